Background: an optimization exercise with open tools, aiming at small area, a short achievable clock period and few clock cycles. Do not read the settings as production practice. RTL that was checked went through simulation tests only; none was proved equivalent to the original. Order is by start time. A run may have started before the one above it ended, and the first run may already hold edits. Some runs may be left out. An edit can pass the tests and still lose a function that they never use. The RTL of runs 2 and 6 was laid out without a check of its function.

[config.mk]
export PLATFORM = sky130hd
export DESIGN_NAME = table_linear_interpolator_core
export DESIGN_NICKNAME = table_linear_interpolator_core
export VERILOG_FILES = /design/flow/design.v
export SDC_FILE = /design/flow/constraint.sdc
export NUM_CORES = 4
export LEC_CHECK = 0
export CAP_MARGIN = 20
export CORE_MARGIN = 2
export CORE_UTILIZATION = 40
export SLEW_MARGIN = 20
[constraint.sdc]
create_clock -name core_clock -period 10.0 [get_ports {clk_i}]
set_input_delay 2.0000 -clock core_clock [delete_from_list [all_inputs] [get_ports {clk_i}]]
set_output_delay 2.0000 -clock core_clock [all_outputs]
set_load 0.01 [all_outputs]
[design.v]
package tbli_pkg;
  localparam int unsigned POINTS    = 12;
  localparam int unsigned CNT_W     = (POINTS > 1) ? $clog2(POINTS) : 1;
  localparam int unsigned DATA_W    = 16;
  localparam int unsigned IDX_W     = 4;
  localparam int unsigned DIFF_W    = DATA_W + 1;
  localparam int unsigned PROD_W    = 2 * DIFF_W;
  localparam int unsigned MAG_W     = 2 * DATA_W;
  localparam int unsigned SUM_W     = MAG_W + 2;
  localparam int unsigned DIV_CNT_W = $clog2(MAG_W);
  typedef enum logic {
    FUNC_WRITE = 1'b0,
    FUNC_QUERY = 1'b1
  } func_e;
  typedef enum logic [1:0] {
    ST_EXACT  = 2'd0,
    ST_INTERP = 2'd1,
    ST_RANGE  = 2'd2,
    ST_BADSEG = 2'd3
  } status_e;
  typedef struct packed {
    logic signed [DATA_W-1:0] x;
    logic signed [DATA_W-1:0] y;
  } point_t;
endpackage
module tbli_cell (
  input  logic             clk_i,
  input  logic             ld_i,
  input  tbli_pkg::point_t ld_pt_i,
  output tbli_pkg::point_t pt_o
);
  typedef tbli_pkg::point_t point_t;
  point_t pt_q;
  always_ff @(posedge clk_i) begin
    if (ld_i) begin
      pt_q <= ld_pt_i;
    end
  end
  assign pt_o = pt_q;
endmodule
module tbli_div (
  input  logic [tbli_pkg::DATA_W-1:0] rem_i,    
  input  logic [tbli_pkg::DATA_W-1:0] sh_i,     
  input  logic [tbli_pkg::DATA_W-1:0] dvs_i,
  output logic [tbli_pkg::DATA_W-1:0] rem_o,
  output logic [tbli_pkg::DATA_W-1:0] sh_o
);
  localparam int unsigned DATA_W = tbli_pkg::DATA_W;
  logic [DATA_W:0] t;
  logic [DATA_W:0] d;
  logic            ge;
  assign t     = {rem_i, sh_i[DATA_W-1]};
  assign d     = t - {1'b0, dvs_i};
  assign ge    = !d[DATA_W];
  assign rem_o = ge ? d[DATA_W-1:0] : t[DATA_W-1:0];
  assign sh_o  = {sh_i[DATA_W-2:0], ge};
endmodule
module table_linear_interpolator_core (
  input  logic                                clk_i,
  input  logic                                rst_ni,
  input  logic                                start,
  output logic                                busy,
  input  logic                                func_i,
  input  logic [tbli_pkg::IDX_W-1:0]          point_index_i,
  input  logic signed [tbli_pkg::DATA_W-1:0]  point_x_i,
  input  logic signed [tbli_pkg::DATA_W-1:0]  point_y_i,
  input  logic signed [tbli_pkg::DATA_W-1:0]  query_x_i,
  output logic                                done_o,
  output logic signed [tbli_pkg::DATA_W-1:0]  result_y_o,
  output logic [1:0]                          status_o
);
  localparam int unsigned POINTS = tbli_pkg::POINTS;
  localparam int unsigned DATA_W = tbli_pkg::DATA_W;
  localparam int unsigned DIFF_W = tbli_pkg::DIFF_W;
  localparam int unsigned MAG_W  = tbli_pkg::MAG_W;
  typedef tbli_pkg::point_t point_t;
  localparam bit WR_REG   = 1'b1;   
  localparam bit CUT_CMP  = 1'b1;   
  localparam bit CUT_SEL  = 1'b1;   
  localparam bit CUT_DIFF = 1'b1;   
  localparam bit CUT_ABS  = 1'b1;   
  localparam bit MUL_SPLIT = 1'b1;  
  localparam logic [DATA_W-1:0] CUT_ROW = 16'b1111_1111_1111_1111;
  localparam logic [1:0] ST_EXACT  = 2'd0;
  localparam logic [1:0] ST_INTERP = 2'd1;
  localparam logic [1:0] ST_RANGE  = 2'd2;
  localparam logic [1:0] ST_BADSEG = 2'd3;
  assign busy = 1'b0;
  point_t wr_pt;
  point_t cell_pt [POINTS];
  logic signed [DATA_W-1:0] tx [POINTS];
  logic signed [DATA_W-1:0] ty [POINTS];
  logic                   wr_v;
  logic [tbli_pkg::IDX_W-1:0] wr_idx;
  if (WR_REG) begin : g_wr_reg
    logic                       v_q;
    logic [tbli_pkg::IDX_W-1:0] idx_q;
    point_t                     pt_q;
    always_ff @(posedge clk_i or negedge rst_ni) begin
      if (!rst_ni) v_q <= 1'b0;
      else         v_q <= start && (func_i == tbli_pkg::FUNC_WRITE);
    end
    always_ff @(posedge clk_i) begin
      idx_q   <= point_index_i;
      pt_q.x  <= point_x_i;
      pt_q.y  <= point_y_i;
    end
    assign wr_v = v_q; assign wr_idx = idx_q; assign wr_pt = pt_q;
  end else begin : g_wr_direct
    assign wr_v    = start && (func_i == tbli_pkg::FUNC_WRITE);
    assign wr_idx  = point_index_i;
    assign wr_pt.x = point_x_i;
    assign wr_pt.y = point_y_i;
  end
  for (genvar k = 0; k < POINTS; k++) begin : g_cell
    logic ld;
    point_t pt;
    assign ld = wr_v && (int'(wr_idx) == k);
    tbli_cell u_cell (
      .clk_i   (clk_i),
      .ld_i    (ld),
      .ld_pt_i (wr_pt),
      .pt_o    (pt)
    );
    assign tx[k] = pt.x;
    assign ty[k] = pt.y;
  end
  logic                     v1_q;
  logic signed [DATA_W-1:0] q1_q;
  always_ff @(posedge clk_i or negedge rst_ni) begin
    if (!rst_ni) v1_q <= 1'b0;
    else         v1_q <= start && (func_i == tbli_pkg::FUNC_QUERY);
  end
  always_ff @(posedge clk_i) q1_q <= query_x_i;
  logic [POINTS-1:0] c_eq, c_hit;
  always_comb begin
    for (int i = 0; i < POINTS; i++) begin
      c_eq[i]  = (tx[i] == q1_q);
      c_hit[i] = c_eq[i];
      if (i < POINTS - 1) c_hit[i] = c_hit[i] || (tx[i+1] > q1_q);
    end
  end
  logic                     k_v;
  logic signed [DATA_W-1:0] k_q;
  logic [POINTS-1:0]        eq, hit;
  if (CUT_CMP) begin : g_cut_cmp
    logic                     v_q;
    logic signed [DATA_W-1:0] q_q;
    logic [POINTS-1:0]        eq_q, hit_q;
    always_ff @(posedge clk_i or negedge rst_ni) begin
      if (!rst_ni) v_q <= 1'b0;
      else         v_q <= v1_q;
    end
    always_ff @(posedge clk_i) begin
      q_q   <= q1_q;
      eq_q  <= c_eq;
      hit_q <= c_hit;
    end
    assign k_v = v_q; assign k_q = q_q; assign eq = eq_q; assign hit = hit_q;
  end else begin : g_nocut_cmp
    assign k_v = v1_q; assign k_q = q1_q; assign eq = c_eq; assign hit = c_hit;
  end
  logic [POINTS-1:0] first;
  logic signed [DATA_W-1:0] s_x0, s_y0, s_x1, s_y1;
  logic              s_exact, s_any, seen;
  logic [1:0]        s_st;
  always_comb begin
    seen = 1'b0;
    for (int i = 0; i < POINTS; i++) begin
      first[i] = hit[i] && !seen;
      seen     = seen || hit[i];
    end
    s_x0 = '0; s_y0 = '0; s_x1 = '0; s_y1 = '0;
    for (int i = 0; i < POINTS; i++) begin
      s_x0 |= {DATA_W{first[i]}} & tx[i];
      s_y0 |= {DATA_W{first[i]}} & ty[i];
      if (i < POINTS - 1) begin
        s_x1 |= {DATA_W{first[i]}} & tx[i+1];
        s_y1 |= {DATA_W{first[i]}} & ty[i+1];
      end
    end
    s_exact = |(first & eq);
    s_any   = |hit;
    s_st    = !s_any ? ST_RANGE : s_exact ? ST_EXACT : ST_INTERP;
  end
  logic                     v2_q;
  logic [1:0]               st2_q;
  logic signed [DATA_W-1:0] q2_q, x0_2_q, y0_2_q, x1_2_q, y1_2_q;
  if (CUT_SEL) begin : g_cut_sel
    logic                     v_q;
    logic [1:0]               st_q;
    logic signed [DATA_W-1:0] q_q, x0_q, y0_q, x1_q, y1_q;
    always_ff @(posedge clk_i or negedge rst_ni) begin
      if (!rst_ni) v_q <= 1'b0;
      else         v_q <= k_v;
    end
    always_ff @(posedge clk_i) begin
      st_q <= s_st;
      q_q  <= k_q;
      x0_q <= s_x0;
      y0_q <= s_y0;
      x1_q <= s_x1;
      y1_q <= s_y1;
    end
    assign v2_q = v_q; assign st2_q = st_q; assign q2_q = q_q;
    assign x0_2_q = x0_q; assign y0_2_q = y0_q; assign x1_2_q = x1_q; assign y1_2_q = y1_q;
  end else begin : g_nocut_sel
    assign v2_q = k_v; assign st2_q = s_st; assign q2_q = k_q;
    assign x0_2_q = s_x0; assign y0_2_q = s_y0; assign x1_2_q = s_x1; assign y1_2_q = s_y1;
  end
  logic                     d_v;
  logic [1:0]               d_st;
  logic signed [DATA_W-1:0] d_y0;
  logic signed [DIFF_W-1:0] d_dx, d_dy, d_dqx;
  logic signed [DIFF_W-1:0] c_dx, c_dy, c_dqx;
  assign c_dx  = DIFF_W'(x1_2_q) - DIFF_W'(x0_2_q);
  assign c_dy  = DIFF_W'(y1_2_q) - DIFF_W'(y0_2_q);
  assign c_dqx = DIFF_W'(q2_q)   - DIFF_W'(x0_2_q);
  if (CUT_DIFF) begin : g_cut_diff
    logic                     v_q;
    logic [1:0]               st_q;
    logic signed [DATA_W-1:0] y0_q;
    logic signed [DIFF_W-1:0] dx_q, dy_q, dqx_q;
    always_ff @(posedge clk_i or negedge rst_ni) begin
      if (!rst_ni) v_q <= 1'b0;
      else         v_q <= v2_q;
    end
    always_ff @(posedge clk_i) begin
      st_q  <= st2_q;
      y0_q  <= y0_2_q;
      dx_q  <= c_dx;
      dy_q  <= c_dy;
      dqx_q <= c_dqx;
    end
    assign d_v = v_q; assign d_st = st_q; assign d_y0 = y0_q;
    assign d_dx = dx_q; assign d_dy = dy_q; assign d_dqx = dqx_q;
  end else begin : g_nocut_diff
    assign d_v = v2_q; assign d_st = st2_q; assign d_y0 = y0_2_q;
    assign d_dx = c_dx; assign d_dy = c_dy; assign d_dqx = c_dqx;
  end
  logic                     a_v;
  logic [1:0]               a_st;
  logic signed [DATA_W-1:0] a_y0;
  logic                     a_neg;
  logic [DATA_W-1:0]        a_dx, a_dy, a_dqx;
  logic [DATA_W-1:0] c_adx, c_ady, c_adqx;
  logic              c_neg;
  logic [1:0]        c_st;
  assign c_adx  = d_dx[DIFF_W-1]  ? DATA_W'(-d_dx)  : d_dx[DATA_W-1:0];
  assign c_ady  = d_dy[DIFF_W-1]  ? DATA_W'(-d_dy)  : d_dy[DATA_W-1:0];
  assign c_adqx = d_dqx[DIFF_W-1] ? DATA_W'(-d_dqx) : d_dqx[DATA_W-1:0];
  assign c_neg  = d_dx[DIFF_W-1] ^ d_dy[DIFF_W-1] ^ d_dqx[DIFF_W-1];
  assign c_st   = (d_st == ST_INTERP && d_dx == '0) ? ST_BADSEG : d_st;
  if (CUT_ABS) begin : g_cut_abs
    logic                     v_q;
    logic [1:0]               st_q;
    logic signed [DATA_W-1:0] y0_q;
    logic                     neg_q;
    logic [DATA_W-1:0]        dx_q, dy_q, dqx_q;
    always_ff @(posedge clk_i or negedge rst_ni) begin
      if (!rst_ni) v_q <= 1'b0;
      else         v_q <= d_v;
    end
    always_ff @(posedge clk_i) begin
      st_q  <= c_st;
      y0_q  <= d_y0;
      neg_q <= c_neg;
      dx_q  <= c_adx;
      dy_q  <= c_ady;
      dqx_q <= c_adqx;
    end
    assign a_v = v_q; assign a_st = st_q; assign a_y0 = y0_q; assign a_neg = neg_q;
    assign a_dx = dx_q; assign a_dy = dy_q; assign a_dqx = dqx_q;
  end else begin : g_nocut_abs
    assign a_v = d_v; assign a_st = c_st; assign a_y0 = d_y0; assign a_neg = c_neg;
    assign a_dx = c_adx; assign a_dy = c_ady; assign a_dqx = c_adqx;
  end
  logic                     m_v;
  logic [1:0]               m_st;
  logic signed [DATA_W-1:0] m_y0;
  logic                     m_neg;
  logic [DATA_W-1:0]        m_dvs;
  logic [MAG_W-1:0]         m_n;
  if (MUL_SPLIT) begin : g_mul2
    logic                     v_q;
    logic [1:0]               st_q;
    logic signed [DATA_W-1:0] y0_q;
    logic                     neg_q;
    logic [DATA_W-1:0]        dvs_q;
    logic [DATA_W+3:0]        pp_q [4];
    always_ff @(posedge clk_i or negedge rst_ni) begin
      if (!rst_ni) begin
        v_q <= 1'b0;
        m_v <= 1'b0;
      end else begin
        v_q <= a_v;
        m_v <= v_q;
      end
    end
    always_ff @(posedge clk_i) begin
      st_q  <= a_st;
      y0_q  <= a_y0;
      neg_q <= a_neg;
      dvs_q <= a_dx;
      for (int j = 0; j < 4; j++) pp_q[j] <= a_dy * a_dqx[4*j +: 4];
      m_st  <= st_q;
      m_y0  <= y0_q;
      m_neg <= neg_q;
      m_dvs <= dvs_q;
      m_n   <= MAG_W'(pp_q[0]) + {MAG_W'(pp_q[1]), 4'd0} + {MAG_W'(pp_q[2]), 8'd0}
             + {MAG_W'(pp_q[3]), 12'd0};
    end
  end else begin : g_mul1
    always_ff @(posedge clk_i or negedge rst_ni) begin
      if (!rst_ni) m_v <= 1'b0;
      else         m_v <= a_v;
    end
    always_ff @(posedge clk_i) begin
      m_st  <= a_st;
      m_y0  <= a_y0;
      m_neg <= a_neg;
      m_dvs <= a_dx;
      m_n   <= a_dy * a_dqx;
    end
  end
  localparam int unsigned PW = 2 + 1 + 1 + 3 * DATA_W + DATA_W;   
  logic          r_v  [DATA_W+1];
  logic [PW-1:0] r_pl [DATA_W+1];
  assign r_v[0]  = m_v;
  assign r_pl[0] = {m_st, m_neg, 1'b0, m_y0, m_dvs, m_n[MAG_W-1:DATA_W], m_n[DATA_W-1:0]};
  for (genvar r = 0; r < DATA_W; r++) begin : g_row
    logic [DATA_W-1:0] rem_n, sh_n;
    logic [PW-1:0]     pl_n;
    tbli_div u_row (
      .rem_i (r_pl[r][2*DATA_W-1:DATA_W]),
      .sh_i  (r_pl[r][DATA_W-1:0]),
      .dvs_i (r_pl[r][3*DATA_W-1:2*DATA_W]),
      .rem_o (rem_n),
      .sh_o  (sh_n)
    );
    if (r == 0) begin : g_ovf
      assign pl_n = {r_pl[r][PW-1:PW-3],
                     r_pl[r][2*DATA_W-1:DATA_W] >= r_pl[r][3*DATA_W-1:2*DATA_W],
                     r_pl[r][PW-5:2*DATA_W], rem_n, sh_n};
    end else begin : g_pass
      assign pl_n = {r_pl[r][PW-1:2*DATA_W], rem_n, sh_n};
    end
    if (CUT_ROW[r]) begin : g_cut
      logic          v_q;
      logic [PW-1:0] pl_q;
      always_ff @(posedge clk_i or negedge rst_ni) begin
        if (!rst_ni) v_q <= 1'b0;
        else         v_q <= r_v[r];
      end
      always_ff @(posedge clk_i) pl_q <= pl_n;
      assign r_v[r+1] = v_q; assign r_pl[r+1] = pl_q;
    end else begin : g_nocut
      assign r_v[r+1] = r_v[r]; assign r_pl[r+1] = pl_n;
    end
  end
  logic [1:0]               f_st;
  logic                     f_neg, f_ovf;
  logic signed [DATA_W-1:0] f_y0;
  logic [DATA_W-1:0]        f_quot;
  logic signed [DATA_W+1:0] f_sum;
  logic signed [DATA_W-1:0] f_sat, f_res;
  assign {f_st, f_neg, f_ovf, f_y0} = r_pl[DATA_W][PW-1:3*DATA_W];
  assign f_quot = r_pl[DATA_W][DATA_W-1:0];
  assign f_sum  = f_neg ? ((DATA_W+2)'(f_y0) - (DATA_W+2)'(f_quot))
                        : ((DATA_W+2)'(f_y0) + (DATA_W+2)'(f_quot));
  always_comb begin
    if (f_ovf)                                    f_sat = f_neg ? 16'sh8000 : 16'sh7FFF;
    else if (f_sum[DATA_W+1:DATA_W-1] == 3'b000 ||
             f_sum[DATA_W+1:DATA_W-1] == 3'b111) f_sat = f_sum[DATA_W-1:0];
    else                                          f_sat = f_sum[DATA_W+1] ? 16'sh8000 : 16'sh7FFF;
    unique case (f_st)
      ST_EXACT:  f_res = f_y0;
      ST_INTERP: f_res = f_sat;
      default:   f_res = '0;
    endcase
  end
  logic                     done_q;
  logic signed [DATA_W-1:0] res_q;
  logic [1:0]               stat_q;
  always_ff @(posedge clk_i or negedge rst_ni) begin
    if (!rst_ni) done_q <= 1'b0;
    else         done_q <= r_v[DATA_W];
  end
  always_ff @(posedge clk_i) begin
    res_q  <= f_res;
    stat_q <= f_st;
  end
  assign done_o     = done_q;
  assign result_y_o = res_q;
  assign status_o   = stat_q;
endmodule
[run.sh]
#!/bin/bash
# synth_recipe.tcl (not shown) runs the flow's synth.tcl, then flattens the netlist and writes it again
# the make line also repeats each setting of config.mk as NAME=value (left out here)
make -C /OpenROAD-flow-scripts/flow DESIGN_CONFIG=/design/flow/config.mk WORK_HOME=/design/flow/orfs CLKGATE_MAP_FILE= SYNTH_SCRIPT=/design/flow/synth_recipe.tcl finish
==> key figures, run 1 <==
Run status
  – Outcome: complete, no violations

Floorplan
  – Chip width: 451 um
  – Row count: 164
  – Starting Density: 40.1%
  – Core footprint: 0.199 mm2
  – I/O pin count: 76
  – Die height: 451 um
  – Die area: 0.203 mm2

Setup path
  – R2R Setup Slk: 5.23 ns
  – Crit end category: register
  – CP Class: reg -> reg
  – CP startpoint kind: register
  – Crit path max fanout: 16
  – Arrival @ worst endpoint: 5.46 ns
  – Critical path data required time: 10.70 ns

CTS
  – # resized after CTS: 0
  – Clk slew on worst S/H paths: 0.06 ns
  – Clock tree buffer depth: 3
  – Clock latency (worst-skew pair): 0.86 ns
  – CTS Buf Count: 202
  – Hold buffer count at cts: 0
  – H-tree levels: 4
  – Clock sinks: 1,974
  – Setup Fix Bufs, Post-CTS: 0
  – Root Buffer: clkbuf_16
  – TritonCTS clock tree: built

Logic synthesis
  – Synth area leader: dfxtp_1
  – Cell types occupying the most area after synthesis: dfxtp_1 (39%), edfxtp_1 (14%), ha_1 (10%)
  – Ys flop type: dfxtp_1
  – Netlist Area Pre-Place: 0.0799 mm2
  – Syn Inst Count: 6,817
  – Avg Inst Size Synth: 11.7 um2
  – Seq/Total Area, Yosys: 54.4%
  – Syn nets: 7,689
  – Async SR Flop Fraction: 1.27%
  – Area share of the largest cell type after synthesis: 39.2%
  – Yosys cell types: 82
  – Synth warn: 12
  – Post-synth EDFFs: 384
  – Flops & latches, synth: 1,974

Route
  – Vias: 49.5k
  – Detailed-route wire length: 167,000 um
  – TritonRoute pass-1 iters: 9
  – Vias per cell: 5.04
  – ANT nets after route: 0
  – DR iter-0 viols: 3,202
  – Routed wire per std cell: 17.1 um
  – DRC: 0

Global route
  – GRT Residual Overflow: 0
  – Initial antenna violation count: 12
  – Largest net degree at the start of global routing: 86
  – GRT Total Usage: 16.3%
  – First-pass GRT wire length: 268,000 um
  – Vias in the first global route: 50.3k

Place
  – Pre-CTS setup slack: 5.21 ns
  – Routability cong.: 0.852
  – Detailed placement HPWL: 122,000 um
  – IO Port Bufs: 74

STA
  – Unrepaired setup endpoints after global routing: no
  – Final Cycle Share: 47.7%
  – WHS: 0.292 ns
  – Post-route minimum period: 4.77 ns
  – TNS Setup: 0 ns
  – Max-slew violations: 0
  – Clock skew: 0.0583 ns
  – Slew HR: 32.8%
  – Setup ws final: 5.23 ns
  – Hold Fails Final Rpt: 0
  – Slew of the pin with the lowest slew margin: 1.01 ns
  – Peak Freq: 0.210 GHz
  – Final setup viols: 0

Finish
  – Fraction of layout cells with a size suffix above 1: 8.79%
  – Area delta synth->final: 13.5%
  – Nets@finish: 7,851
  – Flip-flop and latch area: 0.0435 mm2
  – Multi-input gate area: 0.0338 mm2
  – Fillers: 18.0k

Min path
  – Tightest Hold Check Type: reg -> reg

Job
  – MaxCap Viol Count: 0
==> cells in the final DEF, fill, tap and decap left out, types with 108 or more instances in the layout <==
cell	netlist	final
nand2_1	408	408
dfxtp_1	1565	1563
mux2_2	170	170
clkbuf_16	0	208
ha_1	660	660
edfxtp_1	384	384
o21ai_0	164	164
a221o_1	137	137
nand3_1	108	108
xnor2_1	275	274
nor2_1	362	351
a21oi_1	272	272
inv_1	563	563
fa_1	156	156
==> path summary, 6_finish.rpt <==
check | startpoint | to | cells after the start
max in group asynchronous | rst_ni | done_q | 1
min in group asynchronous | rst_ni | g_cut_sel.v_q | 1
setup / recovery | g_cut_abs.dy_q[2] | g_mul2.pp_q[1][19] | 14
hold / removal | g_row[0].g_cut.pl_q[11] | g_row[1].g_cut.pl_q[12] | 0
setup reg to reg | g_cut_abs.dy_q[2] | g_mul2.pp_q[1][19] | 14
hold reg to reg | g_row[0].g_cut.pl_q[11] | g_row[1].g_cut.pl_q[12] | 0
==> kinds of logic after synthesis <==
family | synth area share [%]
compound gates | 11.6
xor+xnor | 4.27
fa+ha+maj | 14.2
buf+inv | 3.44
flops | 54.4
mux | 3.51
other cells | 0.00469
simple gates | 8.50
==> synthesized netlist by cell type, types with 12 or more instances <==
cell / count
ha_1: 660
o311ai_0: 13
a2111oi_0: 19
o211ai_1: 14
o31ai_1: 23
o21bai_1: 48
edfxtp_1: 384
o41ai_1: 15
mux2_4: 28
xor2_1: 104
nor2_1: 362
nand2b_1: 61
nor3_1: 86
nand3_1: 108
a21o_1: 99
dfrtp_1: 25
fa_1: 156
nand4_1: 64
nor2b_1: 97
a21oi_1: 272
a31oi_1: 16
nand2_1: 408
o31a_1: 13
and2_1: 108
a22oi_1: 64
a221o_1: 137
mux2i_1: 36
nor4_1: 15
and3_1: 44
o2111ai_1: 12
a41o_1: 13
o21ai_0: 164
or4_1: 12
mux2_2: 170
xnor2_1: 275
a221oi_1: 71
or3_1: 15
a222oi_1: 65
dfxtp_1: 1565
clkbuf_1: 121
inv_1: 563
o21a_1: 106
==> stage by stage <==
step	utilization [%]	std cells	area, um2
4_1_cts	45.5	9809	90700
3_3_place_gp	42.0	9429	83700
5_1_grt	45.5	9812	90800
3_5_place_dp	42.0	9429	83700
6_report	45.6	9813	90800
2_1_floorplan	-	6817	79900
==> state kept, by name (all words and copies together) (netlist names), 17 cells and up <==
| register | cells |
|---|---|
| g_wr_reg.pt_q | 32 |
| m_n | 32 |
| g_row.g_cut.pl_q | 1056 |
| g_mul2.pp_q | 80 |
| g_cell.u_cell.pt_q | 384 |
| g_cut_diff.dx_q | 17 |
| g_cut_diff.dy_q | 17 |
| g_cut_diff.dqx_q | 17 |
==> metal layers <==
layer / part of all wire (%) / vias to the layer above / global-route usage (%) / wire [um]
met5: 0.034 / - / 0 / 57
met4: 3.7 / 8 / 6.92 / 6260
met3: 4.8 / 326 / 2.82 / 8020
met2: 48 / 1140 / 27.9 / 79900
met1: 44 / 23500 / 20.3 / 73300
li1: - / 24500 / - / -
==> critical path: stages (launching register included) <==
cell and delay, ns:
dfxtp_1 0.78, nand2_1 0.18, fa_1 0.52, fa_1 0.49
inv_1 0.06, ha_1 0.26, a21o_1 0.18, a21oi_1 0.21
o21ai_0 0.15, o41ai_1 0.56, o21ai_0 0.28, o211a_1 0.27
o21a_1 0.18, o21a_1 0.20, o311ai_0 0.31
==> area by class of cell <==
class	instances	area share [%]
Clock inverter	89	1.25
Clock buffer	291	6.46
Multi-Input combinational cell	4131	37.3
Timing Repair Buffer	107	1.09
Tap cell	2656	3.66
Inverter	563	2.33
Sequential cell	1974	47.9
Antenna cell	2	0.00551
Testbench counts, summed over its fixed seeds: cycles 1,911.
Power of run 1 is not shown: the default activity estimate is doubtful for this run.
==> run 2, diff against run 1 <==
==> design.v (replaced) <==
package tbli_pkg;
  localparam int unsigned POINTS    = 12;
  localparam int unsigned CNT_W     = (POINTS > 1) ? $clog2(POINTS) : 1;
  localparam int unsigned DATA_W    = 16;
  localparam int unsigned IDX_W     = 4;
  localparam int unsigned DIFF_W    = DATA_W + 1;
  localparam int unsigned PROD_W    = 2 * DIFF_W;
  localparam int unsigned MAG_W     = 2 * DATA_W;
  localparam int unsigned SUM_W     = MAG_W + 2;
  localparam int unsigned DIV_CNT_W = $clog2(MAG_W);
  typedef enum logic {
    FUNC_WRITE = 1'b0,
    FUNC_QUERY = 1'b1
  } func_e;
  typedef enum logic [1:0] {
    ST_EXACT  = 2'd0,
    ST_INTERP = 2'd1,
    ST_RANGE  = 2'd2,
    ST_BADSEG = 2'd3
  } status_e;
  typedef struct packed {
    logic signed [DATA_W-1:0] x;
    logic signed [DATA_W-1:0] y;
  } point_t;
endpackage
module tbli_cell (
  input  logic             clk_i,
  input  logic             ld_i,
  input  tbli_pkg::point_t ld_pt_i,
  output tbli_pkg::point_t pt_o
);
  typedef tbli_pkg::point_t point_t;
  point_t pt_q;
  always_ff @(posedge clk_i) begin
    if (ld_i) begin
      pt_q <= ld_pt_i;
    end
  end
  assign pt_o = pt_q;
endmodule
module tbli_div (
  input  logic [tbli_pkg::DATA_W-1:0] rem_i,    
  input  logic [tbli_pkg::DATA_W-1:0] sh_i,     
  input  logic [tbli_pkg::DATA_W-1:0] dvs_i,
  output logic [tbli_pkg::DATA_W-1:0] rem_o,
  output logic [tbli_pkg::DATA_W-1:0] sh_o
);
  localparam int unsigned DATA_W = tbli_pkg::DATA_W;
  logic [DATA_W:0] t;
  logic [DATA_W:0] d;
  logic            ge;
  assign t     = {rem_i, sh_i[DATA_W-1]};
  assign d     = t - {1'b0, dvs_i};
  assign ge    = !d[DATA_W];
  assign rem_o = ge ? d[DATA_W-1:0] : t[DATA_W-1:0];
  assign sh_o  = {sh_i[DATA_W-2:0], ge};
endmodule
module tbli_mul_csa (
  input  logic [15:0] a_i,
  input  logic [15:0] b_i,
  output logic [95:0] rows_o   
);
  logic [255:0] pp;
  logic fs0, fc0, fs1, fc1, fs2, fc2, fs3, fc3, fs4, fc4, fs5, fc5, fs6, fc6, fs7, fc7;
  logic fs8, fc8, fs9, fc9, fs10, fc10, fs11, fc11, fs12, fc12, fs13, fc13, fs14, fc14, fs15, fc15;
  logic fs16, fc16, fs17, fc17, fs18, fc18, fs19, fc19, fs20, fc20, fs21, fc21, fs22, fc22, fs23, fc23;
  logic fs24, fc24, fs25, fc25, fs26, fc26, fs27, fc27, fs28, fc28, fs29, fc29, fs30, fc30, fs31, fc31;
  logic fs32, fc32, fs33, fc33, fs34, fc34, fs35, fc35, fs36, fc36, fs37, fc37, fs38, fc38, fs39, fc39;
  logic fs40, fc40, fs41, fc41, fs42, fc42, fs43, fc43, fs44, fc44, fs45, fc45, fs46, fc46, fs47, fc47;
  logic fs48, fc48, fs49, fc49, fs50, fc50, fs51, fc51, fs52, fc52, fs53, fc53, fs54, fc54, fs55, fc55;
  logic fs56, fc56, fs57, fc57, fs58, fc58, fs59, fc59, fs60, fc60, fs61, fc61, fs62, fc62, fs63, fc63;
  logic fs64, fc64, fs65, fc65, fs66, fc66, fs67, fc67, fs68, fc68, fs69, fc69, fs70, fc70, fs71, fc71;
  logic fs72, fc72, fs73, fc73, fs74, fc74, fs75, fc75, fs76, fc76, fs77, fc77, fs78, fc78, fs79, fc79;
  logic fs80, fc80, fs81, fc81, fs82, fc82, fs83, fc83, fs84, fc84, fs85, fc85, fs86, fc86, fs87, fc87;
  logic fs88, fc88, fs89, fc89, fs90, fc90, fs91, fc91, fs92, fc92, fs93, fc93, fs94, fc94, fs95, fc95;
  logic fs96, fc96, fs97, fc97, fs98, fc98, fs99, fc99, fs100, fc100, fs101, fc101, fs102, fc102, fs103, fc103;
  logic fs104, fc104, fs105, fc105, fs106, fc106, fs107, fc107, fs108, fc108, fs109, fc109, fs110, fc110, fs111, fc111;
  logic fs112, fc112, fs113, fc113, fs114, fc114, fs115, fc115, fs116, fc116, fs117, fc117, fs118, fc118, fs119, fc119;
  logic fs120, fc120, fs121, fc121, fs122, fc122, fs123, fc123, fs124, fc124, fs125, fc125, fs126, fc126, fs127, fc127;
  logic fs128, fc128, fs129, fc129, fs130, fc130, fs131, fc131, fs132, fc132, fs133, fc133, fs134, fc134, fs135, fc135;
  logic fs136, fc136, fs137, fc137, fs138, fc138, fs139, fc139, fs140, fc140, fs141, fc141, fs142, fc142, fs143, fc143;
  logic fs144, fc144, fs145, fc145, fs146, fc146, fs147, fc147, fs148, fc148, fs149, fc149, fs150, fc150, fs151, fc151;
  logic fs152, fc152, fs153, fc153, fs154, fc154, fs155, fc155, fs156, fc156, fs157, fc157, fs158, fc158, fs159, fc159;
  logic fs160, fc160, fs161, fc161, fs162, fc162, fs163, fc163, fs164, fc164, fs165, fc165, fs166, fc166, fs167, fc167;
  logic hs0, hc0, hs1, hc1, hs2, hc2, hs3, hc3, hs4, hc4, hs5, hc5, hs6, hc6, hs7, hc7;
  logic hs8, hc8, hs9, hc9, hs10, hc10, hs11, hc11, hs12, hc12, hs13, hc13;
  for (genvar i = 0; i < 16; i++) begin : g_pp_i
    for (genvar j = 0; j < 16; j++) begin : g_pp_j
      assign pp[16*i+j] = b_i[i] & a_i[j];
    end
  end
  assign hs0 = pp[13] ^ pp[28];
  assign hc0 = pp[13] & pp[28];
  assign fs0 = pp[14] ^ pp[29] ^ pp[44];
  assign fc0 = (pp[14] & pp[29]) | (pp[14] & pp[44]) | (pp[29] & pp[44]);
  assign hs1 = pp[59] ^ pp[74];
  assign hc1 = pp[59] & pp[74];
  assign fs1 = pp[15] ^ pp[30] ^ pp[45];
  assign fc1 = (pp[15] & pp[30]) | (pp[15] & pp[45]) | (pp[30] & pp[45]);
  assign fs2 = pp[60] ^ pp[75] ^ pp[90];
  assign fc2 = (pp[60] & pp[75]) | (pp[60] & pp[90]) | (pp[75] & pp[90]);
  assign hs2 = pp[105] ^ pp[120];
  assign hc2 = pp[105] & pp[120];
  assign fs3 = pp[31] ^ pp[46] ^ pp[61];
  assign fc3 = (pp[31] & pp[46]) | (pp[31] & pp[61]) | (pp[46] & pp[61]);
  assign fs4 = pp[76] ^ pp[91] ^ pp[106];
  assign fc4 = (pp[76] & pp[91]) | (pp[76] & pp[106]) | (pp[91] & pp[106]);
  assign hs3 = pp[121] ^ pp[136];
  assign hc3 = pp[121] & pp[136];
  assign fs5 = pp[47] ^ pp[62] ^ pp[77];
  assign fc5 = (pp[47] & pp[62]) | (pp[47] & pp[77]) | (pp[62] & pp[77]);
  assign fs6 = pp[92] ^ pp[107] ^ pp[122];
  assign fc6 = (pp[92] & pp[107]) | (pp[92] & pp[122]) | (pp[107] & pp[122]);
  assign fs7 = pp[63] ^ pp[78] ^ pp[93];
  assign fc7 = (pp[63] & pp[78]) | (pp[63] & pp[93]) | (pp[78] & pp[93]);
  assign hs4 = pp[9] ^ pp[24];
  assign hc4 = pp[9] & pp[24];
  assign fs8 = pp[10] ^ pp[25] ^ pp[40];
  assign fc8 = (pp[10] & pp[25]) | (pp[10] & pp[40]) | (pp[25] & pp[40]);
  assign hs5 = pp[55] ^ pp[70];
  assign hc5 = pp[55] & pp[70];
  assign fs9 = pp[11] ^ pp[26] ^ pp[41];
  assign fc9 = (pp[11] & pp[26]) | (pp[11] & pp[41]) | (pp[26] & pp[41]);
  assign fs10 = pp[56] ^ pp[71] ^ pp[86];
  assign fc10 = (pp[56] & pp[71]) | (pp[56] & pp[86]) | (pp[71] & pp[86]);
  assign hs6 = pp[101] ^ pp[116];
  assign hc6 = pp[101] & pp[116];
  assign fs11 = pp[12] ^ pp[27] ^ pp[42];
  assign fc11 = (pp[12] & pp[27]) | (pp[12] & pp[42]) | (pp[27] & pp[42]);
  assign fs12 = pp[57] ^ pp[72] ^ pp[87];
  assign fc12 = (pp[57] & pp[72]) | (pp[57] & pp[87]) | (pp[72] & pp[87]);
  assign fs13 = pp[102] ^ pp[117] ^ pp[132];
  assign fc13 = (pp[102] & pp[117]) | (pp[102] & pp[132]) | (pp[117] & pp[132]);
  assign hs7 = pp[147] ^ pp[162];
  assign hc7 = pp[147] & pp[162];
  assign fs14 = hs0 ^ pp[43] ^ pp[58];
  assign fc14 = (hs0 & pp[43]) | (hs0 & pp[58]) | (pp[43] & pp[58]);
  assign fs15 = pp[73] ^ pp[88] ^ pp[103];
  assign fc15 = (pp[73] & pp[88]) | (pp[73] & pp[103]) | (pp[88] & pp[103]);
  assign fs16 = pp[118] ^ pp[133] ^ pp[148];
  assign fc16 = (pp[118] & pp[133]) | (pp[118] & pp[148]) | (pp[133] & pp[148]);
  assign fs17 = pp[163] ^ pp[178] ^ pp[193];
  assign fc17 = (pp[163] & pp[178]) | (pp[163] & pp[193]) | (pp[178] & pp[193]);
  assign fs18 = hc0 ^ fs0 ^ hs1;
  assign fc18 = (hc0 & fs0) | (hc0 & hs1) | (fs0 & hs1);
  assign fs19 = pp[89] ^ pp[104] ^ pp[119];
  assign fc19 = (pp[89] & pp[104]) | (pp[89] & pp[119]) | (pp[104] & pp[119]);
  assign fs20 = pp[134] ^ pp[149] ^ pp[164];
  assign fc20 = (pp[134] & pp[149]) | (pp[134] & pp[164]) | (pp[149] & pp[164]);
  assign fs21 = pp[179] ^ pp[194] ^ pp[209];
  assign fc21 = (pp[179] & pp[194]) | (pp[179] & pp[209]) | (pp[194] & pp[209]);
  assign fs22 = fc0 ^ hc1 ^ fs1;
  assign fc22 = (fc0 & hc1) | (fc0 & fs1) | (hc1 & fs1);
  assign fs23 = fs2 ^ hs2 ^ pp[135];
  assign fc23 = (fs2 & hs2) | (fs2 & pp[135]) | (hs2 & pp[135]);
  assign fs24 = pp[150] ^ pp[165] ^ pp[180];
  assign fc24 = (pp[150] & pp[165]) | (pp[150] & pp[180]) | (pp[165] & pp[180]);
  assign fs25 = pp[195] ^ pp[210] ^ pp[225];
  assign fc25 = (pp[195] & pp[210]) | (pp[195] & pp[225]) | (pp[210] & pp[225]);
  assign fs26 = fc1 ^ fc2 ^ hc2;
  assign fc26 = (fc1 & fc2) | (fc1 & hc2) | (fc2 & hc2);
  assign fs27 = fs3 ^ fs4 ^ hs3;
  assign fc27 = (fs3 & fs4) | (fs3 & hs3) | (fs4 & hs3);
  assign fs28 = pp[151] ^ pp[166] ^ pp[181];
  assign fc28 = (pp[151] & pp[166]) | (pp[151] & pp[181]) | (pp[166] & pp[181]);
  assign fs29 = pp[196] ^ pp[211] ^ pp[226];
  assign fc29 = (pp[196] & pp[211]) | (pp[196] & pp[226]) | (pp[211] & pp[226]);
  assign fs30 = fc3 ^ fc4 ^ hc3;
  assign fc30 = (fc3 & fc4) | (fc3 & hc3) | (fc4 & hc3);
  assign fs31 = fs5 ^ fs6 ^ pp[137];
  assign fc31 = (fs5 & fs6) | (fs5 & pp[137]) | (fs6 & pp[137]);
  assign fs32 = pp[152] ^ pp[167] ^ pp[182];
  assign fc32 = (pp[152] & pp[167]) | (pp[152] & pp[182]) | (pp[167] & pp[182]);
  assign fs33 = pp[197] ^ pp[212] ^ pp[227];
  assign fc33 = (pp[197] & pp[212]) | (pp[197] & pp[227]) | (pp[212] & pp[227]);
  assign fs34 = fc5 ^ fc6 ^ fs7;
  assign fc34 = (fc5 & fc6) | (fc5 & fs7) | (fc6 & fs7);
  assign fs35 = pp[108] ^ pp[123] ^ pp[138];
  assign fc35 = (pp[108] & pp[123]) | (pp[108] & pp[138]) | (pp[123] & pp[138]);
  assign fs36 = pp[153] ^ pp[168] ^ pp[183];
  assign fc36 = (pp[153] & pp[168]) | (pp[153] & pp[183]) | (pp[168] & pp[183]);
  assign fs37 = pp[198] ^ pp[213] ^ pp[228];
  assign fc37 = (pp[198] & pp[213]) | (pp[198] & pp[228]) | (pp[213] & pp[228]);
  assign fs38 = fc7 ^ pp[79] ^ pp[94];
  assign fc38 = (fc7 & pp[79]) | (fc7 & pp[94]) | (pp[79] & pp[94]);
  assign fs39 = pp[109] ^ pp[124] ^ pp[139];
  assign fc39 = (pp[109] & pp[124]) | (pp[109] & pp[139]) | (pp[124] & pp[139]);
  assign fs40 = pp[154] ^ pp[169] ^ pp[184];
  assign fc40 = (pp[154] & pp[169]) | (pp[154] & pp[184]) | (pp[169] & pp[184]);
  assign fs41 = pp[199] ^ pp[214] ^ pp[229];
  assign fc41 = (pp[199] & pp[214]) | (pp[199] & pp[229]) | (pp[214] & pp[229]);
  assign fs42 = pp[95] ^ pp[110] ^ pp[125];
  assign fc42 = (pp[95] & pp[110]) | (pp[95] & pp[125]) | (pp[110] & pp[125]);
  assign fs43 = pp[140] ^ pp[155] ^ pp[170];
  assign fc43 = (pp[140] & pp[155]) | (pp[140] & pp[170]) | (pp[155] & pp[170]);
  assign fs44 = pp[185] ^ pp[200] ^ pp[215];
  assign fc44 = (pp[185] & pp[200]) | (pp[185] & pp[215]) | (pp[200] & pp[215]);
  assign fs45 = pp[111] ^ pp[126] ^ pp[141];
  assign fc45 = (pp[111] & pp[126]) | (pp[111] & pp[141]) | (pp[126] & pp[141]);
  assign fs46 = pp[156] ^ pp[171] ^ pp[186];
  assign fc46 = (pp[156] & pp[171]) | (pp[156] & pp[186]) | (pp[171] & pp[186]);
  assign fs47 = pp[127] ^ pp[142] ^ pp[157];
  assign fc47 = (pp[127] & pp[142]) | (pp[127] & pp[157]) | (pp[142] & pp[157]);
  assign hs8 = pp[6] ^ pp[21];
  assign hc8 = pp[6] & pp[21];
  assign fs48 = pp[7] ^ pp[22] ^ pp[37];
  assign fc48 = (pp[7] & pp[22]) | (pp[7] & pp[37]) | (pp[22] & pp[37]);
  assign hs9 = pp[52] ^ pp[67];
  assign hc9 = pp[52] & pp[67];
  assign fs49 = pp[8] ^ pp[23] ^ pp[38];
  assign fc49 = (pp[8] & pp[23]) | (pp[8] & pp[38]) | (pp[23] & pp[38]);
  assign fs50 = pp[53] ^ pp[68] ^ pp[83];
  assign fc50 = (pp[53] & pp[68]) | (pp[53] & pp[83]) | (pp[68] & pp[83]);
  assign hs10 = pp[98] ^ pp[113];
  assign hc10 = pp[98] & pp[113];
  assign fs51 = hs4 ^ pp[39] ^ pp[54];
  assign fc51 = (hs4 & pp[39]) | (hs4 & pp[54]) | (pp[39] & pp[54]);
  assign fs52 = pp[69] ^ pp[84] ^ pp[99];
  assign fc52 = (pp[69] & pp[84]) | (pp[69] & pp[99]) | (pp[84] & pp[99]);
  assign fs53 = pp[114] ^ pp[129] ^ pp[144];
  assign fc53 = (pp[114] & pp[129]) | (pp[114] & pp[144]) | (pp[129] & pp[144]);
  assign fs54 = hc4 ^ fs8 ^ hs5;
  assign fc54 = (hc4 & fs8) | (hc4 & hs5) | (fs8 & hs5);
  assign fs55 = pp[85] ^ pp[100] ^ pp[115];
  assign fc55 = (pp[85] & pp[100]) | (pp[85] & pp[115]) | (pp[100] & pp[115]);
  assign fs56 = pp[130] ^ pp[145] ^ pp[160];
  assign fc56 = (pp[130] & pp[145]) | (pp[130] & pp[160]) | (pp[145] & pp[160]);
  assign fs57 = fc8 ^ hc5 ^ fs9;
  assign fc57 = (fc8 & hc5) | (fc8 & fs9) | (hc5 & fs9);
  assign fs58 = fs10 ^ hs6 ^ pp[131];
  assign fc58 = (fs10 & hs6) | (fs10 & pp[131]) | (hs6 & pp[131]);
  assign fs59 = pp[146] ^ pp[161] ^ pp[176];
  assign fc59 = (pp[146] & pp[161]) | (pp[146] & pp[176]) | (pp[161] & pp[176]);
  assign fs60 = fc9 ^ fc10 ^ hc6;
  assign fc60 = (fc9 & fc10) | (fc9 & hc6) | (fc10 & hc6);
  assign fs61 = fs11 ^ fs12 ^ fs13;
  assign fc61 = (fs11 & fs12) | (fs11 & fs13) | (fs12 & fs13);
  assign fs62 = hs7 ^ pp[177] ^ pp[192];
  assign fc62 = (hs7 & pp[177]) | (hs7 & pp[192]) | (pp[177] & pp[192]);
  assign fs63 = fc11 ^ fc12 ^ fc13;
  assign fc63 = (fc11 & fc12) | (fc11 & fc13) | (fc12 & fc13);
  assign fs64 = hc7 ^ fs14 ^ fs15;
  assign fc64 = (hc7 & fs14) | (hc7 & fs15) | (fs14 & fs15);
  assign fs65 = fs16 ^ fs17 ^ pp[208];
  assign fc65 = (fs16 & fs17) | (fs16 & pp[208]) | (fs17 & pp[208]);
  assign fs66 = fc14 ^ fc15 ^ fc16;
  assign fc66 = (fc14 & fc15) | (fc14 & fc16) | (fc15 & fc16);
  assign fs67 = fc17 ^ fs18 ^ fs19;
  assign fc67 = (fc17 & fs18) | (fc17 & fs19) | (fs18 & fs19);
  assign fs68 = fs20 ^ fs21 ^ pp[224];
  assign fc68 = (fs20 & fs21) | (fs20 & pp[224]) | (fs21 & pp[224]);
  assign fs69 = fc18 ^ fc19 ^ fc20;
  assign fc69 = (fc18 & fc19) | (fc18 & fc20) | (fc19 & fc20);
  assign fs70 = fc21 ^ fs22 ^ fs23;
  assign fc70 = (fc21 & fs22) | (fc21 & fs23) | (fs22 & fs23);
  assign fs71 = fs24 ^ fs25 ^ pp[240];
  assign fc71 = (fs24 & fs25) | (fs24 & pp[240]) | (fs25 & pp[240]);
  assign fs72 = fc22 ^ fc23 ^ fc24;
  assign fc72 = (fc22 & fc23) | (fc22 & fc24) | (fc23 & fc24);
  assign fs73 = fc25 ^ fs26 ^ fs27;
  assign fc73 = (fc25 & fs26) | (fc25 & fs27) | (fs26 & fs27);
  assign fs74 = fs28 ^ fs29 ^ pp[241];
  assign fc74 = (fs28 & fs29) | (fs28 & pp[241]) | (fs29 & pp[241]);
  assign fs75 = fc26 ^ fc27 ^ fc28;
  assign fc75 = (fc26 & fc27) | (fc26 & fc28) | (fc27 & fc28);
  assign fs76 = fc29 ^ fs30 ^ fs31;
  assign fc76 = (fc29 & fs30) | (fc29 & fs31) | (fs30 & fs31);
  assign fs77 = fs32 ^ fs33 ^ pp[242];
  assign fc77 = (fs32 & fs33) | (fs32 & pp[242]) | (fs33 & pp[242]);
  assign fs78 = fc30 ^ fc31 ^ fc32;
  assign fc78 = (fc30 & fc31) | (fc30 & fc32) | (fc31 & fc32);
  assign fs79 = fc33 ^ fs34 ^ fs35;
  assign fc79 = (fc33 & fs34) | (fc33 & fs35) | (fs34 & fs35);
  assign fs80 = fs36 ^ fs37 ^ pp[243];
  assign fc80 = (fs36 & fs37) | (fs36 & pp[243]) | (fs37 & pp[243]);
  assign fs81 = fc34 ^ fc35 ^ fc36;
  assign fc81 = (fc34 & fc35) | (fc34 & fc36) | (fc35 & fc36);
  assign fs82 = fc37 ^ fs38 ^ fs39;
  assign fc82 = (fc37 & fs38) | (fc37 & fs39) | (fs38 & fs39);
  assign fs83 = fs40 ^ fs41 ^ pp[244];
  assign fc83 = (fs40 & fs41) | (fs40 & pp[244]) | (fs41 & pp[244]);
  assign fs84 = fc38 ^ fc39 ^ fc40;
  assign fc84 = (fc38 & fc39) | (fc38 & fc40) | (fc39 & fc40);
  assign fs85 = fc41 ^ fs42 ^ fs43;
  assign fc85 = (fc41 & fs42) | (fc41 & fs43) | (fs42 & fs43);
  assign fs86 = fs44 ^ pp[230] ^ pp[245];
  assign fc86 = (fs44 & pp[230]) | (fs44 & pp[245]) | (pp[230] & pp[245]);
  assign fs87 = fc42 ^ fc43 ^ fc44;
  assign fc87 = (fc42 & fc43) | (fc42 & fc44) | (fc43 & fc44);
  assign fs88 = fs45 ^ fs46 ^ pp[201];
  assign fc88 = (fs45 & fs46) | (fs45 & pp[201]) | (fs46 & pp[201]);
  assign fs89 = pp[216] ^ pp[231] ^ pp[246];
  assign fc89 = (pp[216] & pp[231]) | (pp[216] & pp[246]) | (pp[231] & pp[246]);
  assign fs90 = fc45 ^ fc46 ^ fs47;
  assign fc90 = (fc45 & fc46) | (fc45 & fs47) | (fc46 & fs47);
  assign fs91 = pp[172] ^ pp[187] ^ pp[202];
  assign fc91 = (pp[172] & pp[187]) | (pp[172] & pp[202]) | (pp[187] & pp[202]);
  assign fs92 = pp[217] ^ pp[232] ^ pp[247];
  assign fc92 = (pp[217] & pp[232]) | (pp[217] & pp[247]) | (pp[232] & pp[247]);
  assign fs93 = fc47 ^ pp[143] ^ pp[158];
  assign fc93 = (fc47 & pp[143]) | (fc47 & pp[158]) | (pp[143] & pp[158]);
  assign fs94 = pp[173] ^ pp[188] ^ pp[203];
  assign fc94 = (pp[173] & pp[188]) | (pp[173] & pp[203]) | (pp[188] & pp[203]);
  assign fs95 = pp[218] ^ pp[233] ^ pp[248];
  assign fc95 = (pp[218] & pp[233]) | (pp[218] & pp[248]) | (pp[233] & pp[248]);
  assign fs96 = pp[159] ^ pp[174] ^ pp[189];
  assign fc96 = (pp[159] & pp[174]) | (pp[159] & pp[189]) | (pp[174] & pp[189]);
  assign fs97 = pp[204] ^ pp[219] ^ pp[234];
  assign fc97 = (pp[204] & pp[219]) | (pp[204] & pp[234]) | (pp[219] & pp[234]);
  assign fs98 = pp[175] ^ pp[190] ^ pp[205];
  assign fc98 = (pp[175] & pp[190]) | (pp[175] & pp[205]) | (pp[190] & pp[205]);
  assign hs11 = pp[4] ^ pp[19];
  assign hc11 = pp[4] & pp[19];
  assign fs99 = pp[5] ^ pp[20] ^ pp[35];
  assign fc99 = (pp[5] & pp[20]) | (pp[5] & pp[35]) | (pp[20] & pp[35]);
  assign hs12 = pp[50] ^ pp[65];
  assign hc12 = pp[50] & pp[65];
  assign fs100 = hs8 ^ pp[36] ^ pp[51];
  assign fc100 = (hs8 & pp[36]) | (hs8 & pp[51]) | (pp[36] & pp[51]);
  assign fs101 = pp[66] ^ pp[81] ^ pp[96];
  assign fc101 = (pp[66] & pp[81]) | (pp[66] & pp[96]) | (pp[81] & pp[96]);
  assign fs102 = hc8 ^ fs48 ^ hs9;
  assign fc102 = (hc8 & fs48) | (hc8 & hs9) | (fs48 & hs9);
  assign fs103 = pp[82] ^ pp[97] ^ pp[112];
  assign fc103 = (pp[82] & pp[97]) | (pp[82] & pp[112]) | (pp[97] & pp[112]);
  assign fs104 = fc48 ^ hc9 ^ fs49;
  assign fc104 = (fc48 & hc9) | (fc48 & fs49) | (hc9 & fs49);
  assign fs105 = fs50 ^ hs10 ^ pp[128];
  assign fc105 = (fs50 & hs10) | (fs50 & pp[128]) | (hs10 & pp[128]);
  assign fs106 = fc49 ^ fc50 ^ hc10;
  assign fc106 = (fc49 & fc50) | (fc49 & hc10) | (fc50 & hc10);
  assign fs107 = fs51 ^ fs52 ^ fs53;
  assign fc107 = (fs51 & fs52) | (fs51 & fs53) | (fs52 & fs53);
  assign fs108 = fc51 ^ fc52 ^ fc53;
  assign fc108 = (fc51 & fc52) | (fc51 & fc53) | (fc52 & fc53);
  assign fs109 = fs54 ^ fs55 ^ fs56;
  assign fc109 = (fs54 & fs55) | (fs54 & fs56) | (fs55 & fs56);
  assign fs110 = fc54 ^ fc55 ^ fc56;
  assign fc110 = (fc54 & fc55) | (fc54 & fc56) | (fc55 & fc56);
  assign fs111 = fs57 ^ fs58 ^ fs59;
  assign fc111 = (fs57 & fs58) | (fs57 & fs59) | (fs58 & fs59);
  assign fs112 = fc57 ^ fc58 ^ fc59;
  assign fc112 = (fc57 & fc58) | (fc57 & fc59) | (fc58 & fc59);
  assign fs113 = fs60 ^ fs61 ^ fs62;
  assign fc113 = (fs60 & fs61) | (fs60 & fs62) | (fs61 & fs62);
  assign fs114 = fc60 ^ fc61 ^ fc62;
  assign fc114 = (fc60 & fc61) | (fc60 & fc62) | (fc61 & fc62);
  assign fs115 = fs63 ^ fs64 ^ fs65;
  assign fc115 = (fs63 & fs64) | (fs63 & fs65) | (fs64 & fs65);
  assign fs116 = fc63 ^ fc64 ^ fc65;
  assign fc116 = (fc63 & fc64) | (fc63 & fc65) | (fc64 & fc65);
  assign fs117 = fs66 ^ fs67 ^ fs68;
  assign fc117 = (fs66 & fs67) | (fs66 & fs68) | (fs67 & fs68);
  assign fs118 = fc66 ^ fc67 ^ fc68;
  assign fc118 = (fc66 & fc67) | (fc66 & fc68) | (fc67 & fc68);
  assign fs119 = fs69 ^ fs70 ^ fs71;
  assign fc119 = (fs69 & fs70) | (fs69 & fs71) | (fs70 & fs71);
  assign fs120 = fc69 ^ fc70 ^ fc71;
  assign fc120 = (fc69 & fc70) | (fc69 & fc71) | (fc70 & fc71);
  assign fs121 = fs72 ^ fs73 ^ fs74;
  assign fc121 = (fs72 & fs73) | (fs72 & fs74) | (fs73 & fs74);
  assign fs122 = fc72 ^ fc73 ^ fc74;
  assign fc122 = (fc72 & fc73) | (fc72 & fc74) | (fc73 & fc74);
  assign fs123 = fs75 ^ fs76 ^ fs77;
  assign fc123 = (fs75 & fs76) | (fs75 & fs77) | (fs76 & fs77);
  assign fs124 = fc75 ^ fc76 ^ fc77;
  assign fc124 = (fc75 & fc76) | (fc75 & fc77) | (fc76 & fc77);
  assign fs125 = fs78 ^ fs79 ^ fs80;
  assign fc125 = (fs78 & fs79) | (fs78 & fs80) | (fs79 & fs80);
  assign fs126 = fc78 ^ fc79 ^ fc80;
  assign fc126 = (fc78 & fc79) | (fc78 & fc80) | (fc79 & fc80);
  assign fs127 = fs81 ^ fs82 ^ fs83;
  assign fc127 = (fs81 & fs82) | (fs81 & fs83) | (fs82 & fs83);
  assign fs128 = fc81 ^ fc82 ^ fc83;
  assign fc128 = (fc81 & fc82) | (fc81 & fc83) | (fc82 & fc83);
  assign fs129 = fs84 ^ fs85 ^ fs86;
  assign fc129 = (fs84 & fs85) | (fs84 & fs86) | (fs85 & fs86);
  assign fs130 = fc84 ^ fc85 ^ fc86;
  assign fc130 = (fc84 & fc85) | (fc84 & fc86) | (fc85 & fc86);
  assign fs131 = fs87 ^ fs88 ^ fs89;
  assign fc131 = (fs87 & fs88) | (fs87 & fs89) | (fs88 & fs89);
  assign fs132 = fc87 ^ fc88 ^ fc89;
  assign fc132 = (fc87 & fc88) | (fc87 & fc89) | (fc88 & fc89);
  assign fs133 = fs90 ^ fs91 ^ fs92;
  assign fc133 = (fs90 & fs91) | (fs90 & fs92) | (fs91 & fs92);
  assign fs134 = fc90 ^ fc91 ^ fc92;
  assign fc134 = (fc90 & fc91) | (fc90 & fc92) | (fc91 & fc92);
  assign fs135 = fs93 ^ fs94 ^ fs95;
  assign fc135 = (fs93 & fs94) | (fs93 & fs95) | (fs94 & fs95);
  assign fs136 = fc93 ^ fc94 ^ fc95;
  assign fc136 = (fc93 & fc94) | (fc93 & fc95) | (fc94 & fc95);
  assign fs137 = fs96 ^ fs97 ^ pp[249];
  assign fc137 = (fs96 & fs97) | (fs96 & pp[249]) | (fs97 & pp[249]);
  assign fs138 = fc96 ^ fc97 ^ fs98;
  assign fc138 = (fc96 & fc97) | (fc96 & fs98) | (fc97 & fs98);
  assign fs139 = pp[220] ^ pp[235] ^ pp[250];
  assign fc139 = (pp[220] & pp[235]) | (pp[220] & pp[250]) | (pp[235] & pp[250]);
  assign fs140 = fc98 ^ pp[191] ^ pp[206];
  assign fc140 = (fc98 & pp[191]) | (fc98 & pp[206]) | (pp[191] & pp[206]);
  assign fs141 = pp[221] ^ pp[236] ^ pp[251];
  assign fc141 = (pp[221] & pp[236]) | (pp[221] & pp[251]) | (pp[236] & pp[251]);
  assign fs142 = pp[207] ^ pp[222] ^ pp[237];
  assign fc142 = (pp[207] & pp[222]) | (pp[207] & pp[237]) | (pp[222] & pp[237]);
  assign hs13 = pp[3] ^ pp[18];
  assign hc13 = pp[3] & pp[18];
  assign fs143 = hs11 ^ pp[34] ^ pp[49];
  assign fc143 = (hs11 & pp[34]) | (hs11 & pp[49]) | (pp[34] & pp[49]);
  assign fs144 = hc11 ^ fs99 ^ hs12;
  assign fc144 = (hc11 & fs99) | (hc11 & hs12) | (fs99 & hs12);
  assign fs145 = fc99 ^ hc12 ^ fs100;
  assign fc145 = (fc99 & hc12) | (fc99 & fs100) | (hc12 & fs100);
  assign fs146 = fc100 ^ fc101 ^ fs102;
  assign fc146 = (fc100 & fc101) | (fc100 & fs102) | (fc101 & fs102);
  assign fs147 = fc102 ^ fc103 ^ fs104;
  assign fc147 = (fc102 & fc103) | (fc102 & fs104) | (fc103 & fs104);
  assign fs148 = fc104 ^ fc105 ^ fs106;
  assign fc148 = (fc104 & fc105) | (fc104 & fs106) | (fc105 & fs106);
  assign fs149 = fc106 ^ fc107 ^ fs108;
  assign fc149 = (fc106 & fc107) | (fc106 & fs108) | (fc107 & fs108);
  assign fs150 = fc108 ^ fc109 ^ fs110;
  assign fc150 = (fc108 & fc109) | (fc108 & fs110) | (fc109 & fs110);
  assign fs151 = fc110 ^ fc111 ^ fs112;
  assign fc151 = (fc110 & fc111) | (fc110 & fs112) | (fc111 & fs112);
  assign fs152 = fc112 ^ fc113 ^ fs114;
  assign fc152 = (fc112 & fc113) | (fc112 & fs114) | (fc113 & fs114);
  assign fs153 = fc114 ^ fc115 ^ fs116;
  assign fc153 = (fc114 & fc115) | (fc114 & fs116) | (fc115 & fs116);
  assign fs154 = fc116 ^ fc117 ^ fs118;
  assign fc154 = (fc116 & fc117) | (fc116 & fs118) | (fc117 & fs118);
  assign fs155 = fc118 ^ fc119 ^ fs120;
  assign fc155 = (fc118 & fc119) | (fc118 & fs120) | (fc119 & fs120);
  assign fs156 = fc120 ^ fc121 ^ fs122;
  assign fc156 = (fc120 & fc121) | (fc120 & fs122) | (fc121 & fs122);
  assign fs157 = fc122 ^ fc123 ^ fs124;
  assign fc157 = (fc122 & fc123) | (fc122 & fs124) | (fc123 & fs124);
  assign fs158 = fc124 ^ fc125 ^ fs126;
  assign fc158 = (fc124 & fc125) | (fc124 & fs126) | (fc125 & fs126);
  assign fs159 = fc126 ^ fc127 ^ fs128;
  assign fc159 = (fc126 & fc127) | (fc126 & fs128) | (fc127 & fs128);
  assign fs160 = fc128 ^ fc129 ^ fs130;
  assign fc160 = (fc128 & fc129) | (fc128 & fs130) | (fc129 & fs130);
  assign fs161 = fc130 ^ fc131 ^ fs132;
  assign fc161 = (fc130 & fc131) | (fc130 & fs132) | (fc131 & fs132);
  assign fs162 = fc132 ^ fc133 ^ fs134;
  assign fc162 = (fc132 & fc133) | (fc132 & fs134) | (fc133 & fs134);
  assign fs163 = fc134 ^ fc135 ^ fs136;
  assign fc163 = (fc134 & fc135) | (fc134 & fs136) | (fc135 & fs136);
  assign fs164 = fc136 ^ fc137 ^ fs138;
  assign fc164 = (fc136 & fc137) | (fc136 & fs138) | (fc137 & fs138);
  assign fs165 = fc138 ^ fc139 ^ fs140;
  assign fc165 = (fc138 & fc139) | (fc138 & fs140) | (fc139 & fs140);
  assign fs166 = fc140 ^ fc141 ^ fs142;
  assign fc166 = (fc140 & fc141) | (fc140 & fs142) | (fc141 & fs142);
  assign fs167 = fc142 ^ pp[223] ^ pp[238];
  assign fc167 = (fc142 & pp[223]) | (fc142 & pp[238]) | (pp[223] & pp[238]);
  assign rows_o[31:0] = {1'b0, pp[255], fc167, fc166, fc165, fc164, fc163, fc162, fc161, fc160, fc159, fc158, fc157, fc156, fc155, fc154, fc153, fc152, fc151, fc150, fc149, fc148, fc147, fc146, fc145, fc144, fc143, hc13, hs13, pp[2], pp[1], pp[0]};
  assign rows_o[63:32] = {1'b0, 1'b0, pp[239], fs167, fs166, fs165, fs164, fs163, fs162, fs161, fs160, fs159, fs158, fs157, fs156, fs155, fs154, fs153, fs152, fs151, fs150, fs149, fs148, fs147, fs146, fs145, fs144, fs143, pp[33], pp[17], pp[16], 1'b0};
  assign rows_o[95:64] = {1'b0, 1'b0, pp[254], pp[253], pp[252], fs141, fs139, fs137, fs135, fs133, fs131, fs129, fs127, fs125, fs123, fs121, fs119, fs117, fs115, fs113, fs111, fs109, fs107, fs105, fs103, fs101, pp[80], pp[64], pp[48], pp[32], 1'b0, 1'b0};
endmodule
module table_linear_interpolator_core (
  input  logic                                clk_i,
  input  logic                                rst_ni,
  input  logic                                start,
  output logic                                busy,
  input  logic                                func_i,
  input  logic [tbli_pkg::IDX_W-1:0]          point_index_i,
  input  logic signed [tbli_pkg::DATA_W-1:0]  point_x_i,
  input  logic signed [tbli_pkg::DATA_W-1:0]  point_y_i,
  input  logic signed [tbli_pkg::DATA_W-1:0]  query_x_i,
  output logic                                done_o,
  output logic signed [tbli_pkg::DATA_W-1:0]  result_y_o,
  output logic [1:0]                          status_o
);
  localparam int unsigned POINTS = tbli_pkg::POINTS;
  localparam int unsigned DATA_W = tbli_pkg::DATA_W;
  localparam int unsigned IDX_W  = tbli_pkg::IDX_W;
  localparam int unsigned DIFF_W = tbli_pkg::DIFF_W;
  localparam int unsigned MAG_W  = tbli_pkg::MAG_W;
  localparam int unsigned MROWS  = 3;                
  typedef tbli_pkg::point_t point_t;
  localparam logic [1:0] ST_EXACT  = 2'd0;
  localparam logic [1:0] ST_INTERP = 2'd1;
  localparam logic [1:0] ST_RANGE  = 2'd2;
  localparam logic [1:0] ST_BADSEG = 2'd3;
  assign busy = 1'b0;
  logic             wr_v_q;
  logic [IDX_W-1:0] wr_idx_q;
  point_t           wr_pt_q;
  always_ff @(posedge clk_i or negedge rst_ni) begin
    if (!rst_ni) wr_v_q <= 1'b0;
    else         wr_v_q <= start && (func_i == tbli_pkg::FUNC_WRITE);
  end
  always_ff @(posedge clk_i) begin
    wr_idx_q  <= point_index_i;
    wr_pt_q.x <= point_x_i;
    wr_pt_q.y <= point_y_i;
  end
  logic signed [DATA_W-1:0] tx [POINTS];
  logic signed [DATA_W-1:0] ty [POINTS];
  for (genvar k = 0; k < POINTS; k++) begin : g_cell
    logic   ld;
    point_t pt;
    assign ld = wr_v_q && (int'(wr_idx_q) == k);
    tbli_cell u_cell (
      .clk_i   (clk_i),
      .ld_i    (ld),
      .ld_pt_i (wr_pt_q),
      .pt_o    (pt)
    );
    assign tx[k] = pt.x;
    assign ty[k] = pt.y;
  end
  logic                     v1_q;
  logic signed [DATA_W-1:0] q1_q;
  always_ff @(posedge clk_i or negedge rst_ni) begin
    if (!rst_ni) v1_q <= 1'b0;
    else         v1_q <= start && (func_i == tbli_pkg::FUNC_QUERY);
  end
  always_ff @(posedge clk_i) q1_q <= query_x_i;
  logic [POINTS-1:0] c_eq, c_hit, c_first;
  logic              c_seen;
  logic [1:0]        c_st;
  always_comb begin
    for (int i = 0; i < POINTS; i++) begin
      c_eq[i]  = (tx[i] == q1_q);
      c_hit[i] = c_eq[i];
      if (i < POINTS - 1) c_hit[i] = c_hit[i] || (tx[i+1] > q1_q);
    end
    c_seen = 1'b0;
    for (int i = 0; i < POINTS; i++) begin
      c_first[i] = c_hit[i] && !c_seen;
      c_seen     = c_seen || c_hit[i];
    end
    c_st = !c_seen ? ST_RANGE : (|(c_first & c_eq)) ? ST_EXACT : ST_INTERP;
  end
  logic                     v2_q;
  logic [1:0]               st2_q;
  logic signed [DATA_W-1:0] q2_q;
  logic [POINTS-1:0]        first2_q;
  always_ff @(posedge clk_i or negedge rst_ni) begin
    if (!rst_ni) v2_q <= 1'b0;
    else         v2_q <= v1_q;
  end
  always_ff @(posedge clk_i) begin
    st2_q    <= c_st;
    q2_q     <= q1_q;
    first2_q <= c_first;
  end
  logic signed [DATA_W-1:0] s_x0, s_y0, s_x1, s_y1;
  always_comb begin
    s_x0 = '0; s_y0 = '0; s_x1 = '0; s_y1 = '0;
    for (int i = 0; i < POINTS; i++) begin
      s_x0 |= {DATA_W{first2_q[i]}} & tx[i];
      s_y0 |= {DATA_W{first2_q[i]}} & ty[i];
      if (i < POINTS - 1) begin
        s_x1 |= {DATA_W{first2_q[i]}} & tx[i+1];
        s_y1 |= {DATA_W{first2_q[i]}} & ty[i+1];
      end
    end
  end
  logic                     v3_q;
  logic [1:0]               st3_q;
  logic signed [DATA_W-1:0] q3_q, x0_3_q, y0_3_q, x1_3_q, y1_3_q;
  always_ff @(posedge clk_i or negedge rst_ni) begin
    if (!rst_ni) v3_q <= 1'b0;
    else         v3_q <= v2_q;
  end
  always_ff @(posedge clk_i) begin
    st3_q  <= st2_q;
    q3_q   <= q2_q;
    x0_3_q <= s_x0;
    y0_3_q <= s_y0;
    x1_3_q <= s_x1;
    y1_3_q <= s_y1;
  end
  logic                     v4_q;
  logic [1:0]               st4_q;
  logic signed [DATA_W-1:0] y0_4_q;
  logic signed [DIFF_W-1:0] dx4_q, dy4_q, dqx4_q;
  always_ff @(posedge clk_i or negedge rst_ni) begin
    if (!rst_ni) v4_q <= 1'b0;
    else         v4_q <= v3_q;
  end
  always_ff @(posedge clk_i) begin
    st4_q  <= st3_q;
    y0_4_q <= y0_3_q;
    dx4_q  <= DIFF_W'(x1_3_q) - DIFF_W'(x0_3_q);
    dy4_q  <= DIFF_W'(y1_3_q) - DIFF_W'(y0_3_q);
    dqx4_q <= DIFF_W'(q3_q)   - DIFF_W'(x0_3_q);
  end
  logic [DATA_W-1:0] c_adx, c_ady, c_adqx;
  assign c_adx  = dx4_q[DIFF_W-1]  ? DATA_W'(-dx4_q)  : dx4_q[DATA_W-1:0];
  assign c_ady  = dy4_q[DIFF_W-1]  ? DATA_W'(-dy4_q)  : dy4_q[DATA_W-1:0];
  assign c_adqx = dqx4_q[DIFF_W-1] ? DATA_W'(-dqx4_q) : dqx4_q[DATA_W-1:0];
  logic                     v5_q;
  logic [1:0]               st5_q;
  logic signed [DATA_W-1:0] y0_5_q;
  logic                     neg5_q;
  logic [DATA_W-1:0]        dx5_q, dy5_q, dqx5_q;
  always_ff @(posedge clk_i or negedge rst_ni) begin
    if (!rst_ni) v5_q <= 1'b0;
    else         v5_q <= v4_q;
  end
  always_ff @(posedge clk_i) begin
    st5_q  <= (st4_q == ST_INTERP && dx4_q == '0) ? ST_BADSEG : st4_q;
    y0_5_q <= y0_4_q;
    neg5_q <= dx4_q[DIFF_W-1] ^ dy4_q[DIFF_W-1] ^ dqx4_q[DIFF_W-1];
    dx5_q  <= c_adx;
    dy5_q  <= c_ady;
    dqx5_q <= c_adqx;
  end
  logic [MROWS*MAG_W-1:0] c_rows;
  tbli_mul_csa u_mul (
    .a_i   (dy5_q),
    .b_i   (dqx5_q),
    .rows_o (c_rows)
  );
  logic                     v6_q;
  logic [1:0]               st6_q;
  logic signed [DATA_W-1:0] y0_6_q;
  logic                     neg6_q;
  logic [DATA_W-1:0]        dx6_q;
  logic [MROWS*MAG_W-1:0]   rows6_q;
  always_ff @(posedge clk_i or negedge rst_ni) begin
    if (!rst_ni) v6_q <= 1'b0;
    else         v6_q <= v5_q;
  end
  always_ff @(posedge clk_i) begin
    st6_q   <= st5_q;
    y0_6_q  <= y0_5_q;
    neg6_q  <= neg5_q;
    dx6_q   <= dx5_q;
    rows6_q <= c_rows;
  end
  logic [MAG_W-1:0] c_prod;
  always_comb begin
    c_prod = '0;
    for (int r = 0; r < MROWS; r++) c_prod += rows6_q[r*MAG_W +: MAG_W];
  end
  logic                     v7_q;
  logic [1:0]               st7_q;
  logic signed [DATA_W-1:0] y0_7_q;
  logic                     neg7_q;
  logic [DATA_W-1:0]        dx7_q;
  logic [MAG_W-1:0]         n7_q;
  always_ff @(posedge clk_i or negedge rst_ni) begin
    if (!rst_ni) v7_q <= 1'b0;
    else         v7_q <= v6_q;
  end
  always_ff @(posedge clk_i) begin
    st7_q  <= st6_q;
    y0_7_q <= y0_6_q;
    neg7_q <= neg6_q;
    dx7_q  <= dx6_q;
    n7_q   <= c_prod;
  end
  localparam int unsigned PW = 2 + 1 + 1 + 4 * DATA_W;   
  logic          r_v  [DATA_W+1];
  logic [PW-1:0] r_pl [DATA_W+1];
  assign r_v[0]  = v7_q;
  assign r_pl[0] = {st7_q, neg7_q, 1'b0, y0_7_q, dx7_q, n7_q};
  for (genvar r = 0; r < DATA_W; r++) begin : g_row
    logic [DATA_W-1:0] rem_n, sh_n;
    logic [PW-1:0]     pl_n;
    tbli_div u_row (
      .rem_i (r_pl[r][2*DATA_W-1:DATA_W]),
      .sh_i  (r_pl[r][DATA_W-1:0]),
      .dvs_i (r_pl[r][3*DATA_W-1:2*DATA_W]),
      .rem_o (rem_n),
      .sh_o  (sh_n)
    );
    if (r == 0) begin : g_ovf
      assign pl_n = {r_pl[r][PW-1:PW-3],
                     r_pl[r][2*DATA_W-1:DATA_W] >= r_pl[r][3*DATA_W-1:2*DATA_W],
                     r_pl[r][PW-5:2*DATA_W], rem_n, sh_n};
    end else begin : g_pass
      assign pl_n = {r_pl[r][PW-1:2*DATA_W], rem_n, sh_n};
    end
    logic          v_q;
    logic [PW-1:0] pl_q;
    always_ff @(posedge clk_i or negedge rst_ni) begin
      if (!rst_ni) v_q <= 1'b0;
      else         v_q <= r_v[r];
    end
    always_ff @(posedge clk_i) pl_q <= pl_n;
    assign r_v[r+1]  = v_q;
    assign r_pl[r+1] = pl_q;
  end
  logic                     vq_q;
  logic [1:0]               stq_q;
  logic signed [DATA_W-1:0] y0q_q;
  logic                     negq_q, ovfq_q;
  logic [DATA_W-1:0]        quot_q;
  assign vq_q = r_v[DATA_W];
  assign {stq_q, negq_q, ovfq_q, y0q_q} = r_pl[DATA_W][PW-1:3*DATA_W];
  assign quot_q = r_pl[DATA_W][DATA_W-1:0];
  localparam int unsigned VW = DATA_W + 2;
  logic signed [VW-1:0] c_val;
  always_comb begin
    unique case (stq_q)
      ST_EXACT:  c_val = VW'(y0q_q);
      ST_INTERP: begin
        if (ovfq_q)      c_val = negq_q ? -VW'(65536) : VW'(65535);
        else if (negq_q) c_val = VW'(y0q_q) - VW'(quot_q);
        else             c_val = VW'(y0q_q) + VW'(quot_q);
      end
      default:   c_val = '0;
    endcase
  end
  logic                 vs_q;
  logic [1:0]           sts_q;
  logic signed [VW-1:0] val_q;
  always_ff @(posedge clk_i or negedge rst_ni) begin
    if (!rst_ni) vs_q <= 1'b0;
    else         vs_q <= vq_q;
  end
  always_ff @(posedge clk_i) begin
    sts_q <= stq_q;
    val_q <= c_val;
  end
  logic signed [DATA_W-1:0] c_res;
  always_comb begin
    if (val_q[VW-1:DATA_W-1] == 3'b000 || val_q[VW-1:DATA_W-1] == 3'b111)
      c_res = val_q[DATA_W-1:0];
    else
      c_res = val_q[VW-1] ? 16'sh8000 : 16'sh7FFF;
  end
  logic                     done_q;
  logic signed [DATA_W-1:0] res_q;
  logic [1:0]               stat_q;
  always_ff @(posedge clk_i or negedge rst_ni) begin
    if (!rst_ni) done_q <= 1'b0;
    else         done_q <= vs_q;
  end
  always_ff @(posedge clk_i) begin
    res_q  <= c_res;
    stat_q <= sts_q;
  end
  assign done_o     = done_q;
  assign result_y_o = res_q;
  assign status_o   = stat_q;
endmodule
--- a/config.mk
+++ b/config.mk
@@ -7,5 +7,8 @@
 export LEC_CHECK = 0
 export CAP_MARGIN = 20
 export CORE_MARGIN = 2
-export CORE_UTILIZATION = 40
+export CORE_UTILIZATION = 55
+export CTS_BUF_LIST = sky130_fd_sc_hd__clkbuf_8
+export CTS_CLUSTER_SIZE = 20
+export PLACE_DENSITY = 0.65
 export SLEW_MARGIN = 20
==> run 2 against run 1 <==
  * Worst hold slack got worse by 0.024 ns
  * Cell count fell by 7.6%
  * Clock skew rose by 0.0085 ns
  * Area after synthesis fell by 0.96%
  * Fmax rose by 21%
  * Register-to-register slack improved by 1.1 ns
  * Flip-flop and latch count rose by 20
  * Wire length rose by 10%
  * First-iteration DRC count rose by 11%
  * Sequential share of layout area rose by 1.6 points
  * Critical path type is now reg -> out
  * Critical endpoint is now result_y_o[15]
==> key figures, run 2 <==
Run status
  – Outcome: complete, no violations

Global route
  – Initial antenna violation count: 4
  – Largest net degree at the start of global routing: 65
  – GRT Residual Overflow: 0
  – First-pass GRT wire length: 286,000 um
  – Vias in the first global route: 51.2k
  – GRT Total Usage: 25.1%

Logic synthesis
  – Yosys cell types: 74
  – Adder-Cell Fraction of Synth Area: 14.3%
  – Netlist Area Pre-Place: 0.0792 mm2
  – XOR/XNOR Fraction of Synth Area: 3.71%
  – Top-count cell post-synth: dfxtp_1
  – Compound-Gate Fraction of Synth Area: 10.5%
  – Main combinational cell family by area after synthesis: adder cells
  – Mux contribution to synthesized area: 3.45%
  – Avg Inst Size Synth: 11.9 um2
  – Ys flop type: dfxtp_1
  – Seq/Total Area, Yosys: 55.4%
  – Synth warn: 10
  – Post-synth EDFFs: 384
  – Synth area leader: dfxtp_1
  – Syn Inst Count: 6,651
  – Area share of the largest cell type after synthesis: 40.1%
  – Simple-gate share of the synthesized area: 9.23%
  – Async SR Flop Fraction: 1.30%
  – Top cells by count, synth: dfxtp_1 (1,584), ha_1 (560), inv_1 (550), edfxtp_1 (384), nor2_1 (360)
  – Cell types occupying the most area after synthesis: dfxtp_1 (40%), edfxtp_1 (15%), ha_1 (8.8%)
  – Flops & latches, synth: 1,994
  – Syn nets: 7,483

Setup path
  – Critical path data required time: 8.00 ns
  – CP cell instances: clkdlybuf4s50_1
  – CP top delay family: buffers and inverters
  – FF-to-FF path depth: 7
  – Reg-to-Reg Start: dy5_q[14]
  – Arrival @ worst endpoint: 1.93 ns
  – Crit end category: output pin
  – Worst path bufs/invs: 1
  – Crit path max fanout: 1
  – Crit path max-delay cell type: clkdlybuf4s50_1
  – Reg2reg end: rows6_q[47]
  – CP startpoint kind: register
  – Worst path max stage delay: 0.58 ns
  – CP Class: reg -> out
  – R2R Setup Slk: 6.38 ns

STA
  – Clock skew: 0.0668 ns
  – Peak Freq: 0.255 GHz
  – Slew of the pin with the lowest slew margin: 1.07 ns
  – Final Cycle Share: 39.3%
  – Slew HR: 28.5%
  – TNS Setup: 0 ns
  – Max-slew violations: 0
  – Hold Fails Final Rpt: 0
  – Unrepaired setup endpoints after global routing: no
  – Final setup viols: 0
  – Post-route minimum period: 3.93 ns

CTS
  – CTS Buf Count: 324
  – Clock sinks: 1,994
  – H-tree levels: 5
  – # resized after CTS: 0
  – Root Buffer: clkbuf_8
  – Setup Fix Bufs, Post-CTS: 0
  – Clock latency (worst-skew pair): 0.98 ns
  – Clock tree buffer depth: 4
  – Clk slew on worst S/H paths: 0.06 ns
  – Hold buffer count at cts: 0
  – TritonCTS clock tree: built

Min path
  – Worst Hold Launch: g_row[10].pl_q[52]
  – Hold Path Sink: g_row[11].pl_q[52]
  – Tightest Hold Check Type: reg -> reg
  – Hold path cells: 0

Floorplan
  – Die height: 383 um
  – Core footprint: 0.143 mm2
  – Die area: 0.147 mm2
  – Starting Density: 55.2%
  – I/O pin count: 76
  – Row count: 139
  – Chip width: 383 um

Finish
  – Nets@finish: 7,756
  – Area delta synth->final: 12.0%
  – Fillers: 11.5k
  – Commonest cells after routing, fill and taps aside: dfxtp_1 (1,571), inv_1 (661), ha_1 (560)
  – Largest register FFs: 1,056
  – Biggest regs: g_row.pl_q (1056), g_cell.u_cell.pt_q (384), rows6_q (88)
  – Largest Register: g_row.pl_q
  – Flip-flop and latch area: 0.0439 mm2
  – Core Util, Final: 61.9%
  – Multi-input gate area: 0.0329 mm2
  – Most common cell after layout, fill and taps aside: dfxtp_1
  – Fraction of layout cells with a size suffix above 1: 10.3%

Place
  – Routability cong.: 1.01
  – Detailed placement HPWL: 130,000 um
  – IO Port Bufs: 74

Route
  – Routed wire per std cell: 20.4 um
  – TritonRoute pass-1 iters: 9
  – DR iter-0 viols: 3,566
  – Vias per cell: 5.56
  – Vias: 50.4k
  – DRC: 0
  – Detailed-route wire length: 185,000 um
  – ANT nets after route: 0

Job
  – MaxCap Viol Count: 0
[run 2: how the worst max path moves through the flow]
| stage | slack, ns | depth (start not counted) | endpoint | start |
|---|---|---|---|---|
| after CTS | 5.95 | 1 | result_y_o[15] | res_q[15] |
| final | 6.07 | 1 | result_y_o[15] | res_q[15] |
| after global placement | 6.21 | 12 | g_row[5].pl_q[18] | g_row[4].pl_q[15] |
| after floorplan | 6.50 | 2 | g_cell[0].u_cell.pt_q[0] | wr_v_q |
| after detailed placement | 6.18 | 12 | g_row[5].pl_q[20] | g_row[4].pl_q[15] |
| after global routing | 5.87 | 15 | val_q[17] | g_row[15].pl_q[3] |
[run 2: metal layers]
metal	global-route usage [%]	wire length (um)	vias to the layer above
li1	-	-	24000
met1	29.7	72400	24000
met2	43.6	91100	1842
met3	4.58	11500	563
met4	13.2	9910	0
met5	0	0	-
[run 2: worst register-to-register path, cell delays in order (launching register included)]
cell and delay [ns]:
dfxtp_1 0.75, nand2_1 0.19, fa_1 0.53, fa_1 0.53, inv_1 0.07, fa_1 0.49
fa_1 0.44, fa_1 0.49
[run 2: through the flow]
stage / worst slack (ns) / hold slack [ns] / std cells / area (um2)
2_1_floorplan: 6.50 / 0.310 / 6651 / 79200
3_3_place_gp: 6.21 / 0.310 / 8498 / 82000
3_5_place_dp: 6.18 / 0.312 / 8499 / 82000
4_1_cts: 5.95 / 0.248 / 9056 / 88600
5_1_grt: 5.87 / 0.263 / 9061 / 88700
6_report: 6.07 / 0.268 / 9063 / 88700
[run 2: layout make-up]
class	instances	share of cell area, %
Antenna cell	5	0.0141
Clock buffer	385	5.97
Clock inverter	172	1.38
Inverter	550	2.33
Multi-Input combinational cell	3959	37.1
Sequential cell	1994	49.5
Tap cell	1903	2.68
Timing Repair Buffer	95	1.03
[run 2: cell families (layout without fill, tap and decap cells)]
group / count (synthesis) / after routing
compound gates: 1138 / 1138
xor+xnor: 335 / 335
other cells: 1 / 6
mux: 246 / 246
fa+ha+maj: 776 / 776
simple gates: 1463 / 1463
flops: 1994 / 1994
buf+inv: 698 / 1202
Power of run 2 is not shown: the default activity estimate is doubtful for this run.
==> run 3, diff against run 2 <==
--- a/design.v
+++ b/design.v
@@ -700,7 +700,7 @@
     unique case (stq_q)
       ST_EXACT:  c_val = VW'(y0q_q);
       ST_INTERP: begin
-        if (ovfq_q)      c_val = negq_q ? -VW'(65536) : VW'(65535);
+        if (ovfq_q)      c_val = negq_q ? 18'sh30000 : 18'sh0FFFF;
         else if (negq_q) c_val = VW'(y0q_q) - VW'(quot_q);
         else             c_val = VW'(y0q_q) + VW'(quot_q);
       end
--- a/config.mk
+++ b/config.mk
@@ -7,8 +7,5 @@
 export LEC_CHECK = 0
 export CAP_MARGIN = 20
 export CORE_MARGIN = 2
-export CORE_UTILIZATION = 55
-export CTS_BUF_LIST = sky130_fd_sc_hd__clkbuf_8
-export CTS_CLUSTER_SIZE = 20
-export PLACE_DENSITY = 0.65
+export CORE_UTILIZATION = 40
 export SLEW_MARGIN = 20
==> run 3 against run 2 <==
  * Worst hold slack better by 0.045 ns
  * Flip-flop and latch count is the same
  * Count of clock-buffer cells in the layout shrank 129
  * Sequential share of layout area is 1.1 points lower
  * Wire length rose by 0.56%
  * Via count shrank 2.1%
  * First-iteration DRC count decreased by 2.7%
  * Register-to-register slack got worse by 0.41 ns
  * Cell area up 2.4%
  * Non-clock buffer count fell by 1
  * Critical path depth up 10
  * Synthesized cell count about the same
==> key figures, run 3 <==
Setup path
  – Worst path bufs/invs: 1
  – CP top delay family: simple AND/OR/NAND/NOR gates
  – Crit path max fanout: 11
  – CP startpoint kind: register
  – R2R Setup Slk: 5.97 ns
  – Reg-to-Reg Start: q1_q[13]
  – Most frequent CP cell: nand4_1
  – CP Class: reg -> reg
  – Worst path max stage delay: 0.58 ns
  – Crit end category: register
  – Critical path data required time: 10.73 ns
  – CP startpoint: q1_q[13]
  – CP cell instances: inv_1, ha_1, and4_1, nand4_1, or4_1, o311ai_0, a2111oi_0, nor3_1, nand4_1, nor4_1, nor3b_1
  – Arrival @ worst endpoint: 4.76 ns
  – Crit path max-delay cell type: or4_1

Floorplan
  – Row count: 164
  – I/O pin count: 76
  – Core footprint: 0.200 mm2
  – Starting Density: 40.3%
  – Die area: 0.205 mm2
  – Chip width: 453 um
  – Die height: 453 um

CTS
  – Setup Fix Bufs, Post-CTS: 0
  – Clock sinks: 1,994
  – H-tree levels: 4
  – # resized after CTS: 0
  – Clock latency (worst-skew pair): 0.83 ns
  – TritonCTS clock tree: built
  – Hold buffer count at cts: 0
  – Clk slew on worst S/H paths: 0.08 ns
  – Root Buffer: clkbuf_16
  – CTS Buf Count: 191
  – Clock tree buffer depth: 3

STA
  – Max-slew violations: 0
  – Final setup viols: 0
  – Clock skew: 0.0419 ns
  – Final Cycle Share: 40.3%
  – WHS: 0.312 ns
  – Unrepaired setup endpoints after global routing: no
  – Hold Fails Final Rpt: 0
  – Peak Freq: 0.248 GHz
  – Slew of the pin with the lowest slew margin: 1.13 ns
  – Slew HR: 24.7%
  – TNS Setup: 0 ns
  – Post-route minimum period: 4.03 ns

Place
  – Detailed placement HPWL: 130,000 um
  – IO Port Bufs: 74
  – Inst Count DP: 9,243
  – Routability cong.: 0.930

Global route
  – GRT Total Usage: 17.9%
  – Vias in the first global route: 50.1k
  – Initial antenna violation count: 9
  – First-pass GRT wire length: 286,000 um
  – GRT Residual Overflow: 0
  – Largest net degree at the start of global routing: 65

Finish
  – Largest register FFs: 1,056
  – Flip-flop and latch area: 0.0439 mm2
  – Commonest cells after routing, fill and taps aside: dfxtp_1 (1,572), inv_1 (563), ha_1 (560)
  – Core Util, Final: 45.4%
  – Largest Register: g_row.pl_q
  – Nets@finish: 7,612
  – Fillers: 18.0k
  – Fin cells: 9,601
  – Most common cell after layout, fill and taps aside: dfxtp_1
  – Multi-input gate area: 0.0338 mm2
  – Area delta synth->final: 12.7%
  – Fraction of layout cells with a size suffix above 1: 9.68%
  – Biggest regs: g_row.pl_q (1056), g_cell.u_cell.pt_q (384), rows6_q (88)

Logic synthesis
  – Cell types occupying the most area after synthesis: dfxtp_1 (39%), edfxtp_1 (14%), ha_1 (8.7%)
  – Ys flop type: dfxtp_1
  – Top-count cell post-synth: dfxtp_1
  – Netlist Area Pre-Place: 0.0806 mm2
  – Synth area leader: dfxtp_1
  – Seq/Total Area, Yosys: 54.5%
  – Async SR Flop Fraction: 1.30%
  – Avg Inst Size Synth: 12.1 um2
  – Syn nets: 7,478
  – Flops & latches, synth: 1,994
  – Yosys cell types: 81
  – Synth warn: 10
  – Syn Inst Count: 6,646
  – Post-synth EDFFs: 384
  – Top cells by count, synth: dfxtp_1 (1,584), inv_1 (563), ha_1 (560), edfxtp_1 (384), nor2_1 (362)
  – Area share of the largest cell type after synthesis: 39.4%

Route
  – Vias: 49.4k
  – TritonRoute pass-1 iters: 6
  – Vias per cell: 5.14
  – DRC: 0
  – DR iter-0 viols: 3,468
  – Routed wire per std cell: 19.4 um
  – Detailed-route wire length: 186,000 um
  – ANT nets after route: 0

Run status
  – Outcome: complete, no violations

Min path
  – Tightest Hold Check Type: reg -> reg
  – Worst Hold Launch: g_row[2].pl_q[65]

Job
  – MaxCap Viol Count: 0
## run 3: changes by cell type after synthesis, sizes merged, moves of 22 or more
cell,change
o211ai,-56
o41ai,+38
o21a,+23
a31o,-24
a21boi,-26
nand2,-27
o31a,+27
o21ai,+40
nor3,-22
or3,-33
## run 3: worst register-to-register path: stages (launching register included)
cell	delay, ns
dfxtp_1	0.38
inv_1	0.24
ha_1	0.43
and4_1	0.26
nand4_1	0.16
or4_1	0.58
o311ai_0	0.22
a2111oi_0	0.22
nor3_1	0.42
nand4_1	0.35
nor4_1	0.46
nor3b_1	0.24
## run 3: path summary, 6_finish.rpt
check                           cells past startpoint           endpoint
worst max register to register                     11       first2_q[11]
worst min register to register                      0  g_row[3].pl_q[65]
min in group asynchronous                           1               v2_q
worst min-delay path                                0  g_row[3].pl_q[65]
max in group asynchronous                           1             done_q
worst max-delay path                               11       first2_q[11]
## run 3: logic make-up after synthesis
logic type	count (synthesis)	synth area share, %
AOI/OAI and AO/OA	1237	12.1
xor gates and xnor gates	317	3.45
adders and majority gates	776	14.1
buffers and inverters	716	3.63
DFF	1994	54.5
muxes	243	3.80
other	1	0.00465
and+or+nand+nor	1362	8.50
## run 3: area by class of cell
| type | instances | area share, % |
|---|---|---|
| Inverter | 563 | 2.33 |
| Antenna cell | 3 | 0.00827 |
| Clock buffer | 256 | 5.89 |
| Tap cell | 2656 | 3.66 |
| Multi-Input combinational cell | 3936 | 37.3 |
| Clock inverter | 99 | 1.51 |
| Sequential cell | 1994 | 48.4 |
| Timing Repair Buffer | 94 | 0.976 |
## run 3: layer usage
layer | vias up | global-route usage (%) | wire length [um]
met3 | 407 | 3.06 | 9550
li1 | 23800 | - | -
met4 | 4 | 8.18 | 8270
met2 | 1360 | 32.1 | 93200
met1 | 23800 | 20.9 | 74900
met5 | - | 0 | 33
## run 3: per-stage QoR
step / area (um2) / worst slack (ns)
global placement: 84100 / 6.23
finish: 90800 / 5.97
detailed placement: 84100 / 6.22
CTS: 90800 / 6.10
floorplan: 80600 / 6.50
global route: 90800 / 5.71
Testbench counts for the RTL of run 3, summed over its fixed seeds: cycles 1,919.
Power of run 3 is not shown: the default activity estimate is doubtful for this run.
==> run 4, diff against run 3 <==
--- a/design.v
+++ b/design.v
@@ -573,25 +573,13 @@
     x1_3_q <= s_x1;
     y1_3_q <= s_y1;
   end
-  logic                     v4_q;
-  logic [1:0]               st4_q;
-  logic signed [DATA_W-1:0] y0_4_q;
-  logic signed [DIFF_W-1:0] dx4_q, dy4_q, dqx4_q;
-  always_ff @(posedge clk_i or negedge rst_ni) begin
-    if (!rst_ni) v4_q <= 1'b0;
-    else         v4_q <= v3_q;
-  end
-  always_ff @(posedge clk_i) begin
-    st4_q  <= st3_q;
-    y0_4_q <= y0_3_q;
-    dx4_q  <= DIFF_W'(x1_3_q) - DIFF_W'(x0_3_q);
-    dy4_q  <= DIFF_W'(y1_3_q) - DIFF_W'(y0_3_q);
-    dqx4_q <= DIFF_W'(q3_q)   - DIFF_W'(x0_3_q);
-  end
-  logic [DATA_W-1:0] c_adx, c_ady, c_adqx;
-  assign c_adx  = dx4_q[DIFF_W-1]  ? DATA_W'(-dx4_q)  : dx4_q[DATA_W-1:0];
-  assign c_ady  = dy4_q[DIFF_W-1]  ? DATA_W'(-dy4_q)  : dy4_q[DATA_W-1:0];
-  assign c_adqx = dqx4_q[DIFF_W-1] ? DATA_W'(-dqx4_q) : dqx4_q[DATA_W-1:0];
+  logic signed [DIFF_W-1:0] c_dx, c_dy, c_dqx, c_ndx, c_ndy, c_ndqx;
+  assign c_dx   = DIFF_W'(x1_3_q) - DIFF_W'(x0_3_q);
+  assign c_dy   = DIFF_W'(y1_3_q) - DIFF_W'(y0_3_q);
+  assign c_dqx  = DIFF_W'(q3_q)   - DIFF_W'(x0_3_q);
+  assign c_ndx  = DIFF_W'(x0_3_q) - DIFF_W'(x1_3_q);
+  assign c_ndy  = DIFF_W'(y0_3_q) - DIFF_W'(y1_3_q);
+  assign c_ndqx = DIFF_W'(x0_3_q) - DIFF_W'(q3_q);
   logic                     v5_q;
   logic [1:0]               st5_q;
   logic signed [DATA_W-1:0] y0_5_q;
@@ -599,15 +587,15 @@
   logic [DATA_W-1:0]        dx5_q, dy5_q, dqx5_q;
   always_ff @(posedge clk_i or negedge rst_ni) begin
     if (!rst_ni) v5_q <= 1'b0;
-    else         v5_q <= v4_q;
+    else         v5_q <= v3_q;
   end
   always_ff @(posedge clk_i) begin
-    st5_q  <= (st4_q == ST_INTERP && dx4_q == '0) ? ST_BADSEG : st4_q;
-    y0_5_q <= y0_4_q;
-    neg5_q <= dx4_q[DIFF_W-1] ^ dy4_q[DIFF_W-1] ^ dqx4_q[DIFF_W-1];
-    dx5_q  <= c_adx;
-    dy5_q  <= c_ady;
-    dqx5_q <= c_adqx;
+    st5_q  <= (st3_q == ST_INTERP && x1_3_q == x0_3_q) ? ST_BADSEG : st3_q;
+    y0_5_q <= y0_3_q;
+    neg5_q <= c_dx[DIFF_W-1] ^ c_dy[DIFF_W-1] ^ c_dqx[DIFF_W-1];
+    dx5_q  <= c_dx[DIFF_W-1]  ? c_ndx[DATA_W-1:0]  : c_dx[DATA_W-1:0];
+    dy5_q  <= c_dy[DIFF_W-1]  ? c_ndy[DATA_W-1:0]  : c_dy[DATA_W-1:0];
+    dqx5_q <= c_dqx[DIFF_W-1] ? c_ndqx[DATA_W-1:0] : c_dqx[DATA_W-1:0];
   end
   logic [MROWS*MAG_W-1:0] c_rows;
   tbli_mul_csa u_mul (
--- a/config.mk
+++ b/config.mk
@@ -7,5 +7,8 @@
 export LEC_CHECK = 0
 export CAP_MARGIN = 20
 export CORE_MARGIN = 2
-export CORE_UTILIZATION = 40
+export CORE_UTILIZATION = 55
+export CTS_BUF_LIST = sky130_fd_sc_hd__clkbuf_8
+export CTS_CLUSTER_SIZE = 20
+export PLACE_DENSITY = 0.65
 export SLEW_MARGIN = 20
==> run 4 against run 3 <==
  * Non-clock buffer count increased by 14
  * Area after synthesis decreased by 2.2%
  * Register-to-register slack improved by 0.09 ns
  * Flip-flop and latch count decreased by 70
  * Fmax decreased by 0.86%
  * Synthesized cell count increased by 0.84%
  * Cell count decreased by 5.5%
  * Via count increased by 1.7%
  * Wire length decreased by 1.7%
  * First-iteration DRC count decreased by 4.9%
  * Die area decreased by 29%
  * Worst hold slack got worse by 0.036 ns
==> key figures, run 4 <==
Finish
  – Biggest regs: g_row.pl_q (1056), g_cell.u_cell.pt_q (384), rows6_q (88)
  – Most common cell after layout, fill and taps aside: dfxtp_1
  – Commonest cells after routing, fill and taps aside: dfxtp_1 (1,503), inv_1 (683), ha_1 (602)
  – Area delta synth->final: 11.4%
  – Fraction of layout cells with a size suffix above 1: 10.3%
  – Largest Register: g_row.pl_q
  – Largest register FFs: 1,056
  – Nets@finish: 7,832

Min path
  – Worst Hold Launch: g_row[0].pl_q[50]
  – Hold Path Sink: g_row[1].pl_q[50]
  – Tightest Hold Check Type: reg -> reg
  – Hold path cells: 0

Place
  – IO Port Bufs: 74
  – Detailed placement HPWL: 129,000 um
  – Routability cong.: 0.990

Setup path
  – Reg-to-Reg Start: q1_q[1]
  – Worst path bufs/invs: 1
  – R2R Setup Slk: 6.06 ns
  – CP top delay family: buffers and inverters
  – Crit end category: output pin
  – CP Class: reg -> out
  – CP cell instances: clkdlybuf4s50_1
  – Arrival @ worst endpoint: 2.06 ns
  – Worst path max stage delay: 0.61 ns
  – CP startpoint kind: register
  – Critical path data required time: 8.00 ns
  – Crit path max fanout: 1
  – FF-to-FF path depth: 12
  – Crit path max-delay cell type: clkdlybuf4s50_1
  – Reg2reg end: st2_q[0]

Floorplan
  – Die height: 382 um
  – Row count: 138
  – Core footprint: 0.142 mm2
  – Starting Density: 55.5%
  – I/O pin count: 76
  – Die area: 0.146 mm2
  – Chip width: 382 um

Logic synthesis
  – XOR/XNOR Fraction of Synth Area: 3.60%
  – Adder-Cell Fraction of Synth Area: 15.1%
  – Synth warn: 10
  – Mux contribution to synthesized area: 3.94%
  – Syn Inst Count: 6,702
  – Compound-Gate Fraction of Synth Area: 10.6%
  – Yosys cell types: 86
  – Simple-gate share of the synthesized area: 9.00%
  – Netlist Area Pre-Place: 0.0788 mm2
  – Top cells by count, synth: dfxtp_1 (1,515), ha_1 (602), inv_1 (595), edfxtp_1 (384), nand2_1 (295)
  – Main combinational cell family by area after synthesis: adder cells
  – Synth area leader: dfxtp_1
  – Syn nets: 7,579
  – Flops & latches, synth: 1,924
  – Ys flop type: dfxtp_1
  – Top-count cell post-synth: dfxtp_1
  – Post-synth EDFFs: 384
  – Async SR Flop Fraction: 1.30%
  – Cell types occupying the most area after synthesis: dfxtp_1 (38%), edfxtp_1 (15%), ha_1 (9.6%)
  – Avg Inst Size Synth: 11.8 um2
  – Area share of the largest cell type after synthesis: 38.5%
  – Seq/Total Area, Yosys: 53.9%

Route
  – Routed wire per std cell: 20.2 um
  – TritonRoute pass-1 iters: 8
  – Vias per cell: 5.53
  – ANT nets after route: 0
  – Vias: 50.2k
  – DRC: 0
  – DR iter-0 viols: 3,297
  – Detailed-route wire length: 183,000 um

Global route
  – Largest net degree at the start of global routing: 65
  – Vias in the first global route: 51.4k
  – Initial antenna violation count: 5
  – GRT Residual Overflow: 0
  – GRT Total Usage: 24.9%
  – First-pass GRT wire length: 283,000 um

CTS
  – Clk slew on worst S/H paths: 0.06 ns
  – Clock tree buffer depth: 4
  – Clock latency (worst-skew pair): 1.00 ns
  – H-tree levels: 5
  – Setup Fix Bufs, Post-CTS: 0
  – CTS Buf Count: 320
  – Root Buffer: clkbuf_8
  – Clock sinks: 1,924
  – TritonCTS clock tree: built
  – # resized after CTS: 0
  – Hold buffer count at cts: 0

STA
  – TNS Setup: 0 ns
  – Slew HR: 27.3%
  – Final Cycle Share: 40.6%
  – Post-route minimum period: 4.06 ns
  – Clock skew: 0.0882 ns
  – Slew of the pin with the lowest slew margin: 1.09 ns
  – Max-slew violations: 0
  – Peak Freq: 0.246 GHz
  – Final setup viols: 0
  – Hold Fails Final Rpt: 0
  – Unrepaired setup endpoints after global routing: no

Run status
  – Outcome: complete, no violations

Job
  – MaxCap Viol Count: 0
[run 4: cell types whose count changed after synthesis, moves of 54 or more]
cell,delta
nor2_1,-70
nand3_1,+54
mux2_2,+87
nand2_1,+56
mux2_4,-98
dfxtp_1,-69
[run 4: cell type report]
class / instances / area (um2)
tap: 1890 / 2360
inverter: 596 / 2240
fill: 11400 / 54200
timing repair buffer: 108 / 991
clock inverter: 173 / 1080
antenna: 1 / 2.50
sequential: 1924 / 42500
clock buffer: 373 / 5130
multi-input combinational: 4005 / 33400
[run 4: routing by layer]
| metal | global-route usage (%) | share of wire (%) | wire, um |
|---|---|---|---|
| met1 | 28.6 | 39 | 71800 |
| met2 | 43.9 | 50 | 91500 |
| met3 | 5.09 | 6.0 | 11000 |
| met4 | 12.3 | 4.6 | 8500 |
| met5 | 0 | 0.013 | 23 |
[run 4: logic make-up after synthesis]
logic type | Yosys count
adders and majority gates | 821
buffers and inverters | 773
DFF | 1924
other | 1
xor gates and xnor gates | 322
and+or+nand+nor | 1412
AOI/OAI and AO/OA | 1164
muxes | 285
[run 4: through the flow]
step / hold WS, ns / std cells / area, um2 / setup slack, ns / util [%]
floorplan: 0.310 / 6702 / 78800 / 6.50 / -
global placement: 0.310 / 8523 / 81500 / 6.16 / 57.5
detailed placement: 0.312 / 8523 / 81500 / 6.10 / 57.5
CTS: 0.271 / 9069 / 87800 / 5.86 / 61.8
global route: 0.269 / 9070 / 87800 / 5.70 / 61.8
finish: 0.276 / 9070 / 87800 / 5.94 / 61.8
[run 4: worst max path at each step]
stage | startpoint | slack, ns | cells past startpoint | endpoint
finish | res_q[15] | 5.94 | 1 | result_y_o[15]
global route | g_row[11].pl_q[15] | 5.70 | 12 | g_row[12].pl_q[30]
CTS | res_q[15] | 5.86 | 1 | result_y_o[15]
detailed placement | g_row[1].pl_q[15] | 6.10 | 13 | g_row[2].pl_q[20]
global placement | g_row[11].pl_q[15] | 6.16 | 12 | g_row[12].pl_q[18]
floorplan | wr_v_q | 6.50 | 2 | g_cell[0].u_cell.pt_q[0]
Testbench counts for the RTL of run 4, summed over its fixed seeds: cycles 1,911.
Power of run 4 is not shown: the default activity estimate is doubtful for this run.
==> run 5, diff against run 4 <==
==> flow/run.sh (new file) <==
#!/bin/bash
# The standard layout, with the port buffers made of buf_4 cells instead of the
# cell buffer_ports picks by default (a slow delay buffer). Every port still gets
# its buffer. The whole make run's output goes to standard.log here.
set -euo pipefail
export BUFFER_PORTS_ARGS="-buffer_cell sky130_fd_sc_hd__buf_4"
bash standard.sh > standard.log 2>&1
==> standard.sh (new file) <==
#!/bin/bash
# synth_recipe.tcl (not shown) runs the flow's synth.tcl, then flattens the netlist and writes it again
# the make line also repeats each setting of config.mk as NAME=value (left out here)
make -C /OpenROAD-flow-scripts/flow DESIGN_CONFIG=/design/flow/config.mk WORK_HOME=/design/flow/orfs CLKGATE_MAP_FILE= SYNTH_SCRIPT=/design/flow/synth_recipe.tcl "${@:-finish}"
removed: run.sh
==> run 5 against run 4 <==
  * Largest cell class unchanged
  * Highest routed layer unchanged
  * Still clean
  * Cell area rose by 0.11%
  * Register-to-register slack improved by 0.02 ns
  * Die area unchanged
==> key figures, run 5 <==
Floorplan
  – I/O pin count: 76
  – Starting Density: 55.5%
  – Chip width: 382 um
  – Core footprint: 0.142 mm2
  – Die area: 0.146 mm2
  – Die height: 382 um
  – Row count: 138

Route
  – Detailed-route wire length: 183,000 um
  – DRC: 0
  – Vias per cell: 5.56
  – DR iter-0 viols: 3,172
  – Vias: 50.5k
  – Routed wire per std cell: 20.1 um
  – TritonRoute pass-1 iters: 6
  – ANT nets after route: 0

Min path
  – Hold path cells: 0
  – Tightest Hold Check Type: reg -> reg
  – Worst Hold Launch: g_row[1].pl_q[4]
  – Hold Path Sink: g_row[2].pl_q[5]

STA
  – Slew of the pin with the lowest slew margin: 1.11 ns
  – Clock skew: 0.0795 ns
  – TNS Setup: 0 ns
  – Final Cycle Share: 39.2%
  – Setup ws final: 6.08 ns
  – Max-slew violations: 0
  – Slew HR: 26.1%
  – Hold Fails Final Rpt: 0
  – Unrepaired setup endpoints after global routing: no
  – Post-route minimum period: 3.92 ns
  – Peak Freq: 0.255 GHz
  – Final setup viols: 0

Finish
  – Most common cell after layout, fill and taps aside: dfxtp_1
  – Fillers: 11.5k
  – Nets@finish: 7,827
  – Largest Register: g_row.pl_q
  – Biggest regs: g_row.pl_q (1056), g_cell.u_cell.pt_q (384), rows6_q (88)
  – Largest register FFs: 1,056
  – Fraction of layout cells with a size suffix above 1: 11.5%
  – Area delta synth->final: 11.5%
  – Commonest cells after routing, fill and taps aside: dfxtp_1 (1,503), inv_1 (675), ha_1 (602)

Logic synthesis
  – Synth warn: 10
  – Avg Inst Size Synth: 11.8 um2
  – Synth area leader: dfxtp_1
  – Seq/Total Area, Yosys: 53.9%
  – Syn nets: 7,579
  – Netlist Area Pre-Place: 0.0788 mm2
  – Yosys cell types: 86
  – Post-synth EDFFs: 384
  – Ys flop type: dfxtp_1
  – Top-count cell post-synth: dfxtp_1
  – Area share of the largest cell type after synthesis: 38.5%
  – Top cells by count, synth: dfxtp_1 (1,515), ha_1 (602), inv_1 (595), edfxtp_1 (384), nand2_1 (295)
  – Flops & latches, synth: 1,924
  – Cell types occupying the most area after synthesis: dfxtp_1 (38%), edfxtp_1 (15%), ha_1 (9.6%)
  – Async SR Flop Fraction: 1.30%
  – Syn Inst Count: 6,702

Setup path
  – Most frequent CP cell: o21ai_0
  – Reg-to-Reg Start: g_row[11].pl_q[15]
  – Arrival @ worst endpoint: 4.75 ns
  – Crit path max fanout: 20
  – Critical path data required time: 10.84 ns
  – R2R Setup Slk: 6.08 ns
  – CP Class: reg -> reg
  – CP startpoint kind: register
  – FF-to-FF path depth: 12
  – Crit end category: register
  – Worst path max stage delay: 0.85 ns
  – CP cell instances: inv_1, ha_1, fa_1, nor2b_1, o21ai_0, a21boi_0, o21ai_0, a21oi_1, nand4_1, a31oi_1, xor2_2, mux2_2
  – Crit path max-delay cell type: xor2_2
  – Reg2reg end: g_row[12].pl_q[18]

Global route
  – GRT Total Usage: 24.8%
  – First-pass GRT wire length: 283,000 um
  – Initial antenna violation count: 8
  – Vias in the first global route: 51.1k
  – Largest net degree at the start of global routing: 65
  – GRT Residual Overflow: 0

CTS
  – H-tree levels: 5
  – Root Buffer: clkbuf_8
  – Setup Fix Bufs, Post-CTS: 0
  – Clock sinks: 1,924
  – Clk slew on worst S/H paths: 0.06 ns
  – CTS Buf Count: 317
  – # resized after CTS: 0
  – Clock latency (worst-skew pair): 0.99 ns
  – Clock tree buffer depth: 4
  – TritonCTS clock tree: built
  – Hold buffer count at cts: 0

Place
  – Detailed placement HPWL: 128,000 um
  – Pre-CTS setup slack: 6.09 ns
  – IO Port Bufs: 74
  – Routability cong.: 0.939

Job
  – MaxCap Viol Count: 0

Run status
  – Outcome: complete, no violations
[run 5: worst max path at each step]
stage / from / endpoint / depth (start not counted)
after floorplan: wr_v_q / g_cell[0].u_cell.pt_q[0] / 2
after global placement: g_row[11].pl_q[15] / g_row[12].pl_q[18] / 12
after detailed placement: rows6_q[2] / n7_q[30] / 14
after CTS: rows6_q[2] / n7_q[30] / 14
after global routing: g_row[11].pl_q[15] / g_row[12].pl_q[18] / 12
final: g_row[11].pl_q[15] / g_row[12].pl_q[18] / 12
[run 5: logic make-up after synthesis]
group | share of synthesized area (%)
xor gates and xnor gates | 3.60
buffers and inverters | 3.77
adders and majority gates | 15.1
and+or+nand+nor | 9.00
AOI/OAI and AO/OA | 10.6
other | 0.00476
DFF | 53.9
muxes | 3.94
[run 5: per-layer routing]
layer	up-vias	wire length (um)	part of all wire (%)	global-route usage [%]
met5	-	85	0.047	0.331
li1	24100	-	-	-
met4	6	9090	5.0	13.0
met3	531	10900	6.0	4.51
met1	24100	72600	40	29.2
met2	1692	90000	49	43.2
[run 5: stage by stage]
| stage | cell area (um2) | utilization, % | hold slack (ns) | cells |
|---|---|---|---|---|
| floorplan | 78800 | - | 0.310 | 6702 |
| global placement | 81300 | 57.3 | 0.310 | 8521 |
| detailed placement | 81300 | 57.3 | 0.312 | 8521 |
| CTS | 87800 | 61.9 | 0.265 | 9076 |
| global route | 87800 | 61.9 | 0.271 | 9077 |
| finish | 87900 | 61.9 | 0.277 | 9079 |
[run 5: final cells by class]
| cell class | instances | area [um2] | share of cell area [%] |
|---|---|---|---|
| tap | 1890 | 2360 | 2.69 |
| timing repair buffer | 106 | 796 | 0.906 |
| clock inverter | 169 | 1180 | 1.35 |
| multi-input combinational | 4005 | 33400 | 38.1 |
| sequential | 1924 | 42500 | 48.4 |
| antenna | 3 | 7.51 | 0.00855 |
| clock buffer | 386 | 5310 | 6.05 |
| inverter | 596 | 2240 | 2.55 |
[run 5: critical path: cells and delay by family, from the launching register on]
kind / cells / cell delay, ns
xor gates and xnor gates: 1 / 0.85
DFF: 1 / 0.33
AOI/OAI and AO/OA: 5 / 1.24
adders and majority gates: 2 / 0.63
buffers and inverters: 1 / 0.05
and+or+nand+nor: 2 / 0.26
muxes: 1 / 0.41
Power of run 5 is not shown: the default activity estimate is doubtful for this run.
==> run 6, diff against run 5 <==
--- a/design.v
+++ b/design.v
@@ -483,28 +483,19 @@
   localparam logic [1:0] ST_RANGE  = 2'd2;
   localparam logic [1:0] ST_BADSEG = 2'd3;
   assign busy = 1'b0;
-  logic             wr_v_q;
-  logic [IDX_W-1:0] wr_idx_q;
-  point_t           wr_pt_q;
-  always_ff @(posedge clk_i or negedge rst_ni) begin
-    if (!rst_ni) wr_v_q <= 1'b0;
-    else         wr_v_q <= start && (func_i == tbli_pkg::FUNC_WRITE);
-  end
-  always_ff @(posedge clk_i) begin
-    wr_idx_q  <= point_index_i;
-    wr_pt_q.x <= point_x_i;
-    wr_pt_q.y <= point_y_i;
-  end
   logic signed [DATA_W-1:0] tx [POINTS];
   logic signed [DATA_W-1:0] ty [POINTS];
+  point_t                   wr_pt;
+  assign wr_pt.x = point_x_i;
+  assign wr_pt.y = point_y_i;
   for (genvar k = 0; k < POINTS; k++) begin : g_cell
     logic   ld;
     point_t pt;
-    assign ld = wr_v_q && (int'(wr_idx_q) == k);
+    assign ld = start && (func_i == tbli_pkg::FUNC_WRITE) && (int'(point_index_i) == k);
     tbli_cell u_cell (
       .clk_i   (clk_i),
       .ld_i    (ld),
-      .ld_pt_i (wr_pt_q),
+      .ld_pt_i (wr_pt),
       .pt_o    (pt)
     );
     assign tx[k] = pt.x;
@@ -512,11 +503,8 @@
   end
   logic                     v1_q;
   logic signed [DATA_W-1:0] q1_q;
-  always_ff @(posedge clk_i or negedge rst_ni) begin
-    if (!rst_ni) v1_q <= 1'b0;
-    else         v1_q <= start && (func_i == tbli_pkg::FUNC_QUERY);
-  end
-  always_ff @(posedge clk_i) q1_q <= query_x_i;
+  assign v1_q = start && (func_i == tbli_pkg::FUNC_QUERY);
+  assign q1_q = query_x_i;
   logic [POINTS-1:0] c_eq, c_hit, c_first;
   logic              c_seen;
   logic [1:0]        c_st;
==> run 6 against run 5 <==
  * Global-route usage grew 0.78 points
  * Non-clock buffer count shrank 2
  * Still clean
  * Largest cell class unchanged
  * Die area shrank 0.87%
  * First-iteration DRC count grew 11%
  * Cell area shrank 1.0%
  * Clock skew grew 0.0032 ns
  * Core utilization shrank 0.34 points
  * Wire length grew 2.4%
  * Register-to-register slack lost 0.53 ns
  * Setup slack lost 1.0 ns
  * Area after synthesis shrank 0.88%
==> key figures, run 6 <==
Setup path
  – Reg-to-Reg Start: x0_3_q[2]
  – FF-to-FF path depth: 11
  – Arrival @ worst endpoint: 5.73 ns
  – CP Class: in -> reg
  – Critical path data required time: 10.80 ns
  – Crit path max fanout: 11
  – Reg2reg end: dqx5_q[4]
  – CP startpoint kind: primary input
  – Crit end category: register
  – Crit path to: st2_q[0]
  – CP startpoint: query_x_i[13]
  – R2R Setup Slk: 5.55 ns

Floorplan
  – Die height: 381 um
  – I/O pin count: 76
  – Starting Density: 55.3%
  – Row count: 138
  – Die area: 0.145 mm2
  – Core footprint: 0.141 mm2
  – Chip width: 381 um

Global route
  – Largest net degree at the start of global routing: 65
  – GRT Total Usage: 25.6%
  – Vias in the first global route: 51.7k
  – GRT Residual Overflow: 0
  – First-pass GRT wire length: 288,000 um
  – Initial antenna violation count: 17

Route
  – Vias: 50.3k
  – ANT nets after route: 0
  – DRC: 0
  – Routed wire per std cell: 20.8 um
  – DR iter-0 viols: 3,535
  – Detailed-route wire length: 187,000 um
  – TritonRoute pass-1 iters: 8
  – Vias per cell: 5.60

Finish
  – Biggest regs: g_row.pl_q (1056), g_cell.u_cell.pt_q (384), rows6_q (88)
  – Commonest cells after routing, fill and taps aside: dfxtp_1 (1,452), inv_1 (651), ha_1 (602)
  – Fraction of layout cells with a size suffix above 1: 11.2%
  – Core Util, Final: 61.6%
  – Largest register FFs: 1,056
  – Nets@finish: 7,736
  – Area delta synth->final: 11.3%
  – Largest Register: g_row.pl_q
  – Most common cell after layout, fill and taps aside: dfxtp_1

CTS
  – CTS Buf Count: 310
  – TritonCTS clock tree: built
  – Clock tree buffer depth: 4
  – Clk slew on worst S/H paths: 0.06 ns
  – Clock sinks: 1,870
  – Root Buffer: clkbuf_8
  – Setup Fix Bufs, Post-CTS: 0
  – Hold buffer count at cts: 0
  – H-tree levels: 5
  – # resized after CTS: 0
  – Clock latency (worst-skew pair): 0.99 ns

Logic synthesis
  – Top cells by count, synth: dfxtp_1 (1,463), ha_1 (602), inv_1 (574), edfxtp_1 (384), a21oi_1 (299)
  – Async SR Flop Fraction: 1.23%
  – Syn nets: 7,503
  – Netlist Area Pre-Place: 0.0781 mm2
  – Area share of the largest cell type after synthesis: 37.5%
  – Post-synth EDFFs: 384
  – Seq/Total Area, Yosys: 53.0%
  – Yosys cell types: 75
  – Top-count cell post-synth: dfxtp_1
  – Ys flop type: dfxtp_1
  – Syn Inst Count: 6,626
  – Flops & latches, synth: 1,870
  – Avg Inst Size Synth: 11.8 um2
  – Synth warn: 10
  – Synth area leader: dfxtp_1
  – Cell types occupying the most area after synthesis: dfxtp_1 (38%), edfxtp_1 (15%), ha_1 (9.6%)

Place
  – IO Port Bufs: 74
  – Detailed placement HPWL: 133,000 um
  – Routability cong.: 0.940
  – Pre-CTS setup slack: 4.22 ns

STA
  – TNS Setup: 0 ns
  – Final setup viols: 0
  – Setup ws final: 5.08 ns
  – Unrepaired setup endpoints after global routing: no
  – Max-slew violations: 0
  – Clock skew: 0.0827 ns
  – Final Cycle Share: 49.2%
  – Post-route minimum period: 4.92 ns
  – Slew HR: 25.3%
  – Slew of the pin with the lowest slew margin: 1.12 ns
  – Hold Fails Final Rpt: 0
  – Peak Freq: 0.203 GHz

Min path
  – Tightest Hold Check Type: reg -> reg

Run status
  – Outcome: complete, no violations

Job
  – MaxCap Viol Count: 0
==> run 6: changes by cell type after synthesis, moves of 20 or more <==
cell,delta
nor3_1,-36
mux2_2,-90
inv_1,-21
mux2i_1,-20
nor2_1,-61
a21o_1,+35
or3_1,+21
nand3_1,-38
a21oi_1,+47
mux2_1,+42
o21ai_0,+33
dfxtp_1,-52
mux2_4,+63
==> run 6: stage by stage <==
step           std cells  area [um2]  hold WS (ns)
6_report            8983       86900         0.273
3_3_place_gp        8437       80700         0.309
2_1_floorplan       6626       78100         0.310
4_1_cts             8965       86900         0.279
3_5_place_dp        8437       80700         0.312
5_1_grt             8978       86900         0.281
==> run 6: cells by family (layout without fill, tap and decap cells) <==
group           Yosys count  in the layout  synth area share (%)
xor+xnor                304            304                  3.45
mux                     279            279                  4.22
other cells               1             19               0.00480
simple gates           1304           1304                  8.48
compound gates         1290           1290                  11.8
flops                  1870           1870                  53.0
buf+inv                 757           1206                  3.76
fa+ha+maj               821            821                  15.3
==> run 6: worst min-delay path by stage <==
stage	from	endpoint	slack, ns	cells after the start
2_1_floorplan	dx5_q[0]	dx6_q[0]	0.31	0
3_3_place_gp	sts_q[1]	stat_q[1]	0.31	0
3_5_place_dp	g_row[1].pl_q[66]	g_row[2].pl_q[66]	0.31	0
4_1_cts	dx6_q[4]	dx7_q[4]	0.28	0
5_1_grt	dx6_q[6]	dx7_q[6]	0.28	0
6_report	g_row[5].pl_q[49]	g_row[6].pl_q[49]	0.27	0
==> run 6: worst max-delay path, stage by stage <==
cell and delay [ns]:
buf_4 0.15, inv_1 0.48, ha_1 0.26, and4_1 0.21, nand3_1 0.18, nor4_1 0.79
a211o_1 0.22, and3_1 0.22, nand3_1 0.22, nor3_1 0.38, nand4_1 0.31, o211a_1 0.30
==> run 6: layout make-up <==
cell class	instances	area, um2
clock buffers	368	5060
fillers	11500	54300
repair buffers	104	781
well taps	1890	2360
clock inverters	160	1130
multi-input cells	3999	34000
diodes	18	45.0
inverters	574	2150
flip-flops and latches	1870	41400
==> run 6: metal layers <==
metal / routed length (um) / GRT usage, %
met4: 10600 / 14.9
met5: 13 / 0
met2: 94100 / 45.4
met1: 70900 / 28.8
met3: 11400 / 4.60
Power of run 6 is not shown: the default activity estimate is doubtful for this run.
==> run 7, diff against run 6 <==
--- a/design.v
+++ b/design.v
@@ -483,19 +483,28 @@
   localparam logic [1:0] ST_RANGE  = 2'd2;
   localparam logic [1:0] ST_BADSEG = 2'd3;
   assign busy = 1'b0;
+  logic             wr_v_q;
+  logic [IDX_W-1:0] wr_idx_q;
+  point_t           wr_pt_q;
+  always_ff @(posedge clk_i or negedge rst_ni) begin
+    if (!rst_ni) wr_v_q <= 1'b0;
+    else         wr_v_q <= start && (func_i == tbli_pkg::FUNC_WRITE);
+  end
+  always_ff @(posedge clk_i) begin
+    wr_idx_q  <= point_index_i;
+    wr_pt_q.x <= point_x_i;
+    wr_pt_q.y <= point_y_i;
+  end
   logic signed [DATA_W-1:0] tx [POINTS];
   logic signed [DATA_W-1:0] ty [POINTS];
-  point_t                   wr_pt;
-  assign wr_pt.x = point_x_i;
-  assign wr_pt.y = point_y_i;
   for (genvar k = 0; k < POINTS; k++) begin : g_cell
     logic   ld;
     point_t pt;
-    assign ld = start && (func_i == tbli_pkg::FUNC_WRITE) && (int'(point_index_i) == k);
+    assign ld = wr_v_q && (int'(wr_idx_q) == k);
     tbli_cell u_cell (
       .clk_i   (clk_i),
       .ld_i    (ld),
-      .ld_pt_i (wr_pt),
+      .ld_pt_i (wr_pt_q),
       .pt_o    (pt)
     );
     assign tx[k] = pt.x;
@@ -503,8 +512,11 @@
   end
   logic                     v1_q;
   logic signed [DATA_W-1:0] q1_q;
-  assign v1_q = start && (func_i == tbli_pkg::FUNC_QUERY);
-  assign q1_q = query_x_i;
+  always_ff @(posedge clk_i or negedge rst_ni) begin
+    if (!rst_ni) v1_q <= 1'b0;
+    else         v1_q <= start && (func_i == tbli_pkg::FUNC_QUERY);
+  end
+  always_ff @(posedge clk_i) q1_q <= query_x_i;
   logic [POINTS-1:0] c_eq, c_hit, c_first;
   logic              c_seen;
   logic [1:0]        c_st;
==> run.sh (new file) <==
#!/bin/bash
# synth_recipe.tcl (not shown) runs the flow's synth.tcl, then flattens the netlist and writes it again
# the make line also repeats each setting of config.mk as NAME=value (left out here)
make -C /OpenROAD-flow-scripts/flow DESIGN_CONFIG=/design/flow/config.mk WORK_HOME=/design/flow/orfs CLKGATE_MAP_FILE= SYNTH_SCRIPT=/design/flow/synth_recipe.tcl finish
--- a/config.mk
+++ b/config.mk
@@ -5,10 +5,10 @@
 export SDC_FILE = /design/flow/constraint.sdc
 export NUM_CORES = 4
 export LEC_CHECK = 0
-export CAP_MARGIN = 20
+export CAP_MARGIN = 40
 export CORE_MARGIN = 2
 export CORE_UTILIZATION = 55
 export CTS_BUF_LIST = sky130_fd_sc_hd__clkbuf_8
 export CTS_CLUSTER_SIZE = 20
 export PLACE_DENSITY = 0.65
-export SLEW_MARGIN = 20
+export SLEW_MARGIN = 70
removed: flow/run.sh
removed: standard.sh
==> run 7 against run 6 <==
  * Area after synthesis grew 0.88%
  * Via count up 0.92%
  * Worst hold slack got worse by 0.0044 ns
  * Register-to-register slack better by 0.49 ns
  * Wire length is 1.5% lower
  * Cell count is 1.6% higher
  * Count of clock-buffer cells in the layout increased by 23
  * Flip-flop and latch count grew 54
  * Fmax increased by 22%
  * First-iteration DRC count is 8.8% lower
  * Non-clock buffer count up 54
  * Die area increased by 0.88%
==> key figures, run 7 <==
Logic synthesis
  – Syn nets: 7,579
  – Synth area leader: dfxtp_1
  – Top-count cell post-synth: dfxtp_1
  – Seq/Total Area, Yosys: 53.9%
  – Netlist Area Pre-Place: 0.0788 mm2
  – Ys flop type: dfxtp_1
  – Yosys cell types: 86
  – Top cells by count, synth: dfxtp_1 (1,515), ha_1 (602), inv_1 (595), edfxtp_1 (384), nand2_1 (295)
  – Syn Inst Count: 6,702
  – Cell types occupying the most area after synthesis: dfxtp_1 (38%), edfxtp_1 (15%), ha_1 (9.6%)
  – Area share of the largest cell type after synthesis: 38.5%
  – Flops & latches, synth: 1,924
  – Post-synth EDFFs: 384
  – Async SR Flop Fraction: 1.30%
  – Synth warn: 10
  – Avg Inst Size Synth: 11.8 um2

Floorplan
  – Chip width: 382 um
  – I/O pin count: 76
  – Row count: 138
  – Die height: 382 um
  – Core footprint: 0.142 mm2
  – Starting Density: 55.5%
  – Die area: 0.146 mm2

Route
  – Vias per cell: 5.57
  – DR iter-0 viols: 3,224
  – Routed wire per std cell: 20.2 um
  – Vias: 50.8k
  – DRC: 0
  – TritonRoute pass-1 iters: 7
  – ANT nets after route: 0
  – Detailed-route wire length: 184,000 um

CTS
  – # resized after CTS: 0
  – TritonCTS clock tree: built
  – Clock sinks: 1,924
  – Hold buffer count at cts: 0
  – Clk slew on worst S/H paths: 0.06 ns
  – Setup Fix Bufs, Post-CTS: 0
  – Root Buffer: clkbuf_8
  – Clock latency (worst-skew pair): 1.01 ns
  – H-tree levels: 5
  – CTS Buf Count: 321
  – Clock tree buffer depth: 4

Place
  – IO Port Bufs: 74
  – Detailed placement HPWL: 133,000 um
  – Routability cong.: 0.990

Setup path
  – CP startpoint: res_q[15]
  – FF-to-FF path depth: 12
  – Arrival @ worst endpoint: 2.04 ns
  – Crit path max-delay cell type: clkdlybuf4s50_1
  – CP cell instances: clkdlybuf4s50_1
  – Worst path max stage delay: 0.60 ns
  – CP Class: reg -> out
  – R2R Setup Slk: 6.04 ns
  – Critical path data required time: 8.00 ns
  – Reg-to-Reg Start: q1_q[5]
  – CP Depth: 1
  – Crit path max fanout: 1
  – Reg2reg end: st2_q[0]
  – CP startpoint kind: register
  – CP top delay family: buffers and inverters
  – Crit path to: result_y_o[15]
  – Crit end category: output pin
  – Worst path bufs/invs: 1

Global route
  – Initial antenna violation count: 6
  – GRT Residual Overflow: 0
  – GRT Total Usage: 25.1%
  – First-pass GRT wire length: 286,000 um
  – Vias in the first global route: 52.0k
  – Largest net degree at the start of global routing: 49

Finish
  – Largest register FFs: 1,056
  – Area delta synth->final: 13.4%
  – Largest Register: g_row.pl_q
  – Most common cell after layout, fill and taps aside: dfxtp_1
  – Nets@finish: 7,883
  – Fraction of layout cells with a size suffix above 1: 12.4%
  – Biggest regs: g_row.pl_q (1056), g_cell.u_cell.pt_q (384), rows6_q (88)
  – Commonest cells after routing, fill and taps aside: dfxtp_1 (1,451), inv_1 (672), ha_1 (602)
  – Fillers: 11.3k

STA
  – Max-slew violations: 0
  – Peak Freq: 0.248 GHz
  – Post-route minimum period: 4.04 ns
  – Unrepaired setup endpoints after global routing: no
  – Clock skew: 0.0919 ns
  – Final setup viols: 0
  – Hold Fails Final Rpt: 0
  – TNS Setup: 0 ns
  – Final Cycle Share: 40.4%

Min path
  – Hold path cells: 0
  – Tightest Hold Check Type: reg -> reg

Run status
  – Outcome: complete, no violations

Job
  – MaxCap Viol Count: 0
## run 7: final cells by class
| class | count | area (um2) | share of cell area, % |
|---|---|---|---|
| flip-flops and latches | 1924 | 42600 | 47.7 |
| multi-input cells | 4005 | 33900 | 37.9 |
| clock buffers | 391 | 5380 | 6.03 |
| well taps | 1890 | 2360 | 2.65 |
| inverters | 596 | 2240 | 2.50 |
| repair buffers | 158 | 1820 | 2.04 |
| clock inverters | 154 | 993 | 1.11 |
| diodes | 5 | 12.5 | 0.0140 |
## run 7: routing by layer
| layer | wire length [um] | share of wire, % | global-route usage [%] | vias up |
|---|---|---|---|---|
| met5 | 0 | 0 | 0 | - |
| met4 | 10100 | 5.5 | 13.6 | 0 |
| met3 | 11400 | 6.2 | 4.69 | 554 |
| met2 | 91400 | 50 | 44.1 | 1751 |
| met1 | 71300 | 39 | 28.9 | 24300 |
| li1 | - | - | - | 24200 |
## run 7: metrics by stage
step	cells	utilization, %	hold WS (ns)	instance area [um2]	worst slack [ns]
floorplan	6702	-	0.310	78800	6.50
detailed placement	8566	58.2	0.312	82700	6.31
global placement	8523	57.5	0.310	81500	6.16
CTS	9111	62.7	0.262	89000	5.86
global route	9122	62.9	0.267	89300	5.86
finish	9123	62.9	0.269	89300	5.96
## run 7: logic make-up (layout without fill, tap and decap cells)
family	count (synthesis)	after routing	share of synthesized area, %
buffers and inverters	773	1299	3.77
AO/OA/AOI/OAI	1164	1164	10.6
multiplexers	285	285	3.94
XOR/XNOR	322	322	3.60
other	1	6	0.00476
flip-flops	1924	1924	53.9
adder cells (fa/ha/maj)	821	821	15.1
AND/OR/NAND/NOR	1412	1412	9.00
## run 7: how the worst min path moves through the flow
| stage | from | to |
|---|---|---|
| finish | g_row[3].pl_q[56] | g_row[4].pl_q[56] |
| detailed placement | g_row[14].pl_q[64] | g_row[15].pl_q[64] |
| CTS | g_row[3].pl_q[56] | g_row[4].pl_q[56] |
| floorplan | dx5_q[0] | dx6_q[0] |
| global placement | g_row[6].pl_q[67] | g_row[7].pl_q[67] |
| global route | g_row[4].pl_q[61] | g_row[5].pl_q[61] |
Testbench counts for the RTL of run 7, summed over its fixed seeds: cycles 1,911.
Power of run 7 is not shown: the default activity estimate is doubtful for this run.
==> run 8, diff against run 7 <==
==> config.mk (replaced) <==
export PLATFORM = sky130hd
export DESIGN_NAME = table_linear_interpolator_core
export DESIGN_NICKNAME = table_linear_interpolator_core
export VERILOG_FILES = /design/flow/design.v
export SDC_FILE = /design/flow/constraint.sdc
export NUM_CORES = 4
export LEC_CHECK = 0
export CAP_MARGIN = 20
export CORE_MARGIN = 2
export CORE_UTILIZATION = 55
export CTS_BUF_LIST = sky130_fd_sc_hd__clkbuf_16
export CTS_CLUSTER_DIAMETER = 110
export CTS_CLUSTER_SIZE = 22
export PLACE_DENSITY = 0.65
export SLEW_MARGIN = 20
==> run 8 against run 7 <==
  * Still clean
  * Sequential share of layout area up 2.7 points
  * Fmax up 2.6%
  * Area after synthesis is the same
  * Critical path type is now reg -> reg
  * Critical endpoint is now st2_q[0]
  * Largest cell class unchanged
==> key figures, run 8 <==
Floorplan
  – Die height: 382 um
  – Core footprint: 0.142 mm2
  – Starting Density: 55.5%
  – I/O pin count: 76
  – Chip width: 382 um
  – Row count: 138
  – Die area: 0.146 mm2

Logic synthesis
  – Area share of the largest cell type after synthesis: 38.5%
  – Ys flop type: dfxtp_1
  – Syn nets: 7,579
  – Netlist Area Pre-Place: 0.0788 mm2
  – Top-count cell post-synth: dfxtp_1
  – Flops & latches, synth: 1,924
  – Top cells by count, synth: dfxtp_1 (1,515), ha_1 (602), inv_1 (595), edfxtp_1 (384), nand2_1 (295)
  – Cell types occupying the most area after synthesis: dfxtp_1 (38%), edfxtp_1 (15%), ha_1 (9.6%)
  – Async SR Flop Fraction: 1.30%
  – Seq/Total Area, Yosys: 53.9%
  – Syn Inst Count: 6,702
  – Yosys cell types: 86
  – Avg Inst Size Synth: 11.8 um2
  – Post-synth EDFFs: 384
  – Synth area leader: dfxtp_1
  – Synth warn: 10

Place
  – Inst Count DP: 8,523
  – Routability cong.: 0.990
  – Detailed placement HPWL: 129,000 um
  – IO Port Bufs: 74

STA
  – Slew HR: 28.3%
  – Hold Fails Final Rpt: 0
  – TNS Setup: 0 ns
  – Final Cycle Share: 39.4%
  – Post-route minimum period: 3.94 ns
  – Unrepaired setup endpoints after global routing: no
  – Clock skew: 0.0502 ns
  – Max-slew violations: 0
  – Peak Freq: 0.254 GHz
  – Slew of the pin with the lowest slew margin: 1.07 ns
  – Final setup viols: 0

CTS
  – Clk slew on worst S/H paths: 0.09 ns
  – CTS Buf Count: 97
  – # resized after CTS: 0
  – Root Buffer: clkbuf_16
  – H-tree levels: 3
  – Clock latency (worst-skew pair): 0.76 ns
  – Clock tree buffer depth: 3
  – TritonCTS clock tree: built
  – Clock sinks: 1,924
  – Hold buffer count at cts: 0
  – Setup Fix Bufs, Post-CTS: 0

Global route
  – Largest net degree at the start of global routing: 65
  – First-pass GRT wire length: 277,000 um
  – Vias in the first global route: 49.3k
  – GRT Total Usage: 24.3%
  – Initial antenna violation count: 4
  – GRT Residual Overflow: 0

Route
  – TritonRoute pass-1 iters: 8
  – Detailed-route wire length: 179,000 um
  – Vias: 48.7k
  – DRC: 0
  – Routed wire per std cell: 20.7 um
  – ANT nets after route: 0
  – DR iter-0 viols: 3,329
  – Vias per cell: 5.62

Finish
  – Most common cell after layout, fill and taps aside: dfxtp_1
  – Largest Register: g_row.pl_q
  – Commonest cells after routing, fill and taps aside: dfxtp_1 (1,503), inv_1 (618), ha_1 (602)
  – Fillers: 11.7k
  – Area delta synth->final: 6.95%
  – Nets@finish: 7,609
  – Biggest regs: g_row.pl_q (1056), g_cell.u_cell.pt_q (384), rows6_q (88)
  – Largest register FFs: 1,056
  – Fin cells: 8,655
  – Fraction of layout cells with a size suffix above 1: 5.93%

Min path
  – Hold path cells: 0
  – Tightest Hold Check Type: reg -> reg

Setup path
  – CP startpoint kind: register
  – Critical path data required time: 10.64 ns
  – Crit path max fanout: 11
  – FF-to-FF path depth: 12
  – Arrival @ worst endpoint: 4.57 ns
  – CP Class: reg -> reg
  – Crit end category: register

Run status
  – Outcome: complete, no violations

Job
  – MaxCap Viol Count: 0
[run 8: changes by cell type in the layout (fill, tap and decap cells not counted), sizes merged]
cell,change
bufinv,-12
clkinvlp,-4
buf,-47
inv,-75
diode,-4
clkinv,-29
clkbuf,-297
[run 8: metrics by stage]
step	utilization, %	setup slack (ns)	hold WS, ns	area (um2)
floorplan	-	6.50	0.310	78800
global placement	57.5	6.16	0.310	81500
detailed placement	57.5	6.10	0.312	81500
CTS	59.4	6.05	0.301	84300
global route	59.4	5.72	0.309	84300
finish	59.4	6.06	0.310	84300
[run 8: kinds of logic after synthesis]
family / after synthesis / synth area share, %
DFF: 1924 / 53.9
and+or+nand+nor: 1412 / 9.00
AOI/OAI and AO/OA: 1164 / 10.6
adders and majority gates: 821 / 15.1
buffers and inverters: 773 / 3.77
xor gates and xnor gates: 322 / 3.60
muxes: 285 / 3.94
other: 1 / 0.00476
[run 8: layout make-up]
class	instances	area [um2]	area share, %
flip-flops and latches	1924	42500	50.5
clock inverters	34	303	0.359
inverters	596	2240	2.65
well taps	1890	2360	2.81
diodes	1	2.50	0.00297
multi-input cells	4005	33400	39.7
repair buffers	108	991	1.18
clock buffers	97	2430	2.88
[run 8: layer usage]
layer	vias to the layer above	GRT usage, %	wire length (um)
met5	-	0	13
met4	2	10.1	7780
met3	372	3.82	9910
met2	1426	43.6	90000
met1	23400	28.8	71100
li1	23400	-	-
[run 8: worst paths after layout]
path	start	end	slack, ns
worst max-delay path	q1_q[1]	st2_q[0]	6.06
worst min register to register	g_row[2].pl_q[59]	g_row[3].pl_q[59]	0.31
min in group asynchronous	rst_ni	g_row[7].v_q	1.23
max in group asynchronous	rst_ni	g_row[3].v_q	8.39
worst max register to register	q1_q[1]	st2_q[0]	6.06
worst min-delay path	g_row[2].pl_q[59]	g_row[3].pl_q[59]	0.31
[run 8: worst max-delay path: stages (launching register included)]
cell,delay [ns]
dfxtp_1,0.34
inv_1,0.35
ha_1,0.32
nor2b_1,0.13
o21a_1,0.16
o21ai_1,0.28
a2111oi_0,0.17
o32ai_1,0.55
o211a_1,0.27
and4b_1,0.28
nand3b_2,0.13
or4_4,0.60
o211a_1,0.24
Power of run 8 is not shown: the default activity estimate is doubtful for this run.
==> run 9, diff against run 8 <==
--- a/design.v
+++ b/design.v
@@ -518,35 +518,35 @@
   end
   always_ff @(posedge clk_i) q1_q <= query_x_i;
   logic [POINTS-1:0] c_eq, c_hit, c_first;
-  logic              c_seen;
-  logic [1:0]        c_st;
+  logic [POINTS:0]   c_seen;
   always_comb begin
     for (int i = 0; i < POINTS; i++) begin
       c_eq[i]  = (tx[i] == q1_q);
       c_hit[i] = c_eq[i];
       if (i < POINTS - 1) c_hit[i] = c_hit[i] || (tx[i+1] > q1_q);
     end
-    c_seen = 1'b0;
+    c_seen[0] = 1'b0;
     for (int i = 0; i < POINTS; i++) begin
-      c_first[i] = c_hit[i] && !c_seen;
-      c_seen     = c_seen || c_hit[i];
+      c_first[i]  = c_hit[i] && !c_seen[i];
+      c_seen[i+1] = c_seen[i] || c_hit[i];
     end
-    c_st = !c_seen ? ST_RANGE : (|(c_first & c_eq)) ? ST_EXACT : ST_INTERP;
   end
   logic                     v2_q;
-  logic [1:0]               st2_q;
+  logic                     any2_q;
   logic signed [DATA_W-1:0] q2_q;
-  logic [POINTS-1:0]        first2_q;
+  logic [POINTS-1:0]        first2_q, eq2_q;
   always_ff @(posedge clk_i or negedge rst_ni) begin
     if (!rst_ni) v2_q <= 1'b0;
     else         v2_q <= v1_q;
   end
   always_ff @(posedge clk_i) begin
-    st2_q    <= c_st;
+    any2_q   <= c_seen[POINTS];
     q2_q     <= q1_q;
     first2_q <= c_first;
+    eq2_q    <= c_eq;
   end
   logic signed [DATA_W-1:0] s_x0, s_y0, s_x1, s_y1;
+  logic [1:0]               s_st;
   always_comb begin
     s_x0 = '0; s_y0 = '0; s_x1 = '0; s_y1 = '0;
     for (int i = 0; i < POINTS; i++) begin
@@ -557,6 +557,7 @@
         s_y1 |= {DATA_W{first2_q[i]}} & ty[i+1];
       end
     end
+    s_st = !any2_q ? ST_RANGE : (|(first2_q & eq2_q)) ? ST_EXACT : ST_INTERP;
   end
   logic                     v3_q;
   logic [1:0]               st3_q;
@@ -566,7 +567,7 @@
     else         v3_q <= v2_q;
   end
   always_ff @(posedge clk_i) begin
-    st3_q  <= st2_q;
+    st3_q  <= s_st;
     q3_q   <= q2_q;
     x0_3_q <= s_x0;
     y0_3_q <= s_y0;
==> flow/run.sh (new file) <==
#!/bin/bash
# The standard layout, with the port buffers made of buf_4 cells instead of the
# cell buffer_ports picks by default (a slow delay buffer). Every port still gets
# its buffer. The whole make run's output goes to standard.log here.
set -euo pipefail
export BUFFER_PORTS_ARGS="-buffer_cell sky130_fd_sc_hd__buf_4"
bash standard.sh > standard.log 2>&1
==> standard.sh (new file) <==
#!/bin/bash
# synth_recipe.tcl (not shown) runs the flow's synth.tcl, then flattens the netlist and writes it again
# the make line also repeats each setting of config.mk as NAME=value (left out here)
make -C /OpenROAD-flow-scripts/flow DESIGN_CONFIG=/design/flow/config.mk WORK_HOME=/design/flow/orfs CLKGATE_MAP_FILE= SYNTH_SCRIPT=/design/flow/synth_recipe.tcl "${@:-finish}"
--- a/config.mk
+++ b/config.mk
@@ -5,11 +5,11 @@
 export SDC_FILE = /design/flow/constraint.sdc
 export NUM_CORES = 4
 export LEC_CHECK = 0
-export CAP_MARGIN = 20
+export CAP_MARGIN = 40
 export CORE_MARGIN = 2
 export CORE_UTILIZATION = 55
 export CTS_BUF_LIST = sky130_fd_sc_hd__clkbuf_16
 export CTS_CLUSTER_DIAMETER = 110
 export CTS_CLUSTER_SIZE = 22
 export PLACE_DENSITY = 0.65
-export SLEW_MARGIN = 20
+export SLEW_MARGIN = 70
removed: run.sh
==> run 9 against run 8 <==
  * Still clean
  * Count of clock-buffer cells in the layout rose by 1
  * Cell count rose by 0.65%
  * Core utilization rose by 0.86 points
  * Die area rose by 0.18%
  * Global-route usage rose by 0.71 points
  * Worst hold slack improved by 0.0066 ns
  * Non-clock buffer count rose by 54
  * Flip-flop and latch count rose by 11
  * Cell area rose by 2.2%
  * Sequential share of layout area fell by 0.72 points
  * Fmax rose by 0.44%
  * Largest cell class unchanged
==> key figures, run 9 <==
Run status
  – Outcome: complete, no violations

STA
  – Peak Freq: 0.255 GHz
  – Final setup viols: 0
  – Final Cycle Share: 39.2%
  – Max-slew violations: 0
  – Slew of the pin with the lowest slew margin: 0.512 ns
  – Clock skew: 0.0445 ns
  – Slew HR: 65.6%
  – TNS Setup: 0 ns
  – Unrepaired setup endpoints after global routing: no
  – WHS: 0.317 ns
  – Hold Fails Final Rpt: 0
  – Setup ws final: 6.08 ns
  – Post-route minimum period: 3.92 ns

CTS
  – # resized after CTS: 0
  – Hold buffer count at cts: 0
  – Clock latency (worst-skew pair): 0.78 ns
  – Clock sinks: 1,935
  – Root Buffer: clkbuf_16
  – CTS Buf Count: 98
  – Setup Fix Bufs, Post-CTS: 0
  – H-tree levels: 3
  – TritonCTS clock tree: built
  – Clock tree buffer depth: 3
  – Clk slew on worst S/H paths: 0.10 ns

Logic synthesis
  – Netlist Area Pre-Place: 0.0789 mm2
  – Synth warn: 10
  – Synth area leader: dfxtp_1
  – Async SR Flop Fraction: 1.29%
  – Top-count cell post-synth: dfxtp_1
  – Cell types occupying the most area after synthesis: dfxtp_1 (39%), edfxtp_1 (15%), ha_1 (9.5%)
  – Flops & latches, synth: 1,935
  – Post-synth EDFFs: 384
  – Yosys cell types: 76
  – Syn Inst Count: 6,687
  – Seq/Total Area, Yosys: 54.1%
  – Syn nets: 7,564
  – Ys flop type: dfxtp_1
  – Area share of the largest cell type after synthesis: 38.7%
  – Avg Inst Size Synth: 11.8 um2
  – Top cells by count, synth: dfxtp_1 (1,526), ha_1 (602), inv_1 (567), edfxtp_1 (384), a21oi_1 (300)

Finish
  – Most common cell after layout, fill and taps aside: dfxtp_1
  – Largest Register: g_row.pl_q
  – Fillers: 11.5k
  – Fraction of layout cells with a size suffix above 1: 9.18%
  – Biggest regs: g_row.pl_q (1056), g_cell.u_cell.pt_q (384), rows6_q (88)
  – N_diodes: 0
  – Area delta synth->final: 9.09%
  – Largest register FFs: 1,056
  – Fin cells: 8,711
  – Nets@finish: 7,653
  – Commonest cells after routing, fill and taps aside: dfxtp_1 (1,468), ha_1 (602), inv_1 (577)

Floorplan
  – Core footprint: 0.143 mm2
  – I/O pin count: 76
  – Die area: 0.147 mm2
  – Starting Density: 55.2%
  – Chip width: 383 um
  – Row count: 139
  – Die height: 383 um

Global route
  – Vias in the first global route: 49.8k
  – First-pass GRT wire length: 285,000 um
  – Initial antenna violation count: 10
  – GRT Residual Overflow: 0
  – Largest net degree at the start of global routing: 33
  – GRT Total Usage: 25.0%

Setup path
  – CP startpoint kind: register
  – Crit end category: register
  – CP Class: reg -> reg
  – Crit path max fanout: 11
  – Arrival @ worst endpoint: 4.59 ns
  – Critical path data required time: 10.67 ns

Route
  – DR iter-0 viols: 3,833
  – TritonRoute pass-1 iters: 7
  – Routed wire per std cell: 21.1 um
  – ANT nets after route: 0
  – Vias: 49.3k
  – Vias per cell: 5.66
  – Detailed-route wire length: 184,000 um
  – DRC: 0

Min path
  – Tightest Hold Check Type: reg -> reg

Place
  – Detailed placement HPWL: 137,000 um
  – Pre-CTS setup slack: 6.13 ns
  – Routability cong.: 0.978
  – Inst Count DP: 8,575
  – IO Port Bufs: 74

Job
  – MaxCap Viol Count: 0
## run 9: metrics by stage
step / util [%] / cell area, um2
after detailed placement: 58.2 / 83200
after CTS: 60.1 / 85900
final: 60.2 / 86100
after floorplan: - / 78900
after global routing: 60.2 / 86100
after global placement: 57.1 / 81600
## run 9: final timing paths
path / to / startpoint / slack (ns) / cells after the start
setup reg to reg: first2_q[11] / q1_q[4] / 6.08 / 12
min in group asynchronous: v3_q / rst_ni / 1.12 / 1
hold / removal: g_row[13].pl_q[52] / g_row[12].pl_q[52] / 0.32 / 0
setup / recovery: first2_q[11] / q1_q[4] / 6.08 / 12
hold reg to reg: g_row[13].pl_q[52] / g_row[12].pl_q[52] / 0.32 / 0
max in group asynchronous: g_row[13].v_q / rst_ni / 8.61 / 1
## run 9: final cells by class
type | instances | area [um2] | share of cell area, %
Timing Repair Buffer | 162 | 2050 | 2.38
Clock inverter | 34 | 265 | 0.308
Inverter | 567 | 2130 | 2.47
Tap cell | 1903 | 2380 | 2.77
Sequential cell | 1935 | 42800 | 49.7
Clock buffer | 98 | 2450 | 2.85
Multi-Input combinational cell | 4012 | 34000 | 39.5
## run 9: critical path, stage by stage (launching register included)
cell	delay, ns
dfxtp_1	0.44
clkinv_1	0.38
ha_1	0.35
a21o_1	0.18
a21o_1	0.18
a21oi_1	0.31
o21ai_0	0.16
a2111oi_2	0.41
o21ai_0	0.19
nor4_2	0.29
nand3_1	0.19
or3_1	0.47
nor4b_1	0.28
## run 9: cells by family after synthesis
kind of cell / share of synthesized area (%)
compound gates: 12.2
simple gates: 8.08
buf+inv: 3.55
other cells: 0.00475
xor+xnor: 3.47
mux: 3.48
fa+ha+maj: 15.1
flops: 54.1
## run 9: per-layer routing
| metal | track usage [%] | wire (um) | share of wire (%) | vias up |
|---|---|---|---|---|
| met3 | 3.60 | 9830 | 5.4 | 465 |
| met1 | 30.9 | 76100 | 41 | 23700 |
| met4 | 11.6 | 9570 | 5.2 | 4 |
| met2 | 43.1 | 88200 | 48 | 1539 |
| li1 | - | - | - | 23600 |
| met5 | 0 | 24 | 0.013 | - |
Testbench counts for the RTL of run 9, summed over its fixed seeds: cycles 1,911.
Power of run 9 is not shown: the default activity estimate is doubtful for this run.
==> run 10, diff against run 9 <==
==> run.sh (new file) <==
#!/bin/bash
# synth_recipe.tcl (not shown) runs the flow's synth.tcl, then flattens the netlist and writes it again
# the make line also repeats each setting of config.mk as NAME=value (left out here)
make -C /OpenROAD-flow-scripts/flow DESIGN_CONFIG=/design/flow/config.mk WORK_HOME=/design/flow/orfs CLKGATE_MAP_FILE= SYNTH_SCRIPT=/design/flow/synth_recipe.tcl finish
removed: flow/run.sh
removed: standard.sh
==> run 10 against run 9 <==
  * Still clean
  * Core utilization grew 0.18 points
  * Global-route usage grew 0.18 points
  * Synthesized cell count is the same
  * Worst hold slack lost 0.0081 ns
  * Via count shrank 0.31%
  * Wire length grew 0.80%
  * Area after synthesis is the same
  * Flip-flop and latch count is the same
  * Setup slack lost 0.14 ns
  * Die area is the same
  * Critical path depth grew 2
  * Cell area grew 0.30%
  * Critical path type unchanged
  * Highest routed layer unchanged
==> key figures, run 10 <==
Run status
  – Outcome: complete, no violations

Setup path
  – Crit path max fanout: 18
  – CP top delay family: compound AO/OA/AOI/OAI gates
  – Crit end category: register
  – Critical path data required time: 10.61 ns
  – Worst path bufs/invs: 3
  – Worst path max stage delay: 0.58 ns
  – CP startpoint kind: register
  – Arrival @ worst endpoint: 4.67 ns
  – CP Class: reg -> reg
  – CP cell instances: inv_1, ha_1, nand2_1, o21ai_0, a21oi_1, nor3_1, o31ai_2, a31oi_2, buf_4, mux2i_1, a221oi_1, clkdlybuf4s50_1, o31ai_1, xor2_1
  – Crit path max-delay cell type: clkdlybuf4s50_1

Logic synthesis
  – Top cells by count, synth: dfxtp_1 (1,526), ha_1 (602), inv_1 (567), edfxtp_1 (384), a21oi_1 (300)
  – Netlist Area Pre-Place: 0.0789 mm2
  – Top-count cell post-synth: dfxtp_1
  – Synth warn: 10
  – Seq/Total Area, Yosys: 54.1%
  – Ys flop type: dfxtp_1
  – Syn nets: 7,564
  – Area share of the largest cell type after synthesis: 38.7%
  – Yosys cell types: 76
  – Post-synth EDFFs: 384
  – Synth area leader: dfxtp_1
  – Async SR Flop Fraction: 1.29%
  – Cell types occupying the most area after synthesis: dfxtp_1 (39%), edfxtp_1 (15%), ha_1 (9.5%)
  – Syn Inst Count: 6,687
  – Flops & latches, synth: 1,935
  – Avg Inst Size Synth: 11.8 um2

CTS
  – Root Buffer: clkbuf_16
  – Hold buffer count at cts: 0
  – Clock tree buffer depth: 3
  – Clock latency (worst-skew pair): 0.76 ns
  – TritonCTS clock tree: built
  – # resized after CTS: 0
  – Clock sinks: 1,935
  – Clk slew on worst S/H paths: 0.09 ns
  – H-tree levels: 3
  – Setup Fix Bufs, Post-CTS: 0
  – CTS Buf Count: 98

Route
  – ANT nets after route: 0
  – Detailed-route wire length: 185,000 um
  – Vias: 49.1k
  – Routed wire per std cell: 21.2 um
  – DR iter-0 viols: 3,666
  – DRC: 0
  – TritonRoute pass-1 iters: 6
  – Vias per cell: 5.63

STA
  – Max-slew violations: 0
  – TNS Setup: 0 ns
  – Final setup viols: 0
  – Hold Fails Final Rpt: 0
  – Post-route minimum period: 4.06 ns
  – Peak Freq: 0.246 GHz
  – Clock skew: 0.0437 ns
  – Final Cycle Share: 40.6%
  – Unrepaired setup endpoints after global routing: no

Min path
  – Tightest Hold Check Type: reg -> reg

Floorplan
  – Core footprint: 0.143 mm2
  – Die area: 0.147 mm2
  – Row count: 139
  – Die height: 383 um
  – Starting Density: 55.2%
  – Chip width: 383 um
  – I/O pin count: 76

Finish
  – Fillers: 11.6k
  – Flip-flop and latch area: 0.0428 mm2
  – Fraction of layout cells with a size suffix above 1: 8.22%
  – Nets@finish: 7,656
  – Area delta synth->final: 9.41%
  – Largest Register: g_row.pl_q
  – Commonest cells after routing, fill and taps aside: dfxtp_1 (1,468), ha_1 (602), inv_1 (581)
  – Core Util, Final: 60.4%
  – Multi-input gate area: 0.0340 mm2
  – Most common cell after layout, fill and taps aside: dfxtp_1
  – Largest register FFs: 1,056
  – Biggest regs: g_row.pl_q (1056), g_cell.u_cell.pt_q (384), rows6_q (88)

Place
  – Detailed placement HPWL: 138,000 um
  – IO Port Bufs: 74
  – Routability cong.: 0.941

Global route
  – GRT Total Usage: 25.2%
  – Largest net degree at the start of global routing: 49
  – Vias in the first global route: 49.5k
  – First-pass GRT wire length: 286,000 um
  – Initial antenna violation count: 9
  – GRT Residual Overflow: 0

Job
  – MaxCap Viol Count: 0
run 10: cell count changes in the layout (fill, tap and decap cells not counted), moves of 2 or more:
cell and change:
inv_6 -2, diode_2 +2, inv_1 +4, clkinv_16 +4, buf_4 -71, buf_8 +2, a21oi_2 +3, a21oi_1 -3
clkinv_8 -2, clkdlybuf4s50_1 +74, buf_16 -3, o21ai_0 -2
run 10: through the flow:
| stage | hold slack [ns] | instances | worst slack, ns | cell area [um2] |
|---|---|---|---|---|
| floorplan | 0.310 | 6687 | 6.50 | 78900 |
| global placement | 0.310 | 8517 | 5.92 | 81800 |
| detailed placement | 0.312 | 8574 | 6.04 | 83300 |
| CTS | 0.290 | 8710 | 6.01 | 86100 |
| global route | 0.287 | 8718 | 5.67 | 86400 |
| finish | 0.309 | 8720 | 5.94 | 86400 |
run 10: area by class of cell:
| type | count | share of cell area (%) |
|---|---|---|
| diodes | 2 | 0.00579 |
| clock buffers | 98 | 2.84 |
| clock inverters | 38 | 0.377 |
| inverters | 567 | 2.46 |
| multi-input cells | 4012 | 39.4 |
| flip-flops and latches | 1935 | 49.6 |
| well taps | 1903 | 2.76 |
| repair buffers | 165 | 2.57 |
run 10: cell families after synthesis:
group / share of synthesized area, %
AO/OA/AOI/OAI: 12.2
XOR/XNOR: 3.47
adder cells (fa/ha/maj): 15.1
buffers and inverters: 3.55
flip-flops: 54.1
multiplexers: 3.48
other: 0.00475
AND/OR/NAND/NOR: 8.08
run 10: final timing paths:
| kind | start | to | slack [ns] | depth (start not counted) |
|---|---|---|---|---|
| setup / recovery | y0_3_q[7] | dy5_q[10] | 5.94 | 14 |
| hold / removal | g_row[1].pl_q[53] | g_row[2].pl_q[53] | 0.31 | 0 |
| setup reg to reg | y0_3_q[7] | dy5_q[10] | 5.94 | 14 |
| hold reg to reg | g_row[1].pl_q[53] | g_row[2].pl_q[53] | 0.31 | 0 |
| max in group asynchronous | rst_ni | g_row[14].v_q | 8.60 | 1 |
| min in group asynchronous | rst_ni | v2_q | 1.14 | 1 |
run 10: routing by layer:
metal / vias up / share of wire (%) / GRT usage (%)
li1: 23600 / - / -
met1: 23700 / 42 / 31.6
met2: 1465 / 48 / 43.6
met3: 371 / 5.4 / 3.44
met4: 4 / 4.4 / 10.3
met5: - / 0.015 / 0
Power of run 10 is not shown: the default activity estimate is doubtful for this run.
==> run 11, diff against run 10 <==
--- a/config.mk
+++ b/config.mk
@@ -5,11 +5,11 @@
 export SDC_FILE = /design/flow/constraint.sdc
 export NUM_CORES = 4
 export LEC_CHECK = 0
-export CAP_MARGIN = 40
+export CAP_MARGIN = 20
 export CORE_MARGIN = 2
 export CORE_UTILIZATION = 55
 export CTS_BUF_LIST = sky130_fd_sc_hd__clkbuf_16
 export CTS_CLUSTER_DIAMETER = 110
 export CTS_CLUSTER_SIZE = 22
 export PLACE_DENSITY = 0.65
-export SLEW_MARGIN = 70
+export SLEW_MARGIN = 20
==> run 11 against run 10 <==
  * Die area unchanged
  * Worst hold slack worse by 0.0013 ns
  * Via count down 0.21%
  * Cell area down 2.0%
==> key figures, run 11 <==
Run status
  – Outcome: complete, no violations

Floorplan
  – Die area: 0.147 mm2
  – Die height: 383 um
  – Core footprint: 0.143 mm2
  – Row count: 139
  – Starting Density: 55.2%
  – I/O pin count: 76
  – Chip width: 383 um

Place
  – Detailed placement HPWL: 132,000 um
  – Inst Count DP: 8,517
  – Routability cong.: 0.941
  – IO Port Bufs: 74

STA
  – Unrepaired setup endpoints after global routing: no
  – Final Cycle Share: 40.1%
  – Max-slew violations: 0
  – Post-route minimum period: 4.01 ns
  – Hold Fails Final Rpt: 0
  – Slew of the pin with the lowest slew margin: 1.12 ns
  – Final setup viols: 0
  – WHS: 0.307 ns
  – TNS Setup: 0 ns
  – Peak Freq: 0.249 GHz
  – Slew HR: 25.1%
  – Clock skew: 0.0365 ns

Route
  – DRC: 0
  – Vias: 49.0k
  – ANT nets after route: 0
  – Detailed-route wire length: 184,000 um
  – TritonRoute pass-1 iters: 6
  – Vias per cell: 5.66
  – Routed wire per std cell: 21.2 um
  – DR iter-0 viols: 3,865

CTS
  – H-tree levels: 3
  – Setup Fix Bufs, Post-CTS: 0
  – Clock latency (worst-skew pair): 0.77 ns
  – Clock tree buffer depth: 3
  – Root Buffer: clkbuf_16
  – Hold buffer count at cts: 0
  – Clk slew on worst S/H paths: 0.09 ns
  – Clock sinks: 1,935
  – CTS Buf Count: 98
  – TritonCTS clock tree: built
  – # resized after CTS: 0

Logic synthesis
  – Cell types occupying the most area after synthesis: dfxtp_1 (39%), edfxtp_1 (15%), ha_1 (9.5%)
  – Flops & latches, synth: 1,935
  – Mux contribution to synthesized area: 3.48%
  – Syn Inst Count: 6,687
  – Post-synth EDFFs: 384
  – Syn nets: 7,564
  – Seq/Total Area, Yosys: 54.1%
  – XOR/XNOR Fraction of Synth Area: 3.47%
  – Netlist Area Pre-Place: 0.0789 mm2
  – Top cells by count, synth: dfxtp_1 (1,526), ha_1 (602), inv_1 (567), edfxtp_1 (384), a21oi_1 (300)
  – Compound-Gate Fraction of Synth Area: 12.2%
  – Avg Inst Size Synth: 11.8 um2
  – Simple-gate share of the synthesized area: 8.08%
  – Yosys cell types: 76
  – Synth area leader: dfxtp_1
  – Async SR Flop Fraction: 1.29%
  – Top-count cell post-synth: dfxtp_1
  – Adder-Cell Fraction of Synth Area: 15.1%
  – Main combinational cell family by area after synthesis: adder cells
  – Ys flop type: dfxtp_1
  – Synth warn: 10
  – Area share of the largest cell type after synthesis: 38.7%

Min path
  – Hold path cells: 0
  – Worst Hold Launch: g_row[4].pl_q[57]
  – Tightest Hold Check Type: reg -> reg

Setup path
  – CP Depth: 12
  – FF-to-FF path depth: 12
  – CP startpoint kind: register
  – Worst path bufs/invs: 2
  – Critical path data required time: 10.64 ns
  – Arrival @ worst endpoint: 4.65 ns
  – Crit end category: register
  – Crit path max-delay cell type: xor2_4
  – CP top delay family: compound AO/OA/AOI/OAI gates
  – Worst path max stage delay: 0.61 ns
  – CP cell instances: inv_1, ha_1, nor2b_1, o31ai_1, a211oi_1, o31ai_1, o21ai_0, a21o_1, a21oi_1, xor2_4, inv_1, a31o_2
  – Reg-to-Reg Start: g_row[0].pl_q[34]
  – CP startpoint: g_row[0].pl_q[34]
  – CP Class: reg -> reg
  – Crit path max fanout: 31

Global route
  – First-pass GRT wire length: 284,000 um
  – GRT Residual Overflow: 0
  – Largest net degree at the start of global routing: 66
  – GR Util met1: 31.6%
  – Met3 usage: 3.28%
  – Met2 Use GR: 43.1%
  – Initial antenna violation count: 11
  – Vias in the first global route: 49.2k
  – GRT busiest layer: met2
  – GRT Total Usage: 25.0%

Job
  – MaxCap Viol Count: 0

Finish
  – Flip-flop and latch area: 0.0427 mm2
  – Area delta synth->final: 7.24%
  – Fillers: 11.7k
  – Largest register FFs: 1,056
  – Multi-input gate area: 0.0336 mm2
  – Largest Register: g_row.pl_q
  – Biggest regs: g_row.pl_q (1056), g_cell.u_cell.pt_q (384), rows6_q (88)
  – Nets@finish: 7,591
  – Fraction of layout cells with a size suffix above 1: 5.82%
  – Most common cell after layout, fill and taps aside: dfxtp_1
  – Fin cells: 8,656
  – Commonest cells after routing, fill and taps aside: dfxtp_1 (1,515), ha_1 (602), inv_1 (594)
[run 11: final cells by class]
type,count,share of cell area [%]
sequential,1935,50.5
multi-input combinational,4012,39.7
clock buffer,100,2.96
tap,1903,2.81
inverter,567,2.51
timing repair buffer,100,1.10
clock inverter,36,0.417
antenna,3,0.00887
[run 11: worst paths after layout]
kind | end | slack [ns]
max in group asynchronous | g_row[7].v_q | 8.41
hold / removal | g_row[5].pl_q[57] | 0.31
setup reg to reg | g_row[1].pl_q[20] | 5.99
hold reg to reg | g_row[5].pl_q[57] | 0.31
min in group asynchronous | v1_q | 1.22
setup / recovery | g_row[1].pl_q[20] | 5.99
[run 11: through the flow]
step	setup WS, ns	util (%)	instance area (um2)
2_1_floorplan	6.50	-	78900
3_3_place_gp	5.92	57.2	81800
3_5_place_dp	5.77	57.2	81800
4_1_cts	5.71	59.2	84600
5_1_grt	5.68	59.2	84600
6_report	5.99	59.2	84700
[run 11: routing by layer]
metal	vias up	wire [um]	part of all wire (%)
met4	6	8180	4.5
met2	1509	88600	48
li1	23500	-	-
met5	-	38	0.021
met3	380	10100	5.5
met1	23600	76900	42
[run 11: kinds of logic (layout without fill, tap and decap cells)]
kind of cell	Yosys count	after routing
other cells	1	4
fa+ha+maj	821	821
compound gates	1369	1369
mux	250	250
flops	1935	1935
buf+inv	740	803
simple gates	1259	1259
xor+xnor	312	312
Power of run 11 is not shown: the default activity estimate is doubtful for this run.
==> run 12, diff against run 11 <==
--- a/config.mk
+++ b/config.mk
@@ -7,9 +7,9 @@
 export LEC_CHECK = 0
 export CAP_MARGIN = 20
 export CORE_MARGIN = 2
-export CORE_UTILIZATION = 55
+export CORE_UTILIZATION = 65
 export CTS_BUF_LIST = sky130_fd_sc_hd__clkbuf_16
 export CTS_CLUSTER_DIAMETER = 110
-export CTS_CLUSTER_SIZE = 22
-export PLACE_DENSITY = 0.65
+export CTS_CLUSTER_SIZE = 24
+export PLACE_DENSITY = 0.72
 export SLEW_MARGIN = 20
==> run 12 against run 11 <==
  * Die area shrank 15%
  * Cell count fell by 3.5%
  * Critical path depth unchanged
  * Critical path type unchanged
  * Highest routed layer unchanged
==> key figures, run 12 <==
Setup path
  – Arrival @ worst endpoint: 4.54 ns
  – Crit path max fanout: 11
  – CP startpoint: q1_q[1]
  – Crit end category: register
  – CP startpoint kind: register
  – R2R Setup Slk: 6.11 ns
  – Reg2reg end: first2_q[10]
  – Critical path data required time: 10.65 ns
  – FF-to-FF path depth: 12
  – Crit path to: first2_q[10]
  – CP Class: reg -> reg
  – Reg-to-Reg Start: q1_q[1]

Place
  – Pre-CTS setup slack: 6.16 ns
  – Routability cong.: 0.959
  – IO Port Bufs: 74
  – Detailed placement HPWL: 128,000 um

Logic synthesis
  – Flops & latches, synth: 1,935
  – Ys flop type: dfxtp_1
  – Seq/Total Area, Yosys: 54.1%
  – Area share of the largest cell type after synthesis: 38.7%
  – Synth warn: 10
  – Synth area leader: dfxtp_1
  – Syn Inst Count: 6,687
  – Syn nets: 7,564
  – Netlist Area Pre-Place: 0.0789 mm2
  – Top cells by count, synth: dfxtp_1 (1,526), ha_1 (602), inv_1 (567), edfxtp_1 (384), a21oi_1 (300)
  – Async SR Flop Fraction: 1.29%
  – Avg Inst Size Synth: 11.8 um2
  – Cell types occupying the most area after synthesis: dfxtp_1 (39%), edfxtp_1 (15%), ha_1 (9.5%)
  – Yosys cell types: 76
  – Post-synth EDFFs: 384
  – Top-count cell post-synth: dfxtp_1

CTS
  – Clock tree buffer depth: 3
  – TritonCTS clock tree: built
  – # resized after CTS: 0
  – Clock sinks: 1,935
  – Setup Fix Bufs, Post-CTS: 0
  – CTS Buf Count: 90
  – H-tree levels: 3
  – Root Buffer: clkbuf_16
  – Clock latency (worst-skew pair): 0.76 ns
  – Clk slew on worst S/H paths: 0.11 ns
  – Hold buffer count at cts: 0

Finish
  – Most common cell after layout, fill and taps aside: dfxtp_1
  – Largest register FFs: 1,056
  – Nets@finish: 7,590
  – Flip-flop and latch area: 0.0427 mm2
  – Largest Register: g_row.pl_q
  – Fraction of layout cells with a size suffix above 1: 5.69%
  – Area delta synth->final: 6.32%
  – Biggest regs: g_row.pl_q (1056), g_cell.u_cell.pt_q (384), rows6_q (88)
  – Fillers: 8,708
  – Multi-input gate area: 0.0335 mm2
  – N_diodes: 0
  – Commonest cells after routing, fill and taps aside: dfxtp_1 (1,515), ha_1 (602), inv_1 (592)

Route
  – Routed wire per std cell: 21.5 um
  – DR iter-0 viols: 4,319
  – Vias per cell: 5.93
  – DRC: 0
  – ANT nets after route: 0
  – TritonRoute pass-1 iters: 6
  – Detailed-route wire length: 180,000 um
  – Vias: 49.6k

STA
  – Final setup viols: 0
  – Slew of the pin with the lowest slew margin: 1.12 ns
  – TNS Setup: 0 ns
  – Final Cycle Share: 38.9%
  – Max-slew violations: 0
  – Hold Fails Final Rpt: 0
  – Clock skew: 0.0457 ns
  – Peak Freq: 0.257 GHz
  – Setup ws final: 6.11 ns
  – WHS: 0.317 ns
  – Unrepaired setup endpoints after global routing: no
  – Slew HR: 25.5%
  – Post-route minimum period: 3.89 ns

Global route
  – GRT Residual Overflow: 0
  – GRT Total Usage: 28.9%
  – Initial antenna violation count: 5
  – First-pass GRT wire length: 281,000 um
  – Largest net degree at the start of global routing: 66
  – Vias in the first global route: 49.8k

Floorplan
  – Starting Density: 65.7%
  – Core footprint: 0.120 mm2
  – Row count: 127
  – Die area: 0.124 mm2
  – Die height: 352 um
  – Chip width: 352 um
  – I/O pin count: 76

Run status
  – Outcome: complete, no violations

Min path
  – Tightest Hold Check Type: reg -> reg
  – Worst Hold Launch: q2_q[12]

Job
  – MaxCap Viol Count: 0
-- run 12: how the worst min path moves through the flow --
| stage | endpoint | slack, ns | depth (start not counted) |
|---|---|---|---|
| 2_1_floorplan | dx6_q[0] | 0.31 | 0 |
| 3_3_place_gp | g_row[6].pl_q[67] | 0.31 | 0 |
| 3_5_place_dp | g_row[2].pl_q[3] | 0.31 | 0 |
| 4_1_cts | g_row[7].pl_q[54] | 0.31 | 0 |
| 5_1_grt | q3_q[12] | 0.33 | 0 |
| 6_report | q3_q[12] | 0.32 | 0 |
-- run 12: cell families after synthesis --
| kind of cell | synth area share [%] |
|---|---|
| other cells | 0.00475 |
| fa+ha+maj | 15.1 |
| simple gates | 8.08 |
| compound gates | 12.2 |
| flops | 54.1 |
| mux | 3.48 |
| buf+inv | 3.55 |
| xor+xnor | 3.47 |
-- run 12: stage by stage --
stage	area, um2	cells	util [%]
2_1_floorplan	78900	6687	-
3_3_place_gp	81400	8233	67.8
3_5_place_dp	81400	8233	67.8
4_1_cts	83900	8356	69.9
5_1_grt	83900	8356	69.9
6_report	83900	8356	69.9
-- run 12: per-layer routing --
layer,track usage (%),wire length [um]
met1,37.2,74300
met4,11.3,7430
met5,0,27
met2,49.3,86900
met3,4.24,11200
-- run 12: area by class of cell --
class,instances,share of cell area (%)
Tap cell,1612,2.40
Inverter,567,2.54
Timing Repair Buffer,107,1.17
Sequential cell,1935,50.9
Clock buffer,90,2.68
Multi-Input combinational cell,4012,40.0
Clock inverter,33,0.304
-- run 12: worst max-delay path, stage by stage (launching register included) --
cell       delay, ns
dfxtp_1         0.34
inv_1           0.41
ha_1            0.34
nor2b_1         0.14
o21a_1          0.15
o21ai_0         0.29
a2111oi_0       0.16
a2111oi_0       0.52
o21ai_0         0.19
nor4_1          0.35
nand3_1         0.20
or3_1           0.47
nor3b_1         0.25
Power of run 12 is not shown: the default activity estimate is doubtful for this run.
==> run 13, diff against run 12 <==
--- a/config.mk
+++ b/config.mk
@@ -7,9 +7,9 @@
 export LEC_CHECK = 0
 export CAP_MARGIN = 20
 export CORE_MARGIN = 2
-export CORE_UTILIZATION = 65
+export CORE_UTILIZATION = 72
 export CTS_BUF_LIST = sky130_fd_sc_hd__clkbuf_16
 export CTS_CLUSTER_DIAMETER = 110
 export CTS_CLUSTER_SIZE = 24
-export PLACE_DENSITY = 0.72
+export PLACE_DENSITY = 0.78
 export SLEW_MARGIN = 20
==> run 13 against run 12 <==
  * Non-clock buffer count fell by 3
  * Cell count fell by 2.4%
  * Cell area fell by 0.21%
  * Worst hold slack got worse by 0.0069 ns
  * Critical endpoint is now first2_q[8]
==> key figures, run 13 <==
Run status
  – Outcome: complete, no violations

Finish
  – Largest Register: g_row.pl_q
  – Commonest cells after routing, fill and taps aside: dfxtp_1 (1,515), ha_1 (602), inv_1 (593)
  – Fillers: 6,900
  – Final Cell Area: 0.0838 mm2
  – N_diodes: 0
  – Nets@finish: 7,588
  – Most common cell after layout, fill and taps aside: dfxtp_1
  – Largest register FFs: 1,056
  – Area delta synth->final: 6.10%
  – Fraction of layout cells with a size suffix above 1: 5.68%
  – Biggest regs: g_row.pl_q (1056), g_cell.u_cell.pt_q (384), rows6_q (88)

STA
  – Post-route minimum period: 3.90 ns
  – Slew HR: 15.6%
  – Hold Fails Final Rpt: 0
  – Slew of the pin with the lowest slew margin: 1.26 ns
  – Unrepaired setup endpoints after global routing: no
  – Final Cycle Share: 39.0%
  – Clock skew: 0.0433 ns
  – Peak Freq: 0.257 GHz
  – TNS Setup: 0 ns
  – Max-slew violations: 0
  – Final setup viols: 0

CTS
  – Hold buffer count at cts: 0
  – Clock latency (worst-skew pair): 0.73 ns
  – Clk slew on worst S/H paths: 0.11 ns
  – TritonCTS clock tree: built
  – Clock sinks: 1,935
  – Clock tree buffer depth: 3
  – H-tree levels: 3
  – Setup Fix Bufs, Post-CTS: 0
  – CTS Buf Count: 91
  – Root Buffer: clkbuf_16
  – # resized after CTS: 0

Place
  – Area after DPL: 0.0811 mm2
  – Routability cong.: 0.988
  – Detailed placement HPWL: 128,000 um
  – IO Port Bufs: 74

Setup path
  – Reg-to-Reg Start: q1_q[1]
  – Crit path max fanout: 11
  – Arrival @ worst endpoint: 4.52 ns
  – Critical path data required time: 10.62 ns
  – Crit end category: register
  – CP Class: reg -> reg
  – CP startpoint: q1_q[1]
  – CP startpoint kind: register

Logic synthesis
  – Synth area leader: dfxtp_1
  – Yosys cell types: 76
  – Flops & latches, synth: 1,935
  – Syn Inst Count: 6,687
  – Seq/Total Area, Yosys: 54.1%
  – Ys flop type: dfxtp_1
  – Netlist Area Pre-Place: 0.0789 mm2
  – Post-synth EDFFs: 384
  – Syn nets: 7,564
  – Top-count cell post-synth: dfxtp_1
  – Cell types occupying the most area after synthesis: dfxtp_1 (39%), edfxtp_1 (15%), ha_1 (9.5%)
  – Top cells by count, synth: dfxtp_1 (1,526), ha_1 (602), inv_1 (567), edfxtp_1 (384), a21oi_1 (300)
  – Avg Inst Size Synth: 11.8 um2
  – Area share of the largest cell type after synthesis: 38.7%
  – Async SR Flop Fraction: 1.29%
  – Synth warn: 10

Floorplan
  – Row count: 121
  – Core footprint: 0.109 mm2
  – Chip width: 335 um
  – I/O pin count: 76
  – Die height: 335 um
  – Starting Density: 72.5%
  – Die area: 0.112 mm2

Route
  – ANT nets after route: 0
  – TritonRoute pass-1 iters: 8
  – DR iter-0 viols: 4,772
  – DRC: 0
  – Vias per cell: 6.19
  – Detailed-route wire length: 184,000 um
  – Routed wire per std cell: 22.5 um
  – Vias: 50.5k

Min path
  – Worst Hold Launch: g_row[8].pl_q[57]
  – Tightest Hold Check Type: reg -> reg

Global route
  – Largest net degree at the start of global routing: 66
  – GRT Residual Overflow: 0
  – Vias in the first global route: 51.2k
  – GRT Total Usage: 32.6%
  – First-pass GRT wire length: 284,000 um
  – Initial antenna violation count: 7

Job
  – MaxCap Viol Count: 0
## run 13: cell counts after synthesis
Identical to the previous run, type by type.
## run 13: kinds of logic after synthesis
family | synth area share, %
other | 0.00475
XOR/XNOR | 3.47
multiplexers | 3.48
AND/OR/NAND/NOR | 8.08
adder cells (fa/ha/maj) | 15.1
buffers and inverters | 3.55
flip-flops | 54.1
AO/OA/AOI/OAI | 12.2
## run 13: cell type report
type | count | area (um2) | area share (%)
Clock inverter | 35 | 310 | 0.370
Clock buffer | 91 | 2280 | 2.72
Tap cell | 1414 | 1770 | 2.11
Inverter | 567 | 2130 | 2.54
Timing Repair Buffer | 104 | 961 | 1.15
Sequential cell | 1935 | 42700 | 51.0
Multi-Input combinational cell | 4012 | 33600 | 40.1
## run 13: per-stage QoR
step | setup WS, ns | hold WS [ns] | util, % | instances
final | 6.10 | 0.310 | 76.9 | 8158
after global routing | 5.70 | 0.308 | 76.9 | 8158
after CTS | 5.90 | 0.317 | 76.9 | 8158
after detailed placement | 5.94 | 0.312 | 74.5 | 8032
after global placement | 5.98 | 0.310 | 74.5 | 8032
after floorplan | 6.50 | 0.310 | - | 6687
## run 13: path summary, 6_finish.rpt
path,to,slack [ns],depth (start not counted)
hold reg to reg,g_row[9].pl_q[57],0.31,0
hold / removal,g_row[9].pl_q[57],0.31,0
max in group asynchronous,v1_q,8.32,1
min in group asynchronous,v3_q,1.28,1
setup reg to reg,first2_q[8],6.10,12
setup / recovery,first2_q[8],6.10,12
## run 13: critical path, stage by stage, from the launching register on
cell       delay (ns)
dfxtp_1          0.34
inv_1            0.37
ha_1             0.33
nor2b_1          0.13
o21a_1           0.15
o21ai_0          0.32
a2111oi_0        0.18
a2111oi_0        0.53
o21ai_0          0.19
nor4_1           0.33
nand3_1          0.19
or3_1            0.48
nor4_1           0.27
## run 13: per-layer routing
layer,up-vias,wire (um),global-route usage (%)
met1,24300,70900,39.6
met5,-,35,0
met2,2147,90500,57.0
met3,525,13200,4.91
li1,23500,-,-
met4,6,9120,15.8
Power of run 13 is not shown: the default activity estimate is doubtful for this run.
==> run 14, diff against run 13 <==
--- a/config.mk
+++ b/config.mk
@@ -7,9 +7,9 @@
 export LEC_CHECK = 0
 export CAP_MARGIN = 20
 export CORE_MARGIN = 2
-export CORE_UTILIZATION = 72
+export CORE_UTILIZATION = 65
 export CTS_BUF_LIST = sky130_fd_sc_hd__clkbuf_16
-export CTS_CLUSTER_DIAMETER = 110
-export CTS_CLUSTER_SIZE = 24
-export PLACE_DENSITY = 0.78
+export CTS_CLUSTER_DIAMETER = 115
+export CTS_CLUSTER_SIZE = 26
+export PLACE_DENSITY = 0.72
 export SLEW_MARGIN = 20
==> run 14 against run 13 <==
  * Synthesized cell count did not move
  * First-iteration DRC count fell by 14%
  * Largest cell class unchanged
  * Core utilization fell by 7.2 points
  * Worst hold slack improved by 0.0035 ns
  * Non-clock buffer count rose by 3
  * Highest routed layer unchanged
  * Flip-flop and latch count did not move
  * Cell area barely moved
  * Sequential share of layout area barely moved
  * Fmax fell by 1.3%
==> key figures, run 14 <==
Route
  – DR iter-0 viols: 4,125
  – Detailed-route wire length: 179,000 um
  – ANT nets after route: 0
  – Vias per cell: 5.92
  – TritonRoute pass-1 iters: 8
  – DRC: 0
  – Routed wire per std cell: 21.5 um
  – Vias: 49.5k

Floorplan
  – Row count: 127
  – Starting Density: 65.7%
  – I/O pin count: 76
  – Die area: 0.124 mm2
  – Chip width: 352 um
  – Die height: 352 um
  – Core footprint: 0.120 mm2

Logic synthesis
  – Ys flop type: dfxtp_1
  – Top cells by count, synth: dfxtp_1 (1,526), ha_1 (602), inv_1 (567), edfxtp_1 (384), a21oi_1 (300)
  – Top-count cell post-synth: dfxtp_1
  – Syn nets: 7,564
  – Area share of the largest cell type after synthesis: 38.7%
  – Seq/Total Area, Yosys: 54.1%
  – Cell types occupying the most area after synthesis: dfxtp_1 (39%), edfxtp_1 (15%), ha_1 (9.5%)
  – Avg Inst Size Synth: 11.8 um2
  – Synth warn: 10
  – Post-synth EDFFs: 384
  – Yosys cell types: 76
  – Syn Inst Count: 6,687
  – Flops & latches, synth: 1,935
  – Async SR Flop Fraction: 1.29%
  – Netlist Area Pre-Place: 0.0789 mm2
  – Synth area leader: dfxtp_1

STA
  – Post-route minimum period: 3.95 ns
  – TNS Setup: 0 ns
  – Hold Fails Final Rpt: 0
  – Unrepaired setup endpoints after global routing: no
  – Final setup viols: 0
  – Final Cycle Share: 39.5%
  – Setup ws final: 6.05 ns
  – Clock skew: 0.0272 ns
  – Max-slew violations: 0
  – Slew HR: 25.7%
  – Slew of the pin with the lowest slew margin: 1.12 ns
  – Peak Freq: 0.253 GHz

Finish
  – Core Util, Final: 69.7%
  – Largest register FFs: 1,056
  – Commonest cells after routing, fill and taps aside: dfxtp_1 (1,515), ha_1 (602), inv_1 (591)
  – Nets@finish: 7,584
  – Largest Register: g_row.pl_q
  – Most common cell after layout, fill and taps aside: dfxtp_1
  – Fraction of layout cells with a size suffix above 1: 5.61%
  – Area delta synth->final: 6.09%
  – Biggest regs: g_row.pl_q (1056), g_cell.u_cell.pt_q (384), rows6_q (88)

Global route
  – First-pass GRT wire length: 281,000 um
  – GRT Residual Overflow: 0
  – Vias in the first global route: 49.8k
  – Largest net degree at the start of global routing: 66
  – GRT Total Usage: 28.8%
  – Initial antenna violation count: 4

Setup path
  – Crit path max fanout: 11
  – Crit path max-delay cell type: a2111oi_0
  – Arrival @ worst endpoint: 4.57 ns
  – CP cell instances: inv_1, ha_1, nor2b_1, o21a_1, o21ai_0, a2111oi_0, a2111oi_0, o21ai_0, nor4_1, nand3_1, or3_1, nor4b_1
  – Worst path max stage delay: 0.52 ns
  – CP Class: reg -> reg
  – Critical path data required time: 10.62 ns
  – CP startpoint kind: register
  – Worst path bufs/invs: 1
  – CP top delay family: simple AND/OR/NAND/NOR gates
  – Crit end category: register
  – R2R Setup Slk: 6.05 ns

Job
  – MaxCap Viol Count: 0

Min path
  – Tightest Hold Check Type: reg -> reg

Place
  – Detailed placement HPWL: 128,000 um
  – Routability cong.: 0.959
  – Pre-CTS setup slack: 6.16 ns
  – IO Port Bufs: 74

CTS
  – Hold buffer count at cts: 0
  – Clock tree buffer depth: 3
  – Clock latency (worst-skew pair): 0.71 ns
  – Clk slew on worst S/H paths: 0.11 ns
  – CTS Buf Count: 84
  – TritonCTS clock tree: built
  – # resized after CTS: 0
  – Clock sinks: 1,935
  – H-tree levels: 3
  – Setup Fix Bufs, Post-CTS: 0
  – Root Buffer: clkbuf_16

Run status
  – Outcome: complete, no violations
-- run 14: cell type report --
| class | instances | area (um2) |
|---|---|---|
| clock buffer | 84 | 2100 |
| sequential | 1935 | 42700 |
| clock inverter | 32 | 220 |
| inverter | 567 | 2130 |
| multi-input combinational | 4012 | 33500 |
| tap | 1612 | 2020 |
| timing repair buffer | 107 | 983 |
| fill | 8750 | 36400 |
| antenna | 1 | 2.50 |
-- run 14: logic make-up after synthesis --
kind of cell	synth area share, %
AO/OA/AOI/OAI	12.2
multiplexers	3.48
AND/OR/NAND/NOR	8.08
XOR/XNOR	3.47
buffers and inverters	3.55
other	0.00475
adder cells (fa/ha/maj)	15.1
flip-flops	54.1
-- run 14: worst paths after layout --
path | depth (start not counted) | to | start
max | 12 | first2_q[11] | q1_q[1]
min | 0 | dx7_q[6] | dx6_q[6]
max reg2reg | 12 | first2_q[11] | q1_q[1]
min reg2reg | 0 | dx7_q[6] | dx6_q[6]
max in group asynchronous | 1 | done_q | rst_ni
min in group asynchronous | 1 | g_row[0].v_q | rst_ni
-- run 14: metrics by stage --
step	cell area (um2)	hold WS [ns]	std cells
floorplan	78900	0.310	6687
global placement	81400	0.310	8233
global route	83700	0.328	8349
CTS	83700	0.309	8349
detailed placement	81400	0.312	8233
finish	83700	0.313	8350
-- run 14: routing by layer --
| layer | share of wire [%] | vias to the layer above | GRT usage (%) | wire (um) |
|---|---|---|---|---|
| met5 | 0.015 | - | 0 | 27 |
| met4 | 4.3 | 4 | 11.1 | 7750 |
| met3 | 6.1 | 395 | 4.04 | 11000 |
| met2 | 48 | 1737 | 49.1 | 86300 |
| met1 | 41 | 23900 | 37.4 | 74300 |
| li1 | - | 23500 | - | - |
Power of run 14 is not shown: the default activity estimate is doubtful for this run.

==> what the ideal ports hide <==
How much do the figures lean on ideal ports? The routed layouts below were timed once more, with nothing changed but the port constraints.
Step 1, drivers: a clkbuf_16 drives clk_i and a buf_2 each remaining input, both assumed.
Step 2 also shifts input and output timing later by t, the mid clock arrival at the registers, as if the neighbouring blocks saw the same clock.
a / b / c = no drivers / after step 1 / after step 2; a / b = the first two.
| run | shift t [ns] | slack for setup (ns) | slew at the worst register clock pin (ns) |
|---|---|---|---|
| run 1 | 0.916 | 5.234 / 5.234 / 5.234 | 0.07 / 0.07 |
| run 2 | 1.023 | 6.073 / 5.996 / 6.384 | 0.07 / 0.07 |
| run 3 | 0.909 | 5.974 / 5.974 / 5.974 | 0.08 / 0.08 |
| run 4 | 1.029 | 5.939 / 5.864 / 6.059 | 0.07 / 0.07 |
| run 5 | 1.030 | 6.082 / 6.082 / 6.082 | 0.07 / 0.07 |
| run 6 | 1.023 | 5.075 / 5.128 / 4.105 | 0.08 / 0.08 |
| run 7 | 1.044 | 5.961 / 5.883 / 6.043 | 0.07 / 0.07 |
| run 8 | 0.815 | 6.063 / 6.063 / 6.063 | 0.10 / 0.10 |
| run 9 | 0.823 | 6.080 / 6.080 / 6.080 | 0.11 / 0.11 |
| run 10 | 0.816 | 5.942 / 5.942 / 5.942 | 0.11 / 0.11 |
| run 11 | 0.831 | 5.990 / 5.990 / 5.990 | 0.11 / 0.11 |
| run 12 | 0.818 | 6.108 / 6.108 / 6.108 | 0.11 / 0.11 |
| run 13 | 0.788 | 6.102 / 6.102 / 6.102 | 0.11 / 0.11 |
| run 14 | 0.782 | 6.049 / 6.049 / 6.049 | 0.12 / 0.12 |
After both steps every run listed still meets setup and hold. The setup slack of run 6, which loses most, moves by +0.053 ns with the drivers and by -0.970 ns with both steps.
